Context: an optimization exercise on an open-source flow, tuned for small area, a short achievable clock period and few clock cycles. The choices shown serve that exercise and are no tape-out recipe.
RTL that was checked went through simulation tests only; none was proved equivalent to the original.
The runs stand in the order in which they began. Some may have run side by side, so a run need not build on the results above it, and the first need not be the original design.
Some runs may be left out. An edit can pass the tests and still lose a function that they never use.
For runs 2, 3, 6 to 11 and 13 to 17, only the layout was checked, not whether the RTL still works.
In runs 8 to 23 the design's own scripts or RTL, not TritonCTS, make the clock network.
The flow treats the clock pin as an ideal source. Dropping or thinning the clock tree relies on that and would not hold on a real chip.
Power figures rest on the tool's default switching activity, not on a simulated workload.

==> flow/design.v <==
`default_nettype none
package mpd_pkg;
  localparam int BYTE_W    = 8;
  localparam int NUM_SLOTS = 4;
  localparam int MEM_DEPTH = 64;
  localparam int HDR_LEN   = 20;
  typedef logic [BYTE_W-1:0]                byte_t;
  typedef logic [$clog2(NUM_SLOTS)-1:0]     slot_t;
  typedef logic [$clog2(MEM_DEPTH)-1:0]     addr_t;
  typedef logic [$clog2(MEM_DEPTH+1)-1:0]   len_t;
  typedef struct packed {
    logic  en;
    logic  first;
    logic  last;
    byte_t data;
  } wr_req_t;
  typedef struct packed {
    logic  en;
    slot_t slot;
    addr_t addr;
  } rd_req_t;
  typedef struct packed {
    logic  en;
    slot_t slot;
  } free_req_t;
  typedef struct packed {
    logic [47:0] dst_mac;
    logic [47:0] src_mac;
    logic [15:0] ether_type;
    logic [47:0] rest;
  } hdr_fields_t;
  typedef union packed {
    hdr_fields_t                fields;
    byte_t [0:HDR_LEN-1]        lanes;
  } hdr_u;
endpackage
`default_nettype wire
`default_nettype none
module slot_table (
  input  wire logic               CLK,
  input  wire logic               RST_N,
  input  wire mpd_pkg::wr_req_t   wr,
  input  wire mpd_pkg::free_req_t rx_free,
  input  wire mpd_pkg::free_req_t tx_free,
  input  wire mpd_pkg::rd_req_t   rd,
  output mpd_pkg::slot_t          free_slot,
  output logic                    any_free,
  output mpd_pkg::byte_t          rd_data,
  output mpd_pkg::len_t           slot_len
);
  mpd_pkg::byte_t mem [mpd_pkg::NUM_SLOTS][mpd_pkg::MEM_DEPTH];
  mpd_pkg::len_t  len [mpd_pkg::NUM_SLOTS];
  logic [mpd_pkg::NUM_SLOTS-1:0] valid;
  logic           writing;
  mpd_pkg::slot_t wr_slot;
  mpd_pkg::addr_t wr_addr;
  mpd_pkg::slot_t cur_slot;
  mpd_pkg::addr_t cur_addr;
  assign cur_slot = wr.first ? free_slot : wr_slot;
  assign cur_addr = wr.first ? '0 : wr_addr;
  always_comb begin
    free_slot = '0;
    any_free  = 1'b0;
    for (int s = mpd_pkg::NUM_SLOTS - 1; s >= 0; s--) begin
      if (!valid[s] && !(writing && wr_slot == mpd_pkg::slot_t'(s))) begin
        free_slot = mpd_pkg::slot_t'(s);
        any_free  = 1'b1;
      end
    end
  end
  assign slot_len = len[rd.slot];
  always_ff @(posedge CLK or negedge RST_N) begin
    if (!RST_N) begin
      valid   <= '0;
      writing <= 1'b0;
      wr_slot <= '0;
      wr_addr <= '0;
    end else begin
      if (wr.en) begin
        wr_slot <= cur_slot;
        wr_addr <= cur_addr + mpd_pkg::addr_t'(1);
        if (wr.first)
          writing <= 1'b1;
        if (wr.last) begin
          writing         <= 1'b0;
          valid[cur_slot] <= 1'b1;
        end
      end
      if (rx_free.en)
        valid[rx_free.slot] <= 1'b0;
      if (tx_free.en)
        valid[tx_free.slot] <= 1'b0;
    end
  end
  always_ff @(posedge CLK) begin
    if (wr.en)
      mem[cur_slot][cur_addr] <= wr.data;
    if (wr.en && wr.last)
      len[cur_slot] <= mpd_pkg::len_t'(cur_addr) + mpd_pkg::len_t'(1);
    if (rd.en)
      rd_data <= mem[rd.slot][rd.addr];
  end
endmodule
`default_nettype wire
`default_nettype none
module header_capture (
  input  wire logic             CLK,
  input  wire logic             RST_N,
  input  wire mpd_pkg::wr_req_t wr,
  output logic                  hdr_valid,
  output mpd_pkg::hdr_u         hdr
);
  logic [$clog2(mpd_pkg::HDR_LEN+1)-1:0] cnt;
  logic [$clog2(mpd_pkg::HDR_LEN+1)-1:0] idx;
  assign idx = wr.first ? '0 : cnt;
  always_ff @(posedge CLK or negedge RST_N) begin
    if (!RST_N) begin
      cnt       <= '0;
      hdr_valid <= 1'b0;
    end else begin
      if (wr.en && idx < mpd_pkg::HDR_LEN)
        cnt <= idx + 1'b1;
      hdr_valid <= wr.en && wr.last;
    end
  end
  always_ff @(posedge CLK) begin
    if (wr.en && wr.first)
      hdr <= '0;
    if (wr.en && idx < mpd_pkg::HDR_LEN)
      hdr.lanes[idx] <= wr.data;
  end
endmodule
`default_nettype wire
`default_nettype none
module rx_dealer (
  input  wire logic             CLK,
  input  wire logic             RST_N,
  input  wire logic             rx_valid,
  input  wire mpd_pkg::byte_t   rx_data,
  input  wire logic             rx_last,
  output logic                  rx_ready,
  input  wire logic             fw_valid,
  input  wire logic             fw_safe,
  input  wire mpd_pkg::slot_t   free_slot,
  input  wire logic             any_free,
  output mpd_pkg::wr_req_t      wr,
  output mpd_pkg::free_req_t    rx_free,
  output logic                  push,
  output mpd_pkg::slot_t        push_slot
);
  typedef enum logic [1:0] {
    S_IDLE,
    S_RECV,
    S_WAIT_FW
  } state_t;
  state_t         state;
  logic           accept;
  logic           free_en;
  mpd_pkg::slot_t cur_slot;
  assign rx_ready = (state == S_IDLE && any_free) || state == S_RECV;
  assign accept   = rx_valid && rx_ready;
  always_comb begin
    wr.en    = accept;
    wr.first = accept && state == S_IDLE;
    wr.last  = accept && rx_last;
    wr.data  = rx_data;
  end
  always_ff @(posedge CLK or negedge RST_N) begin
    if (!RST_N) begin
      state    <= S_IDLE;
      cur_slot <= '0;
      push     <= 1'b0;
      free_en  <= 1'b0;
    end else begin
      push    <= 1'b0;
      free_en <= 1'b0;
      case (state)
        S_IDLE: begin
          if (accept) begin
            cur_slot <= free_slot;
            state    <= rx_last ? S_WAIT_FW : S_RECV;
          end
        end
        S_RECV: begin
          if (accept && rx_last)
            state <= S_WAIT_FW;
        end
        S_WAIT_FW: begin
          if (fw_valid) begin
            push    <= fw_safe;
            free_en <= !fw_safe;
            state   <= S_IDLE;
          end
        end
        default: state <= S_IDLE;
      endcase
    end
  end
  assign push_slot = cur_slot;
  always_comb begin
    rx_free.en   = free_en;
    rx_free.slot = cur_slot;
  end
endmodule
`default_nettype wire
`default_nettype none
module tx_engine (
  input  wire logic             CLK,
  input  wire logic             RST_N,
  input  wire logic             push,
  input  wire mpd_pkg::slot_t   push_slot,
  output mpd_pkg::rd_req_t      rd,
  input  wire mpd_pkg::byte_t   rd_data,
  input  wire mpd_pkg::len_t    slot_len,
  output logic                  tx_valid,
  output logic                  tx_last,
  output mpd_pkg::byte_t        tx_data,
  output mpd_pkg::free_req_t    tx_free
);
  mpd_pkg::slot_t                          q [mpd_pkg::NUM_SLOTS];
  mpd_pkg::slot_t                          wptr;
  mpd_pkg::slot_t                          rptr;
  logic [$clog2(mpd_pkg::NUM_SLOTS+1)-1:0] count;
  logic           pop;
  logic           busy;
  logic           issuing;
  logic           last_addr;
  mpd_pkg::slot_t act_slot;
  mpd_pkg::addr_t nxt_addr;
  logic           rd_pend;
  logic           rd_pend_last;
  logic           free_en;
  assign pop = !busy && count != '0;
  always_ff @(posedge CLK or negedge RST_N) begin
    if (!RST_N) begin
      wptr  <= '0;
      rptr  <= '0;
      count <= '0;
    end else begin
      if (push)
        wptr <= wptr + 1'b1;
      if (pop)
        rptr <= rptr + 1'b1;
      if (push && !pop)
        count <= count + 1'b1;
      else if (!push && pop)
        count <= count - 1'b1;
    end
  end
  always_ff @(posedge CLK) begin
    if (push)
      q[wptr] <= push_slot;
  end
  always_comb begin
    rd.en   = pop || issuing;
    rd.slot = pop ? q[rptr] : act_slot;
    rd.addr = pop ? '0 : nxt_addr;
  end
  assign last_addr = mpd_pkg::len_t'(rd.addr) + mpd_pkg::len_t'(1) == slot_len;
  always_ff @(posedge CLK or negedge RST_N) begin
    if (!RST_N) begin
      busy         <= 1'b0;
      issuing      <= 1'b0;
      act_slot     <= '0;
      nxt_addr     <= '0;
      rd_pend      <= 1'b0;
      rd_pend_last <= 1'b0;
      tx_valid     <= 1'b0;
      tx_last      <= 1'b0;
      free_en      <= 1'b0;
    end else begin
      if (pop) begin
        busy     <= 1'b1;
        act_slot <= q[rptr];
        issuing  <= !last_addr;
        nxt_addr <= mpd_pkg::addr_t'(1);
      end else if (issuing) begin
        nxt_addr <= nxt_addr + mpd_pkg::addr_t'(1);
        if (last_addr)
          issuing <= 1'b0;
      end
      if (tx_last)
        busy <= 1'b0;
      rd_pend      <= rd.en;
      rd_pend_last <= rd.en && last_addr;
      tx_valid     <= rd_pend;
      tx_last      <= rd_pend_last;
      free_en      <= tx_last;
    end
  end
  always_ff @(posedge CLK) begin
    tx_data <= rd_data;
  end
  always_comb begin
    tx_free.en   = free_en;
    tx_free.slot = act_slot;
  end
endmodule
`default_nettype wire
`default_nettype none
module mpd_top (
  input  wire logic           CLK,
  input  wire logic           RST_N,
  input  wire logic           rx_valid,
  input  wire mpd_pkg::byte_t rx_data,
  input  wire logic           rx_last,
  output logic                rx_ready,
  input  wire logic           fw_valid,
  input  wire logic           fw_safe,
  output logic                hdr_valid,
  output mpd_pkg::hdr_u       hdr,
  output logic                tx_valid,
  output mpd_pkg::byte_t      tx_data,
  output logic                tx_last
);
  mpd_pkg::wr_req_t   wr;
  mpd_pkg::free_req_t rx_free;
  mpd_pkg::free_req_t tx_free;
  mpd_pkg::rd_req_t   rd;
  mpd_pkg::slot_t     free_slot;
  logic               any_free;
  mpd_pkg::byte_t     rd_data;
  mpd_pkg::len_t      slot_len;
  logic               push;
  mpd_pkg::slot_t     push_slot;
  slot_table i_slot_table (
    .CLK       (CLK),
    .RST_N     (RST_N),
    .wr        (wr),
    .rx_free   (rx_free),
    .tx_free   (tx_free),
    .rd        (rd),
    .free_slot (free_slot),
    .any_free  (any_free),
    .rd_data   (rd_data),
    .slot_len  (slot_len)
  );
  header_capture i_header_capture (
    .CLK       (CLK),
    .RST_N     (RST_N),
    .wr        (wr),
    .hdr_valid (hdr_valid),
    .hdr       (hdr)
  );
  rx_dealer i_rx_dealer (
    .CLK       (CLK),
    .RST_N     (RST_N),
    .rx_valid  (rx_valid),
    .rx_data   (rx_data),
    .rx_last   (rx_last),
    .rx_ready  (rx_ready),
    .fw_valid  (fw_valid),
    .fw_safe   (fw_safe),
    .free_slot (free_slot),
    .any_free  (any_free),
    .wr        (wr),
    .rx_free   (rx_free),
    .push      (push),
    .push_slot (push_slot)
  );
  tx_engine i_tx_engine (
    .CLK       (CLK),
    .RST_N     (RST_N),
    .push      (push),
    .push_slot (push_slot),
    .rd        (rd),
    .rd_data   (rd_data),
    .slot_len  (slot_len),
    .tx_valid  (tx_valid),
    .tx_last   (tx_last),
    .tx_data   (tx_data),
    .tx_free   (tx_free)
  );
endmodule
`default_nettype wire
==> flow/run.sh <==
#!/bin/bash
# synth_recipe.tcl (not shown) runs the flow's synth.tcl, then flattens the netlist and writes it again
# the make line also repeats each setting of config.mk as NAME=value (left out here)
make -C /OpenROAD-flow-scripts/flow DESIGN_CONFIG=/design/flow/config.mk WORK_HOME=/design/flow/orfs CLKGATE_MAP_FILE= SYNTH_SCRIPT=/design/flow/synth_recipe.tcl finish
==> flow/config.mk <==
export PLATFORM = sky130hd
export DESIGN_NAME = mpd_top
export DESIGN_NICKNAME = mpd_top
export VERILOG_FILES = /design/flow/design.v
export SDC_FILE = /design/flow/constraint.sdc
export NUM_CORES = 4
export LEC_CHECK = 0
export CAP_MARGIN = 20
export CORE_MARGIN = 2
export CORE_UTILIZATION = 40
export SLEW_MARGIN = 20
==> flow/constraint.sdc <==
create_clock -name core_clock -period 7.0 [get_ports {CLK}]
set_input_delay 1.4000 -clock core_clock [delete_from_list [all_inputs] [get_ports {CLK}]]
set_output_delay 1.4000 -clock core_clock [all_outputs]
set_load 0.01 [all_outputs]
==> results.json, run 1 <==
{
  "grt_pass1_vias": 56900,
  "run_status": "timing/DRC/antenna clean",
  "syn_to_final_growth_pct": 13.4,
  "ctsRootBufferMaster": "sky130_fd_sc_hd__clkbuf_16",
  "drive_above_1_share_pct": 10.7,
  "mappedNetlistArea_mm2": 0.0936,
  "yosysWarningCount": 4,
  "synth_area_per_cell_um2": 14.4,
  "gpl_congestion": 0.923,
  "grt_usage_pct": 22.8,
  "drtIter0Drc": 6873,
  "criticalPathCategory": "flip-flop to flip-flop",
  "clk_pin_slew_ns": 0.06,
  "cts_setup_buffers": 0,
  "critical_path.reg2reg.endpoint": "i_header_capture.hdr[42]",
  "powerDensity_mw_per_mm2": 408,
  "cts_tree": "built",
  "fillerInstances": 20300,
  "clkSinkCount": 2307,
  "crit_path_end_kind": "flip-flop",
  "cap_violations": 0,
  "ff2ff_setup_slack_ns": 1.17,
  "routed_wirelength_um": 278000,
  "holdCritPathClass": "flip-flop to flip-flop",
  "drt.antenna.violating_nets": 0,
  "cts_inserted_buffers": 226,
  "grt_pass1_wl_um": 400000,
  "grt_antenna_before_repair": 11,
  "pin_count": 186,
  "tightest_slew_ns": 1.14,
  "die_y_um": 488,
  "synth-edff-count": 2092,
  "nets": 6587,
  "synth-seq-cells": 2307,
  "commonest_non_fill_non_tap_cell_in_the_layout": "sky130_fd_sc_hd__edfxtp_1",
  "tns_ns": 0,
  "core_footprint_mm2": 0.233,
  "cp_data_required_time_ns": 7.70,
  "grt_remaining_overflow": 0,
  "rr_startpoint": "i_slot_table.wr_slot[1]",
  "clock_insertion_delay_worst_skew_ns": 0.89,
  "setup_viol_count_final": 0,
  "grt_max_degree": 167,
  "floorplan.initialDensity_pct": 40.2,
  "hold_path_depth": 0,
  "worst_hold_startpoint": "i_tx_engine.rd_pend",
  "holdWs_ns": 0.349,
  "post_cts_resized": 0,
  "port_buffers": 185,
  "synth-seq-area-share_pct": 72.0,
  "worst_clock_skew_ns": 0.0698,
  "worst_ir_drop_vdd_v": 0.000340,
  "chipWidth_um": 488,
  "ff2ff_path_depth": 14,
  "multiInputGateArea_mm2": 0.0242,
  "clk_buf_depth": 3,
  "maxSlewViolCount": 0,
  "worst-path-max-fanout": 16,
  "rsz0062_at_grt": "false",
  "max_freq_mhz": 172,
  "detailroute.via_count": 58600,
  "static-leakage-power_nw": 33.7,
  "die-area_mm2": 0.238,
  "hold_path_end": "i_tx_engine.tx_valid",
  "holdBufCountCts": 0,
  "max_slew_margin_pct": 24.1,
  "critPathLaunchType": "flip-flop",
  "detail_route.wl_per_cell_um": 28.4,
  "detail_route.drc_violations": 0,
  "layout_worst_path_cycle_share_pct": 83.3,
  "routed_via_density": 5.99,
  "drtPass1Iterations": 8,
  "layout_common_cells": "sky130_fd_sc_hd__edfxtp_1, sky130_fd_sc_hd__nand2_1, sky130_fd_sc_hd__o21ai_0",
  "synthesis.instances": 6484,
  "report.final.hold_viol_count": 0,
  "num_rows": 177,
  "regArea_mm2": 0.0674,
  "synthFlopType": "sky130_fd_sc_hd__edfxtp_1",
  "cts_max_level": 4,
  "crit_arrival_ns": 6.53,
  "post-route-util_pct": 45.6,
  "synthesis.nets": 6521,
  "min_period_ns": 5.83,
  "dp_hpwl_um": 166000,
  "ys_async_sr_fraction_pct": 2.04,
  "synth_cell_type_count": 89
}
flip-flops by register name (all words and copies together) (netlist names), 2 cells and up:
name and count:
i_slot_table.mem 2048, i_header_capture.hdr 160, i_slot_table.len 28, i_slot_table.rd_data 8, i_tx_engine.q 8, i_tx_engine.tx_data 8
i_slot_table.wr_addr 6, i_tx_engine.nxt_addr 6, i_header_capture.cnt 5, i_slot_table.valid 4, i_tx_engine.count 3, i_rx_dealer.cur_slot 2
i_rx_dealer.state 2, i_slot_table.wr_slot 2, i_tx_engine.act_slot 2, i_tx_engine.rptr 2, i_tx_engine.wptr 2
metal layers:
metal | wire length (µm) | up-vias | global-route usage [%]
li1 | - | 25500 | -
met1 | 115000 | 29800 | 31.3
met2 | 130000 | 2858 | 36.5
met3 | 23100 | 448 | 4.03
met4 | 9610 | 0 | 8.16
met5 | 0 | - | 0
cell type report:
| type | count | share of cell area (%) |
|---|---|---|
| diodes | 3 | 0.00707 |
| clock buffers | 308 | 5.86 |
| clock inverters | 113 | 0.986 |
| inverters | 37 | 0.134 |
| multi-input cells | 3631 | 22.8 |
| flip-flops and latches | 2307 | 63.5 |
| well taps | 3043 | 3.59 |
| repair buffers | 347 | 3.13 |
cells by family (layout without fill, tap and decap cells):
family,count (synthesis),after routing,synth area share [%]
xor+xnor,29,29,0.271
compound gates,1597,1597,12.3
simple gates,1519,1519,7.36
other cells,0,3,0
buf+inv,546,805,2.41
fa+ha+maj,23,23,0.316
flops,2307,2307,72.0
mux,463,463,5.36
cells in the mapped netlist (102+ instances only):
master                     instances  area share, %
sky130_fd_sc_hd__nand2_1         712            2.9
sky130_fd_sc_hd__nor2_1          338            1.4
sky130_fd_sc_hd__a211oi_1        170            1.4
sky130_fd_sc_hd__mux2i_1         339            3.6
sky130_fd_sc_hd__edfxtp_1       2092             67
sky130_fd_sc_hd__mux2_2          103            1.2
sky130_fd_sc_hd__buf_2           131           0.70
sky130_fd_sc_hd__o21ai_0         406            2.2
sky130_fd_sc_hd__clkbuf_1        329            1.3
sky130_fd_sc_hd__a21oi_1         170           0.91
sky130_fd_sc_hd__o221ai_1        119            1.1
sky130_fd_sc_hd__dfxtp_1         168            3.6
sky130_fd_sc_hd__nand3_1         102           0.55
worst max-delay path: stages, from the launching register on:
cell,delay (ns)
sky130_fd_sc_hd__dfrtp_1,0.51
sky130_fd_sc_hd__nand3_1,0.16
sky130_fd_sc_hd__o22ai_1,0.57
sky130_fd_sc_hd__a2111o_2,0.36
sky130_fd_sc_hd__nand2_1,0.08
sky130_fd_sc_hd__ha_1,0.39
sky130_fd_sc_hd__nor3_1,0.43
sky130_fd_sc_hd__nand2_1,0.15
sky130_fd_sc_hd__ha_1,0.34
sky130_fd_sc_hd__nor4b_1,0.39
sky130_fd_sc_hd__nand4b_1,0.21
sky130_fd_sc_hd__a2111oi_2,0.53
sky130_fd_sc_hd__nand3_1,0.51
sky130_fd_sc_hd__a211oi_2,0.82
sky130_fd_sc_hd__o21ai_0,0.22
how the worst max path moves through the flow:
stage | to | slack, ns | from
floorplan | i_header_capture.hdr[110] | 1.23 | rx_valid
global placement | i_header_capture.hdr[56] | 0.75 | rx_valid
detailed placement | i_header_capture.hdr[59] | 0.44 | rx_valid
CTS | i_header_capture.hdr[42] | 1.20 | i_slot_table.wr_slot[1]
global route | i_header_capture.hdr[43] | 0.59 | i_slot_table.writing
finish | i_header_capture.hdr[42] | 1.17 | i_slot_table.wr_slot[1]
where the power goes:
part	switching (W)	internal, W	total [W]
logic	0.0106	0.00470	0.0153
registers	0.000557	0.0155	0.0161
clock network	0.00527	0.00674	0.0120
through the flow:
| stage | instance area (µm²) | setup WS, ns | power [W] | std cells |
|---|---|---|---|---|
| floorplan | 93600 | 1.23 | 0.0250 | 6484 |
| global placement | 98800 | 0.752 | 0.0312 | 9362 |
| detailed placement | 98800 | 0.443 | 0.0313 | 9363 |
| CTS | 106000 | 1.20 | 0.0432 | 9784 |
| global route | 106000 | 0.591 | 0.0447 | 9788 |
| finish | 106000 | 1.17 | 0.0433 | 9789 |
Testbench counts, summed over its fixed seeds: cycles 49,945.
==> run 2, diff against run 1 <==
==> flow/design.v (replaced) <==
`default_nettype none
package mpd_pkg;
  localparam int BYTE_W    = 8;
  localparam int NUM_SLOTS = 4;
  localparam int MEM_DEPTH = 64;
  localparam int HDR_LEN   = 20;
  typedef logic [BYTE_W-1:0]                byte_t;
  typedef logic [$clog2(NUM_SLOTS)-1:0]     slot_t;
  typedef logic [$clog2(MEM_DEPTH)-1:0]     addr_t;
  typedef logic [$clog2(MEM_DEPTH+1)-1:0]   len_t;
  typedef struct packed {
    logic  en;
    logic  first;
    logic  last;
    byte_t data;
  } wr_req_t;
  typedef struct packed {
    logic  en;
    slot_t slot;
    addr_t addr;
  } rd_req_t;
  typedef struct packed {
    logic  en;
    slot_t slot;
  } free_req_t;
  typedef struct packed {
    logic [47:0] dst_mac;
    logic [47:0] src_mac;
    logic [15:0] ether_type;
    logic [47:0] rest;
  } hdr_fields_t;
  typedef union packed {
    hdr_fields_t                fields;
    byte_t [0:HDR_LEN-1]        lanes;
  } hdr_u;
endpackage
`default_nettype wire
`default_nettype none
module mpd_top (
  input  wire logic           CLK,
  input  wire logic           RST_N,
  input  wire logic           rx_valid,
  input  wire mpd_pkg::byte_t rx_data,
  input  wire logic           rx_last,
  output logic                rx_ready,
  input  wire logic           fw_valid,
  input  wire logic           fw_safe,
  output logic                hdr_valid,
  output mpd_pkg::hdr_u       hdr,
  output logic                tx_valid,
  output mpd_pkg::byte_t      tx_data,
  output logic                tx_last
);
  localparam int AW    = 6;
  localparam int DEPTH = 1 << AW;
  localparam int FW    = 2;
  localparam int NFR   = 1 << FW;
  localparam int HL    = mpd_pkg::HDR_LEN;
  typedef logic [AW:0] ptr_t;
  typedef logic [FW:0] fptr_t;
  logic           acc;
  logic           a_infr;      
  ptr_t           ap;          
  fptr_t          fs;          
  logic           s_v;
  logic           s_l;
  mpd_pkg::byte_t s_d;
  assign acc = rx_valid && rx_ready;
  always_ff @(posedge CLK) begin
    s_d <= rx_data;
    s_l <= rx_last;
  end
  mpd_pkg::byte_t mem [DEPTH];
  ptr_t           wp;
  logic           w_infr;      
  logic [4:0]     hcnt;
  logic [4:0]     hidx;
  logic           w_first;
  assign w_first = !w_infr;
  assign hidx    = w_first ? 5'd0 : hcnt;
  always_ff @(posedge CLK) begin
    if (s_v)
      mem[wp[AW-1:0]] <= s_d;
  end
  always_ff @(posedge CLK) begin
    for (int i = 0; i < HL; i++) begin
      if (s_v && hidx == 5'(i))
        hdr.lanes[i] <= s_d;
      else if (s_v && w_first)
        hdr.lanes[i] <= '0;
    end
  end
  ptr_t  fq_end  [NFR];
  logic  fq_safe [NFR];
  fptr_t fwp;                  
  fptr_t fdp;                  
  fptr_t frp;                  
  always_ff @(posedge CLK) begin
    if (s_v && s_l)
      fq_end[fwp[FW-1:0]] <= wp + 1'b1;
    if (fw_valid)
      fq_safe[fdp[FW-1:0]] <= fw_safe;
  end
  ptr_t  rp;
  ptr_t  rp_inc;
  ptr_t  cur_end;
  ptr_t  head_end;
  logic  head_safe;
  logic  head_rdy;
  logic  busy;
  logic  last_now;
  logic  take;
  logic  start;
  logic  send;
  logic  last_byte;
  assign rp_inc    = rp + 1'b1;
  assign head_end  = fq_end[frp[FW-1:0]];
  assign head_safe = fq_safe[frp[FW-1:0]];
  assign head_rdy  = fdp != frp;
  assign last_now  = busy && rp_inc == cur_end;
  assign take      = head_rdy && (!busy || last_now);
  assign start     = take && head_safe && !busy;
  assign send      = busy || start;
  assign last_byte = busy ? last_now : rp_inc == head_end;
  always_ff @(posedge CLK) begin
    tx_data <= mem[rp[AW-1:0]];
  end
  ptr_t  ap_n;
  fptr_t fs_n;
  logic  a_infr_n;
  ptr_t  used_n;
  fptr_t nfr_n;
  assign ap_n     = ap + ptr_t'(acc);
  assign fs_n     = fs + fptr_t'(acc && !a_infr);
  assign a_infr_n = acc ? !rx_last : a_infr;
  assign used_n   = ap_n - rp;
  assign nfr_n    = fs_n - frp;
  always_ff @(posedge CLK or negedge RST_N) begin
    if (!RST_N) begin
      rx_ready  <= 1'b0;
      a_infr    <= 1'b0;
      ap        <= '0;
      fs        <= '0;
      s_v       <= 1'b0;
      wp        <= '0;
      w_infr    <= 1'b0;
      hcnt      <= '0;
      hdr_valid <= 1'b0;
      fwp       <= '0;
      fdp       <= '0;
      frp       <= '0;
      rp        <= '0;
      cur_end   <= '0;
      busy      <= 1'b0;
      tx_valid  <= 1'b0;
      tx_last   <= 1'b0;
    end else begin
      ap     <= ap_n;
      fs     <= fs_n;
      a_infr <= a_infr_n;
      s_v    <= acc;
      rx_ready <= used_n != ptr_t'(DEPTH) && (a_infr_n || nfr_n != fptr_t'(NFR));
      if (s_v) begin
        wp     <= wp + 1'b1;
        w_infr <= !s_l;
        hcnt   <= (hidx == 5'(HL)) ? hidx : hidx + 1'b1;
        if (s_l)
          fwp <= fwp + 1'b1;
      end
      hdr_valid <= s_v && s_l;
      if (fw_valid)
        fdp <= fdp + 1'b1;
      if (take)
        frp <= frp + 1'b1;
      if (take && !head_safe)
        rp <= head_end;
      else if (send)
        rp <= rp_inc;
      if (take && head_safe) begin
        cur_end <= head_end;
        busy    <= !(start && last_byte);
      end else if (last_now) begin
        busy    <= 1'b0;
      end
      tx_valid <= send;
      tx_last  <= send && last_byte;
    end
  end
endmodule
`default_nettype wire
==> results.json, run 2 <==
{
  "drive_above_1_share_pct": 16.6,
  "powerDensity_mw_per_mm2": 384,
  "yosys-top-cells-count": "sky130_fd_sc_hd__edfxtp_1, sky130_fd_sc_hd__mux4_2, sky130_fd_sc_hd__and2_1",
  "post_cts_resized": 0,
  "grt_pass1_wl_um": 106000,
  "internal_power_w": 0.00975,
  "tns_ns": 0,
  "crit_arrival_ns": 4.19,
  "worst_hold_startpoint": "fs[2]",
  "synth-compound-area-share_pct": 2.04,
  "tightest_slew_ns": 1.15,
  "ff2ff_path_depth": 7,
  "port_buffers": 185,
  "clk_pin_slew_ns": 0.06,
  "layout_worst_path_cycle_share_pct": 52.9,
  "min_period_ns": 3.70,
  "synthesis.instances": 1622,
  "worst_path_cell_chain": "ha_1 > nand3_1 > or3_4 > xor3_1 > a41oi_4 > nor3_4 > mux2_2",
  "yosys.area_share.xor_xnor_pct": 1.59,
  "route.layer.met1.wl_um": 29000,
  "num_rows": 101,
  "yosys.area_share.simple_pct": 6.75,
  "max_slew_margin_pct": 23.5,
  "cts_inserted_buffers": 79,
  "synth-edff-count": 704,
  "dp_hpwl_um": 42100,
  "worst_clock_skew_ns": 0.0300,
  "holdCritPathClass": "flip-flop to flip-flop",
  "crit_path_end_kind": "flip-flop",
  "criticalPathCategory": "flip-flop to flip-flop",
  "p_sw_share_pct": 29.8,
  "critPathLaunchType": "flip-flop",
  "clk_buf_depth": 3,
  "critical_path_start": "rp[1]",
  "synthFlopType": "sky130_fd_sc_hd__edfxtp_1",
  "drtPass1Iterations": 5,
  "post-route-util_pct": 47.7,
  "hold_path_end": "fs[2]",
  "yosysWarningCount": 1,
  "flip_flop_count_of_the_largest_register_all_copies_and_words_added": 512,
  "clock_power_share_pct": 30.3,
  "final.setup.worst_slack_ns": 3.30,
  "grt_max_degree": 85,
  "yosys-mux-area-fraction_pct": 12.6,
  "cap_violations": 0,
  "static-leakage-power_nw": 12.2,
  "detail_route.wl_per_cell_um": 24.9,
  "mappedNetlistArea_mm2": 0.0306,
  "max_freq_mhz": 270,
  "grt_usage_pct": 18.3,
  "routed-wl-met2_um": 35200,
  "dominant_combinational_cell_family_by_area_after_synthesis": "multiplexers",
  "setup_viol_count_final": 0,
  "yosysMostFrequentCell": "sky130_fd_sc_hd__edfxtp_1",
  "combinationalPowerShare_pct": 26.9,
  "area_share_of_the_largest_cell_type_after_synthesis_pct": 69.0,
  "grt_antenna_before_repair": 0,
  "total_switching_power_w": 0.00415,
  "cp.buffers_inverters": 0,
  "cp_data_required_time_ns": 7.49,
  "synth_cell_type_count": 61,
  "chipWidth_um": 281,
  "cts_tree": "built",
  "antennaDiodeCount": 0,
  "ff2ff_setup_slack_ns": 3.30,
  "die-area_mm2": 0.0788,
  "commonest_non_fill_non_tap_cell_in_the_layout": "sky130_fd_sc_hd__edfxtp_1",
  "detailroute.via_count": 15500,
  "critical_path.max_stage_delay_ns": 1.11,
  "routed_via_density": 5.42,
  "rsz0062_at_grt": "false",
  "floorplan.initialDensity_pct": 40.4,
  "drtIter0Drc": 1220,
  "met3RoutedLength_um": 5270,
  "report.final.hold_viol_count": 0,
  "die_y_um": 281,
  "dp_slack_ns": 2.85,
  "share_seq_of_total_power_pct": 42.8,
  "clock_insertion_delay_worst_skew_ns": 0.63,
  "synth-seq-cells": 773,
  "worst-path-max-fanout": 67,
  "finish.instance_area_mm2": 0.0362,
  "holdBufCountCts": 0,
  "critical_path.reg2reg.endpoint": "cur_end[2]",
  "ys_async_sr_fraction_pct": 6.73,
  "nets": 1862,
  "syn_to_final_growth_pct": 18.0,
  "routed_wirelength_um": 71100,
  "yosys-top-cells-area": "sky130_fd_sc_hd__edfxtp_1, sky130_fd_sc_hd__mux4_2, sky130_fd_sc_hd__dfrtp_1, sky130_fd_sc_hd__and2_1, sky130_fd_sc_hd__nor2_1",
  "ctsRootBufferMaster": "sky130_fd_sc_hd__clkbuf_16",
  "pin_count": 186,
  "synth_area_per_cell_um2": 18.9,
  "top_layer": "met4",
  "cts_max_level": 3,
  "place_area_mm2": 0.0335,
  "grt_pass1_vias": 16000,
  "rr_startpoint": "rp[1]",
  "synth-seq-area-share_pct": 74.4,
  "synthesis.nets": 1664,
  "detail_route.drc_violations": 0,
  "drt.antenna.violating_nets": 0,
  "cpLargestDelayFamily": "flip-flops",
  "cts_setup_buffers": 0,
  "timing.critical_path.slowest_stage_cell": "sky130_fd_sc_hd__dfrtp_4",
  "netlist.top_cell.by_area": "sky130_fd_sc_hd__edfxtp_1",
  "grt_remaining_overflow": 0,
  "worst_ir_drop_vdd_v": 0.000220,
  "run_status": "timing/DRC/antenna clean",
  "gpl_congestion": 0.779,
  "core_footprint_mm2": 0.0758,
  "synth_adder_area_share_pct": 1.14,
  "layout_common_cells": "sky130_fd_sc_hd__edfxtp_1, sky130_fd_sc_hd__clkdlybuf4s50_1, sky130_fd_sc_hd__mux4_2",
  "clkSinkCount": 773,
  "hold_path_depth": 1,
  "maxSlewViolCount": 0
}
[run 2: layout make-up]
type	instances	area (µm²)
fill	6317	39700
sequential	773	22800
multi-input combinational	738	7420
clock buffer	107	2220
timing repair buffer	205	2020
tap	978	1220
clock inverter	36	384
inverter	23	86.3
[run 2: kinds of logic (layout without fill, tap and decap cells)]
logic type,Yosys count,in the layout
multiplexers,195,195
AO/OA/AOI/OAI,85,85
XOR/XNOR,50,50
flip-flops,773,773
adder cells (fa/ha/maj),28,28
buffers and inverters,111,371
AND/OR/NAND/NOR,380,380
[run 2: worst max path at each step]
| stage | slack, ns | cells after the start | endpoint |
|---|---|---|---|
| finish | 3.30 | 7 | cur_end[2] |
| detailed placement | 2.85 | 11 | rx_ready |
| global route | 3.04 | 7 | cur_end[2] |
| floorplan | 3.50 | 10 | rx_ready |
| CTS | 3.19 | 4 | tx_data[6] |
| global placement | 2.86 | 11 | rx_ready |
[run 2: metal layers]
metal / up-vias / track usage [%]
met5: - / 0
met4: 0 / 5.40
met2: 512 / 30.2
met1: 8087 / 24.2
met3: 108 / 4.37
li1: 6793 / -
[run 2: stage by stage]
stage	total power (W)	std cells	hold slack, ns
6_report	0.0139	2860	0.466
5_1_grt	0.0145	2860	0.499
4_1_cts	0.0140	2859	0.472
3_5_place_dp	0.00981	2716	0.463
3_3_place_gp	0.00976	2716	0.465
2_1_floorplan	0.00849	1622	0.447
[run 2: power by group through the flow]
stage / clock (W) / combinational [W] / sequential, W
6_report: 0.00422 / 0.00374 / 0.00594
5_1_grt: 0.00449 / 0.00404 / 0.00600
4_1_cts: 0.00431 / 0.00372 / 0.00602
3_5_place_dp: 0 / 0.00370 / 0.00611
3_3_place_gp: 0 / 0.00366 / 0.00610
2_1_floorplan: 0 / 0.00268 / 0.00581
[run 2: worst register-to-register path, stage by stage, from the launching register on]
cell and delay (ns):
sky130_fd_sc_hd__dfrtp_4 1.11, sky130_fd_sc_hd__ha_1 0.42, sky130_fd_sc_hd__nand3_1 0.19, sky130_fd_sc_hd__or3_4 0.41, sky130_fd_sc_hd__xor3_1 0.28, sky130_fd_sc_hd__a41oi_4 0.33, sky130_fd_sc_hd__nor3_4 0.46, sky130_fd_sc_hd__mux2_2 0.38
==> run 3, diff against run 2 <==
==> flow/design.v (replaced) <==
`default_nettype none
package mpd_pkg;
  localparam int BYTE_W    = 8;
  localparam int NUM_SLOTS = 4;
  localparam int MEM_DEPTH = 64;
  localparam int HDR_LEN   = 20;
  typedef logic [BYTE_W-1:0]                byte_t;
  typedef logic [$clog2(NUM_SLOTS)-1:0]     slot_t;
  typedef logic [$clog2(MEM_DEPTH)-1:0]     addr_t;
  typedef logic [$clog2(MEM_DEPTH+1)-1:0]   len_t;
  typedef struct packed {
    logic  en;
    logic  first;
    logic  last;
    byte_t data;
  } wr_req_t;
  typedef struct packed {
    logic  en;
    slot_t slot;
    addr_t addr;
  } rd_req_t;
  typedef struct packed {
    logic  en;
    slot_t slot;
  } free_req_t;
  typedef struct packed {
    logic [47:0] dst_mac;
    logic [47:0] src_mac;
    logic [15:0] ether_type;
    logic [47:0] rest;
  } hdr_fields_t;
  typedef union packed {
    hdr_fields_t                fields;
    byte_t [0:HDR_LEN-1]        lanes;
  } hdr_u;
endpackage
`default_nettype wire
`default_nettype none
module mpd_top (
  input  wire logic           CLK,
  input  wire logic           RST_N,
  input  wire logic           rx_valid,
  input  wire mpd_pkg::byte_t rx_data,
  input  wire logic           rx_last,
  output logic                rx_ready,
  input  wire logic           fw_valid,
  input  wire logic           fw_safe,
  output logic                hdr_valid,
  output mpd_pkg::hdr_u       hdr,
  output logic                tx_valid,
  output mpd_pkg::byte_t      tx_data,
  output logic                tx_last
);
  localparam int AW    = 6;
  localparam int DEPTH = 1 << AW;
  localparam int FW    = 2;
  localparam int NFR   = 1 << FW;
  localparam int HL    = mpd_pkg::HDR_LEN;
  typedef logic [AW:0] ptr_t;
  typedef logic [FW:0] fptr_t;
  mpd_pkg::byte_t mem [DEPTH];
  logic           acc;
  logic           a_infr;      
  ptr_t           wp;          
  logic [4:0]     hcnt;
  logic [4:0]     hidx;
  assign acc  = rx_valid && rx_ready;
  assign hidx = a_infr ? hcnt : 5'd0;
  always_ff @(posedge CLK) begin
    if (acc)
      mem[wp[AW-1:0]] <= rx_data;
  end
  always_ff @(posedge CLK) begin
    for (int i = 0; i < HL; i++) begin
      if (acc && hidx == 5'(i))
        hdr.lanes[i] <= rx_data;
      else if (acc && !a_infr)
        hdr.lanes[i] <= '0;
    end
    if (acc)
      hcnt <= (hidx == 5'(HL)) ? hidx : hidx + 1'b1;
  end
  ptr_t  fq_end  [NFR];
  logic  fq_safe [NFR];
  fptr_t fwp;                  
  fptr_t fdp;                  
  fptr_t frp;                  
  always_ff @(posedge CLK) begin
    if (acc && rx_last)
      fq_end[fwp[FW-1:0]] <= wp + 1'b1;
    if (fw_valid)
      fq_safe[fdp[FW-1:0]] <= fw_safe;
  end
  ptr_t  rp;
  ptr_t  rp_n;
  ptr_t  cur_end;
  ptr_t  end_n;
  ptr_t  head_end;
  logic  head_safe;
  logic  head_rdy;
  logic  busy;
  logic  at_last;              
  logic  take;
  logic  start;
  logic  send;
  logic  drop;
  logic  last_byte;
  assign head_end  = fq_end[frp[FW-1:0]];
  assign head_safe = (fdp == frp) ? fw_safe : fq_safe[frp[FW-1:0]];
  assign head_rdy  = fdp != frp || fw_valid;
  assign take      = head_rdy && (!busy || at_last);
  assign start     = take && head_safe && !busy;
  assign send      = busy || start;
  assign drop      = take && !head_safe;
  assign last_byte = busy ? at_last : rp + 1'b1 == head_end;
  assign rp_n      = drop ? head_end : send ? rp + 1'b1 : rp;
  assign end_n     = (take && head_safe) ? head_end : cur_end;
  always_ff @(posedge CLK) begin
    tx_data <= mem[rp[AW-1:0]];
    cur_end <= end_n;
    at_last <= rp + 2'd2 == end_n;
  end
  ptr_t  used;
  fptr_t nfq;
  logic  a_infr_n;
  logic  room_byte;
  logic  room_frame;
  assign used       = wp - rp;
  assign nfq        = fwp - frp;
  assign a_infr_n   = acc ? !rx_last : a_infr;
  assign room_byte  = send || drop || !(used == ptr_t'(DEPTH) || (used == ptr_t'(DEPTH - 1) && acc));
  assign room_frame = take || !(nfq == fptr_t'(NFR) || (nfq == fptr_t'(NFR - 1) && acc && rx_last));
  always_ff @(posedge CLK or negedge RST_N) begin
    if (!RST_N) begin
      rx_ready  <= 1'b0;
      a_infr    <= 1'b0;
      wp        <= '0;
      hdr_valid <= 1'b0;
      fwp       <= '0;
      fdp       <= '0;
      frp       <= '0;
      rp        <= '0;
      busy      <= 1'b0;
      tx_valid  <= 1'b0;
      tx_last   <= 1'b0;
    end else begin
      rx_ready  <= room_byte && (a_infr_n || room_frame);
      a_infr    <= a_infr_n;
      if (acc)
        wp <= wp + 1'b1;
      if (acc && rx_last)
        fwp <= fwp + 1'b1;
      hdr_valid <= acc && rx_last;
      if (fw_valid)
        fdp <= fdp + 1'b1;
      if (take)
        frp <= frp + 1'b1;
      rp <= rp_n;
      if (take && head_safe)
        busy <= !(start && last_byte);
      else if (at_last)
        busy <= 1'b0;
      tx_valid <= send;
      tx_last  <= send && last_byte;
    end
  end
endmodule
`default_nettype wire
--- a/flow/config.mk
+++ b/flow/config.mk
@@ -7,5 +7,8 @@
 export LEC_CHECK = 0
 export CAP_MARGIN = 20
 export CORE_MARGIN = 2
-export CORE_UTILIZATION = 40
+export CORE_UTILIZATION = 60
+export CTS_BUF_LIST = sky130_fd_sc_hd__clkbuf_4 sky130_fd_sc_hd__clkbuf_8
+export PLACE_DENSITY = 0.7
+export SETUP_SLACK_MARGIN = 4.5
 export SLEW_MARGIN = 20
==> results.json, run 3 <==
{
  "num_rows": 82,
  "commonest_non_fill_non_tap_cell_in_the_layout": "sky130_fd_sc_hd__edfxtp_1",
  "clock_power_share_pct": 24.5,
  "detail_route.drc_violations": 0,
  "crit_path_end_kind": "output pin",
  "combinationalPowerShare_pct": 36.9,
  "yosysMostFrequentCell": "sky130_fd_sc_hd__edfxtp_1",
  "cp.buffers_inverters": 1,
  "yosysWarningCount": 1,
  "die-area_mm2": 0.0520,
  "nets": 2022,
  "synth-seq-cells": 754,
  "report.final.hold_viol_count": 0,
  "timing.critical_path.slowest_stage_cell": "sky130_fd_sc_hd__edfxtp_1",
  "cts_inserted_buffers": 117,
  "fillerInstances": 2987,
  "synth_cell_type_count": 57,
  "drtPass1Iterations": 5,
  "flip_flop_count_of_the_largest_register_all_copies_and_words_added": 512,
  "static-leakage-power_nw": 13.4,
  "placedCellCount": 2406,
  "grt_pass1_wl_um": 112000,
  "run_status": "timing/DRC/antenna clean",
  "tns_ns": 0,
  "worst_path_cell_chain": "buf_2",
  "drtIter0Drc": 1837,
  "setup_viol_count_final": 0,
  "critical_path.max_stage_delay_ns": 0.39,
  "total_switching_power_w": 0.00508,
  "p_sw_share_pct": 33.7,
  "cp_data_required_time_ns": 5.60,
  "critPathLaunchType": "flip-flop",
  "mappedNetlistArea_mm2": 0.0301,
  "layout_common_cells": "sky130_fd_sc_hd__edfxtp_1, sky130_fd_sc_hd__buf_2, sky130_fd_sc_hd__and3_1",
  "crit_arrival_ns": 1.26,
  "pin_count": 186,
  "detail_route.wl_per_cell_um": 27.9,
  "holdCritPathClass": "flip-flop to flip-flop",
  "yosys-top-cells-area": "sky130_fd_sc_hd__edfxtp_1, sky130_fd_sc_hd__mux4_2, sky130_fd_sc_hd__and3_1, sky130_fd_sc_hd__dfrtp_1, sky130_fd_sc_hd__mux2i_1",
  "cts_max_level": 3,
  "area_share_of_the_largest_cell_type_after_synthesis_pct": 70.7,
  "clock_insertion_delay_worst_skew_ns": 0.72,
  "finish.cell_count_without_fillers": 2751,
  "synth-edff-count": 709,
  "cts_tree": "built",
  "min_period_ns": 2.66,
  "grt_pass1_vias": 17300,
  "cap_violations": 0,
  "chipWidth_um": 228,
  "antennaDiodeCount": 0,
  "ys_async_sr_fraction_pct": 3.85,
  "floorplan.initialDensity_pct": 60.4,
  "worst_clock_skew_ns": 0.0284,
  "cpLargestDelayFamily": "flip-flops",
  "routed_via_density": 6.23,
  "worst-path-max-fanout": 1,
  "port_buffers": 185,
  "syn_to_final_growth_pct": 23.4,
  "synth_area_per_cell_um2": 18.4,
  "internal_power_w": 0.0100,
  "drt.antenna.violating_nets": 0,
  "core_footprint_mm2": 0.0499,
  "criticalPathCategory": "flip-flop to output pin",
  "detailroute.via_count": 17100,
  "maxSlewViolCount": 0,
  "max_freq_mhz": 375,
  "clk_pin_slew_ns": 0.06,
  "dp_hpwl_um": 41100,
  "ctsRootBufferMaster": "sky130_fd_sc_hd__clkbuf_8",
  "layout_worst_path_cycle_share_pct": 38.1,
  "holdBufCountCts": 0,
  "gpl_congestion": 0.783,
  "tightest_slew_ns": 1.13,
  "yosys-top-cells-count": "sky130_fd_sc_hd__edfxtp_1, sky130_fd_sc_hd__and3_1, sky130_fd_sc_hd__mux4_2",
  "powerDensity_mw_per_mm2": 406,
  "rsz0062_at_grt": "true",
  "grt_antenna_before_repair": 0,
  "drive_above_1_share_pct": 40.7,
  "grt_max_degree": 85,
  "synthFlopType": "sky130_fd_sc_hd__edfxtp_1",
  "worst_ir_drop_vdd_v": 0.000226,
  "synthesis.instances": 1637,
  "clkSinkCount": 754,
  "die_y_um": 228,
  "synth-seq-area-share_pct": 74.2,
  "synthesis.nets": 1677,
  "grt_usage_pct": 29.7,
  "netlist.top_cell.by_area": "sky130_fd_sc_hd__edfxtp_1",
  "share_seq_of_total_power_pct": 38.6,
  "max_slew_margin_pct": 25.0,
  "grt_remaining_overflow": 0,
  "routed_wirelength_um": 76900,
  "clk_buf_depth": 3
}
-- run 3: timing repair --
action	4_1_cts	5_1_grt
pin swaps	42	24
gates resized for setup	779	74
setup buffers	79	29
endpoints found under the hold margin	0	0
gates cloned	17	4
setup endpoints to repair	1027	230
-- run 3: power by group through the flow --
stage          Clock, W  Combinational, W  Sequential, W
2_1_floorplan         0           0.00300        0.00587
3_3_place_gp          0           0.00434        0.00601
3_5_place_dp          0           0.00440        0.00602
4_1_cts         0.00373           0.00511        0.00582
5_1_grt         0.00394           0.00586        0.00586
6_report        0.00369           0.00557        0.00582
-- run 3: final timing paths --
check                           start    endpoint  slack (ns)  cells past startpoint
max                           hdr[98]     hdr[98]        4.34                      1
min reg2reg                cur_end[6]  cur_end[6]        0.48                      2
min                        cur_end[6]  cur_end[6]        0.48                      2
max in group asynchronous       RST_N       rp[2]        5.55                      2
max reg2reg                     rp[0]  tx_data[2]        4.34                      6
min in group asynchronous       RST_N    tx_valid        1.10                      2
-- run 3: metal layers --
| metal | wire length [µm] | vias to the layer above | GRT usage, % |
|---|---|---|---|
| met3 | 5910 | 125 | 6.13 |
| met5 | 0 | - | 0 |
| met4 | 2050 | 0 | 8.95 |
| li1 | - | 7231 | - |
| met1 | 30700 | 8968 | 42.3 |
| met2 | 38200 | 808 | 47.2 |
-- run 3: stage by stage --
step                total power, W  hold slack [ns]  setup WS (ns)  area (µm²)  util [%]
finish                      0.0151            0.477           4.34       37100      74.5
global route                0.0157            0.488           4.27       37100      74.5
CTS                         0.0147            0.477           4.28       36500      73.2
detailed placement          0.0104            0.467           2.89       33400      67.0
global placement            0.0103            0.463           3.00       33400      67.0
floorplan                  0.00887            0.446           3.98       31100         -
-- run 3: kinds of logic after synthesis --
| group | Yosys count | synth area share [%] |
|---|---|---|
| AO/OA/AOI/OAI | 93 | 1.97 |
| XOR/XNOR | 42 | 1.22 |
| adder cells (fa/ha/maj) | 26 | 1.13 |
| buffers and inverters | 136 | 1.78 |
| flip-flops | 754 | 74.2 |
| multiplexers | 195 | 12.9 |
| AND/OR/NAND/NOR | 391 | 6.80 |
-- run 3: layout make-up --
cell class	count	area (µm²)	area share, %
flip-flops and latches	754	22400	60.2
well taps	672	841	2.26
clock inverters	62	429	1.16
clock buffers	154	1930	5.18
inverters	25	129	0.347
repair buffers	331	2990	8.06
multi-input cells	752	8450	22.7
repair inverters	1	8.76	0.0236
==> run 4, diff against run 3 <==
--- a/flow/design.v
+++ b/flow/design.v
@@ -70,12 +70,14 @@
     if (acc)
       mem[wp[AW-1:0]] <= rx_data;
   end
+  mpd_pkg::byte_t zd;
+  assign zd = a_infr ? rx_data : '0;
   always_ff @(posedge CLK) begin
-    for (int i = 0; i < HL; i++) begin
-      if (acc && hidx == 5'(i))
-        hdr.lanes[i] <= rx_data;
-      else if (acc && !a_infr)
-        hdr.lanes[i] <= '0;
+    if (acc && !a_infr)
+      hdr.lanes[0] <= rx_data;
+    for (int i = 1; i < HL; i++) begin
+      if (acc && (!a_infr || hcnt == 5'(i)))
+        hdr.lanes[i] <= zd;
     end
     if (acc)
       hcnt <= (hidx == 5'(HL)) ? hidx : hidx + 1'b1;
@@ -115,8 +117,17 @@
   assign last_byte = busy ? at_last : rp + 1'b1 == head_end;
   assign rp_n      = drop ? head_end : send ? rp + 1'b1 : rp;
   assign end_n     = (take && head_safe) ? head_end : cur_end;
+  logic [DEPTH-1:0] rsel;
+  mpd_pkg::byte_t   rd_byte;
+  always_comb begin
+    rd_byte = '0;
+    for (int j = 0; j < DEPTH; j++) begin
+      rsel[j] = rp[AW-1:0] == AW'(j);
+      rd_byte = rd_byte | (mem[j] & {8{rsel[j]}});
+    end
+  end
   always_ff @(posedge CLK) begin
-    tx_data <= mem[rp[AW-1:0]];
+    tx_data <= rd_byte;
     cur_end <= end_n;
     at_last <= rp + 2'd2 == end_n;
   end
--- a/flow/config.mk
+++ b/flow/config.mk
@@ -8,7 +8,9 @@
 export CAP_MARGIN = 20
 export CORE_MARGIN = 2
 export CORE_UTILIZATION = 60
-export CTS_BUF_LIST = sky130_fd_sc_hd__clkbuf_4 sky130_fd_sc_hd__clkbuf_8
+export CTS_BUF_LIST = sky130_fd_sc_hd__clkbuf_8 sky130_fd_sc_hd__clkbuf_16
+export CTS_CLUSTER_DIAMETER = 80
+export CTS_CLUSTER_SIZE = 30
 export PLACE_DENSITY = 0.7
 export SETUP_SLACK_MARGIN = 4.5
 export SLEW_MARGIN = 20
==> results.json, run 4 <==
{
  "run_status": "timing/DRC/antenna clean",
  "ff2ff_path_depth": 10,
  "regArea_mm2": 0.0224,
  "critical_path.max_stage_delay_ns": 0.56,
  "yosys-top-cells-area": "sky130_fd_sc_hd__edfxtp_1, sky130_fd_sc_hd__a221oi_1, sky130_fd_sc_hd__a22o_1, sky130_fd_sc_hd__dfrtp_1, sky130_fd_sc_hd__nor2_1",
  "layout_common_cells": "sky130_fd_sc_hd__edfxtp_1, sky130_fd_sc_hd__buf_2, sky130_fd_sc_hd__buf_4",
  "synthesis.nets": 1597,
  "setup_viol_count_final": 0,
  "die_y_um": 219,
  "crit_path_end_kind": "flip-flop",
  "cts_tree": "built",
  "grt_remaining_overflow": 0,
  "worst_clock_skew_ns": 0.0196,
  "ctsRootBufferMaster": "sky130_fd_sc_hd__clkbuf_16",
  "floorplan.initialDensity_pct": 61.1,
  "maxSlewViolCount": 0,
  "mappedNetlistArea_mm2": 0.0278,
  "synth-seq-cells": 754,
  "routed_via_density": 7.37,
  "grt_usage_pct": 44.8,
  "worst-path-max-fanout": 8,
  "die-area_mm2": 0.0481,
  "core_footprint_mm2": 0.0456,
  "commonest_non_fill_non_tap_cell_in_the_layout": "sky130_fd_sc_hd__edfxtp_1",
  "grt_antenna_before_repair": 3,
  "netlist.top_cell.by_area": "sky130_fd_sc_hd__edfxtp_1",
  "finish.cell_count_without_fillers": 2551,
  "detail_route.wl_per_cell_um": 42.2,
  "yosys-top-cells-count": "sky130_fd_sc_hd__edfxtp_1, sky130_fd_sc_hd__nor2_1, sky130_fd_sc_hd__a221oi_1, sky130_fd_sc_hd__a22o_1, sky130_fd_sc_hd__nand2_1",
  "grt_pass1_wl_um": 143000,
  "tightest_slew_ns": 1.01,
  "hold_path_depth": 1,
  "critical_path.reg2reg.endpoint": "tx_data[1]",
  "cap_violations": 0,
  "fillerInstances": 2407,
  "timing.critical_path.slowest_stage_cell": "sky130_fd_sc_hd__or4_4",
  "grt_max_degree": 51,
  "gpl_congestion": 1.05,
  "synth-seq-area-share_pct": 80.3,
  "cts_max_level": 2,
  "report.final.hold_viol_count": 0,
  "holdCritPathClass": "flip-flop to flip-flop",
  "ys_async_sr_fraction_pct": 3.85,
  "synthesis.instances": 1557,
  "worst_path_cell_chain": "inv_4 > ha_4 > buf_12 > nand2_8 > nor2_2 > buf_6 > a22o_1 > a221oi_4 > nand4_1 > or4_4",
  "layout_worst_path_cycle_share_pct": 40.0,
  "yosysMostFrequentCell": "sky130_fd_sc_hd__edfxtp_1",
  "cts_inserted_buffers": 35,
  "routed_wirelength_um": 108000,
  "hold_path_end": "cur_end[0]",
  "multiInputGateArea_mm2": 0.00781,
  "rsz0062_at_grt": "true",
  "drtPass1Iterations": 5,
  "drt.antenna.violating_nets": 0,
  "clk_pin_slew_ns": 0.10,
  "powerDensity_mw_per_mm2": 339,
  "cp_data_required_time_ns": 7.48,
  "grt_pass1_vias": 17400,
  "critPathLaunchType": "flip-flop",
  "min_period_ns": 2.80,
  "holdWs_ns": 0.497,
  "holdBufCountCts": 0,
  "clock_insertion_delay_worst_skew_ns": 0.62,
  "rr_startpoint": "rp[1]",
  "static-leakage-power_nw": 11.9,
  "synth-edff-count": 709,
  "yosysWarningCount": 1,
  "num_rows": 78,
  "area_share_of_the_largest_cell_type_after_synthesis_pct": 76.5,
  "ff2ff_setup_slack_ns": 4.20,
  "synth_cell_type_count": 57,
  "chipWidth_um": 219,
  "tns_ns": 0,
  "crit_arrival_ns": 3.28,
  "detailroute.via_count": 18800,
  "detail_route.drc_violations": 0,
  "nets": 1970,
  "worst_ir_drop_vdd_v": 0.000387,
  "drtIter0Drc": 3581,
  "flip_flop_count_of_the_largest_register_all_copies_and_words_added": 512,
  "port_buffers": 185,
  "criticalPathCategory": "flip-flop to flip-flop",
  "antennaDiodeCount": 0,
  "max_freq_mhz": 358,
  "dp_hpwl_um": 70600,
  "clk_buf_depth": 3,
  "syn_to_final_growth_pct": 26.6,
  "synthFlopType": "sky130_fd_sc_hd__edfxtp_1",
  "pin_count": 186,
  "drive_above_1_share_pct": 39.1,
  "clkSinkCount": 754,
  "placedCellCount": 2364,
  "synth_area_per_cell_um2": 17.9,
  "worst_hold_startpoint": "cur_end[0]",
  "max_slew_margin_pct": 32.9
}
[run 4: cell count changes in the layout (fill, tap and decap cells not counted), moves of 32 or more]
cell and change:
sky130_fd_sc_hd__a221oi_2 +54, sky130_fd_sc_hd__and3_1 -157, sky130_fd_sc_hd__mux4_2 -143, sky130_fd_sc_hd__a221oi_4 +34, sky130_fd_sc_hd__buf_4 +32, sky130_fd_sc_hd__clkbuf_16 +33
sky130_fd_sc_hd__clkbuf_8 -123, sky130_fd_sc_hd__a22o_1 +93, sky130_fd_sc_hd__clkinv_1 -33
[run 4: logic make-up after synthesis]
group / after synthesis / share of synthesized area, %
muxes: 19 / 1.16
and+or+nand+nor: 335 / 5.76
AOI/OAI and AO/OA: 323 / 9.40
xor gates and xnor gates: 43 / 1.35
DFF: 754 / 80.3
buffers and inverters: 57 / 0.827
adders and majority gates: 26 / 1.22
[run 4: what timing repair did]
item                                    in CTS  in global routing
resized for setup                         1065                 81
pin swaps                                   89                 53
gates cloned                                 1                  0
endpoints found under the setup margin     870                294
setup buffers                               99                 29
[run 4: worst max path at each step]
stage	startpoint	to	slack, ns	depth (start not counted)
6_report	rp[1]	tx_data[1]	4.20	10
2_1_floorplan	rx_valid	mem[11][0]	3.94	5
3_3_place_gp	rx_valid	mem[53][7]	2.79	5
3_5_place_dp	rx_valid	mem[53][7]	2.70	5
4_1_cts	fw_safe	at_last	4.34	9
5_1_grt	fw_valid	at_last	4.25	9
[run 4: final cells by class]
class                   count  share of cell area, %
flip-flops and latches    754                   63.5
multi-input cells         747                   22.2
repair buffers            369                   8.71
clock buffers              37                   2.63
well taps                 600                   2.13
clock inverters            21                  0.618
inverters                  23                  0.302
[run 4: metal layers]
| layer | GRT usage [%] | vias up | routed length [µm] |
|---|---|---|---|
| met5 | 0.417 | - | 42 |
| met3 | 18.2 | 370 | 18700 |
| met1 | 61.1 | 9336 | 36100 |
| li1 | - | 7101 | - |
| met2 | 63.7 | 1981 | 46100 |
| met4 | 20.3 | 6 | 6790 |
[run 4: critical path, delay by kind of cell (launching register included)]
family	cells	cell delay [ns]
simple gates	4	1.00
fa+ha+maj	1	0.21
buf+inv	3	0.38
flops	1	0.48
compound gates	2	0.59
[run 4: through the flow]
stage / util [%] / instance area (µm²) / power [W] / setup WS [ns]
2_1_floorplan: - / 28500 / 0.00719 / 3.94
3_3_place_gp: 68.6 / 31300 / 0.00833 / 2.79
3_5_place_dp: 68.6 / 31300 / 0.00839 / 2.70
4_1_cts: 75.8 / 34600 / 0.0114 / 4.34
5_1_grt: 77.3 / 35200 / 0.0121 / 4.25
6_report: 77.3 / 35200 / 0.0119 / 4.20
[run 4: where the power goes]
group | internal, W | switching (W) | total [W]
clock network | 0.00105 | 0.00147 | 0.00252
registers | 0.00538 | 0.000306 | 0.00568
logic | 0.00138 | 0.00235 | 0.00374
Testbench counts for the RTL of run 4, summed over its fixed seeds: cycles 45,939.
==> run 5, diff against run 4 <==
==> flow/config.mk (replaced) <==
export PLATFORM = sky130hd
export DESIGN_NAME = mpd_top
export DESIGN_NICKNAME = mpd_top
export VERILOG_FILES = /design/flow/design.v
export SDC_FILE = /design/flow/constraint.sdc
export NUM_CORES = 4
export LEC_CHECK = 0
export CAP_MARGIN = 20
export CORE_MARGIN = 2
export CORE_UTILIZATION = 60
export CTS_BUF_LIST = sky130_fd_sc_hd__clkbuf_4 sky130_fd_sc_hd__clkbuf_8
export PLACE_DENSITY = 0.7
export SETUP_SLACK_MARGIN = 4.3
export SLEW_MARGIN = 20
==> results.json, run 5 <==
{
  "yosysWarningCount": 1,
  "setup_viol_count_final": 0,
  "critPathLaunchType": "flip-flop",
  "commonest_non_fill_non_tap_cell_in_the_layout": "sky130_fd_sc_hd__edfxtp_1",
  "floorplan.initialDensity_pct": 61.1,
  "detail_route.wl_per_cell_um": 39.1,
  "cts_inserted_buffers": 112,
  "grt_max_degree": 50,
  "drive_above_1_share_pct": 34.7,
  "clk_buf_depth": 3,
  "port_buffers": 185,
  "synth-seq-area-share_pct": 80.3,
  "gpl_congestion": 1.17,
  "synth_adder_area_share_pct": 1.22,
  "ff2ff_path_depth": 8,
  "grt_pass1_wl_um": 137000,
  "worst_clock_skew_ns": 0.0446,
  "chipWidth_um": 219,
  "maxSlewViolCount": 0,
  "static-leakage-power_nw": 11.5,
  "cp_data_required_time_ns": 7.60,
  "area_share_of_the_largest_cell_type_after_synthesis_pct": 76.5,
  "min_period_ns": 2.80,
  "max_slew_margin_pct": 14.1,
  "critical_path_start": "rp[1]",
  "grt_remaining_overflow": 0,
  "synthesis.instances": 1557,
  "drtIter0Drc": 3532,
  "global_route.peak_usage_layer": "met2",
  "holdCritPathClass": "flip-flop to flip-flop",
  "drt.antenna.violating_nets": 0,
  "dp_hpwl_um": 68900,
  "synthFlopType": "sky130_fd_sc_hd__edfxtp_1",
  "worst_ir_drop_vdd_v": 0.000274,
  "cts_tree": "built",
  "global_route.usage.met2_pct": 58.2,
  "holdBufCountCts": 0,
  "share_seq_of_total_power_pct": 46.0,
  "critical_path.reg2reg.endpoint": "tx_data[4]",
  "synth-seq-cells": 754,
  "num_rows": 78,
  "rr_startpoint": "rp[1]",
  "grt_pass1_vias": 17200,
  "clkSinkCount": 754,
  "mappedNetlistArea_mm2": 0.0278,
  "combinationalPowerShare_pct": 24.9,
  "crit_path_end_kind": "flip-flop",
  "routed_via_density": 7.20,
  "netlist.top_cell.by_area": "sky130_fd_sc_hd__edfxtp_1",
  "dp_slack_ns": 2.55,
  "layout_common_cells": "sky130_fd_sc_hd__edfxtp_1, sky130_fd_sc_hd__buf_2, sky130_fd_sc_hd__clkbuf_8",
  "routed_wirelength_um": 101000,
  "detailroute.via_count": 18600,
  "hold_path_end": "cur_end[5]",
  "cts_max_level": 3,
  "ys_async_sr_fraction_pct": 3.85,
  "cap_violations": 0,
  "synth-compound-area-share_pct": 9.40,
  "max_freq_mhz": 357,
  "synth_area_per_cell_um2": 17.9,
  "clk_pin_slew_ns": 0.06,
  "syn_to_final_growth_pct": 21.6,
  "criticalPathCategory": "flip-flop to flip-flop",
  "grt_antenna_before_repair": 2,
  "yosys.area_share.xor_xnor_pct": 1.35,
  "worst-path-max-fanout": 8,
  "flip_flop_count_of_the_largest_register_all_copies_and_words_added": 512,
  "run_status": "timing/DRC/antenna clean",
  "nets": 1937,
  "drtPass1Iterations": 7,
  "yosys-top-cells-count": "sky130_fd_sc_hd__edfxtp_1, sky130_fd_sc_hd__nor2_1, sky130_fd_sc_hd__a221oi_1, sky130_fd_sc_hd__a22o_1, sky130_fd_sc_hd__nand2_1",
  "yosys.area_share.simple_pct": 5.76,
  "crit_arrival_ns": 3.39,
  "total_switching_power_w": 0.00397,
  "rsz0062_at_grt": "true",
  "hold_path_depth": 1,
  "ctsRootBufferMaster": "sky130_fd_sc_hd__clkbuf_8",
  "layout_worst_path_cycle_share_pct": 40.0,
  "tns_ns": 0,
  "powerDensity_mw_per_mm2": 365,
  "internal_power_w": 0.00838,
  "worst_hold_startpoint": "cur_end[5]",
  "fillerInstances": 2731,
  "yosysMostFrequentCell": "sky130_fd_sc_hd__edfxtp_1",
  "tightest_slew_ns": 1.29,
  "clock_insertion_delay_worst_skew_ns": 0.74,
  "die-area_mm2": 0.0481,
  "core_footprint_mm2": 0.0456,
  "synth_cell_type_count": 57,
  "clock_power_share_pct": 29.1,
  "total_power_w": 0.0123,
  "globalRouteMet1Util_pct": 57.9,
  "final.setup.worst_slack_ns": 4.20,
  "report.final.hold_viol_count": 0,
  "detail_route.drc_violations": 0,
  "synthesis.nets": 1597,
  "ff2ff_setup_slack_ns": 4.20,
  "yosys-top-cells-area": "sky130_fd_sc_hd__edfxtp_1, sky130_fd_sc_hd__a221oi_1, sky130_fd_sc_hd__a22o_1, sky130_fd_sc_hd__dfrtp_1, sky130_fd_sc_hd__nor2_1",
  "yosys-mux-area-fraction_pct": 1.16,
  "pin_count": 186,
  "p_sw_share_pct": 32.2,
  "grt_usage_pct": 42.7,
  "grt.met3_usage_pct": 21.9,
  "die_y_um": 219,
  "synth-edff-count": 709,
  "dominant_combinational_cell_family_by_area_after_synthesis": "compound AO/OA/AOI/OAI gates"
}
run 5: cell counts after synthesis:
No cell type changed its count.
run 5: per-layer routing:
layer  wire [µm]  vias to the layer above
met1       35200                     9221
met2       41600                     1951
met3       18500                      382
li1            -                     7075
met4        5720                        4
met5          27                        -
run 5: worst max-delay path: stages, from the launching register on:
cell and delay, ns:
sky130_fd_sc_hd__dfrtp_2 0.42, sky130_fd_sc_hd__inv_2 0.11, sky130_fd_sc_hd__ha_4 0.21, sky130_fd_sc_hd__nand3_2 0.14, sky130_fd_sc_hd__nor2_2 0.16, sky130_fd_sc_hd__a22o_1 0.31, sky130_fd_sc_hd__a221oi_1 0.67, sky130_fd_sc_hd__nand4_1 0.20
sky130_fd_sc_hd__or4_4 0.45
run 5: worst max path at each step:
stage | to | slack (ns) | cells after the start
CTS | hdr[100] | 4.18 | 1
global route | hdr[100] | 4.19 | 1
global placement | mem[38][0] | 2.58 | 5
floorplan | mem[11][0] | 3.94 | 5
finish | tx_data[4] | 4.20 | 8
detailed placement | mem[38][4] | 2.55 | 5
run 5: kinds of logic after synthesis:
| group | count (synthesis) |
|---|---|
| flip-flops | 754 |
| AND/OR/NAND/NOR | 335 |
| AO/OA/AOI/OAI | 323 |
| XOR/XNOR | 43 |
| buffers and inverters | 57 |
| adder cells (fa/ha/maj) | 26 |
| multiplexers | 19 |
run 5: power by group through the flow:
stage | clock network (W) | logic, W | registers, W
detailed placement | 0 | 0.00248 | 0.00575
global placement | 0 | 0.00245 | 0.00574
finish | 0.00360 | 0.00307 | 0.00568
global route | 0.00378 | 0.00316 | 0.00570
floorplan | 0 | 0.00144 | 0.00564
CTS | 0.00359 | 0.00278 | 0.00566
run 5: per-stage QoR:
stage	hold slack [ns]	instances	cell area, µm²	util (%)
after detailed placement	0.466	2348	30700	67.4
after floorplan	0.431	1557	28000	-
after CTS	0.483	2576	33400	73.2
final	0.481	2587	33800	74.3
after global placement	0.466	2348	30700	67.4
after global routing	0.491	2586	33800	74.3
run 5: final cells by class:
type / instances / area [µm²] / share of cell area [%]
diodes: 1 / 2.50 / 0.00739
clock buffers: 173 / 2080 / 6.15
clock inverters: 30 / 181 / 0.536
inverters: 23 / 111 / 0.329
multi-input cells: 747 / 6730 / 19.9
flip-flops and latches: 754 / 22400 / 66.0
well taps: 600 / 751 / 2.22
repair buffers: 259 / 1640 / 4.86
run 5: repair_timing:
| action | 4_1_cts | 5_1_grt |
|---|---|---|
| gates cloned | 1 | 0 |
| pin swaps | 8 | 19 |
| resized for setup | 927 | 80 |
| setup endpoints to repair | 798 | 58 |
| setup buffers | 24 | 10 |
==> run 6, diff against run 5 <==
--- a/flow/design.v
+++ b/flow/design.v
@@ -117,13 +117,30 @@
   assign last_byte = busy ? at_last : rp + 1'b1 == head_end;
   assign rp_n      = drop ? head_end : send ? rp + 1'b1 : rp;
   assign end_n     = (take && head_safe) ? head_end : cur_end;
-  logic [DEPTH-1:0] rsel;
-  mpd_pkg::byte_t   rd_byte;
+  localparam int GW = AW / 2;
+  localparam int NG = 1 << GW;
+  logic [NG-1:0]  rs_lo;       
+  logic [NG-1:0]  rs_hi;       
+  mpd_pkg::byte_t grp [NG];
+  mpd_pkg::byte_t rd_byte;
   always_comb begin
     rd_byte = '0;
-    for (int j = 0; j < DEPTH; j++) begin
-      rsel[j] = rp[AW-1:0] == AW'(j);
-      rd_byte = rd_byte | (mem[j] & {8{rsel[j]}});
+    for (int g = 0; g < NG; g++) begin
+      grp[g] = '0;
+      for (int i = 0; i < NG; i++)
+        grp[g] = grp[g] | (mem[g*NG+i] & {8{rs_lo[i]}});
+      rd_byte = rd_byte | (grp[g] & {8{rs_hi[g]}});
+    end
+  end
+  always_ff @(posedge CLK or negedge RST_N) begin
+    if (!RST_N) begin
+      rs_lo <= NG'(1);
+      rs_hi <= NG'(1);
+    end else begin
+      for (int i = 0; i < NG; i++) begin
+        rs_lo[i] <= rp_n[GW-1:0] == GW'(i);
+        rs_hi[i] <= rp_n[AW-1:GW] == GW'(i);
+      end
     end
   end
   always_ff @(posedge CLK) begin
==> flow/config.mk (replaced) <==
export PLATFORM = sky130hd
export DESIGN_NAME = mpd_top
export DESIGN_NICKNAME = mpd_top
export VERILOG_FILES = /design/flow/design.v
export SDC_FILE = /design/flow/constraint.sdc
export NUM_CORES = 4
export LEC_CHECK = 0
export CAP_MARGIN = 20
export CORE_MARGIN = 2
export CORE_UTILIZATION = 70
export CTS_BUF_LIST = sky130_fd_sc_hd__clkbuf_16
export CTS_CLUSTER_DIAMETER = 100
export CTS_CLUSTER_SIZE = 24
export PLACE_DENSITY = 0.8
export SETUP_SLACK_MARGIN = 4.4
export SLEW_MARGIN = 20
==> results.json, run 6 <==
{
  "run_status": "timing/DRC/antenna clean",
  "routed_wirelength_um": 71400,
  "clkSinkCount": 770,
  "drt.antenna.violating_nets": 0,
  "detail_route.wl_per_cell_um": 30.0,
  "cts_tree": "built",
  "rr_startpoint": "frp[0]",
  "holdWs_ns": 0.489,
  "rsz0062_at_grt": "true",
  "synth_area_per_cell_um2": 17.2,
  "die_y_um": 206,
  "die-area_mm2": 0.0422,
  "syn_to_final_growth_pct": 13.3,
  "ff2ff_setup_slack_ns": 4.42,
  "netlist.top_cell.by_area": "sky130_fd_sc_hd__edfxtp_1",
  "mappedNetlistArea_mm2": 0.0284,
  "setup_viol_count_final": 0,
  "grt_max_degree": 67,
  "worst_path_cell_chain": "buf_6",
  "commonest_non_fill_non_tap_cell_in_the_layout": "sky130_fd_sc_hd__edfxtp_1",
  "clk_pin_slew_ns": 0.10,
  "grt_pass1_vias": 15900,
  "core_footprint_mm2": 0.0399,
  "worst_clock_skew_ns": 0.0233,
  "max_slew_margin_pct": 31.1,
  "clock_insertion_delay_worst_skew_ns": 0.59,
  "layout_worst_path_cycle_share_pct": 37.0,
  "grt_pass1_wl_um": 105000,
  "detailroute.via_count": 16500,
  "drtIter0Drc": 2330,
  "critical_path.max_stage_delay_ns": 0.47,
  "detail_route.drc_violations": 0,
  "gpl_congestion": 0.915,
  "grt_remaining_overflow": 0,
  "powerDensity_mw_per_mm2": 351,
  "criticalPathCategory": "flip-flop to output pin",
  "synthFlopType": "sky130_fd_sc_hd__edfxtp_1",
  "report.final.hold_viol_count": 0,
  "grt_antenna_before_repair": 1,
  "clk_buf_depth": 3,
  "yosys-top-cells-area": "sky130_fd_sc_hd__edfxtp_1, sky130_fd_sc_hd__a22oi_1, sky130_fd_sc_hd__dfrtp_1, sky130_fd_sc_hd__nand4_1, sky130_fd_sc_hd__nor2_1",
  "pin_count": 186,
  "flip_flop_count_of_the_largest_register_all_copies_and_words_added": 512,
  "synth-edff-count": 709,
  "drive_above_1_share_pct": 23.3,
  "critical_path_start": "rx_ready",
  "critPathLaunchType": "flip-flop",
  "cts_inserted_buffers": 38,
  "yosys-top-cells-count": "sky130_fd_sc_hd__edfxtp_1, sky130_fd_sc_hd__a22oi_1, sky130_fd_sc_hd__nor2_1",
  "cpLargestDelayFamily": "flip-flops",
  "holdBufCountCts": 0,
  "crit_arrival_ns": 1.19,
  "area_share_of_the_largest_cell_type_after_synthesis_pct": 74.9,
  "cp-endpoint": "rx_ready",
  "port_buffers": 185,
  "synth-seq-cells": 770,
  "cp_data_required_time_ns": 5.60,
  "crit_cells": 1,
  "maxSlewViolCount": 0,
  "tns_ns": 0,
  "holdCritPathClass": "flip-flop to flip-flop",
  "num_rows": 73,
  "ctsRootBufferMaster": "sky130_fd_sc_hd__clkbuf_16",
  "synthesis.instances": 1649,
  "nets": 1870,
  "chipWidth_um": 206,
  "cp.buffers_inverters": 1,
  "grt_usage_pct": 34.6,
  "routed_via_density": 6.93,
  "worst-path-max-fanout": 2,
  "timing.critical_path.slowest_stage_cell": "sky130_fd_sc_hd__dfrtp_2",
  "dp_hpwl_um": 42300,
  "floorplan.initialDensity_pct": 71.2,
  "crit_path_end_kind": "output pin",
  "tightest_slew_ns": 1.03,
  "min_period_ns": 2.59,
  "max_freq_mhz": 386,
  "ff2ff_path_depth": 7,
  "yosysWarningCount": 2,
  "cap_violations": 0,
  "synth-seq-area-share_pct": 80.0,
  "synthesis.nets": 1686,
  "yosysMostFrequentCell": "sky130_fd_sc_hd__edfxtp_1",
  "cts_max_level": 2,
  "drtPass1Iterations": 5,
  "synth_cell_type_count": 59,
  "worst_ir_drop_vdd_v": 0.000411,
  "static-leakage-power_nw": 10.6,
  "critical_path.reg2reg.endpoint": "at_last",
  "ys_async_sr_fraction_pct": 5.84,
  "layout_common_cells": "sky130_fd_sc_hd__edfxtp_1, sky130_fd_sc_hd__a22oi_1, sky130_fd_sc_hd__buf_2"
}
run 6: cell count changes in the layout (fill, tap and decap cells not counted), moves of 18 or more:
cell and change:
sky130_fd_sc_hd__a22oi_1 +268, sky130_fd_sc_hd__clkbuf_8 -125, sky130_fd_sc_hd__a22o_1 -115, sky130_fd_sc_hd__a221oi_1 -62, sky130_fd_sc_hd__clkbuf_4 -47, sky130_fd_sc_hd__nor2_2 -44, sky130_fd_sc_hd__clkbuf_16 +41, sky130_fd_sc_hd__nand4_1 +40
sky130_fd_sc_hd__a221oi_2 -37, sky130_fd_sc_hd__buf_4 -28, sky130_fd_sc_hd__inv_1 +27, sky130_fd_sc_hd__a221oi_4 -19, sky130_fd_sc_hd__clkbuf_2 +18
run 6: cell type report:
type	instances	area, µm²
diodes	2	5.00
clock buffers	41	1030
clock inverters	22	109
fillers	2032	7700
inverters	29	120
multi-input cells	761	6090
flip-flops and latches	770	22800
well taps	525	657
repair buffers	233	1440
run 6: routing by layer:
layer  part of all wire (%)  track usage, %  wire length, µm  vias up
met1                     36            48.8            25900     8304
met2                     49            55.5            35000     1151
met3                     11            6.98             8170      155
met5                      0               0                0        -
li1                       -               -                -     6916
met4                    3.3            11.3             2370        0
run 6: worst min path at each step:
stage | to | depth (start not counted) | startpoint
after detailed placement | cur_end[0] | 2 | cur_end[0]
after CTS | cur_end[0] | 2 | cur_end[0]
after global placement | cur_end[0] | 2 | cur_end[0]
after global routing | fwp[2] | 1 | fwp[2]
final | fwp[2] | 1 | fwp[2]
after floorplan | cur_end[0] | 2 | cur_end[0]
run 6: cell families after synthesis:
group	synth area share [%]
buf+inv	1.61
xor+xnor	1.57
flops	80.0
simple gates	5.55
fa+ha+maj	1.07
compound gates	9.24
mux	0.960
run 6: metrics by stage:
stage	power (W)	area [µm²]	std cells	utilization, %	setup WS (ns)
after global placement	0.00860	31100	2286	78.0	3.11
final	0.0113	32200	2383	80.7	4.41
after floorplan	0.00764	28900	1649	-	3.91
after global routing	0.0117	32200	2381	80.7	4.28
after detailed placement	0.00870	31100	2286	78.0	3.07
after CTS	0.0112	32300	2368	80.9	4.39
run 6: report_power, final:
part           switching, W  total [W]  internal, W
registers          0.000344    0.00582      0.00548
logic               0.00199    0.00306      0.00107
clock network       0.00136    0.00243      0.00107
run 6: what timing repair did:
item / 4_1_cts / 5_1_grt
gates resized for setup: 692 / 72
endpoints found under the setup margin: 909 / 210
pin swaps: 14 / 8
setup buffers: 19 / 13
==> run 7, diff against run 6 <==
--- a/flow/design.v
+++ b/flow/design.v
@@ -93,34 +93,44 @@
     if (fw_valid)
       fq_safe[fdp[FW-1:0]] <= fw_safe;
   end
-  ptr_t  rp;
-  ptr_t  rp_n;
-  ptr_t  cur_end;
-  ptr_t  end_n;
-  ptr_t  head_end;
-  logic  head_safe;
-  logic  head_rdy;
-  logic  busy;
-  logic  at_last;              
-  logic  take;
-  logic  start;
-  logic  send;
-  logic  drop;
-  logic  last_byte;
-  assign head_end  = fq_end[frp[FW-1:0]];
-  assign head_safe = (fdp == frp) ? fw_safe : fq_safe[frp[FW-1:0]];
-  assign head_rdy  = fdp != frp || fw_valid;
-  assign take      = head_rdy && (!busy || at_last);
-  assign start     = take && head_safe && !busy;
-  assign send      = busy || start;
-  assign drop      = take && !head_safe;
-  assign last_byte = busy ? at_last : rp + 1'b1 == head_end;
-  assign rp_n      = drop ? head_end : send ? rp + 1'b1 : rp;
-  assign end_n     = (take && head_safe) ? head_end : cur_end;
   localparam int GW = AW / 2;
   localparam int NG = 1 << GW;
-  logic [NG-1:0]  rs_lo;       
-  logic [NG-1:0]  rs_hi;       
+  ptr_t          rp;
+  ptr_t          rp1;
+  ptr_t          cur_end;
+  ptr_t          head_end;
+  logic          busy;
+  logic          at_last;      
+  logic [NG-1:0] rs_lo;        
+  logic [NG-1:0] rs_hi;        
+  logic          dnz;          
+  logic          qsafe;
+  logic          can_take;
+  logic          l1_head;      
+  logic          eq_head;
+  logic          eq_cur;
+  assign rp1      = rp + 1'b1;
+  assign head_end = fq_end[frp[FW-1:0]];
+  assign dnz      = fdp != frp;
+  assign qsafe    = fq_safe[frp[FW-1:0]];
+  assign can_take = !busy || at_last;
+  assign l1_head  = rp1 == head_end;
+  assign eq_head  = rp + 2'd2 == head_end;
+  assign eq_cur   = rp + 2'd2 == cur_end;
+  function automatic logic [NG-1:0] onehot(input logic [GW-1:0] v);
+    onehot = '0;
+    onehot[v] = 1'b1;
+  endfunction
+  logic head_safe;
+  logic take;
+  logic ts;                    
+  logic drop;                  
+  logic send;
+  assign head_safe = dnz ? qsafe : fw_safe;
+  assign take      = (dnz || fw_valid) && can_take;
+  assign ts        = take && head_safe;
+  assign drop      = take && !head_safe;
+  assign send      = busy || ts;
   mpd_pkg::byte_t grp [NG];
   mpd_pkg::byte_t rd_byte;
   always_comb begin
@@ -132,32 +142,31 @@
       rd_byte = rd_byte | (grp[g] & {8{rs_hi[g]}});
     end
   end
-  always_ff @(posedge CLK or negedge RST_N) begin
-    if (!RST_N) begin
-      rs_lo <= NG'(1);
-      rs_hi <= NG'(1);
-    end else begin
-      for (int i = 0; i < NG; i++) begin
-        rs_lo[i] <= rp_n[GW-1:0] == GW'(i);
-        rs_hi[i] <= rp_n[AW-1:GW] == GW'(i);
-      end
-    end
-  end
   always_ff @(posedge CLK) begin
     tx_data <= rd_byte;
-    cur_end <= end_n;
-    at_last <= rp + 2'd2 == end_n;
+    cur_end <= ts ? head_end : cur_end;
+    at_last <= ts ? eq_head : eq_cur;
   end
   ptr_t  used;
   fptr_t nfq;
+  logic  full_b;               
+  logic  near_b;               
+  logic  full_f;
+  logic  near_f;
+  logic  adv;                  
   logic  a_infr_n;
   logic  room_byte;
   logic  room_frame;
   assign used       = wp - rp;
   assign nfq        = fwp - frp;
+  assign full_b     = used == ptr_t'(DEPTH);
+  assign near_b     = used == ptr_t'(DEPTH - 1);
+  assign full_f     = nfq == fptr_t'(NFR);
+  assign near_f     = nfq == fptr_t'(NFR - 1);
+  assign adv        = busy || dnz || fw_valid;
   assign a_infr_n   = acc ? !rx_last : a_infr;
-  assign room_byte  = send || drop || !(used == ptr_t'(DEPTH) || (used == ptr_t'(DEPTH - 1) && acc));
-  assign room_frame = take || !(nfq == fptr_t'(NFR) || (nfq == fptr_t'(NFR - 1) && acc && rx_last));
+  assign room_byte  = adv || !(full_b || (near_b && acc));
+  assign room_frame = take || !(full_f || (near_f && acc && rx_last));
   always_ff @(posedge CLK or negedge RST_N) begin
     if (!RST_N) begin
       rx_ready  <= 1'b0;
@@ -168,6 +177,8 @@
       fdp       <= '0;
       frp       <= '0;
       rp        <= '0;
+      rs_lo     <= NG'(1);
+      rs_hi     <= NG'(1);
       busy      <= 1'b0;
       tx_valid  <= 1'b0;
       tx_last   <= 1'b0;
@@ -183,13 +194,18 @@
         fdp <= fdp + 1'b1;
       if (take)
         frp <= frp + 1'b1;
-      rp <= rp_n;
-      if (take && head_safe)
-        busy <= !(start && last_byte);
-      else if (at_last)
-        busy <= 1'b0;
+      if (drop) begin
+        rp    <= head_end;
+        rs_lo <= onehot(head_end[GW-1:0]);
+        rs_hi <= onehot(head_end[AW-1:GW]);
+      end else if (send) begin
+        rp    <= rp1;
+        rs_lo <= onehot(rp1[GW-1:0]);
+        rs_hi <= onehot(rp1[AW-1:GW]);
+      end
+      busy     <= ts ? (busy || !l1_head) : (busy && !at_last);
       tx_valid <= send;
-      tx_last  <= send && last_byte;
+      tx_last  <= busy ? at_last : (ts && l1_head);
     end
   end
 endmodule
==> results.json, run 7 <==
{
  "worst-path-max-fanout": 47,
  "criticalPathCategory": "flip-flop to flip-flop",
  "commonest_non_fill_non_tap_cell_in_the_layout": "sky130_fd_sc_hd__edfxtp_1",
  "finish.instance_area_mm2": 0.0328,
  "holdBufCountCts": 0,
  "yosys.area_share.simple_pct": 6.13,
  "layout_common_cells": "sky130_fd_sc_hd__edfxtp_1, sky130_fd_sc_hd__a22oi_1, sky130_fd_sc_hd__buf_2",
  "detail_route.drc_violations": 0,
  "worst_hold_startpoint": "fwp[2]",
  "multiInputGateArea_mm2": 0.00654,
  "synthesis.nets": 1769,
  "ctsRootBufferMaster": "sky130_fd_sc_hd__clkbuf_16",
  "worst_path_cell_chain": "buf_4 > a22oi_1 > nand4_1 > a22oi_1 > nand4_1",
  "clk_buf_depth": 3,
  "rsz0062_at_grt": "true",
  "grt_pass1_vias": 16700,
  "hold_path_end": "fwp[2]",
  "run_status": "timing/DRC/antenna clean",
  "cp_data_required_time_ns": 7.39,
  "drtIter0Drc": 2311,
  "worst_clock_skew_ns": 0.0187,
  "cts_tree": "built",
  "powerDensity_mw_per_mm2": 359,
  "synth-seq-cells": 770,
  "synth_cell_type_count": 65,
  "drt.antenna.violating_nets": 0,
  "detailroute.via_count": 17300,
  "floorplan.initialDensity_pct": 70.9,
  "setup_viol_count_final": 0,
  "grt_pass1_wl_um": 109000,
  "maxSlewViolCount": 0,
  "mappedNetlistArea_mm2": 0.0290,
  "grt_remaining_overflow": 0,
  "synthFlopType": "sky130_fd_sc_hd__edfxtp_1",
  "rr_startpoint": "rs_lo[4]",
  "worst_ir_drop_vdd_v": 0.000291,
  "yosys.area_share.xor_xnor_pct": 1.77,
  "die_y_um": 208,
  "num_rows": 74,
  "nets": 1951,
  "drive_above_1_share_pct": 22.1,
  "clk_pin_slew_ns": 0.09,
  "routed_wirelength_um": 73700,
  "detail_route.wl_per_cell_um": 29.9,
  "syn_to_final_growth_pct": 12.9,
  "cts_inserted_buffers": 38,
  "yosysMostFrequentCell": "sky130_fd_sc_hd__edfxtp_1",
  "regArea_mm2": 0.0228,
  "grt_max_degree": 67,
  "yosysWarningCount": 2,
  "crit_arrival_ns": 3.03,
  "critPathLaunchType": "flip-flop",
  "synth-compound-area-share_pct": 9.61,
  "hold_path_depth": 1,
  "synth-edff-count": 716,
  "antennaDiodeCount": 0,
  "timing.critical_path.slowest_stage_cell": "sky130_fd_sc_hd__dfrtp_2",
  "cts_max_level": 2,
  "clock_insertion_delay_worst_skew_ns": 0.58,
  "chipWidth_um": 208,
  "max_freq_mhz": 379,
  "holdWs_ns": 0.499,
  "ff2ff_path_depth": 5,
  "tns_ns": 0,
  "yosys-mux-area-fraction_pct": 0.983,
  "cap_violations": 0,
  "routed_via_density": 7.02,
  "clkSinkCount": 770,
  "synth_area_per_cell_um2": 16.8,
  "synthesis.instances": 1729,
  "max_slew_margin_pct": 31.0,
  "place_area_mm2": 0.0317,
  "yosys-top-cells-count": "sky130_fd_sc_hd__edfxtp_1, sky130_fd_sc_hd__a22oi_1, sky130_fd_sc_hd__nor2_1",
  "dp_slack_ns": 2.84,
  "tightest_slew_ns": 1.03,
  "critical_path.max_stage_delay_ns": 0.58,
  "pin_count": 186,
  "report.final.hold_viol_count": 0,
  "flip_flop_count_of_the_largest_register_all_copies_and_words_added": 512,
  "area_share_of_the_largest_cell_type_after_synthesis_pct": 74.1,
  "yosys-top-cells-area": "sky130_fd_sc_hd__edfxtp_1, sky130_fd_sc_hd__a22oi_1, sky130_fd_sc_hd__dfrtp_1, sky130_fd_sc_hd__nand4_1, sky130_fd_sc_hd__nor2_1",
  "static-leakage-power_nw": 10.8,
  "crit_path_end_kind": "flip-flop",
  "gpl_congestion": 1.05,
  "grt_usage_pct": 34.3,
  "synth_adder_area_share_pct": 1.17,
  "synth-seq-area-share_pct": 78.6,
  "total_power_w": 0.0118,
  "ys_async_sr_fraction_pct": 5.84,
  "drtPass1Iterations": 6,
  "die-area_mm2": 0.0431,
  "core_footprint_mm2": 0.0409,
  "holdCritPathClass": "flip-flop to flip-flop",
  "min_period_ns": 2.64,
  "layout_worst_path_cycle_share_pct": 37.7,
  "port_buffers": 185,
  "ff2ff_setup_slack_ns": 4.36,
  "grt_antenna_before_repair": 1,
  "critical_path.reg2reg.endpoint": "tx_data[3]",
  "fillerInstances": 2209,
  "dp_hpwl_um": 44500,
  "final.setup.worst_slack_ns": 4.36,
  "netlist.top_cell.by_area": "sky130_fd_sc_hd__edfxtp_1",
  "dominant_combinational_cell_family_by_area_after_synthesis": "compound AO/OA/AOI/OAI gates"
}
## run 7: how the worst max path moves through the flow
| stage | end | slack, ns | from |
|---|---|---|---|
| 2_1_floorplan | mem[40][0] | 4.04 | rx_valid |
| 3_3_place_gp | mem[6][3] | 2.88 | rx_valid |
| 3_5_place_dp | mem[6][3] | 2.84 | rx_valid |
| 4_1_cts | hdr[106] | 4.39 | hdr[106] |
| 5_1_grt | mem[58][6] | 4.30 | wp[1] |
| 6_report | tx_data[3] | 4.36 | rs_lo[4] |
## run 7: cells by family (layout without fill, tap and decap cells)
logic type,Yosys count,in the layout
buffers and inverters,131,333
DFF,770,770
AOI/OAI and AO/OA,391,392
and+or+nand+nor,339,339
xor gates and xnor gates,54,54
muxes,18,19
adders and majority gates,26,26
## run 7: report_power, final
part           switching, W  internal [W]  total, W
logic               0.00226       0.00121   0.00347
clock network       0.00135       0.00103   0.00238
registers          0.000376       0.00555   0.00592
## run 7: layout make-up
cell class / instances / area share [%]
Sequential cell: 770 / 69.6
Multi-Input combinational cell: 830 / 20.0
Timing Repair Buffer: 245 / 4.72
Clock buffer: 39 / 2.98
Tap cell: 532 / 2.03
Clock inverter: 23 / 0.359
Inverter: 26 / 0.336
## run 7: timing repair
item / in CTS / in global routing
setup buffers: 26 / 13
pin swaps: 15 / 7
resized for setup: 721 / 54
endpoints found under the setup margin: 891 / 212
cloned: 1 / 1
## run 7: metrics by stage
step           instances  utilization (%)
2_1_floorplan       1729                -
3_3_place_gp        2362             77.4
3_5_place_dp        2362             77.4
4_1_cts             2451             79.8
5_1_grt             2465             80.1
6_report            2465             80.1
## run 7: critical path, delay by kind of cell, from the launching register on
| kind | cells | cell delay [ns] |
|---|---|---|
| compound gates | 2 | 0.81 |
| buf+inv | 1 | 0.42 |
| flops | 1 | 0.58 |
| simple gates | 2 | 0.58 |
## run 7: layer usage
layer	share of wire, %	global-route usage [%]	vias to the layer above
met5	0	0	-
met2	48	54.1	1368
met4	2.9	9.24	0
met3	12	6.75	159
met1	37	50.3	8533
li1	-	-	7245
==> run 8, diff against run 7 <==
==> flow/flow/run.sh (new file) <==
#!/bin/bash
# The standard layout (standard.sh), with the clock tree built by flow/cts_hook.tcl
# instead of TritonCTS. ORFS keeps each step's log under orfs/logs; make's own output goes
# to standard.log.
set -euo pipefail
export PRE_CTS_TCL="$PWD/flow/cts_hook.tcl"
bash standard.sh > standard.log 2>&1
==> flow/flow/cts_hook.tcl (new file) <==
# Sourced by ORFS's cts.tcl before clock_tree_synthesis (PRE_CTS_TCL). Builds a balanced
# two-level clock tree (4 root buffers on the clock port, 32 leaf buffers, equal register
# shares per leaf) and turns the following clock_tree_synthesis call into a no-op.
source [file join [file dirname [info script]] mytree.tcl]
mytree_build 4 8 2 2 sky130_fd_sc_hd__clkbuf_16
set_propagated_clock [all_clocks]
rename clock_tree_synthesis ""
proc clock_tree_synthesis {args} {
  puts "clock tree built by cts_hook.tcl"
}
==> flow/flow/mytree.tcl (new file) <==
# Two-level clock tree: the clock port drives NROOT root buffers, each root drives the
# leaf buffers of one part of the core, each leaf drives an equal share of the registers.
proc mytree_build {ncol nrow rcol rrow bufname} {
  set db [ord::get_db]
  set block [ord::get_db_block]
  set master [$db findMaster $bufname]
  set clk [$block findNet CLK]
  # Register clock pins on the clock net
  set sinks {}
  foreach it [$clk getITerms] {
    set inst [$it getInst]
    set bb [$inst getBBox]
    set x [expr {([$bb xMin] + [$bb xMax]) / 2}]
    set y [expr {([$bb yMin] + [$bb yMax]) / 2}]
    lappend sinks [list $x $y $it]
  }
  set n [llength $sinks]
  puts "mytree: $n sinks, $ncol x $nrow leaves, $rcol x $rrow roots"
  # Columns by x, then rows by y inside each column, equal counts
  set sinks [lsort -integer -index 0 $sinks]
  set leaves {}
  for {set c 0} {$c < $ncol} {incr c} {
    set a [expr {$c * $n / $ncol}]
    set b [expr {($c + 1) * $n / $ncol - 1}]
    set col [lsort -integer -index 1 [lrange $sinks $a $b]]
    set m [llength $col]
    for {set r 0} {$r < $nrow} {incr r} {
      set a2 [expr {$r * $m / $nrow}]
      set b2 [expr {($r + 1) * $m / $nrow - 1}]
      lappend leaves [list $c $r [lrange $col $a2 $b2]]
    }
  }
  # Root buffers
  set roots {}
  for {set i 0} {$i < $rcol * $rrow} {incr i} {
    set rnet [odb::dbNet_create $block "clknet_root_$i"]
    $rnet setSigType CLOCK
    set rinst [odb::dbInst_create $block $master "clkbuf_root_$i"]
    [$rinst findITerm A] connect $clk
    [$rinst findITerm X] connect $rnet
    lappend roots [list $rinst $rnet 0 0 0]
  }
  set li 0
  foreach lf $leaves {
    lassign $lf c r group
    set sx 0; set sy 0
    foreach s $group { incr sx [lindex $s 0]; incr sy [lindex $s 1] }
    set k [llength $group]
    set cx [expr {$sx / $k}]; set cy [expr {$sy / $k}]
    set ri [expr {($c * $rcol / $ncol) * $rrow + ($r * $rrow / $nrow)}]
    lassign [lindex $roots $ri] rinst rnet rx ry rk
    set lnet [odb::dbNet_create $block "clknet_leaf_$li"]
    $lnet setSigType CLOCK
    set linst [odb::dbInst_create $block $master "clkbuf_leaf_$li"]
    [$linst findITerm A] connect $rnet
    [$linst findITerm X] connect $lnet
    $linst setLocation $cx $cy
    $linst setPlacementStatus PLACED
    foreach s $group {
      set it [lindex $s 2]
      $it disconnect
      $it connect $lnet
    }
    lset roots $ri [list $rinst $rnet [expr {$rx + $cx}] [expr {$ry + $cy}] [expr {$rk + 1}]]
    incr li
  }
  foreach rt $roots {
    lassign $rt rinst rnet rx ry rk
    $rinst setLocation [expr {$rx / $rk}] [expr {$ry / $rk}]
    $rinst setPlacementStatus PLACED
  }
}
==> flow/standard.sh (new file) <==
#!/bin/bash
# synth_recipe.tcl (not shown) runs the flow's synth.tcl, then flattens the netlist and writes it again
# the make line also repeats each setting of config.mk as NAME=value (left out here)
make -C /OpenROAD-flow-scripts/flow DESIGN_CONFIG=/design/flow/config.mk WORK_HOME=/design/flow/orfs CLKGATE_MAP_FILE= SYNTH_SCRIPT=/design/flow/synth_recipe.tcl "${@:-finish}"
--- a/flow/config.mk
+++ b/flow/config.mk
@@ -12,5 +12,5 @@
 export CTS_CLUSTER_DIAMETER = 100
 export CTS_CLUSTER_SIZE = 24
 export PLACE_DENSITY = 0.8
-export SETUP_SLACK_MARGIN = 4.4
+export SETUP_SLACK_MARGIN = 4.6
 export SLEW_MARGIN = 20
removed: flow/run.sh
==> results.json, run 8 <==
{
  "run_status": "timing/DRC/antenna clean",
  "final.setup.worst_slack_ns": 4.34,
  "post-route-util_pct": 83.1,
  "layout_common_cells": "sky130_fd_sc_hd__edfxtp_1, sky130_fd_sc_hd__a22oi_1, sky130_fd_sc_hd__buf_2",
  "globalRouteMet1Util_pct": 49.9,
  "critical_path.max_stage_delay_ns": 0.36,
  "place_area_mm2": 0.0321,
  "max_slew_margin_pct": 34.7,
  "nets": 2018,
  "cap_violations": 0,
  "crit_path_end_kind": "flip-flop",
  "cpLargestDelayFamily": "buffers and inverters",
  "critPathLaunchType": "primary input",
  "ff2ff_setup_slack_ns": 4.39,
  "clock_insertion_delay_worst_skew_ns": 0.39,
  "finish.instance_area_mm2": 0.0340,
  "static-leakage-power_nw": 11.2,
  "max_freq_mhz": 376,
  "syn_to_final_growth_pct": 17.1,
  "detailroute.via_count": 17900,
  "dp_hpwl_um": 44000,
  "drive_above_1_share_pct": 28.1,
  "synthFlopType": "sky130_fd_sc_hd__edfxtp_1",
  "routed_wirelength_um": 76500,
  "clock_power_share_pct": 18.2,
  "area_share_of_the_largest_cell_type_after_synthesis_pct": 74.1,
  "commonest_non_fill_non_tap_cell_in_the_layout": "sky130_fd_sc_hd__edfxtp_1",
  "internal_power_w": 0.00794,
  "cp.buffers_inverters": 4,
  "worst_clock_skew_ns": 0.0258,
  "holdBufCountCts": 0,
  "grt.met3_usage_pct": 5.22,
  "grt_usage_pct": 34.4,
  "rsz0062_at_grt": "true",
  "mappedNetlistArea_mm2": 0.0290,
  "powerDensity_mw_per_mm2": 356,
  "ff2ff_path_depth": 8,
  "combinationalPowerShare_pct": 32.9,
  "synth-seq-area-share_pct": 78.6,
  "worst-path-max-fanout": 7,
  "synth_area_per_cell_um2": 16.8,
  "report.final.hold_viol_count": 0,
  "global_route.usage.met2_pct": 56.3,
  "synth-edff-count": 716,
  "drtIter0Drc": 2801,
  "grt_remaining_overflow": 0,
  "core_footprint_mm2": 0.0409,
  "timing.critical_path.slowest_stage_cell": "sky130_fd_sc_hd__mux2_4",
  "detail_route.drc_violations": 0,
  "ys_async_sr_fraction_pct": 5.84,
  "die-area_mm2": 0.0431,
  "maxSlewViolCount": 0,
  "worst_ir_drop_vdd_v": 0.000397,
  "drtPass1Iterations": 6,
  "synth_cell_type_count": 65,
  "grt_pass1_vias": 17100,
  "grt_max_degree": 67,
  "global_route.peak_usage_layer": "met2",
  "tns_ns": 0,
  "synthesis.instances": 1729,
  "yosys-top-cells-count": "sky130_fd_sc_hd__edfxtp_1, sky130_fd_sc_hd__a22oi_1, sky130_fd_sc_hd__nor2_1",
  "chipWidth_um": 208,
  "grt_antenna_before_repair": 1,
  "hold_path_depth": 1,
  "dp_slack_ns": 2.65,
  "total_power_w": 0.0121,
  "share_seq_of_total_power_pct": 49.0,
  "yosysWarningCount": 2,
  "num_rows": 74,
  "netlist.top_cell.by_area": "sky130_fd_sc_hd__edfxtp_1",
  "grt_pass1_wl_um": 111000,
  "criticalPathCategory": "primary input to flip-flop",
  "total_switching_power_w": 0.00415,
  "cp_data_required_time_ns": 7.31,
  "clk_pin_slew_ns": 0.10,
  "synth-seq-cells": 770,
  "layout_worst_path_cycle_share_pct": 38.0,
  "p_sw_share_pct": 34.3,
  "fillerInstances": 1961,
  "floorplan.initialDensity_pct": 70.9,
  "tightest_slew_ns": 0.980,
  "detail_route.wl_per_cell_um": 30.5,
  "routed_via_density": 7.13,
  "die_y_um": 208,
  "synthesis.nets": 1769,
  "antennaDiodeCount": 0,
  "port_buffers": 185,
  "min_period_ns": 2.66,
  "pin_count": 186,
  "yosysMostFrequentCell": "sky130_fd_sc_hd__edfxtp_1",
  "yosys-top-cells-area": "sky130_fd_sc_hd__edfxtp_1, sky130_fd_sc_hd__a22oi_1, sky130_fd_sc_hd__dfrtp_1, sky130_fd_sc_hd__nand4_1, sky130_fd_sc_hd__nor2_1",
  "drt.antenna.violating_nets": 0,
  "flip_flop_count_of_the_largest_register_all_copies_and_words_added": 512,
  "setup_viol_count_final": 0,
  "crit_arrival_ns": 2.97,
  "crit_cells": 10,
  "gpl_congestion": 0.893,
  "holdCritPathClass": "flip-flop to flip-flop",
  "worst_path_cell_chain": "buf_12 > buf_8 > nand2b_4 > nor4_4 > buf_4 > o21ai_4 > buf_12 > mux2_4 > nand2b_4 > o21ai_2"
}
[run 8: cell families after synthesis]
family                     after synthesis  synth area share [%]
muxes                                   18                 0.983
DFF                                    770                  78.6
buffers and inverters                  131                  1.77
adders and majority gates               26                  1.17
xor gates and xnor gates                54                  1.77
and+or+nand+nor                        339                  6.13
AOI/OAI and AO/OA                      391                  9.61
[run 8: power by group through the flow]
stage / Sequential (W) / Clock [W] / Combinational [W]
after floorplan: 0.00586 / 0 / 0.00230
after global placement: 0.00602 / 0 / 0.00328
after detailed placement: 0.00604 / 0 / 0.00338
after CTS: 0.00591 / 0.00217 / 0.00360
after global routing: 0.00595 / 0.00232 / 0.00420
final: 0.00592 / 0.00220 / 0.00398
[run 8: repair_timing]
action / 4_1_cts / 5_1_grt
gates cloned: 3 / 2
setup endpoints to repair: 1050 / 333
gates resized for setup: 675 / 141
pin swaps: 45 / 34
setup buffers: 79 / 27
[run 8: routing by layer]
layer  wire length, µm  vias up
li1                  -     7361
met1             27200     8887
met2             37300     1434
met3              9190      197
met4              2800        2
met5                13        -
[run 8: cell type report]
type	instances	area (µm²)	share of cell area (%)
Multi-Input combinational cell	830	6960	20.5
Inverter	26	121	0.357
Timing Repair Buffer	313	2490	7.33
Buffer	36	901	2.65
Sequential cell	770	22800	67.2
Timing Repair inverter	1	8.76	0.0258
Tap cell	532	666	1.96
[run 8: per-stage QoR]
stage,hold WS (ns),cells
2_1_floorplan,0.460,1729
5_1_grt,0.515,2508
6_report,0.494,2508
4_1_cts,0.492,2479
3_5_place_dp,0.475,2361
3_3_place_gp,0.473,2361
[run 8: path summary, 6_finish.rpt]
path / to / from
worst max-delay path: rs_hi[5] / fw_valid
worst min-delay path: fwp[2] / fwp[2]
worst max register to register: rs_hi[5] / frp[1]
worst min register to register: fwp[2] / fwp[2]
max in group asynchronous: rs_lo[4] / RST_N
min in group asynchronous: hdr_valid / RST_N
==> run 9, diff against run 8 <==
--- a/flow/design.v
+++ b/flow/design.v
@@ -121,15 +121,13 @@
     onehot = '0;
     onehot[v] = 1'b1;
   endfunction
-  logic head_safe;
   logic take;
   logic ts;                    
   logic drop;                  
   logic send;
-  assign head_safe = dnz ? qsafe : fw_safe;
-  assign take      = (dnz || fw_valid) && can_take;
-  assign ts        = take && head_safe;
-  assign drop      = take && !head_safe;
+  assign take      = dnz && can_take;
+  assign ts        = take && qsafe;
+  assign drop      = take && !qsafe;
   assign send      = busy || ts;
   mpd_pkg::byte_t grp [NG];
   mpd_pkg::byte_t rd_byte;
@@ -163,7 +161,7 @@
   assign near_b     = used == ptr_t'(DEPTH - 1);
   assign full_f     = nfq == fptr_t'(NFR);
   assign near_f     = nfq == fptr_t'(NFR - 1);
-  assign adv        = busy || dnz || fw_valid;
+  assign adv        = busy || dnz;
   assign a_infr_n   = acc ? !rx_last : a_infr;
   assign room_byte  = adv || !(full_b || (near_b && acc));
   assign room_frame = take || !(full_f || (near_f && acc && rx_last));
==> results.json, run 9 <==
{
  "detail_route.wl_per_cell_um": 31.4,
  "drtIter0Drc": 2770,
  "max_freq_mhz": 394,
  "global_route.peak_usage_layer": "met2",
  "chipWidth_um": 207,
  "die-area_mm2": 0.0428,
  "holdCritPathClass": "flip-flop to flip-flop",
  "yosys.area_share.xor_xnor_pct": 1.61,
  "drive_above_1_share_pct": 26.0,
  "cp_data_required_time_ns": 7.25,
  "netlist.top_cell.by_area": "sky130_fd_sc_hd__edfxtp_1",
  "synth-edff-count": 716,
  "min_period_ns": 2.54,
  "rsz0062_at_grt": "true",
  "drt.antenna.violating_nets": 0,
  "synth_adder_area_share_pct": 1.18,
  "cpLargestDelayFamily": "simple AND/OR/NAND/NOR gates",
  "critical_path.max_stage_delay_ns": 0.55,
  "grt_antenna_before_repair": 2,
  "max_slew_margin_pct": 35.7,
  "grt_usage_pct": 35.0,
  "synth-seq-cells": 770,
  "worst_path_cell_chain": "clkinv_4 > ha_4 > fa_2 > or4_4 > or4_4 > nor3_4 > a311oi_2",
  "port_buffers": 185,
  "grt_remaining_overflow": 0,
  "syn_to_final_growth_pct": 14.8,
  "timing.critical_path.slowest_stage_cell": "sky130_fd_sc_hd__or4_4",
  "synthesis.instances": 1687,
  "grt_pass1_wl_um": 108000,
  "num_rows": 74,
  "run_status": "timing/DRC/antenna clean",
  "critPathLaunchType": "flip-flop",
  "yosys-top-cells-area": "sky130_fd_sc_hd__edfxtp_1, sky130_fd_sc_hd__a22oi_1, sky130_fd_sc_hd__dfrtp_1, sky130_fd_sc_hd__nand4_1, sky130_fd_sc_hd__nor2_1",
  "routed_via_density": 7.13,
  "fillerInstances": 2095,
  "cp.buffers_inverters": 1,
  "area_share_of_the_largest_cell_type_after_synthesis_pct": 74.6,
  "worst-path-max-fanout": 2,
  "synthesis.nets": 1727,
  "synthFlopType": "sky130_fd_sc_hd__edfxtp_1",
  "routed_wirelength_um": 77000,
  "dp_hpwl_um": 45100,
  "drtPass1Iterations": 6,
  "global_route.usage.met2_pct": 56.5,
  "final.setup.worst_slack_ns": 4.46,
  "detail_route.drc_violations": 0,
  "dp_slack_ns": 2.64,
  "placedCellCount": 2327,
  "die_y_um": 207,
  "yosysMostFrequentCell": "sky130_fd_sc_hd__edfxtp_1",
  "core_footprint_mm2": 0.0407,
  "pin_count": 186,
  "powerDensity_mw_per_mm2": 374,
  "dominant_combinational_cell_family_by_area_after_synthesis": "compound AO/OA/AOI/OAI gates",
  "layout_worst_path_cycle_share_pct": 36.2,
  "post-route-util_pct": 81.2,
  "setup_viol_count_final": 0,
  "ys_async_sr_fraction_pct": 5.84,
  "synth-compound-area-share_pct": 9.72,
  "cap_violations": 0,
  "grt.met3_usage_pct": 5.51,
  "criticalPathCategory": "flip-flop to flip-flop",
  "crit_path_end_kind": "flip-flop",
  "clock_insertion_delay_worst_skew_ns": 0.38,
  "yosys.area_share.simple_pct": 5.70,
  "grt_pass1_vias": 16300,
  "tightest_slew_ns": 0.965,
  "holdBufCountCts": 0,
  "nets": 1962,
  "clk_pin_slew_ns": 0.10,
  "worst_clock_skew_ns": 0.0144,
  "grt_max_degree": 67,
  "tns_ns": 0,
  "globalRouteMet1Util_pct": 50.8,
  "yosys-mux-area-fraction_pct": 0.803,
  "static-leakage-power_nw": 10.8,
  "detailroute.via_count": 17500,
  "yosys-top-cells-count": "sky130_fd_sc_hd__edfxtp_1, sky130_fd_sc_hd__a22oi_1, sky130_fd_sc_hd__nor2_1",
  "flip_flop_count_of_the_largest_register_all_copies_and_words_added": 512,
  "report.final.hold_viol_count": 0,
  "gpl_congestion": 0.947,
  "crit_arrival_ns": 2.78,
  "floorplan.initialDensity_pct": 70.7,
  "critPathMostFrequentCell": "sky130_fd_sc_hd__or4_4",
  "finish.cell_count_without_fillers": 2452,
  "worst_ir_drop_vdd_v": 0.000318,
  "synth_cell_type_count": 64,
  "yosysWarningCount": 2,
  "mappedNetlistArea_mm2": 0.0288,
  "synth-seq-area-share_pct": 79.2,
  "antennaDiodeCount": 0,
  "synth_area_per_cell_um2": 17.1,
  "commonest_non_fill_non_tap_cell_in_the_layout": "sky130_fd_sc_hd__edfxtp_1",
  "layout_common_cells": "sky130_fd_sc_hd__edfxtp_1, sky130_fd_sc_hd__a22oi_1, sky130_fd_sc_hd__buf_2",
  "maxSlewViolCount": 0
}
-- run 9: cell types whose count changed after synthesis, moves of 4 or more --
cell                       delta
sky130_fd_sc_hd__nand2_1      +9
sky130_fd_sc_hd__a22o_1       +5
sky130_fd_sc_hd__mux2i_1      -5
sky130_fd_sc_hd__nor4_1       -7
sky130_fd_sc_hd__o21ai_1      +5
sky130_fd_sc_hd__clkbuf_1     -8
sky130_fd_sc_hd__or3_1        -5
sky130_fd_sc_hd__a21oi_1     -11
sky130_fd_sc_hd__o21ai_0      -5
sky130_fd_sc_hd__nor2_1      -14
sky130_fd_sc_hd__nor3b_1      -4
-- run 9: cells by family after synthesis --
logic type / Yosys count
mux: 13
buf+inv: 127
compound gates: 384
flops: 770
xor+xnor: 53
simple gates: 314
fa+ha+maj: 26
-- run 9: area by class of cell --
class | instances | area [µm²] | share of cell area [%]
inverters | 29 | 138 | 0.416
well taps | 532 | 666 | 2.01
flip-flops and latches | 770 | 22800 | 69.1
repair inverters | 1 | 8.76 | 0.0265
plain buffers | 36 | 901 | 2.72
repair buffers | 292 | 2010 | 6.09
multi-input cells | 792 | 6500 | 19.7
-- run 9: metal layers --
metal | share of wire (%) | vias to the layer above
li1 | - | 7184
met1 | 35 | 8603
met2 | 48 | 1470
met3 | 12 | 222
met4 | 4.2 | 0
met5 | 0 | -
-- run 9: final timing paths --
check	end	cells after the start	from	slack [ns]
min reg2reg	fwp[2]	1	fwp[2]	0.50
max reg2reg	rx_ready	7	wp[0]	4.46
max in group asynchronous	frp[0]	2	RST_N	5.36
min in group asynchronous	hdr_valid	2	RST_N	1.13
min	fwp[2]	1	fwp[2]	0.50
max	rx_ready	7	wp[0]	4.46
-- run 9: power by group --
| part | leakage (nW) | switching, W | internal, W |
|---|---|---|---|
| registers | 7.13 | 0.000378 | 0.00566 |
| logic | 3.27 | 0.00267 | 0.00146 |
| clock network | 0.444 | 0.00126 | 0.000927 |
| total | 10.8 | 0.00431 | 0.00805 |
-- run 9: per-stage QoR --
step / instance area, µm² / hold WS (ns) / power, W
6_report: 33100 / 0.499 / 0.0124
5_1_grt: 33100 / 0.523 / 0.0128
4_1_cts: 32800 / 0.496 / 0.0119
3_5_place_dp: 31700 / 0.480 / 0.00968
3_3_place_gp: 31700 / 0.475 / 0.00956
2_1_floorplan: 29500 / 0.460 / 0.00830
-- run 9: repair_timing --
item | in CTS | in global routing
endpoints found under the setup margin | 1030 | 365
hold endpoints to repair | 0 | 0
cloned | 2 | 1
pin swaps | 22 | 15
resized for setup | 674 | 92
setup buffers | 53 | 33
==> run 10, diff against run 9 <==
--- a/flow/design.v
+++ b/flow/design.v
@@ -56,6 +56,8 @@
   localparam int FW    = 2;
   localparam int NFR   = 1 << FW;
   localparam int HL    = mpd_pkg::HDR_LEN;
+  localparam int GW    = AW / 2;
+  localparam int NG    = 1 << GW;
   typedef logic [AW:0] ptr_t;
   typedef logic [FW:0] fptr_t;
   mpd_pkg::byte_t mem [DEPTH];
@@ -67,16 +69,16 @@
   assign acc  = rx_valid && rx_ready;
   assign hidx = a_infr ? hcnt : 5'd0;
   always_ff @(posedge CLK) begin
-    if (acc)
+    if (rx_ready)
       mem[wp[AW-1:0]] <= rx_data;
   end
   mpd_pkg::byte_t zd;
   assign zd = a_infr ? rx_data : '0;
   always_ff @(posedge CLK) begin
-    if (acc && !a_infr)
+    if (rx_ready && !a_infr)
       hdr.lanes[0] <= rx_data;
     for (int i = 1; i < HL; i++) begin
-      if (acc && (!a_infr || hcnt == 5'(i)))
+      if (rx_ready && (!a_infr || hcnt == 5'(i)))
         hdr.lanes[i] <= zd;
     end
     if (acc)
@@ -87,48 +89,60 @@
   fptr_t fwp;                  
   fptr_t fdp;                  
   fptr_t frp;                  
-  always_ff @(posedge CLK) begin
-    if (acc && rx_last)
+  fptr_t nfq;
+  logic  q_full;
+  assign nfq    = fwp - frp;
+  assign q_full = nfq == fptr_t'(NFR);
+  always_ff @(posedge CLK) begin
+    if (!q_full)
       fq_end[fwp[FW-1:0]] <= wp + 1'b1;
-    if (fw_valid)
+  end
+  logic h_v;                   
+  logic h_d;                   
+  logic h_s;                   
+  ptr_t h_end;
+  logic take;
+  logic ld;                    
+  logic q_dec;                 
+  logic fw_head;               
+  assign take    = h_v && h_d && can_take;
+  assign ld      = (!h_v || take) && nfq != '0;
+  assign q_dec   = fdp != frp;
+  assign fw_head = h_v && !h_d;
+  always_ff @(posedge CLK) begin
+    if (fw_valid && !fw_head)
       fq_safe[fdp[FW-1:0]] <= fw_safe;
   end
-  localparam int GW = AW / 2;
-  localparam int NG = 1 << GW;
+  always_ff @(posedge CLK) begin
+    if (ld)
+      h_end <= fq_end[frp[FW-1:0]];
+    if (ld)
+      h_s <= q_dec ? fq_safe[frp[FW-1:0]] : fw_safe;
+    else if (fw_valid && fw_head)
+      h_s <= fw_safe;
+  end
   ptr_t          rp;
   ptr_t          rp1;
   ptr_t          cur_end;
-  ptr_t          head_end;
   logic          busy;
   logic          at_last;      
+  logic          can_take;
+  logic          ts;           
+  logic          drop;         
+  logic          send;
+  logic          l1_head;      
   logic [NG-1:0] rs_lo;        
   logic [NG-1:0] rs_hi;        
-  logic          dnz;          
-  logic          qsafe;
-  logic          can_take;
-  logic          l1_head;      
-  logic          eq_head;
-  logic          eq_cur;
   assign rp1      = rp + 1'b1;
-  assign head_end = fq_end[frp[FW-1:0]];
-  assign dnz      = fdp != frp;
-  assign qsafe    = fq_safe[frp[FW-1:0]];
   assign can_take = !busy || at_last;
-  assign l1_head  = rp1 == head_end;
-  assign eq_head  = rp + 2'd2 == head_end;
-  assign eq_cur   = rp + 2'd2 == cur_end;
+  assign ts       = take && h_s;
+  assign drop     = take && !h_s;
+  assign send     = busy || ts;
+  assign l1_head  = rp1 == h_end;
   function automatic logic [NG-1:0] onehot(input logic [GW-1:0] v);
     onehot = '0;
     onehot[v] = 1'b1;
   endfunction
-  logic take;
-  logic ts;                    
-  logic drop;                  
-  logic send;
-  assign take      = dnz && can_take;
-  assign ts        = take && qsafe;
-  assign drop      = take && !qsafe;
-  assign send      = busy || ts;
   mpd_pkg::byte_t grp [NG];
   mpd_pkg::byte_t rd_byte;
   always_comb begin
@@ -142,29 +156,20 @@
   end
   always_ff @(posedge CLK) begin
     tx_data <= rd_byte;
-    cur_end <= ts ? head_end : cur_end;
-    at_last <= ts ? eq_head : eq_cur;
-  end
-  ptr_t  used;
-  fptr_t nfq;
-  logic  full_b;               
-  logic  near_b;               
-  logic  full_f;
-  logic  near_f;
-  logic  adv;                  
-  logic  a_infr_n;
-  logic  room_byte;
-  logic  room_frame;
+    if (ts)
+      cur_end <= h_end;
+    at_last <= rp + 2'd2 == (ts ? h_end : cur_end);
+  end
+  ptr_t used;
+  logic adv;                   
+  logic a_infr_n;
+  logic room_byte;
+  logic room_frame;
   assign used       = wp - rp;
-  assign nfq        = fwp - frp;
-  assign full_b     = used == ptr_t'(DEPTH);
-  assign near_b     = used == ptr_t'(DEPTH - 1);
-  assign full_f     = nfq == fptr_t'(NFR);
-  assign near_f     = nfq == fptr_t'(NFR - 1);
-  assign adv        = busy || dnz;
+  assign adv        = busy || (h_v && h_d);
   assign a_infr_n   = acc ? !rx_last : a_infr;
-  assign room_byte  = adv || !(full_b || (near_b && acc));
-  assign room_frame = take || !(full_f || (near_f && acc && rx_last));
+  assign room_byte  = adv || !(used == ptr_t'(DEPTH) || (used == ptr_t'(DEPTH - 1) && acc));
+  assign room_frame = ld || !(q_full || (nfq == fptr_t'(NFR - 1) && acc && rx_last));
   always_ff @(posedge CLK or negedge RST_N) begin
     if (!RST_N) begin
       rx_ready  <= 1'b0;
@@ -174,6 +179,8 @@
       fwp       <= '0;
       fdp       <= '0;
       frp       <= '0;
+      h_v       <= 1'b0;
+      h_d       <= 1'b0;
       rp        <= '0;
       rs_lo     <= NG'(1);
       rs_hi     <= NG'(1);
@@ -188,14 +195,24 @@
       if (acc && rx_last)
         fwp <= fwp + 1'b1;
       hdr_valid <= acc && rx_last;
-      if (fw_valid)
+      if (ld) begin
+        frp <= frp + 1'b1;
+        h_v <= 1'b1;
+        h_d <= q_dec || fw_valid;
+      end else begin
+        if (take)
+          h_v <= 1'b0;
+        if (fw_valid && fw_head)
+          h_d <= 1'b1;
+      end
+      if (ld && !q_dec)
         fdp <= fdp + 1'b1;
-      if (take)
-        frp <= frp + 1'b1;
+      else if (fw_valid && !fw_head)
+        fdp <= fdp + 1'b1;
       if (drop) begin
-        rp    <= head_end;
-        rs_lo <= onehot(head_end[GW-1:0]);
-        rs_hi <= onehot(head_end[AW-1:GW]);
+        rp    <= h_end;
+        rs_lo <= onehot(h_end[GW-1:0]);
+        rs_hi <= onehot(h_end[AW-1:GW]);
       end else if (send) begin
         rp    <= rp1;
         rs_lo <= onehot(rp1[GW-1:0]);
==> results.json, run 10 <==
{
  "run_status": "timing/DRC/antenna clean",
  "yosys-top-cells-area": "sky130_fd_sc_hd__edfxtp_1, sky130_fd_sc_hd__a22oi_1, sky130_fd_sc_hd__dfrtp_1, sky130_fd_sc_hd__nand4_1, sky130_fd_sc_hd__nor2_1",
  "mappedNetlistArea_mm2": 0.0291,
  "grt_usage_pct": 31.7,
  "drt.antenna.violating_nets": 0,
  "static-leakage-power_nw": 10.7,
  "grt_remaining_overflow": 0,
  "grt_pass1_wl_um": 103000,
  "yosysWarningCount": 2,
  "routed_via_density": 6.95,
  "critical_path.reg2reg.endpoint": "mem[44][5]",
  "cp-endpoint": "mem[44][5]",
  "crit_path_end_kind": "flip-flop",
  "dp_hpwl_um": 41000,
  "worst_clock_skew_ns": 0.0290,
  "fillerInstances": 2191,
  "combinationalPowerShare_pct": 30.7,
  "num_rows": 74,
  "clock_power_share_pct": 16.6,
  "die_y_um": 208,
  "floorplan.initialDensity_pct": 71.0,
  "worst_ir_drop_vdd_v": 0.000224,
  "total_power_w": 0.0131,
  "detailroute.via_count": 16900,
  "ys_async_sr_fraction_pct": 6.03,
  "crit_arrival_ns": 2.60,
  "tns_ns": 0,
  "commonest_non_fill_non_tap_cell_in_the_layout": "sky130_fd_sc_hd__edfxtp_1",
  "gpl_congestion": 0.852,
  "nets": 1940,
  "cp_data_required_time_ns": 7.01,
  "cpLargestDelayFamily": "simple AND/OR/NAND/NOR gates",
  "routed_wirelength_um": 69700,
  "synthesis.nets": 1751,
  "core_footprint_mm2": 0.0409,
  "p_sw_share_pct": 34.1,
  "pin_count": 186,
  "clk_pin_slew_ns": 0.09,
  "netlist.top_cell.by_area": "sky130_fd_sc_hd__edfxtp_1",
  "synth-seq-cells": 780,
  "yosysMostFrequentCell": "sky130_fd_sc_hd__edfxtp_1",
  "grt_pass1_vias": 16400,
  "finish.instance_area_mm2": 0.0322,
  "synth-seq-area-share_pct": 79.2,
  "ff2ff_setup_slack_ns": 4.41,
  "grt_max_degree": 67,
  "place_area_mm2": 0.0314,
  "critical_path_start": "rx_ready",
  "max_slew_margin_pct": 30.7,
  "internal_power_w": 0.00863,
  "chipWidth_um": 208,
  "crit_cells": 4,
  "layout_worst_path_cycle_share_pct": 36.9,
  "setup_viol_count_final": 0,
  "drive_above_1_share_pct": 22.1,
  "drtPass1Iterations": 6,
  "detail_route.wl_per_cell_um": 28.7,
  "maxSlewViolCount": 0,
  "die-area_mm2": 0.0432,
  "antennaDiodeCount": 0,
  "detail_route.drc_violations": 0,
  "timing.critical_path.slowest_stage_cell": "sky130_fd_sc_hd__nor2_2",
  "yosys-top-cells-count": "sky130_fd_sc_hd__edfxtp_1, sky130_fd_sc_hd__a22oi_1, sky130_fd_sc_hd__nor2_1",
  "ff2ff_path_depth": 4,
  "worst-path-max-fanout": 11,
  "synth-edff-count": 717,
  "total_switching_power_w": 0.00447,
  "flip_flop_count_of_the_largest_register_all_copies_and_words_added": 512,
  "synthFlopType": "sky130_fd_sc_hd__edfxtp_1",
  "holdCritPathClass": "flip-flop to flip-flop",
  "tightest_slew_ns": 1.04,
  "synth_cell_type_count": 65,
  "synth_area_per_cell_um2": 17.0,
  "layout_common_cells": "sky130_fd_sc_hd__edfxtp_1, sky130_fd_sc_hd__a22oi_1, sky130_fd_sc_hd__buf_2",
  "cap_violations": 0,
  "worst_path_cell_chain": "buf_4 > nor2b_1 > nand2_1 > nor2_2",
  "critPathLaunchType": "flip-flop",
  "report.final.hold_viol_count": 0,
  "rsz0062_at_grt": "true",
  "cp.buffers_inverters": 1,
  "holdBufCountCts": 0,
  "synthesis.instances": 1711,
  "rr_startpoint": "rx_ready",
  "criticalPathCategory": "flip-flop to flip-flop",
  "critical_path.max_stage_delay_ns": 0.69,
  "max_freq_mhz": 387,
  "powerDensity_mw_per_mm2": 406,
  "area_share_of_the_largest_cell_type_after_synthesis_pct": 74.0,
  "clock_insertion_delay_worst_skew_ns": 0.39,
  "port_buffers": 185,
  "syn_to_final_growth_pct": 10.8,
  "share_seq_of_total_power_pct": 52.6,
  "drtIter0Drc": 2372,
  "min_period_ns": 2.59,
  "grt_antenna_before_repair": 1
}
[run 10: cell count changes in the layout (fill, tap and decap cells not counted), moves of 9 or more]
cell | before | now
sky130_fd_sc_hd__buf_12 | 12 | 0
sky130_fd_sc_hd__buf_2 | 148 | 135
sky130_fd_sc_hd__buf_4 | 78 | 58
sky130_fd_sc_hd__buf_6 | 14 | 5
sky130_fd_sc_hd__nor2_2 | 8 | 43
sky130_fd_sc_hd__nor2_4 | 58 | 21
sky130_fd_sc_hd__o21ai_0 | 15 | 35
sky130_fd_sc_hd__o21ai_4 | 18 | 0
[run 10: worst min-delay path, cell delays in order, from the launching register on]
cell and delay [ns]:
sky130_fd_sc_hd__dfxtp_1 0.33, sky130_fd_sc_hd__nand2_1 0.06, sky130_fd_sc_hd__nand2_1 0.05
[run 10: kinds of logic after synthesis]
| kind of cell | count (synthesis) | synth area share (%) |
|---|---|---|
| XOR/XNOR | 47 | 1.47 |
| buffers and inverters | 124 | 1.66 |
| flip-flops | 780 | 79.2 |
| multiplexers | 18 | 1.00 |
| AO/OA/AOI/OAI | 385 | 9.63 |
| AND/OR/NAND/NOR | 331 | 5.87 |
| adder cells (fa/ha/maj) | 26 | 1.17 |
[run 10: area by class of cell]
class | instances | area [µm²] | area share (%)
flip-flops and latches | 780 | 23100 | 71.6
well taps | 532 | 666 | 2.07
repair buffers | 246 | 1480 | 4.60
plain buffers | 36 | 901 | 2.80
inverters | 29 | 119 | 0.369
multi-input cells | 807 | 5990 | 18.6
[run 10: worst min path at each step]
stage | startpoint | end | slack, ns | depth (start not counted)
2_1_floorplan | cur_end[2] | cur_end[2] | 0.43 | 2
3_3_place_gp | cur_end[2] | cur_end[2] | 0.44 | 2
3_5_place_dp | cur_end[2] | cur_end[2] | 0.45 | 2
4_1_cts | cur_end[2] | cur_end[2] | 0.47 | 2
5_1_grt | cur_end[2] | cur_end[2] | 0.50 | 2
6_report | cur_end[2] | cur_end[2] | 0.48 | 2
[run 10: power groups by stage]
stage | logic, W | clock network (W) | registers, W
4_1_cts | 0.00386 | 0.00218 | 0.00689
5_1_grt | 0.00430 | 0.00233 | 0.00696
6_report | 0.00403 | 0.00218 | 0.00689
3_3_place_gp | 0.00382 | 0 | 0.00700
3_5_place_dp | 0.00394 | 0 | 0.00703
2_1_floorplan | 0.00211 | 0 | 0.00683
[run 10: stage by stage]
step	setup slack, ns	instances	utilization [%]	hold WS (ns)
6_report	4.41	2430	78.7	0.478
5_1_grt	4.45	2430	78.7	0.498
4_1_cts	4.41	2410	78.8	0.469
3_5_place_dp	3.76	2363	76.8	0.455
3_3_place_gp	3.84	2363	76.8	0.443
2_1_floorplan	4.59	1711	-	0.434
[run 10: metal layers]
layer  part of all wire, %  up-vias  GRT usage (%)
li1                      -     7150              -
met1                    37     8317           46.4
met2                    47     1215           50.1
met3                    11      198           5.31
met4                   3.7        2           10.1
met5                 0.019        -              0
[run 10: timing repair]
item | 4_1_cts | 5_1_grt
gates resized for setup | 680 | 102
pin swaps | 2 | 9
setup buffers | 11 | 20
setup endpoints to repair | 870 | 471
==> run 11, diff against run 10 <==
==> flow/design.v (replaced) <==
`default_nettype none
package mpd_pkg;
  localparam int BYTE_W    = 8;
  localparam int NUM_SLOTS = 4;
  localparam int MEM_DEPTH = 64;
  localparam int HDR_LEN   = 20;
  typedef logic [BYTE_W-1:0]                byte_t;
  typedef logic [$clog2(NUM_SLOTS)-1:0]     slot_t;
  typedef logic [$clog2(MEM_DEPTH)-1:0]     addr_t;
  typedef logic [$clog2(MEM_DEPTH+1)-1:0]   len_t;
  typedef struct packed {
    logic  en;
    logic  first;
    logic  last;
    byte_t data;
  } wr_req_t;
  typedef struct packed {
    logic  en;
    slot_t slot;
    addr_t addr;
  } rd_req_t;
  typedef struct packed {
    logic  en;
    slot_t slot;
  } free_req_t;
  typedef struct packed {
    logic [47:0] dst_mac;
    logic [47:0] src_mac;
    logic [15:0] ether_type;
    logic [47:0] rest;
  } hdr_fields_t;
  typedef union packed {
    hdr_fields_t                fields;
    byte_t [0:HDR_LEN-1]        lanes;
  } hdr_u;
endpackage
`default_nettype wire
`default_nettype none
module mpd_top (
  input  wire logic           CLK,
  input  wire logic           RST_N,
  input  wire logic           rx_valid,
  input  wire mpd_pkg::byte_t rx_data,
  input  wire logic           rx_last,
  output logic                rx_ready,
  input  wire logic           fw_valid,
  input  wire logic           fw_safe,
  output logic                hdr_valid,
  output mpd_pkg::hdr_u       hdr,
  output logic                tx_valid,
  output mpd_pkg::byte_t      tx_data,
  output logic                tx_last
);
  localparam int AW    = 6;
  localparam int DEPTH = 1 << AW;
  localparam int FW    = 2;
  localparam int NFR   = 1 << FW;
  localparam int HL    = mpd_pkg::HDR_LEN;
  typedef logic [AW:0] ptr_t;
  typedef logic [FW:0] fptr_t;
  mpd_pkg::byte_t mem [DEPTH];
  logic           acc;
  logic           a_infr;      
  ptr_t           wp;          
  logic [4:0]     hcnt;
  logic [4:0]     hidx;
  assign acc  = rx_valid && rx_ready;
  assign hidx = a_infr ? hcnt : 5'd0;
  always_ff @(posedge CLK) begin
    if (acc)
      mem[wp[AW-1:0]] <= rx_data;
  end
  mpd_pkg::byte_t zd;
  assign zd = a_infr ? rx_data : '0;
  always_ff @(posedge CLK) begin
    if (acc && !a_infr)
      hdr.lanes[0] <= rx_data;
    for (int i = 1; i < HL; i++) begin
      if (acc && (!a_infr || hcnt == 5'(i)))
        hdr.lanes[i] <= zd;
    end
    if (acc)
      hcnt <= (hidx == 5'(HL)) ? hidx : hidx + 1'b1;
  end
  ptr_t  fq_end  [NFR];
  logic  fq_safe [NFR];
  fptr_t fwp;                  
  fptr_t fdp;                  
  fptr_t frp;                  
  always_ff @(posedge CLK) begin
    if (acc && rx_last)
      fq_end[fwp[FW-1:0]] <= wp + 1'b1;
    if (fw_valid)
      fq_safe[fdp[FW-1:0]] <= fw_safe;
  end
  ptr_t  rp;
  ptr_t  rp_n;
  ptr_t  cur_end;
  ptr_t  end_n;
  ptr_t  head_end;
  logic  head_safe;
  logic  head_rdy;
  logic  h_dec;                
  logic  h_safe;               
  fptr_t ndec;                 
  fptr_t frp1;
  assign ndec = fdp - frp;
  assign frp1 = frp + 1'b1;
  logic  busy;
  logic  at_last;              
  logic  take;
  logic  start;
  logic  send;
  logic  drop;
  logic  last_byte;
  always_ff @(posedge CLK) begin
    if (take)
      h_safe <= (ndec > fptr_t'(1)) ? fq_safe[frp1[FW-1:0]] : fw_safe;
    else
      h_safe <= (ndec != '0) ? fq_safe[frp[FW-1:0]] : fw_safe;
  end
  assign head_end  = fq_end[frp[FW-1:0]];
  assign head_safe = h_safe;
  assign head_rdy  = h_dec;
  assign take      = head_rdy && (!busy || at_last);
  assign start     = take && head_safe && !busy;
  assign send      = busy || start;
  assign drop      = take && !head_safe;
  assign last_byte = busy ? at_last : rp + 1'b1 == head_end;
  assign rp_n      = drop ? head_end : send ? rp + 1'b1 : rp;
  assign end_n     = (take && head_safe) ? head_end : cur_end;
  localparam int GW = AW / 2;
  localparam int NG = 1 << GW;
  logic [NG-1:0]  rs_lo;       
  logic [NG-1:0]  rs_hi;       
  mpd_pkg::byte_t grp [NG];
  mpd_pkg::byte_t rd_byte;
  always_comb begin
    rd_byte = '0;
    for (int g = 0; g < NG; g++) begin
      grp[g] = '0;
      for (int i = 0; i < NG; i++)
        grp[g] = grp[g] | (mem[g*NG+i] & {8{rs_lo[i]}});
      rd_byte = rd_byte | (grp[g] & {8{rs_hi[g]}});
    end
  end
  always_ff @(posedge CLK or negedge RST_N) begin
    if (!RST_N) begin
      rs_lo <= NG'(1);
      rs_hi <= NG'(1);
    end else begin
      for (int i = 0; i < NG; i++) begin
        rs_lo[i] <= rp_n[GW-1:0] == GW'(i);
        rs_hi[i] <= rp_n[AW-1:GW] == GW'(i);
      end
    end
  end
  always_ff @(posedge CLK) begin
    tx_data <= rd_byte;
    cur_end <= end_n;
    at_last <= rp + 2'd2 == end_n;
  end
  ptr_t  used;
  fptr_t nfq;
  logic  a_infr_n;
  logic  room_byte;
  logic  room_frame;
  assign used       = wp - rp;
  assign nfq        = fwp - frp;
  assign a_infr_n   = acc ? !rx_last : a_infr;
  assign room_byte  = send || drop || !(used == ptr_t'(DEPTH) || (used == ptr_t'(DEPTH - 1) && acc));
  assign room_frame = take || !(nfq == fptr_t'(NFR) || (nfq == fptr_t'(NFR - 1) && acc && rx_last));
  always_ff @(posedge CLK or negedge RST_N) begin
    if (!RST_N) begin
      rx_ready  <= 1'b0;
      a_infr    <= 1'b0;
      wp        <= '0;
      hdr_valid <= 1'b0;
      fwp       <= '0;
      fdp       <= '0;
      frp       <= '0;
      h_dec     <= 1'b0;
      rp        <= '0;
      busy      <= 1'b0;
      tx_valid  <= 1'b0;
      tx_last   <= 1'b0;
    end else begin
      rx_ready  <= room_byte && (a_infr_n || room_frame);
      a_infr    <= a_infr_n;
      if (acc)
        wp <= wp + 1'b1;
      if (acc && rx_last)
        fwp <= fwp + 1'b1;
      hdr_valid <= acc && rx_last;
      if (fw_valid)
        fdp <= fdp + 1'b1;
      if (take)
        frp <= frp + 1'b1;
      h_dec <= fw_valid || ndec > fptr_t'(1) || (ndec == fptr_t'(1) && !take);
      rp <= rp_n;
      if (take && head_safe)
        busy <= !(start && last_byte);
      else if (at_last)
        busy <= 1'b0;
      tx_valid <= send;
      tx_last  <= send && last_byte;
    end
  end
endmodule
`default_nettype wire
==> results.json, run 11 <==
{
  "synth_adder_area_share_pct": 1.18,
  "detailroute.via_count": 16600,
  "holdCritPathClass": "flip-flop to flip-flop",
  "synth_cell_type_count": 61,
  "dp_hpwl_um": 44000,
  "max_freq_mhz": 405,
  "clk_pin_slew_ns": 0.10,
  "yosysWarningCount": 2,
  "maxSlewViolCount": 0,
  "yosys-mux-area-fraction_pct": 1.04,
  "drtIter0Drc": 2353,
  "run_status": "timing/DRC/antenna clean",
  "port_buffers": 185,
  "share_seq_of_total_power_pct": 51.3,
  "routed_wirelength_um": 71800,
  "mappedNetlistArea_mm2": 0.0285,
  "worst_path_cell_chain": "buf_2",
  "cap_violations": 0,
  "die_y_um": 206,
  "crit_path_end_kind": "output pin",
  "yosys-top-cells-area": "sky130_fd_sc_hd__edfxtp_1, sky130_fd_sc_hd__a22oi_1, sky130_fd_sc_hd__dfrtp_1, sky130_fd_sc_hd__nand4_1, sky130_fd_sc_hd__nor2_1",
  "syn_to_final_growth_pct": 12.4,
  "tns_ns": 0,
  "grt_antenna_before_repair": 0,
  "synth-compound-area-share_pct": 8.96,
  "detail_route.wl_per_cell_um": 30.5,
  "clock_insertion_delay_worst_skew_ns": 0.38,
  "synthFlopType": "sky130_fd_sc_hd__edfxtp_1",
  "holdBufCountCts": 0,
  "chipWidth_um": 206,
  "static-leakage-power_nw": 10.4,
  "dominant_combinational_cell_family_by_area_after_synthesis": "compound AO/OA/AOI/OAI gates",
  "placedCellCount": 2289,
  "die-area_mm2": 0.0423,
  "grt_max_degree": 65,
  "cp_data_required_time_ns": 5.60,
  "tightest_slew_ns": 1.01,
  "synth-seq-area-share_pct": 80.1,
  "crit_arrival_ns": 1.07,
  "ys_async_sr_fraction_pct": 5.96,
  "powerDensity_mw_per_mm2": 371,
  "yosys-top-cells-count": "sky130_fd_sc_hd__edfxtp_1, sky130_fd_sc_hd__a22oi_1, sky130_fd_sc_hd__nor2_1",
  "finish.cell_count_without_fillers": 2351,
  "fillerInstances": 2109,
  "min_period_ns": 2.47,
  "grt_usage_pct": 34.0,
  "total_switching_power_w": 0.00400,
  "detail_route.drc_violations": 0,
  "drive_above_1_share_pct": 22.8,
  "clock_power_share_pct": 18.3,
  "p_sw_share_pct": 33.7,
  "synthesis.instances": 1645,
  "internal_power_w": 0.00788,
  "rsz0062_at_grt": "true",
  "worst_clock_skew_ns": 0.0172,
  "report.final.hold_viol_count": 0,
  "setup_viol_count_final": 0,
  "netlist.top_cell.by_area": "sky130_fd_sc_hd__edfxtp_1",
  "timing.critical_path.slowest_stage_cell": "sky130_fd_sc_hd__edfxtp_1",
  "gpl_congestion": 0.991,
  "yosys.area_share.xor_xnor_pct": 1.46,
  "cpLargestDelayFamily": "flip-flops",
  "num_rows": 73,
  "pin_count": 186,
  "critical_path.max_stage_delay_ns": 0.49,
  "floorplan.initialDensity_pct": 71.3,
  "grt_pass1_vias": 15900,
  "synth_area_per_cell_um2": 17.3,
  "drtPass1Iterations": 9,
  "area_share_of_the_largest_cell_type_after_synthesis_pct": 74.8,
  "criticalPathCategory": "flip-flop to output pin",
  "yosysMostFrequentCell": "sky130_fd_sc_hd__edfxtp_1",
  "nets": 1867,
  "worst-path-max-fanout": 1,
  "grt_remaining_overflow": 0,
  "core_footprint_mm2": 0.0399,
  "commonest_non_fill_non_tap_cell_in_the_layout": "sky130_fd_sc_hd__edfxtp_1",
  "synthesis.nets": 1684,
  "routed_via_density": 7.06,
  "critPathLaunchType": "flip-flop",
  "combinationalPowerShare_pct": 30.4,
  "antennaDiodeCount": 0,
  "flip_flop_count_of_the_largest_register_all_copies_and_words_added": 512,
  "drt.antenna.violating_nets": 0,
  "synth-seq-cells": 772,
  "yosys.area_share.simple_pct": 5.67,
  "max_slew_margin_pct": 32.4,
  "grt_pass1_wl_um": 104000,
  "synth-edff-count": 709,
  "layout_worst_path_cycle_share_pct": 35.3,
  "cp.buffers_inverters": 1,
  "worst_ir_drop_vdd_v": 0.000422,
  "ff2ff_setup_slack_ns": 4.65,
  "layout_common_cells": "sky130_fd_sc_hd__edfxtp_1, sky130_fd_sc_hd__a22oi_1, sky130_fd_sc_hd__buf_2"
}
run 11: cell count changes after synthesis, moves of 5 or more:
cell,before,now
sky130_fd_sc_hd__nor2b_1,9,3
sky130_fd_sc_hd__edfxtp_1,717,709
sky130_fd_sc_hd__and2_1,19,14
sky130_fd_sc_hd__nor2_1,89,100
sky130_fd_sc_hd__nor3b_1,8,3
sky130_fd_sc_hd__o31ai_1,6,1
sky130_fd_sc_hd__nand3_1,24,18
sky130_fd_sc_hd__nand2_1,55,50
sky130_fd_sc_hd__nor3_1,13,8
run 11: cell families after synthesis:
family / count (synthesis)
DFF: 772
AOI/OAI and AO/OA: 352
and+or+nand+nor: 318
buffers and inverters: 114
xor gates and xnor gates: 46
adders and majority gates: 25
muxes: 18
run 11: metrics by stage:
step,cell area [µm²],hold WS [ns],total power (W),setup slack [ns],utilization [%]
finish,32000,0.466,0.0119,4.53,80.1
global route,32000,0.499,0.0123,4.52,80.1
CTS,32100,0.467,0.0118,4.50,80.5
detailed placement,31300,0.454,0.00967,3.04,78.4
global placement,31300,0.440,0.00956,3.10,78.4
floorplan,29000,0.431,0.00821,4.41,-
run 11: routing by layer:
layer	vias up	part of all wire, %	GRT usage, %
met2	1361	48	54.8
met5	-	0	0
li1	6874	-	-
met3	197	13	5.43
met4	0	3.7	9.38
met1	8159	36	49.6
run 11: layout make-up:
class,instances,area (µm²),share of cell area (%)
Multi-Input combinational cell,759,6040,18.9
Tap cell,525,657,2.05
Inverter,26,113,0.352
Sequential cell,772,22800,71.3
Buffer,36,901,2.82
Timing Repair Buffer,233,1470,4.60
run 11: final timing paths:
kind | start | end | depth (start not counted)
setup reg to reg | frp[0] | at_last | 6
setup / recovery | hdr[152] | hdr[152] | 1
min in group asynchronous | RST_N | rs_lo[6] | 2
hold / removal | cur_end[6] | cur_end[6] | 2
hold reg to reg | cur_end[6] | cur_end[6] | 2
max in group asynchronous | RST_N | frp[0] | 2
run 11: what timing repair did:
item	in CTS	in global routing
resized for setup	660	76
setup endpoints to repair	1079	320
setup buffers	16	10
pin swaps	7	6
run 11: tightest hold or removal path, delay by kind of cell, from the launching register on:
kind / cells / cell delay [ns]
AND/OR/NAND/NOR: 2 / 0.09
flip-flops: 1 / 0.33
run 11: power groups by stage:
stage | Combinational [W] | Clock [W] | Sequential [W]
finish | 0.00361 | 0.00218 | 0.00609
global route | 0.00384 | 0.00231 | 0.00614
CTS | 0.00351 | 0.00217 | 0.00609
detailed placement | 0.00345 | 0 | 0.00623
global placement | 0.00336 | 0 | 0.00620
floorplan | 0.00209 | 0 | 0.00612
==> run 12, diff against run 11 <==
--- a/flow/design.v
+++ b/flow/design.v
@@ -100,12 +100,6 @@
   ptr_t  head_end;
   logic  head_safe;
   logic  head_rdy;
-  logic  h_dec;                
-  logic  h_safe;               
-  fptr_t ndec;                 
-  fptr_t frp1;
-  assign ndec = fdp - frp;
-  assign frp1 = frp + 1'b1;
   logic  busy;
   logic  at_last;              
   logic  take;
@@ -113,15 +107,9 @@
   logic  send;
   logic  drop;
   logic  last_byte;
-  always_ff @(posedge CLK) begin
-    if (take)
-      h_safe <= (ndec > fptr_t'(1)) ? fq_safe[frp1[FW-1:0]] : fw_safe;
-    else
-      h_safe <= (ndec != '0) ? fq_safe[frp[FW-1:0]] : fw_safe;
-  end
   assign head_end  = fq_end[frp[FW-1:0]];
-  assign head_safe = h_safe;
-  assign head_rdy  = h_dec;
+  assign head_safe = fq_safe[frp[FW-1:0]];
+  assign head_rdy  = fdp != frp;
   assign take      = head_rdy && (!busy || at_last);
   assign start     = take && head_safe && !busy;
   assign send      = busy || start;
@@ -179,7 +167,6 @@
       fwp       <= '0;
       fdp       <= '0;
       frp       <= '0;
-      h_dec     <= 1'b0;
       rp        <= '0;
       busy      <= 1'b0;
       tx_valid  <= 1'b0;
@@ -196,7 +183,6 @@
         fdp <= fdp + 1'b1;
       if (take)
         frp <= frp + 1'b1;
-      h_dec <= fw_valid || ndec > fptr_t'(1) || (ndec == fptr_t'(1) && !take);
       rp <= rp_n;
       if (take && head_safe)
         busy <= !(start && last_byte);
==> results.json, run 12 <==
{
  "synthesis.instances": 1611,
  "die_y_um": 205,
  "port_buffers": 185,
  "synth-seq-area-share_pct": 80.4,
  "finish.instance_area_mm2": 0.0318,
  "grt_max_degree": 67,
  "grt_antenna_before_repair": 0,
  "clock_insertion_delay_worst_skew_ns": 0.38,
  "grt_remaining_overflow": 0,
  "ys_async_sr_fraction_pct": 5.84,
  "floorplan.initialDensity_pct": 71.0,
  "grt_pass1_wl_um": 102000,
  "synthFlopType": "sky130_fd_sc_hd__edfxtp_1",
  "die-area_mm2": 0.0420,
  "maxSlewViolCount": 0,
  "synth_area_per_cell_um2": 17.6,
  "grt_usage_pct": 33.7,
  "min_period_ns": 2.44,
  "static-leakage-power_nw": 10.3,
  "place_area_mm2": 0.0313,
  "chipWidth_um": 205,
  "worst_ir_drop_vdd_v": 0.000402,
  "detailroute.via_count": 16200,
  "clk_pin_slew_ns": 0.09,
  "crit_path_end_kind": "flip-flop",
  "worst_clock_skew_ns": 0.0240,
  "drtIter0Drc": 2307,
  "run_status": "timing/DRC/antenna clean",
  "yosys-top-cells-count": "sky130_fd_sc_hd__edfxtp_1, sky130_fd_sc_hd__a22oi_1, sky130_fd_sc_hd__nor2_1",
  "tightest_slew_ns": 0.956,
  "cp_data_required_time_ns": 7.04,
  "total_power_w": 0.0113,
  "yosys-top-cells-area": "sky130_fd_sc_hd__edfxtp_1, sky130_fd_sc_hd__a22oi_1, sky130_fd_sc_hd__dfrtp_1, sky130_fd_sc_hd__nand4_1, sky130_fd_sc_hd__nor2_1",
  "powerDensity_mw_per_mm2": 355,
  "syn_to_final_growth_pct": 12.4,
  "max_freq_mhz": 409,
  "setup_viol_count_final": 0,
  "rsz0062_at_grt": "true",
  "synth_cell_type_count": 62,
  "mappedNetlistArea_mm2": 0.0283,
  "netlist.top_cell.by_area": "sky130_fd_sc_hd__edfxtp_1",
  "routed_via_density": 7.02,
  "yosysMostFrequentCell": "sky130_fd_sc_hd__edfxtp_1",
  "global_route.usage.met2_pct": 54.8,
  "commonest_non_fill_non_tap_cell_in_the_layout": "sky130_fd_sc_hd__edfxtp_1",
  "synthesis.nets": 1648,
  "area_share_of_the_largest_cell_type_after_synthesis_pct": 75.3,
  "core_footprint_mm2": 0.0398,
  "dp_hpwl_um": 42300,
  "criticalPathCategory": "flip-flop to flip-flop",
  "tns_ns": 0,
  "routed_wirelength_um": 70600,
  "layout_worst_path_cycle_share_pct": 34.9,
  "holdCritPathClass": "flip-flop to flip-flop",
  "globalRouteMet1Util_pct": 49.5,
  "grt_pass1_vias": 15600,
  "layout_common_cells": "sky130_fd_sc_hd__edfxtp_1, sky130_fd_sc_hd__a22oi_1, sky130_fd_sc_hd__buf_2",
  "antennaDiodeCount": 0,
  "yosysWarningCount": 2,
  "holdBufCountCts": 0,
  "pin_count": 186,
  "crit_arrival_ns": 2.49,
  "nets": 1826,
  "worst-path-max-fanout": 11,
  "grt.met3_usage_pct": 3.77,
  "synth-edff-count": 709,
  "detail_route.wl_per_cell_um": 30.5,
  "gpl_congestion": 0.916,
  "drt.antenna.violating_nets": 0,
  "cap_violations": 0,
  "detail_route.drc_violations": 0,
  "global_route.peak_usage_layer": "met2",
  "flip_flop_count_of_the_largest_register_all_copies_and_words_added": 512,
  "drtPass1Iterations": 6,
  "synth-seq-cells": 770,
  "num_rows": 73,
  "critPathLaunchType": "flip-flop",
  "report.final.hold_viol_count": 0,
  "drive_above_1_share_pct": 23.1,
  "max_slew_margin_pct": 36.1
}
==> run 12: cell count changes after synthesis, moves of 5 or more <==
cell / before / now
sky130_fd_sc_hd__clkbuf_1: 67 / 62
sky130_fd_sc_hd__mux4_1: 0 / 6
sky130_fd_sc_hd__mux4_2: 8 / 2
sky130_fd_sc_hd__nand2_1: 50 / 39
sky130_fd_sc_hd__nand3_1: 18 / 13
sky130_fd_sc_hd__o21ai_0: 35 / 26
sky130_fd_sc_hd__xor2_1: 14 / 20
==> run 12: final cells by class <==
class | count | area, µm²
Buffer | 36 | 901
Fill cell | 2164 | 8040
Inverter | 25 | 109
Multi-Input combinational cell | 730 | 5970
Sequential cell | 770 | 22800
Tap cell | 525 | 657
Timing Repair Buffer | 226 | 1390
==> run 12: logic make-up (layout without fill, tap and decap cells) <==
kind of cell / Yosys count / in the layout / share of synthesized area (%)
simple gates: 295 / 295 / 5.35
xor+xnor: 49 / 49 / 1.52
compound gates: 345 / 345 / 8.96
mux: 18 / 18 / 1.10
fa+ha+maj: 23 / 23 / 1.07
flops: 770 / 770 / 80.4
buf+inv: 111 / 287 / 1.59
==> run 12: where the power goes <==
part	switching, W	internal [W]	total (W)
combinational	0.00213	0.00104	0.00318
sequential	0.000354	0.00559	0.00594
clock	0.00124	0.000927	0.00217
==> run 12: timing repair <==
| action | 4_1_cts | 5_1_grt |
|---|---|---|
| pin swaps | 10 | 12 |
| setup buffers | 21 | 2 |
| endpoints found under the setup margin | 1038 | 504 |
| resized for setup | 586 | 106 |
==> run 12: metrics by stage <==
| stage | hold slack, ns | util (%) | setup slack (ns) | cells |
|---|---|---|---|---|
| global route | 0.508 | 79.8 | 4.48 | 2312 |
| floorplan | 0.421 | - | 4.41 | 1611 |
| CTS | 0.484 | 80.8 | 4.60 | 2310 |
| detailed placement | 0.447 | 78.5 | 3.45 | 2253 |
| global placement | 0.463 | 78.5 | 3.47 | 2253 |
| finish | 0.485 | 79.8 | 4.56 | 2312 |
==> run 12: critical path: stages, from the launching register on <==
cell                       delay [ns]
sky130_fd_sc_hd__dfrtp_1         0.79
sky130_fd_sc_hd__nand3b_1        0.81
sky130_fd_sc_hd__nor2_4          0.50
==> run 12: path summary, 6_finish.rpt <==
kind | startpoint | slack, ns | to | cells past startpoint
worst max register to register | wp[5] | 4.56 | mem[43][7] | 2
min in group asynchronous | RST_N | 1.12 | wp[6] | 2
worst max-delay path | wp[5] | 4.56 | mem[43][7] | 2
worst min register to register | at_last | 0.49 | tx_last | 2
worst min-delay path | at_last | 0.49 | tx_last | 2
max in group asynchronous | RST_N | 5.38 | wp[3] | 2
==> run 12: per-layer routing <==
metal	routed length, µm	vias to the layer above
met1	25500	8090
met4	2900	0
li1	-	6757
met2	34400	1191
met3	7790	187
met5	0	-
Testbench counts for the RTL of run 12, summed over its fixed seeds: cycles 46,237.
==> run 13, diff against run 12 <==
--- a/flow/design.v
+++ b/flow/design.v
@@ -67,16 +67,16 @@
   assign acc  = rx_valid && rx_ready;
   assign hidx = a_infr ? hcnt : 5'd0;
   always_ff @(posedge CLK) begin
-    if (acc)
+    if (rx_ready)
       mem[wp[AW-1:0]] <= rx_data;
   end
   mpd_pkg::byte_t zd;
   assign zd = a_infr ? rx_data : '0;
   always_ff @(posedge CLK) begin
-    if (acc && !a_infr)
+    if (rx_ready && !a_infr)
       hdr.lanes[0] <= rx_data;
     for (int i = 1; i < HL; i++) begin
-      if (acc && (!a_infr || hcnt == 5'(i)))
+      if (rx_ready && (!a_infr || hcnt == 5'(i)))
         hdr.lanes[i] <= zd;
     end
     if (acc)
@@ -100,6 +100,12 @@
   ptr_t  head_end;
   logic  head_safe;
   logic  head_rdy;
+  logic  h_dec;                
+  logic  h_safe;               
+  fptr_t ndec;                 
+  fptr_t frp1;
+  assign ndec = fdp - frp;
+  assign frp1 = frp + 1'b1;
   logic  busy;
   logic  at_last;              
   logic  take;
@@ -107,9 +113,15 @@
   logic  send;
   logic  drop;
   logic  last_byte;
+  always_ff @(posedge CLK) begin
+    if (take)
+      h_safe <= (ndec > fptr_t'(1)) ? fq_safe[frp1[FW-1:0]] : fw_safe;
+    else
+      h_safe <= (ndec != '0) ? fq_safe[frp[FW-1:0]] : fw_safe;
+  end
   assign head_end  = fq_end[frp[FW-1:0]];
-  assign head_safe = fq_safe[frp[FW-1:0]];
-  assign head_rdy  = fdp != frp;
+  assign head_safe = h_safe;
+  assign head_rdy  = h_dec;
   assign take      = head_rdy && (!busy || at_last);
   assign start     = take && head_safe && !busy;
   assign send      = busy || start;
@@ -167,6 +179,7 @@
       fwp       <= '0;
       fdp       <= '0;
       frp       <= '0;
+      h_dec     <= 1'b0;
       rp        <= '0;
       busy      <= 1'b0;
       tx_valid  <= 1'b0;
@@ -183,6 +196,7 @@
         fdp <= fdp + 1'b1;
       if (take)
         frp <= frp + 1'b1;
+      h_dec <= fw_valid || ndec > fptr_t'(1) || (ndec == fptr_t'(1) && !take);
       rp <= rp_n;
       if (take && head_safe)
         busy <= !(start && last_byte);
==> results.json, run 13 <==
{
  "worst_ir_drop_vdd_v": 0.000447,
  "grt_pass1_wl_um": 99300,
  "max_slew_margin_pct": 32.8,
  "gpl_congestion": 0.893,
  "yosysWarningCount": 2,
  "drtIter0Drc": 1880,
  "synth-seq-cells": 772,
  "cp_data_required_time_ns": 7.00,
  "critical_path.reg2reg.endpoint": "mem[0][1]",
  "yosysMostFrequentCell": "sky130_fd_sc_hd__edfxtp_1",
  "critical_path.max_stage_delay_ns": 0.71,
  "synth-seq-area-share_pct": 80.1,
  "critical_path_start": "rx_ready",
  "area_share_of_the_largest_cell_type_after_synthesis_pct": 74.8,
  "yosys-top-cells-count": "sky130_fd_sc_hd__edfxtp_1, sky130_fd_sc_hd__a22oi_1, sky130_fd_sc_hd__nor2_1",
  "synthFlopType": "sky130_fd_sc_hd__edfxtp_1",
  "clock_insertion_delay_worst_skew_ns": 0.38,
  "report.final.hold_viol_count": 0,
  "min_period_ns": 2.56,
  "pin_count": 186,
  "tns_ns": 0,
  "holdWs_ns": 0.465,
  "crit_path_end_kind": "flip-flop",
  "layout_common_cells": "sky130_fd_sc_hd__edfxtp_1, sky130_fd_sc_hd__a22oi_1, sky130_fd_sc_hd__buf_2",
  "dp_hpwl_um": 40700,
  "grt_remaining_overflow": 0,
  "die-area_mm2": 0.0423,
  "ys_async_sr_fraction_pct": 5.96,
  "chipWidth_um": 206,
  "worst_hold_startpoint": "cur_end[0]",
  "fillerInstances": 2122,
  "detail_route.wl_per_cell_um": 29.1,
  "mappedNetlistArea_mm2": 0.0284,
  "holdCritPathClass": "flip-flop to flip-flop",
  "commonest_non_fill_non_tap_cell_in_the_layout": "sky130_fd_sc_hd__edfxtp_1",
  "cap_violations": 0,
  "criticalPathCategory": "flip-flop to flip-flop",
  "port_buffers": 185,
  "routed_via_density": 6.94,
  "grt_pass1_vias": 15600,
  "tightest_slew_ns": 1.01,
  "critPathLaunchType": "flip-flop",
  "powerDensity_mw_per_mm2": 407,
  "drt.antenna.violating_nets": 0,
  "netlist.top_cell.by_area": "sky130_fd_sc_hd__edfxtp_1",
  "max_freq_mhz": 390,
  "worst-path-max-fanout": 8,
  "clk_pin_slew_ns": 0.09,
  "yosys-top-cells-area": "sky130_fd_sc_hd__edfxtp_1, sky130_fd_sc_hd__a22oi_1, sky130_fd_sc_hd__dfrtp_1, sky130_fd_sc_hd__nand4_1, sky130_fd_sc_hd__nor2_1",
  "die_y_um": 206,
  "synth_cell_type_count": 62,
  "drive_above_1_share_pct": 21.0,
  "grt_usage_pct": 32.0,
  "layout_worst_path_cycle_share_pct": 36.6,
  "worst_path_cell_chain": "buf_4 > nor2b_1 > nand2_1 > nor2_2",
  "synthesis.instances": 1636,
  "flip_flop_count_of_the_largest_register_all_copies_and_words_added": 512,
  "ff2ff_path_depth": 4,
  "drtPass1Iterations": 5,
  "detail_route.drc_violations": 0,
  "worst_clock_skew_ns": 0.0247,
  "grt_max_degree": 67,
  "rr_startpoint": "rx_ready",
  "antennaDiodeCount": 0,
  "grt_antenna_before_repair": 1,
  "synthesis.nets": 1675,
  "setup_viol_count_final": 0,
  "crit_arrival_ns": 2.57,
  "static-leakage-power_nw": 10.4,
  "holdBufCountCts": 0,
  "core_footprint_mm2": 0.0399,
  "detailroute.via_count": 16200,
  "maxSlewViolCount": 0,
  "num_rows": 73,
  "rsz0062_at_grt": "true",
  "syn_to_final_growth_pct": 10.8,
  "synth_area_per_cell_um2": 17.4,
  "ff2ff_setup_slack_ns": 4.44,
  "post-route-util_pct": 79.0,
  "synth-edff-count": 709,
  "nets": 1854,
  "floorplan.initialDensity_pct": 71.3,
  "timing.critical_path.slowest_stage_cell": "sky130_fd_sc_hd__nor2_2",
  "run_status": "timing/DRC/antenna clean",
  "routed_wirelength_um": 67900,
  "cp-endpoint": "mem[0][1]"
}
-- run 13: changes by cell type in the layout (fill, tap and decap cells not counted), moves of 6 or more --
cell / change
sky130_fd_sc_hd__nor2_4: -51
sky130_fd_sc_hd__clkdlybuf4s15_1: +7
sky130_fd_sc_hd__o21ai_2: -6
sky130_fd_sc_hd__nand2_8: -6
sky130_fd_sc_hd__nor2_2: +46
sky130_fd_sc_hd__and2_2: +7
sky130_fd_sc_hd__buf_2: -13
sky130_fd_sc_hd__o21ai_0: +10
sky130_fd_sc_hd__mux2_2: -6
sky130_fd_sc_hd__clkbuf_2: +6
sky130_fd_sc_hd__o21ai_4: -15
sky130_fd_sc_hd__nand2_1: +12
sky130_fd_sc_hd__o21ai_1: +9
-- run 13: cells by family (layout without fill, tap and decap cells) --
| group | after synthesis | count (layout) | synth area share [%] |
|---|---|---|---|
| flip-flops | 772 | 772 | 80.1 |
| AO/OA/AOI/OAI | 354 | 354 | 9.08 |
| AND/OR/NAND/NOR | 315 | 315 | 5.72 |
| buffers and inverters | 109 | 286 | 1.51 |
| XOR/XNOR | 51 | 51 | 1.57 |
| adder cells (fa/ha/maj) | 25 | 25 | 1.18 |
| multiplexers | 10 | 10 | 0.840 |
-- run 13: worst min-delay path by stage --
| stage | end | slack, ns | cells after the start |
|---|---|---|---|
| after floorplan | cur_end[0] | 0.43 | 2 |
| after global placement | cur_end[1] | 0.45 | 2 |
| after detailed placement | cur_end[6] | 0.45 | 2 |
| after CTS | cur_end[2] | 0.47 | 2 |
| after global routing | cur_end[0] | 0.49 | 2 |
| final | cur_end[0] | 0.47 | 2 |
-- run 13: area by class of cell --
class / instances / area, µm² / area share [%]
Sequential cell: 772 / 22800 / 72.4
Multi-Input combinational cell: 755 / 5620 / 17.8
Timing Repair Buffer: 225 / 1440 / 4.58
Buffer: 36 / 901 / 2.86
Tap cell: 525 / 657 / 2.08
Inverter: 25 / 98.8 / 0.314
-- run 13: critical path: cells and delay by family (launching register included) --
| family | cells | cell delay, ns |
|---|---|---|
| simple gates | 3 | 1.62 |
| flops | 1 | 0.38 |
| buf+inv | 1 | 0.19 |
-- run 13: metal layers --
metal  wire length [µm]  global-route usage, %  part of all wire (%)
met5                 13                      0                 0.019
met1              25400                   47.0                    37
met3               6940                   3.36                    10
met2              33600                   52.7                    49
met4               1940                   8.04                   2.9
-- run 13: where the power goes --
group	internal, W	switching, W	total [W]	leakage (nW)
Combinational	0.00135	0.00275	0.00410	2.72
Sequential	0.00609	0.000480	0.00657	7.22
Clock	0.000926	0.00123	0.00216	0.444
-- run 13: what timing repair did --
action	4_1_cts	5_1_grt
setup buffers	5	10
gates resized for setup	584	164
endpoints found under the setup margin	880	604
gates cloned	0	0
pin swaps	1	7
-- run 13: metrics by stage --
step	power [W]	cells	setup slack [ns]	instance area, µm²
final	0.0128	2338	4.44	31500
after global routing	0.0133	2338	4.47	31500
after CTS	0.0127	2328	4.33	31600
after detailed placement	0.0108	2287	3.78	30800
after global placement	0.0106	2287	3.85	30800
after floorplan	0.00871	1636	4.61	28400
==> run 14, diff against run 13 <==
--- a/flow/design.v
+++ b/flow/design.v
@@ -165,10 +165,16 @@
   logic  a_infr_n;
   logic  room_byte;
   logic  room_frame;
+  logic  h_dec_n;
+  logic  busy_n;
+  assign h_dec_n = fw_valid || ndec > fptr_t'(1) || (ndec == fptr_t'(1) && !take);
+  assign busy_n  = (take && head_safe) ? !(start && last_byte) : (busy && !at_last);
   assign used       = wp - rp;
   assign nfq        = fwp - frp;
   assign a_infr_n   = acc ? !rx_last : a_infr;
-  assign room_byte  = send || drop || !(used == ptr_t'(DEPTH) || (used == ptr_t'(DEPTH - 1) && acc));
+  assign room_byte  = busy_n || h_dec_n ||
+                      ((send || drop) ? !(used == ptr_t'(DEPTH) && acc)
+                                      : !(used == ptr_t'(DEPTH) || (used == ptr_t'(DEPTH - 1) && acc)));
   assign room_frame = take || !(nfq == fptr_t'(NFR) || (nfq == fptr_t'(NFR - 1) && acc && rx_last));
   always_ff @(posedge CLK or negedge RST_N) begin
     if (!RST_N) begin
@@ -196,12 +202,9 @@
         fdp <= fdp + 1'b1;
       if (take)
         frp <= frp + 1'b1;
-      h_dec <= fw_valid || ndec > fptr_t'(1) || (ndec == fptr_t'(1) && !take);
+      h_dec <= h_dec_n;
       rp <= rp_n;
-      if (take && head_safe)
-        busy <= !(start && last_byte);
-      else if (at_last)
-        busy <= 1'b0;
+      busy <= busy_n;
       tx_valid <= send;
       tx_last  <= send && last_byte;
     end
==> results.json, run 14 <==
{
  "maxSlewViolCount": 0,
  "routed_via_density": 7.01,
  "globalRouteMet1Util_pct": 48.9,
  "drive_above_1_share_pct": 22.1,
  "pin_count": 186,
  "max_slew_margin_pct": 32.2,
  "place_area_mm2": 0.0309,
  "synth-edff-count": 709,
  "worst_hold_startpoint": "fdp[2]",
  "crit_path_end_kind": "flip-flop",
  "nets": 1861,
  "rsz0062_at_grt": "true",
  "mappedNetlistArea_mm2": 0.0285,
  "hold_path_end": "fdp[2]",
  "syn_to_final_growth_pct": 10.8,
  "min_period_ns": 2.59,
  "grt_pass1_vias": 15800,
  "critical_path.reg2reg.endpoint": "mem[0][5]",
  "yosysWarningCount": 2,
  "synth_area_per_cell_um2": 17.4,
  "powerDensity_mw_per_mm2": 401,
  "synth_cell_type_count": 58,
  "drtIter0Drc": 2513,
  "grt.met3_usage_pct": 4.24,
  "grt_antenna_before_repair": 1,
  "detail_route.drc_violations": 0,
  "multiInputGateArea_mm2": 0.00566,
  "worst_clock_skew_ns": 0.0139,
  "netlist.top_cell.by_area": "sky130_fd_sc_hd__edfxtp_1",
  "drtPass1Iterations": 8,
  "grt_pass1_wl_um": 102000,
  "die_y_um": 206,
  "finish.instance_area_mm2": 0.0316,
  "core_footprint_mm2": 0.0400,
  "finish.cell_count_without_fillers": 2345,
  "antennaDiodeCount": 0,
  "report.final.hold_viol_count": 0,
  "tightest_slew_ns": 1.02,
  "yosys-top-cells-count": "sky130_fd_sc_hd__edfxtp_1, sky130_fd_sc_hd__a22oi_1, sky130_fd_sc_hd__nor2_1",
  "global_route.peak_usage_layer": "met2",
  "critPathLaunchType": "flip-flop",
  "routed_wirelength_um": 69500,
  "cp.buffers_inverters": 1,
  "flip_flop_count_of_the_largest_register_all_copies_and_words_added": 512,
  "dp_hpwl_um": 41200,
  "ff2ff_setup_slack_ns": 4.41,
  "clk_pin_slew_ns": 0.09,
  "yosys-top-cells-area": "sky130_fd_sc_hd__edfxtp_1, sky130_fd_sc_hd__a22oi_1, sky130_fd_sc_hd__dfrtp_1, sky130_fd_sc_hd__nand4_1, sky130_fd_sc_hd__nor2_1",
  "tns_ns": 0,
  "regArea_mm2": 0.0228,
  "chipWidth_um": 206,
  "layout_common_cells": "sky130_fd_sc_hd__edfxtp_1, sky130_fd_sc_hd__a22oi_1, sky130_fd_sc_hd__buf_2",
  "timing.critical_path.slowest_stage_cell": "sky130_fd_sc_hd__nor2_2",
  "die-area_mm2": 0.0424,
  "rr_startpoint": "rx_ready",
  "ff2ff_path_depth": 4,
  "grt_max_degree": 67,
  "global_route.usage.met2_pct": 53.1,
  "synthFlopType": "sky130_fd_sc_hd__edfxtp_1",
  "synth-seq-area-share_pct": 79.9,
  "max_freq_mhz": 387,
  "num_rows": 73,
  "worst-path-max-fanout": 11,
  "critical_path.max_stage_delay_ns": 0.68,
  "detail_route.wl_per_cell_um": 29.6,
  "hold_path_depth": 1,
  "cap_violations": 0,
  "grt_usage_pct": 33.0,
  "layout_worst_path_cycle_share_pct": 37.0,
  "clock_insertion_delay_worst_skew_ns": 0.38,
  "yosysMostFrequentCell": "sky130_fd_sc_hd__edfxtp_1",
  "grt_remaining_overflow": 0,
  "commonest_non_fill_non_tap_cell_in_the_layout": "sky130_fd_sc_hd__edfxtp_1",
  "floorplan.initialDensity_pct": 71.3,
  "synthesis.instances": 1636,
  "area_share_of_the_largest_cell_type_after_synthesis_pct": 74.7,
  "synth-seq-cells": 772,
  "cpLargestDelayFamily": "simple AND/OR/NAND/NOR gates",
  "worst_path_cell_chain": "buf_4 > nor2b_1 > nand2_1 > nor2_2",
  "setup_viol_count_final": 0,
  "cp_data_required_time_ns": 7.01,
  "drt.antenna.violating_nets": 0,
  "fillerInstances": 2154,
  "holdCritPathClass": "flip-flop to flip-flop",
  "worst_ir_drop_vdd_v": 0.000381,
  "run_status": "timing/DRC/antenna clean",
  "placedCellCount": 2284,
  "criticalPathCategory": "flip-flop to flip-flop",
  "crit_arrival_ns": 2.60,
  "synthesis.nets": 1675,
  "port_buffers": 185,
  "static-leakage-power_nw": 10.5,
  "ys_async_sr_fraction_pct": 5.96,
  "detailroute.via_count": 16400,
  "gpl_congestion": 0.844
}
[run 14: cell types whose count changed after synthesis, moves of 3 or more]
cell and delta:
sky130_fd_sc_hd__nor2_1 -6, sky130_fd_sc_hd__and2_1 -6, sky130_fd_sc_hd__nor4_1 -4, sky130_fd_sc_hd__mux4_2 +7, sky130_fd_sc_hd__and3_1 +6, sky130_fd_sc_hd__xnor3_1 +4
sky130_fd_sc_hd__a211oi_1 +4, sky130_fd_sc_hd__mux4_1 -7, sky130_fd_sc_hd__clkbuf_1 +3, sky130_fd_sc_hd__xnor2_1 -9, sky130_fd_sc_hd__mux2_2 +8, sky130_fd_sc_hd__a21oi_1 -6
sky130_fd_sc_hd__inv_1 +4, sky130_fd_sc_hd__buf_2 +4
[run 14: cell families after synthesis]
family	after synthesis	share of synthesized area, %
and+or+nand+nor	305	5.51
DFF	772	79.9
xor gates and xnor gates	48	1.72
AOI/OAI and AO/OA	350	8.99
muxes	20	1.13
buffers and inverters	116	1.58
adders and majority gates	25	1.18
[run 14: per-stage QoR]
| stage | setup WS [ns] | total power (W) | utilization, % | hold WS, ns |
|---|---|---|---|---|
| after global routing | 4.35 | 0.0131 | 79.0 | 0.492 |
| after global placement | 3.76 | 0.0104 | 77.2 | 0.460 |
| after CTS | 4.34 | 0.0126 | 79.1 | 0.485 |
| after detailed placement | 3.76 | 0.0106 | 77.2 | 0.472 |
| final | 4.41 | 0.0127 | 79.0 | 0.486 |
| after floorplan | 4.53 | 0.00862 | - | 0.443 |
[run 14: worst max path at each step]
| stage | start | cells past startpoint | to |
|---|---|---|---|
| finish | rx_ready | 4 | mem[0][5] |
| global route | wp[2] | 3 | mem[45][5] |
| CTS | rx_ready | 4 | mem[38][4] |
| floorplan | rx_valid | 6 | rx_ready |
| global placement | rx_valid | 7 | rx_ready |
| detailed placement | rx_valid | 7 | rx_ready |
[run 14: repair_timing]
action | in CTS | in global routing
setup endpoints to repair | 878 | 523
hold buffers | 0 | 0
pin swaps | 4 | 4
resized for setup | 666 | 109
setup buffers | 16 | 9
[run 14: area by class of cell]
cell class / count / share of cell area, %
plain buffers: 36 / 2.85
repair buffers: 237 / 4.57
well taps: 525 / 2.08
flip-flops and latches: 772 / 72.2
multi-input cells: 748 / 17.9
inverters: 27 / 0.380
[run 14: worst register-to-register path, delay by kind of cell (launching register included)]
| family | cells | cell delay (ns) |
|---|---|---|
| buffers and inverters | 1 | 0.23 |
| flip-flops | 1 | 0.42 |
| AND/OR/NAND/NOR | 3 | 1.57 |
[run 14: where the power goes]
part,total [W],switching (W),internal [W]
sequential,0.00670,0.000641,0.00606
clock,0.00217,0.00125,0.000927
combinational,0.00381,0.00245,0.00136
total,0.0127,0.00434,0.00835
[run 14: per-layer routing]
| layer | wire length [µm] | vias to the layer above | part of all wire, % |
|---|---|---|---|
| met2 | 33600 | 1220 | 48 |
| met5 | 0 | - | 0 |
| met4 | 2360 | 0 | 3.4 |
| li1 | - | 6874 | - |
| met3 | 8040 | 171 | 12 |
| met1 | 25500 | 8176 | 37 |
==> run 15, diff against run 14 <==
--- a/flow/design.v
+++ b/flow/design.v
@@ -66,17 +66,18 @@
   logic [4:0]     hidx;
   assign acc  = rx_valid && rx_ready;
   assign hidx = a_infr ? hcnt : 5'd0;
-  always_ff @(posedge CLK) begin
-    if (rx_ready)
+  logic wen;
+  always_ff @(posedge CLK) begin
+    if (wen)
       mem[wp[AW-1:0]] <= rx_data;
   end
   mpd_pkg::byte_t zd;
   assign zd = a_infr ? rx_data : '0;
   always_ff @(posedge CLK) begin
-    if (rx_ready && !a_infr)
+    if (!a_infr)
       hdr.lanes[0] <= rx_data;
     for (int i = 1; i < HL; i++) begin
-      if (rx_ready && (!a_infr || hcnt == 5'(i)))
+      if (!a_infr || hcnt == 5'(i))
         hdr.lanes[i] <= zd;
     end
     if (acc)
@@ -179,6 +180,7 @@
   always_ff @(posedge CLK or negedge RST_N) begin
     if (!RST_N) begin
       rx_ready  <= 1'b0;
+      wen       <= 1'b0;
       a_infr    <= 1'b0;
       wp        <= '0;
       hdr_valid <= 1'b0;
@@ -192,6 +194,7 @@
       tx_last   <= 1'b0;
     end else begin
       rx_ready  <= room_byte && (a_infr_n || room_frame);
+      wen       <= room_byte;
       a_infr    <= a_infr_n;
       if (acc)
         wp <= wp + 1'b1;
==> results.json, run 15 <==
{
  "netlist.top_cell.by_area": "sky130_fd_sc_hd__edfxtp_1",
  "timing.critical_path.slowest_stage_cell": "sky130_fd_sc_hd__nor2_2",
  "tightest_slew_ns": 1.04,
  "cp_data_required_time_ns": 7.01,
  "cpLargestDelayFamily": "simple AND/OR/NAND/NOR gates",
  "critical_path.reg2reg.endpoint": "mem[56][2]",
  "crit_arrival_ns": 2.59,
  "num_rows": 74,
  "holdCritPathClass": "flip-flop to flip-flop",
  "grt_pass1_wl_um": 103000,
  "chipWidth_um": 206,
  "finish.cell_count_without_fillers": 2357,
  "synthesis.instances": 1654,
  "clk_pin_slew_ns": 0.09,
  "static-leakage-power_nw": 10.4,
  "max_freq_mhz": 387,
  "worst_ir_drop_vdd_v": 0.000516,
  "setup_viol_count_final": 0,
  "grt_antenna_before_repair": 0,
  "crit_path_end_kind": "flip-flop",
  "cp.buffers_inverters": 0,
  "commonest_non_fill_non_tap_cell_in_the_layout": "sky130_fd_sc_hd__edfxtp_1",
  "drive_above_1_share_pct": 21.2,
  "run_status": "timing/DRC/antenna clean",
  "routed_wirelength_um": 71000,
  "synth-seq-area-share_pct": 79.7,
  "yosys-top-cells-area": "sky130_fd_sc_hd__edfxtp_1, sky130_fd_sc_hd__a22oi_1, sky130_fd_sc_hd__dfrtp_1, sky130_fd_sc_hd__nand4_1, sky130_fd_sc_hd__nor2_1",
  "port_buffers": 185,
  "grt_remaining_overflow": 0,
  "maxSlewViolCount": 0,
  "area_share_of_the_largest_cell_type_after_synthesis_pct": 74.4,
  "detail_route.wl_per_cell_um": 30.1,
  "drtIter0Drc": 2276,
  "ff2ff_path_depth": 3,
  "synthesis.nets": 1693,
  "yosysMostFrequentCell": "sky130_fd_sc_hd__edfxtp_1",
  "layout_common_cells": "sky130_fd_sc_hd__edfxtp_1, sky130_fd_sc_hd__a22oi_1, sky130_fd_sc_hd__buf_2",
  "grt_usage_pct": 33.0,
  "rr_startpoint": "wen",
  "drtPass1Iterations": 6,
  "die-area_mm2": 0.0425,
  "ff2ff_setup_slack_ns": 4.41,
  "worst_clock_skew_ns": 0.0224,
  "routed_via_density": 7.04,
  "drt.antenna.violating_nets": 0,
  "pin_count": 186,
  "floorplan.initialDensity_pct": 70.6,
  "clock_insertion_delay_worst_skew_ns": 0.38,
  "detailroute.via_count": 16600,
  "dp_hpwl_um": 40600,
  "post-route-util_pct": 78.1,
  "synth_cell_type_count": 61,
  "yosysWarningCount": 2,
  "critPathLaunchType": "flip-flop",
  "synth-seq-cells": 773,
  "grt_pass1_vias": 16000,
  "cp-endpoint": "mem[56][2]",
  "worst-path-max-fanout": 8,
  "synth_area_per_cell_um2": 17.3,
  "yosys-top-cells-count": "sky130_fd_sc_hd__edfxtp_1, sky130_fd_sc_hd__a22oi_1, sky130_fd_sc_hd__nor2_1",
  "mappedNetlistArea_mm2": 0.0286,
  "synthFlopType": "sky130_fd_sc_hd__edfxtp_1",
  "placedCellCount": 2303,
  "report.final.hold_viol_count": 0,
  "rsz0062_at_grt": "true",
  "tns_ns": 0,
  "crit_cells": 3,
  "max_slew_margin_pct": 30.5,
  "criticalPathCategory": "flip-flop to flip-flop",
  "die_y_um": 206,
  "ys_async_sr_fraction_pct": 6.08,
  "grt_max_degree": 67,
  "cap_violations": 0,
  "powerDensity_mw_per_mm2": 371,
  "gpl_congestion": 0.858,
  "core_footprint_mm2": 0.0406,
  "critical_path_start": "wen",
  "flip_flop_count_of_the_largest_register_all_copies_and_words_added": 512,
  "min_period_ns": 2.59,
  "syn_to_final_growth_pct": 10.7,
  "layout_worst_path_cycle_share_pct": 36.9,
  "holdBufCountCts": 0,
  "synth-edff-count": 709,
  "nets": 1866,
  "worst_path_cell_chain": "nor2b_1 > nand2_1 > nor2_2",
  "detail_route.drc_violations": 0,
  "critical_path.max_stage_delay_ns": 0.70,
  "antennaDiodeCount": 0
}
-- run 15: timing repair --
action,in CTS,in global routing
pin swaps,7,7
resized for setup,608,151
endpoints found under the setup margin,876,625
setup buffers,12,6
-- run 15: report_power, final --
group          switching [W]  total, W  leakage [nW]  internal [W]
combinational        0.00198   0.00316          2.77       0.00118
clock                0.00125   0.00218         0.444      0.000927
sequential          0.000736   0.00642          7.23       0.00568
-- run 15: layout make-up --
| class | count | area [µm²] |
|---|---|---|
| Sequential cell | 773 | 22900 |
| Multi-Input combinational cell | 767 | 5780 |
| Fill cell | 2224 | 8870 |
| Inverter | 25 | 104 |
| Buffer | 36 | 901 |
| Tap cell | 532 | 666 |
| Timing Repair Buffer | 224 | 1380 |
-- run 15: worst register-to-register path: cells and delay by family (launching register included) --
kind | cells | cell delay, ns
flops | 1 | 0.53
simple gates | 3 | 1.69
-- run 15: layer usage --
metal	GRT usage (%)	wire, µm	vias up
li1	-	-	6906
met5	0	0	-
met3	4.75	7940	162
met2	54.5	35200	1213
met4	8.85	2120	0
met1	47.2	25800	8311
-- run 15: through the flow --
step | power [W] | worst slack (ns) | hold WS, ns | area (µm²)
6_report | 0.0118 | 4.41 | 0.483 | 31700
5_1_grt | 0.0121 | 4.39 | 0.498 | 31700
4_1_cts | 0.0115 | 4.37 | 0.493 | 31800
3_5_place_dp | 0.00946 | 3.57 | 0.481 | 31000
3_3_place_gp | 0.00934 | 3.63 | 0.469 | 31000
2_1_floorplan | 0.00802 | 4.38 | 0.443 | 28700
-- run 15: worst min-delay path by stage --
stage / end / startpoint / slack (ns) / cells after the start
2_1_floorplan: fdp[2] / fdp[2] / 0.44 / 1
3_3_place_gp: cur_end[2] / cur_end[2] / 0.47 / 1
3_5_place_dp: fdp[2] / fdp[2] / 0.48 / 1
4_1_cts: fdp[2] / fdp[2] / 0.49 / 1
5_1_grt: fdp[2] / fdp[2] / 0.50 / 1
6_report: fdp[2] / fdp[2] / 0.48 / 1
-- run 15: logic make-up (layout without fill, tap and decap cells) --
logic type                 after synthesis  in the layout  synth area share, %
DFF                                    773            773                 79.7
adders and majority gates               25             25                 1.17
buffers and inverters                  114            285                 1.53
xor gates and xnor gates                46             46                 1.58
AOI/OAI and AO/OA                      361            361                 9.13
and+or+nand+nor                        317            317                 5.76
muxes                                   18             18                 1.11
==> run 16, diff against run 15 <==
--- a/flow/design.v
+++ b/flow/design.v
@@ -66,18 +66,17 @@
   logic [4:0]     hidx;
   assign acc  = rx_valid && rx_ready;
   assign hidx = a_infr ? hcnt : 5'd0;
-  logic wen;
-  always_ff @(posedge CLK) begin
-    if (wen)
+  always_ff @(posedge CLK) begin
+    if (acc)
       mem[wp[AW-1:0]] <= rx_data;
   end
   mpd_pkg::byte_t zd;
   assign zd = a_infr ? rx_data : '0;
   always_ff @(posedge CLK) begin
-    if (!a_infr)
+    if (acc && !a_infr)
       hdr.lanes[0] <= rx_data;
     for (int i = 1; i < HL; i++) begin
-      if (!a_infr || hcnt == 5'(i))
+      if (acc && (!a_infr || hcnt == 5'(i)))
         hdr.lanes[i] <= zd;
     end
     if (acc)
@@ -180,7 +179,6 @@
   always_ff @(posedge CLK or negedge RST_N) begin
     if (!RST_N) begin
       rx_ready  <= 1'b0;
-      wen       <= 1'b0;
       a_infr    <= 1'b0;
       wp        <= '0;
       hdr_valid <= 1'b0;
@@ -194,7 +192,6 @@
       tx_last   <= 1'b0;
     end else begin
       rx_ready  <= room_byte && (a_infr_n || room_frame);
-      wen       <= room_byte;
       a_infr    <= a_infr_n;
       if (acc)
         wp <= wp + 1'b1;
==> results.json, run 16 <==
{
  "core_footprint_mm2": 0.0399,
  "routed_via_density": 7.08,
  "worst-path-max-fanout": 11,
  "grt_max_degree": 67,
  "netlist.top_cell.by_area": "sky130_fd_sc_hd__edfxtp_1",
  "grt_pass1_vias": 16000,
  "grt_antenna_before_repair": 0,
  "synthFlopType": "sky130_fd_sc_hd__edfxtp_1",
  "area_share_of_the_largest_cell_type_after_synthesis_pct": 74.8,
  "synth-seq-cells": 772,
  "holdBufCountCts": 0,
  "port_buffers": 185,
  "run_status": "timing/DRC/antenna clean",
  "floorplan.initialDensity_pct": 71.3,
  "die_y_um": 206,
  "max_freq_mhz": 390,
  "crit_path_end_kind": "flip-flop",
  "static-leakage-power_nw": 10.5,
  "num_rows": 73,
  "die-area_mm2": 0.0423,
  "yosys-top-cells-area": "sky130_fd_sc_hd__edfxtp_1, sky130_fd_sc_hd__a22oi_1, sky130_fd_sc_hd__dfrtp_1, sky130_fd_sc_hd__nand4_1, sky130_fd_sc_hd__nor2_1",
  "detail_route.drc_violations": 0,
  "synth-seq-area-share_pct": 80.0,
  "synth_area_per_cell_um2": 17.3,
  "worst_ir_drop_vdd_v": 0.000289,
  "ys_async_sr_fraction_pct": 5.96,
  "clk_pin_slew_ns": 0.09,
  "place_area_mm2": 0.0313,
  "worst_clock_skew_ns": 0.0136,
  "detail_route.wl_per_cell_um": 30.6,
  "routed_wirelength_um": 72000,
  "post-route-util_pct": 80.7,
  "cap_violations": 0,
  "report.final.hold_viol_count": 0,
  "chipWidth_um": 206,
  "crit_arrival_ns": 2.80,
  "setup_viol_count_final": 0,
  "dp_hpwl_um": 43400,
  "gpl_congestion": 0.934,
  "commonest_non_fill_non_tap_cell_in_the_layout": "sky130_fd_sc_hd__edfxtp_1",
  "drtPass1Iterations": 6,
  "nets": 1869,
  "criticalPathCategory": "flip-flop to flip-flop",
  "synth_cell_type_count": 60,
  "tns_ns": 0,
  "drt.antenna.violating_nets": 0,
  "rsz0062_at_grt": "true",
  "yosysMostFrequentCell": "sky130_fd_sc_hd__edfxtp_1",
  "synthesis.instances": 1642,
  "layout_common_cells": "sky130_fd_sc_hd__edfxtp_1, sky130_fd_sc_hd__a22oi_1, sky130_fd_sc_hd__buf_2",
  "max_slew_margin_pct": 27.8,
  "clock_insertion_delay_worst_skew_ns": 0.38,
  "ff2ff_setup_slack_ns": 4.44,
  "grt_pass1_wl_um": 105000,
  "grt_remaining_overflow": 0,
  "pin_count": 186,
  "total_power_w": 0.0112,
  "finish.instance_area_mm2": 0.0322,
  "antennaDiodeCount": 0,
  "detailroute.via_count": 16700,
  "drive_above_1_share_pct": 23.7,
  "yosys-top-cells-count": "sky130_fd_sc_hd__edfxtp_1, sky130_fd_sc_hd__a22oi_1, sky130_fd_sc_hd__nor2_1",
  "min_period_ns": 2.56,
  "yosysWarningCount": 2,
  "flip_flop_count_of_the_largest_register_all_copies_and_words_added": 512,
  "layout_worst_path_cycle_share_pct": 36.6,
  "maxSlewViolCount": 0,
  "grt_usage_pct": 34.2,
  "syn_to_final_growth_pct": 13.2,
  "synthesis.nets": 1681,
  "mappedNetlistArea_mm2": 0.0285,
  "cp_data_required_time_ns": 7.24,
  "tightest_slew_ns": 1.08,
  "critPathLaunchType": "flip-flop",
  "powerDensity_mw_per_mm2": 347,
  "holdWs_ns": 0.488,
  "synth-edff-count": 709,
  "holdCritPathClass": "flip-flop to flip-flop",
  "drtIter0Drc": 2376
}
==> run 16: through the flow <==
step	setup WS [ns]	cells
global route	4.39	2353
floorplan	4.41	1642
global placement	3.02	2282
detailed placement	3.01	2282
CTS	4.48	2345
finish	4.44	2353
==> run 16: worst max-delay path, stage by stage (launching register included) <==
cell,delay (ns)
sky130_fd_sc_hd__dfrtp_2,0.56
sky130_fd_sc_hd__ha_1,0.40
sky130_fd_sc_hd__inv_1,0.12
sky130_fd_sc_hd__and3_1,0.21
sky130_fd_sc_hd__a211o_1,0.28
sky130_fd_sc_hd__a311oi_2,0.28
sky130_fd_sc_hd__nand3_1,0.17
sky130_fd_sc_hd__o31ai_2,0.26
sky130_fd_sc_hd__a41oi_2,0.15
==> run 16: cell families (layout without fill, tap and decap cells) <==
group | Yosys count | count (layout) | synth area share (%)
AND/OR/NAND/NOR | 310 | 310 | 5.53
multiplexers | 20 | 20 | 1.13
buffers and inverters | 116 | 302 | 1.60
adder cells (fa/ha/maj) | 25 | 25 | 1.18
AO/OA/AOI/OAI | 352 | 352 | 9.03
XOR/XNOR | 47 | 47 | 1.49
flip-flops | 772 | 772 | 80.0
==> run 16: path summary, 6_finish.rpt <==
| check | from | endpoint | cells past startpoint |
|---|---|---|---|
| hold / removal | cur_end[5] | cur_end[5] | 1 |
| min in group asynchronous | RST_N | tx_valid | 1 |
| max in group asynchronous | RST_N | wp[5] | 1 |
| setup / recovery | wp[5] | rx_ready | 8 |
| setup reg to reg | wp[5] | rx_ready | 8 |
| hold reg to reg | cur_end[5] | cur_end[5] | 1 |
==> run 16: cell type report <==
type                            count  area (µm²)
Sequential cell                   772       22800
Fill cell                        2016        7680
Multi-Input combinational cell    754        6160
Timing Repair Buffer              239        1590
Buffer                             36         901
Tap cell                          525         657
Inverter                           27         113
==> run 16: report_power, final <==
part | internal, W | switching (W) | total [W]
Clock | 0.000927 | 0.00124 | 0.00217
Combinational | 0.00109 | 0.00208 | 0.00317
Sequential | 0.00552 | 0.000341 | 0.00586
==> run 16: what timing repair did <==
item	CTS	global route
endpoints found under the setup margin	1045	400
setup buffers	27	8
gates resized for setup	673	91
pin swaps	25	10
==> run 16: routing by layer <==
metal,vias to the layer above,routed length (µm),track usage (%)
met5,-,0,0
met1,8216,25400,48.7
met3,231,8420,4.75
li1,6889,-,-
met4,0,2970,10.6
met2,1335,35200,56.1
==> run 17, diff against run 16 <==
--- a/flow/config.mk
+++ b/flow/config.mk
@@ -12,5 +12,5 @@
 export CTS_CLUSTER_DIAMETER = 100
 export CTS_CLUSTER_SIZE = 24
 export PLACE_DENSITY = 0.8
-export SETUP_SLACK_MARGIN = 4.6
+export SETUP_SLACK_MARGIN = 4.5
 export SLEW_MARGIN = 20
==> results.json, run 17 <==
{
  "run_status": "timing/DRC/antenna clean",
  "yosys-top-cells-area": "sky130_fd_sc_hd__edfxtp_1, sky130_fd_sc_hd__a22oi_1, sky130_fd_sc_hd__dfrtp_1, sky130_fd_sc_hd__nand4_1, sky130_fd_sc_hd__nor2_1",
  "finish.cell_count_without_fillers": 2349,
  "detailroute.via_count": 16700,
  "area_share_of_the_largest_cell_type_after_synthesis_pct": 74.8,
  "detail_route.wl_per_cell_um": 30.7,
  "synthesis.instances": 1642,
  "drtIter0Drc": 2290,
  "grt_max_degree": 67,
  "yosysWarningCount": 2,
  "ff2ff_setup_slack_ns": 4.46,
  "grt_usage_pct": 34.3,
  "regArea_mm2": 0.0228,
  "drtPass1Iterations": 6,
  "static-leakage-power_nw": 10.6,
  "syn_to_final_growth_pct": 14.6,
  "cap_violations": 0,
  "clk_pin_slew_ns": 0.09,
  "report.final.hold_viol_count": 0,
  "ff2ff_path_depth": 9,
  "crit_arrival_ns": 2.79,
  "die_y_um": 206,
  "max_freq_mhz": 393,
  "core_footprint_mm2": 0.0399,
  "detail_route.drc_violations": 0,
  "worst-path-max-fanout": 13,
  "placedCellCount": 2285,
  "fillerInstances": 1957,
  "synthFlopType": "sky130_fd_sc_hd__edfxtp_1",
  "maxSlewViolCount": 0,
  "cp_data_required_time_ns": 7.24,
  "min_period_ns": 2.54,
  "synth-seq-cells": 772,
  "netlist.top_cell.by_area": "sky130_fd_sc_hd__edfxtp_1",
  "die-area_mm2": 0.0423,
  "timing.critical_path.slowest_stage_cell": "sky130_fd_sc_hd__dfrtp_2",
  "routed_wirelength_um": 72000,
  "setup_viol_count_final": 0,
  "flip_flop_count_of_the_largest_register_all_copies_and_words_added": 512,
  "synthesis.nets": 1681,
  "nets": 1864,
  "ys_async_sr_fraction_pct": 5.96,
  "worst_clock_skew_ns": 0.0198,
  "powerDensity_mw_per_mm2": 343,
  "dp_hpwl_um": 44000,
  "mappedNetlistArea_mm2": 0.0285,
  "grt_pass1_wl_um": 105000,
  "clock_insertion_delay_worst_skew_ns": 0.38,
  "total_power_w": 0.0112,
  "gpl_congestion": 0.911,
  "dp_slack_ns": 2.95,
  "max_slew_margin_pct": 28.6,
  "routed_via_density": 7.11,
  "yosys-top-cells-count": "sky130_fd_sc_hd__edfxtp_1, sky130_fd_sc_hd__a22oi_1, sky130_fd_sc_hd__nor2_1",
  "cp-endpoint": "rx_ready",
  "critical_path_start": "wp[3]",
  "holdBufCountCts": 0,
  "holdCritPathClass": "flip-flop to flip-flop",
  "synth_cell_type_count": 60,
  "rsz0062_at_grt": "true",
  "synth-edff-count": 709,
  "chipWidth_um": 206,
  "port_buffers": 185,
  "drive_above_1_share_pct": 14.6,
  "grt_antenna_before_repair": 2,
  "critical_path.reg2reg.endpoint": "rx_ready",
  "post-route-util_pct": 81.8,
  "worst_path_cell_chain": "ha_1 > o21ai_0 > a21oi_1 > nor4_1 > a311oi_2 > nand3_1 > buf_4 > o41ai_2 > a41oi_1",
  "grt_remaining_overflow": 0,
  "num_rows": 73,
  "drt.antenna.violating_nets": 0,
  "critical_path.max_stage_delay_ns": 0.57,
  "yosysMostFrequentCell": "sky130_fd_sc_hd__edfxtp_1",
  "tightest_slew_ns": 1.07,
  "commonest_non_fill_non_tap_cell_in_the_layout": "sky130_fd_sc_hd__edfxtp_1",
  "synth_area_per_cell_um2": 17.3,
  "grt_pass1_vias": 15800,
  "critPathLaunchType": "flip-flop",
  "layout_common_cells": "sky130_fd_sc_hd__edfxtp_1, sky130_fd_sc_hd__a22oi_1, sky130_fd_sc_hd__dlygate4sd2_1",
  "final.setup.worst_slack_ns": 4.46,
  "synth-seq-area-share_pct": 80.0,
  "crit_path_end_kind": "flip-flop",
  "layout_worst_path_cycle_share_pct": 36.4,
  "criticalPathCategory": "flip-flop to flip-flop",
  "floorplan.initialDensity_pct": 71.3,
  "rr_startpoint": "wp[3]",
  "tns_ns": 0,
  "worst_ir_drop_vdd_v": 0.000515,
  "multiInputGateArea_mm2": 0.00609,
  "pin_count": 186
}
## run 17: cell types whose count changed in the layout (fill, tap and decap cells not counted), sizes merged, moves of 30 or more
cell,delta
buf,-130
dlygate4sd2,+124
clkdlybuf4s15,+31
clkbuf,-30
## run 17: layout make-up
| type | instances | share of cell area (%) |
|---|---|---|
| sequential | 772 | 69.9 |
| multi-input combinational | 754 | 18.6 |
| timing repair buffer | 234 | 6.34 |
| buffer | 36 | 2.76 |
| tap | 525 | 2.01 |
| inverter | 27 | 0.337 |
| antenna | 1 | 0.00767 |
## run 17: per-layer routing
layer,up-vias,global-route usage [%],routed length [µm]
li1,6886,-,-
met1,8240,49.6,25100
met2,1383,56.0,35500
met3,184,4.69,8670
met4,0,10.3,2720
met5,-,0,0
## run 17: logic make-up after synthesis
group	share of synthesized area [%]
flops	80.0
compound gates	9.03
simple gates	5.53
buf+inv	1.60
xor+xnor	1.49
fa+ha+maj	1.18
mux	1.13
## run 17: through the flow
step / cell area, µm² / hold slack (ns)
global placement: 31200 / 0.462
CTS: 32500 / 0.488
global route: 32600 / 0.499
detailed placement: 31200 / 0.466
finish: 32600 / 0.486
floorplan: 28900 / 0.444
## run 17: what timing repair did
action / 4_1_cts / 5_1_grt
setup buffers: 20 / 7
setup endpoints to repair: 1000 / 306
pin swaps: 21 / 6
hold endpoints to repair: 0 / 0
resized for setup: 305 / 39
## run 17: critical path, delay by kind of cell, from the launching register on
kind            cells  cell delay, ns
compound gates      5            0.93
buf+inv             1            0.17
fa+ha+maj           1            0.42
simple gates        2            0.30
flops               1            0.57
## run 17: how the worst min path moves through the flow
stage	cells past startpoint	startpoint	endpoint
2_1_floorplan	2	cur_end[4]	cur_end[4]
3_3_place_gp	2	cur_end[4]	cur_end[4]
3_5_place_dp	1	cur_end[5]	cur_end[5]
4_1_cts	1	cur_end[5]	cur_end[5]
5_1_grt	1	cur_end[5]	cur_end[5]
6_report	1	cur_end[5]	cur_end[5]
## run 17: power breakdown
group          switching, W  internal (W)  total [W]  leakage [nW]
sequential         0.000324       0.00552    0.00584          7.15
clock               0.00125      0.000927    0.00217         0.444
combinational       0.00210       0.00108    0.00318          2.99
==> run 18, diff against run 17 <==
--- a/flow/design.v
+++ b/flow/design.v
@@ -58,13 +58,23 @@
   localparam int HL    = mpd_pkg::HDR_LEN;
   typedef logic [AW:0] ptr_t;
   typedef logic [FW:0] fptr_t;
+  function automatic ptr_t inc(input ptr_t v);
+    logic c;
+    c = 1'b1;
+    for (int i = 0; i <= AW; i++) begin
+      inc[i] = v[i] ^ c;
+      c      = c & v[i];
+    end
+  endfunction
   mpd_pkg::byte_t mem [DEPTH];
   logic           acc;
   logic           a_infr;      
   ptr_t           wp;          
+  ptr_t           wp1;
   logic [4:0]     hcnt;
   logic [4:0]     hidx;
   assign acc  = rx_valid && rx_ready;
+  assign wp1  = inc(wp);
   assign hidx = a_infr ? hcnt : 5'd0;
   always_ff @(posedge CLK) begin
     if (acc)
@@ -89,11 +99,19 @@
   fptr_t frp;                  
   always_ff @(posedge CLK) begin
     if (acc && rx_last)
-      fq_end[fwp[FW-1:0]] <= wp + 1'b1;
+      fq_end[fwp[FW-1:0]] <= wp1;
     if (fw_valid)
       fq_safe[fdp[FW-1:0]] <= fw_safe;
   end
   ptr_t  rp;
+  ptr_t  rp1;
+  ptr_t  rp2;
+  logic  full_b;               
+  logic  near_b;               
+  assign rp1    = inc(rp);
+  assign rp2    = inc(rp1);
+  assign full_b = wp[AW-1:0] == rp[AW-1:0] && wp[AW] != rp[AW];
+  assign near_b = wp1[AW-1:0] == rp[AW-1:0] && wp1[AW] != rp[AW];
   ptr_t  rp_n;
   ptr_t  cur_end;
   ptr_t  end_n;
@@ -126,8 +144,8 @@
   assign start     = take && head_safe && !busy;
   assign send      = busy || start;
   assign drop      = take && !head_safe;
-  assign last_byte = busy ? at_last : rp + 1'b1 == head_end;
-  assign rp_n      = drop ? head_end : send ? rp + 1'b1 : rp;
+  assign last_byte = busy ? at_last : rp1 == head_end;
+  assign rp_n      = drop ? head_end : send ? rp1 : rp;
   assign end_n     = (take && head_safe) ? head_end : cur_end;
   localparam int GW = AW / 2;
   localparam int NG = 1 << GW;
@@ -158,9 +176,8 @@
   always_ff @(posedge CLK) begin
     tx_data <= rd_byte;
     cur_end <= end_n;
-    at_last <= rp + 2'd2 == end_n;
-  end
-  ptr_t  used;
+    at_last <= rp2 == end_n;
+  end
   fptr_t nfq;
   logic  a_infr_n;
   logic  room_byte;
@@ -169,12 +186,10 @@
   logic  busy_n;
   assign h_dec_n = fw_valid || ndec > fptr_t'(1) || (ndec == fptr_t'(1) && !take);
   assign busy_n  = (take && head_safe) ? !(start && last_byte) : (busy && !at_last);
-  assign used       = wp - rp;
   assign nfq        = fwp - frp;
   assign a_infr_n   = acc ? !rx_last : a_infr;
   assign room_byte  = busy_n || h_dec_n ||
-                      ((send || drop) ? !(used == ptr_t'(DEPTH) && acc)
-                                      : !(used == ptr_t'(DEPTH) || (used == ptr_t'(DEPTH - 1) && acc)));
+                      ((send || drop) ? !(full_b && acc) : !(full_b || (near_b && acc)));
   assign room_frame = take || !(nfq == fptr_t'(NFR) || (nfq == fptr_t'(NFR - 1) && acc && rx_last));
   always_ff @(posedge CLK or negedge RST_N) begin
     if (!RST_N) begin
@@ -194,7 +209,7 @@
       rx_ready  <= room_byte && (a_infr_n || room_frame);
       a_infr    <= a_infr_n;
       if (acc)
-        wp <= wp + 1'b1;
+        wp <= wp1;
       if (acc && rx_last)
         fwp <= fwp + 1'b1;
       hdr_valid <= acc && rx_last;
--- a/flow/config.mk
+++ b/flow/config.mk
@@ -12,5 +12,5 @@
 export CTS_CLUSTER_DIAMETER = 100
 export CTS_CLUSTER_SIZE = 24
 export PLACE_DENSITY = 0.8
-export SETUP_SLACK_MARGIN = 4.5
+export SETUP_SLACK_MARGIN = 4.6
 export SLEW_MARGIN = 20
==> results.json, run 18 <==
{
  "flip_flop_count_of_the_largest_register_all_copies_and_words_added": 512,
  "yosys-top-cells-count": "sky130_fd_sc_hd__edfxtp_1, sky130_fd_sc_hd__a22oi_1, sky130_fd_sc_hd__nor2_1",
  "synth_adder_area_share_pct": 1.33,
  "netlist.top_cell.by_area": "sky130_fd_sc_hd__edfxtp_1",
  "die-area_mm2": 0.0421,
  "dp_hpwl_um": 42200,
  "finish.instance_area_mm2": 0.0321,
  "ff2ff_setup_slack_ns": 4.64,
  "tightest_slew_ns": 1.06,
  "placedCellCount": 2253,
  "report.final.hold_viol_count": 0,
  "yosysWarningCount": 2,
  "worst_clock_skew_ns": 0.0148,
  "antennaDiodeCount": 0,
  "clock_insertion_delay_worst_skew_ns": 0.38,
  "worst-path-max-fanout": 10,
  "commonest_non_fill_non_tap_cell_in_the_layout": "sky130_fd_sc_hd__edfxtp_1",
  "dominant_combinational_cell_family_by_area_after_synthesis": "compound AO/OA/AOI/OAI gates",
  "worst_path_cell_chain": "clkdlybuf4s50_1 > and3_4 > nand3b_1 > mux2i_1 > nand3_1 > a22o_1",
  "drtPass1Iterations": 7,
  "synth-edff-count": 709,
  "yosys.area_share.simple_pct": 5.45,
  "internal_power_w": 0.00763,
  "setup_viol_count_final": 0,
  "detailroute.via_count": 16300,
  "rsz0062_at_grt": "true",
  "chipWidth_um": 205,
  "syn_to_final_growth_pct": 13.3,
  "max_freq_mhz": 418,
  "place_area_mm2": 0.0311,
  "floorplan.initialDensity_pct": 71.2,
  "total_power_w": 0.0113,
  "detail_route.wl_per_cell_um": 30.2,
  "grt_usage_pct": 33.5,
  "synthesis.nets": 1653,
  "grt_pass1_wl_um": 102000,
  "critPathLaunchType": "primary input",
  "cap_violations": 0,
  "min_period_ns": 2.39,
  "combinationalPowerShare_pct": 28.2,
  "total_switching_power_w": 0.00366,
  "synthFlopType": "sky130_fd_sc_hd__edfxtp_1",
  "mappedNetlistArea_mm2": 0.0283,
  "yosys.area_share.xor_xnor_pct": 1.28,
  "port_buffers": 185,
  "die_y_um": 205,
  "yosysMostFrequentCell": "sky130_fd_sc_hd__edfxtp_1",
  "timing.critical_path.slowest_stage_cell": "sky130_fd_sc_hd__clkdlybuf4s50_1",
  "cp_data_required_time_ns": 7.27,
  "gpl_congestion": 0.921,
  "routed_wirelength_um": 69900,
  "yosys-mux-area-fraction_pct": 1.39,
  "tns_ns": 0,
  "powerDensity_mw_per_mm2": 352,
  "pin_count": 186,
  "maxSlewViolCount": 0,
  "critical_path.max_stage_delay_ns": 0.47,
  "finish.cell_count_without_fillers": 2315,
  "cp.buffers_inverters": 1,
  "p_sw_share_pct": 32.4,
  "yosys-top-cells-area": "sky130_fd_sc_hd__edfxtp_1, sky130_fd_sc_hd__a22oi_1, sky130_fd_sc_hd__dfrtp_1, sky130_fd_sc_hd__nand4_1, sky130_fd_sc_hd__dfxtp_1",
  "area_share_of_the_largest_cell_type_after_synthesis_pct": 75.1,
  "synth_area_per_cell_um2": 17.6,
  "num_rows": 73,
  "synth-compound-area-share_pct": 8.61,
  "synth-seq-cells": 772,
  "run_status": "timing/DRC/antenna clean",
  "grt_max_degree": 67,
  "holdBufCountCts": 0,
  "clock_power_share_pct": 19.2,
  "drive_above_1_share_pct": 23.4,
  "synth_cell_type_count": 52,
  "crit_arrival_ns": 2.67,
  "static-leakage-power_nw": 10.5,
  "share_seq_of_total_power_pct": 52.5,
  "criticalPathCategory": "primary input to flip-flop",
  "grt_pass1_vias": 15900,
  "crit_path_end_kind": "flip-flop",
  "synthesis.instances": 1610,
  "grt_remaining_overflow": 0,
  "dp_slack_ns": 3.09,
  "clk_pin_slew_ns": 0.10,
  "drtIter0Drc": 2154,
  "holdCritPathClass": "flip-flop to flip-flop",
  "routed_via_density": 7.05,
  "core_footprint_mm2": 0.0398,
  "final.setup.worst_slack_ns": 4.61,
  "max_slew_margin_pct": 29.7,
  "nets": 1835,
  "cpLargestDelayFamily": "buffers and inverters",
  "drt.antenna.violating_nets": 0,
  "layout_worst_path_cycle_share_pct": 34.2,
  "worst_ir_drop_vdd_v": 0.000218,
  "ys_async_sr_fraction_pct": 5.96,
  "detail_route.drc_violations": 0,
  "layout_common_cells": "sky130_fd_sc_hd__edfxtp_1, sky130_fd_sc_hd__a22oi_1, sky130_fd_sc_hd__buf_2",
  "grt_antenna_before_repair": 0,
  "synth-seq-area-share_pct": 80.4
}
==> run 18: cell types whose count changed after synthesis, moves of 4 or more <==
cell,change
sky130_fd_sc_hd__and3_1,-4
sky130_fd_sc_hd__buf_1,+4
sky130_fd_sc_hd__clkbuf_1,-5
sky130_fd_sc_hd__ha_1,+5
sky130_fd_sc_hd__inv_1,-6
sky130_fd_sc_hd__mux2_2,+4
sky130_fd_sc_hd__mux4_1,+5
sky130_fd_sc_hd__mux4_2,-4
sky130_fd_sc_hd__nand2_1,+7
sky130_fd_sc_hd__nor2_1,-10
sky130_fd_sc_hd__nor3_1,-12
sky130_fd_sc_hd__xnor2_1,-10
==> run 18: path summary, 6_finish.rpt <==
check | start | to | cells after the start
setup / recovery | rx_last | rx_ready | 6
hold / removal | cur_end[5] | cur_end[5] | 1
setup reg to reg | wp[1] | rx_ready | 10
hold reg to reg | cur_end[5] | cur_end[5] | 1
max in group asynchronous | RST_N | wp[1] | 2
min in group asynchronous | RST_N | hdr_valid | 2
==> run 18: kinds of logic after synthesis <==
kind of cell	Yosys count
compound gates	337
xor+xnor	40
fa+ha+maj	29
mux	24
simple gates	301
flops	772
buf+inv	107
==> run 18: final cells by class <==
cell class                 count  area, µm²
buffer                        36        901
sequential                   772      22800
multi-input combinational    731       6170
tap                          525        657
inverter                      20       80.1
timing repair buffer         231       1490
fill                        2054       7720
==> run 18: power by group through the flow <==
stage               Sequential, W  Combinational, W  Clock (W)
global placement          0.00602           0.00287          0
CTS                       0.00591           0.00311    0.00216
floorplan                 0.00593           0.00186          0
global route              0.00597           0.00339    0.00231
finish                    0.00593           0.00319    0.00217
detailed placement        0.00604           0.00294          0
==> run 18: what timing repair did <==
item | in CTS | in global routing
setup endpoints to repair | 961 | 484
resized for setup | 658 | 92
pin swaps | 29 | 16
setup buffers | 24 | 2
==> run 18: routing by layer <==
metal / track usage (%) / routed length (µm) / up-vias
met5: 0 / 0 / -
met4: 11.8 / 3110 / 0
met3: 5.24 / 8070 / 221
met2: 53.4 / 33500 / 1307
met1: 48.3 / 25200 / 8022
li1: - / - / 6762
==> run 18: metrics by stage <==
stage / hold slack, ns / utilization, %
2_1_floorplan: 0.459 / -
3_3_place_gp: 0.474 / 78.2
3_5_place_dp: 0.475 / 78.2
4_1_cts: 0.498 / 81.2
5_1_grt: 0.524 / 80.6
6_report: 0.496 / 80.6
Testbench counts for the RTL of run 18, summed over its fixed seeds: cycles 46,082.
==> run 19, diff against run 18 <==
--- a/flow/config.mk
+++ b/flow/config.mk
@@ -12,5 +12,5 @@
 export CTS_CLUSTER_DIAMETER = 100
 export CTS_CLUSTER_SIZE = 24
 export PLACE_DENSITY = 0.8
-export SETUP_SLACK_MARGIN = 4.6
+export SETUP_SLACK_MARGIN = 4.7
 export SLEW_MARGIN = 20
==> results.json, run 19 <==
{
  "port_buffers": 185,
  "tightest_slew_ns": 0.911,
  "critPathLaunchType": "flip-flop",
  "cpLargestDelayFamily": "flip-flops",
  "worst_clock_skew_ns": 0.0197,
  "static-leakage-power_nw": 10.6,
  "synthFlopType": "sky130_fd_sc_hd__edfxtp_1",
  "detail_route.wl_per_cell_um": 31.4,
  "drtIter0Drc": 2307,
  "yosys-top-cells-area": "sky130_fd_sc_hd__edfxtp_1, sky130_fd_sc_hd__a22oi_1, sky130_fd_sc_hd__dfrtp_1, sky130_fd_sc_hd__nand4_1, sky130_fd_sc_hd__dfxtp_1",
  "rr_startpoint": "wp[1]",
  "die-area_mm2": 0.0421,
  "commonest_non_fill_non_tap_cell_in_the_layout": "sky130_fd_sc_hd__edfxtp_1",
  "core_footprint_mm2": 0.0398,
  "crit_path_end_kind": "output pin",
  "holdWs_ns": 0.496,
  "detail_route.drc_violations": 0,
  "report.final.hold_viol_count": 0,
  "synth-seq-area-share_pct": 80.4,
  "critical_path_start": "hdr[32]",
  "critical_path.max_stage_delay_ns": 0.46,
  "cp-endpoint": "hdr[32]",
  "gpl_congestion": 0.923,
  "die_y_um": 205,
  "drt.antenna.violating_nets": 0,
  "setup_viol_count_final": 0,
  "placedCellCount": 2252,
  "holdCritPathClass": "flip-flop to flip-flop",
  "drive_above_1_share_pct": 25.6,
  "yosys-top-cells-count": "sky130_fd_sc_hd__edfxtp_1, sky130_fd_sc_hd__a22oi_1, sky130_fd_sc_hd__nor2_1",
  "cp.buffers_inverters": 1,
  "critical_path.reg2reg.endpoint": "rx_ready",
  "finish.cell_count_without_fillers": 2331,
  "layout_worst_path_cycle_share_pct": 34.3,
  "grt_remaining_overflow": 0,
  "ys_async_sr_fraction_pct": 5.96,
  "clock_insertion_delay_worst_skew_ns": 0.39,
  "holdBufCountCts": 0,
  "antennaDiodeCount": 0,
  "synthesis.instances": 1610,
  "floorplan.initialDensity_pct": 71.2,
  "routed_via_density": 7.13,
  "max_freq_mhz": 417,
  "criticalPathCategory": "flip-flop to output pin",
  "synth-seq-cells": 772,
  "layout_common_cells": "sky130_fd_sc_hd__edfxtp_1, sky130_fd_sc_hd__a22oi_1, sky130_fd_sc_hd__buf_2",
  "worst_ir_drop_vdd_v": 0.000336,
  "yosysMostFrequentCell": "sky130_fd_sc_hd__edfxtp_1",
  "chipWidth_um": 205,
  "tns_ns": 0,
  "fillerInstances": 1981,
  "grt_pass1_wl_um": 106000,
  "yosysWarningCount": 2,
  "ff2ff_setup_slack_ns": 4.65,
  "min_period_ns": 2.40,
  "pin_count": 186,
  "grt_max_degree": 67,
  "grt_pass1_vias": 16100,
  "timing.critical_path.slowest_stage_cell": "sky130_fd_sc_hd__edfxtp_1",
  "crit_arrival_ns": 1.00,
  "drtPass1Iterations": 17,
  "mappedNetlistArea_mm2": 0.0283,
  "crit_cells": 1,
  "nets": 1851,
  "final.setup.worst_slack_ns": 4.60,
  "powerDensity_mw_per_mm2": 357,
  "synth_area_per_cell_um2": 17.6,
  "area_share_of_the_largest_cell_type_after_synthesis_pct": 75.1,
  "grt_antenna_before_repair": 0,
  "ff2ff_path_depth": 10,
  "grt_usage_pct": 34.8,
  "cap_violations": 0,
  "routed_wirelength_um": 73100,
  "clk_pin_slew_ns": 0.09,
  "syn_to_final_growth_pct": 14.7,
  "maxSlewViolCount": 0,
  "detailroute.via_count": 16600,
  "synth-edff-count": 709,
  "worst-path-max-fanout": 1,
  "max_slew_margin_pct": 39.3,
  "num_rows": 73,
  "cp_data_required_time_ns": 5.60,
  "worst_path_cell_chain": "buf_2",
  "rsz0062_at_grt": "true",
  "dp_slack_ns": 3.15,
  "dp_hpwl_um": 43600,
  "netlist.top_cell.by_area": "sky130_fd_sc_hd__edfxtp_1",
  "synth_cell_type_count": 52,
  "synthesis.nets": 1653,
  "flip_flop_count_of_the_largest_register_all_copies_and_words_added": 512,
  "run_status": "timing/DRC/antenna clean"
}
==> run 19: cell counts after synthesis <==
Identical to the previous run, type by type.
==> run 19: final cells by class <==
class                   instances  area, µm²  share of cell area [%]
well taps                     525        657                    2.02
flip-flops and latches        772      22800                    70.2
inverters                      20       91.3                   0.281
multi-input cells             731       6340                    19.5
repair buffers                247       1700                    5.23
plain buffers                  36        901                    2.77
==> run 19: cell families after synthesis <==
kind of cell / count (synthesis) / synth area share (%)
compound gates: 337 / 8.61
xor+xnor: 40 / 1.28
fa+ha+maj: 29 / 1.33
buf+inv: 107 / 1.53
flops: 772 / 80.4
mux: 24 / 1.39
simple gates: 301 / 5.45
==> run 19: worst min path at each step <==
stage / from / end / cells past startpoint
floorplan: at_last / tx_last / 2
global placement: cur_end[5] / cur_end[5] / 1
detailed placement: cur_end[5] / cur_end[5] / 1
CTS: cur_end[5] / cur_end[5] / 1
global route: cur_end[5] / cur_end[5] / 1
finish: cur_end[5] / cur_end[5] / 1
==> run 19: power breakdown <==
group | switching, W | total [W] | leakage (nW) | internal (W)
clock network | 0.00125 | 0.00217 | 0.444 | 0.000927
logic | 0.00224 | 0.00349 | 2.99 | 0.00125
registers | 0.000336 | 0.00594 | 7.15 | 0.00560
total | 0.00383 | 0.0116 | 10.6 | 0.00777
==> run 19: repair_timing <==
| action | 4_1_cts | 5_1_grt |
|---|---|---|
| pin swaps | 46 | 29 |
| gates cloned | 1 | 0 |
| setup buffers | 38 | 4 |
| resized for setup | 834 | 35 |
| endpoints found under the setup margin | 1136 | 779 |
| endpoints found under the hold margin | 0 | 0 |
==> run 19: layer usage <==
metal	vias to the layer above	track usage [%]	part of all wire, %	wire [µm]
met2	1335	55.3	48	35100
met1	8265	50.2	35	25900
met3	214	7.48	13	9320
met4	0	9.69	3.8	2790
met5	-	0	0	0
li1	6798	-	-	-
==> run 19: per-stage QoR <==
| step | instance area (µm²) | utilization [%] | total power, W |
|---|---|---|---|
| 6_report | 32500 | 81.6 | 0.0116 |
| 5_1_grt | 32500 | 81.6 | 0.0120 |
| 4_1_cts | 32300 | 81.2 | 0.0114 |
| 3_5_place_dp | 31200 | 78.3 | 0.00903 |
| 3_3_place_gp | 31200 | 78.3 | 0.00893 |
| 2_1_floorplan | 29000 | - | 0.00781 |
==> run 20, diff against run 19 <==
--- a/flow/config.mk
+++ b/flow/config.mk
@@ -12,5 +12,6 @@
 export CTS_CLUSTER_DIAMETER = 100
 export CTS_CLUSTER_SIZE = 24
 export PLACE_DENSITY = 0.8
-export SETUP_SLACK_MARGIN = 4.7
+export SETUP_SLACK_MARGIN = 4.6
 export SLEW_MARGIN = 20
+export TNS_END_PERCENT = 5
==> results.json, run 20 <==
{
  "total_switching_power_w": 0.00372,
  "syn_to_final_growth_pct": 15.7,
  "ff2ff_setup_slack_ns": 4.51,
  "commonest_non_fill_non_tap_cell_in_the_layout": "sky130_fd_sc_hd__edfxtp_1",
  "synth-edff-count": 709,
  "final.setup.worst_slack_ns": 4.34,
  "routed_via_density": 7.09,
  "yosys-top-cells-area": "sky130_fd_sc_hd__edfxtp_1, sky130_fd_sc_hd__a22oi_1, sky130_fd_sc_hd__dfrtp_1, sky130_fd_sc_hd__nand4_1, sky130_fd_sc_hd__dfxtp_1",
  "cpLargestDelayFamily": "buffers and inverters",
  "synthFlopType": "sky130_fd_sc_hd__edfxtp_1",
  "synthesis.instances": 1610,
  "post-route-util_pct": 82.3,
  "mappedNetlistArea_mm2": 0.0283,
  "die_y_um": 205,
  "ys_async_sr_fraction_pct": 5.96,
  "internal_power_w": 0.00774,
  "chipWidth_um": 205,
  "layout_common_cells": "sky130_fd_sc_hd__edfxtp_1, sky130_fd_sc_hd__a22oi_1, sky130_fd_sc_hd__dlygate4sd2_1",
  "worst-path-max-fanout": 1,
  "grt_usage_pct": 34.5,
  "worst_ir_drop_vdd_v": 0.000315,
  "num_rows": 73,
  "flip_flop_count_of_the_largest_register_all_copies_and_words_added": 512,
  "report.final.hold_viol_count": 0,
  "antennaDiodeCount": 0,
  "holdWs_ns": 0.512,
  "share_seq_of_total_power_pct": 51.8,
  "synth_cell_type_count": 52,
  "detail_route.wl_per_cell_um": 31.1,
  "drive_above_1_share_pct": 14.8,
  "ff2ff_path_depth": 2,
  "crit_path_end_kind": "output pin",
  "maxSlewViolCount": 0,
  "die-area_mm2": 0.0421,
  "clock_power_share_pct": 18.9,
  "grt_antenna_before_repair": 0,
  "worst_clock_skew_ns": 0.0269,
  "synth_area_per_cell_um2": 17.6,
  "rr_startpoint": "wp[5]",
  "worst_path_cell_chain": "clkdlybuf4s50_1",
  "detailroute.via_count": 16500,
  "critical_path_start": "hdr[33]",
  "combinationalPowerShare_pct": 29.3,
  "multiInputGateArea_mm2": 0.00608,
  "max_freq_mhz": 375,
  "grt_pass1_vias": 15800,
  "crit_arrival_ns": 1.26,
  "critPathLaunchType": "flip-flop",
  "yosysMostFrequentCell": "sky130_fd_sc_hd__edfxtp_1",
  "synth-seq-cells": 772,
  "drt.antenna.violating_nets": 0,
  "holdCritPathClass": "flip-flop to flip-flop",
  "floorplan.initialDensity_pct": 71.2,
  "netlist.top_cell.by_area": "sky130_fd_sc_hd__edfxtp_1",
  "pin_count": 186,
  "grt_remaining_overflow": 0,
  "tightest_slew_ns": 1.09,
  "powerDensity_mw_per_mm2": 350,
  "core_footprint_mm2": 0.0398,
  "hold_path_end": "fdp[2]",
  "synth-seq-area-share_pct": 80.4,
  "cp_data_required_time_ns": 5.60,
  "regArea_mm2": 0.0228,
  "cp.buffers_inverters": 1,
  "gpl_congestion": 0.954,
  "yosys-top-cells-count": "sky130_fd_sc_hd__edfxtp_1, sky130_fd_sc_hd__a22oi_1, sky130_fd_sc_hd__nor2_1",
  "p_sw_share_pct": 32.4,
  "drtPass1Iterations": 6,
  "cap_violations": 0,
  "nets": 1851,
  "detail_route.drc_violations": 0,
  "dp_slack_ns": 3.17,
  "hold_path_depth": 1,
  "min_period_ns": 2.66,
  "rsz0062_at_grt": "true",
  "static-leakage-power_nw": 10.7,
  "worst_hold_startpoint": "fdp[2]",
  "fillerInstances": 1960,
  "dp_hpwl_um": 43600,
  "port_buffers": 185,
  "area_share_of_the_largest_cell_type_after_synthesis_pct": 75.1,
  "drtIter0Drc": 2597,
  "max_slew_margin_pct": 27.0,
  "routed_wirelength_um": 72600,
  "layout_worst_path_cycle_share_pct": 38.1,
  "holdBufCountCts": 0,
  "grt_pass1_wl_um": 105000,
  "critical_path.max_stage_delay_ns": 0.54,
  "timing.critical_path.slowest_stage_cell": "sky130_fd_sc_hd__clkdlybuf4s50_1",
  "run_status": "timing/DRC/antenna clean",
  "yosysWarningCount": 2,
  "synthesis.nets": 1653,
  "grt_max_degree": 67,
  "critical_path.reg2reg.endpoint": "mem[40][3]",
  "tns_ns": 0,
  "total_power_w": 0.0115,
  "setup_viol_count_final": 0,
  "criticalPathCategory": "flip-flop to output pin",
  "clk_pin_slew_ns": 0.09,
  "clock_insertion_delay_worst_skew_ns": 0.38
}
-- run 20: logic make-up (layout without fill, tap and decap cells) --
group	after synthesis	in the layout	synth area share, %
compound gates	337	337	8.61
flops	772	772	80.4
xor+xnor	40	40	1.28
buf+inv	107	303	1.53
simple gates	301	301	5.45
fa+ha+maj	29	29	1.33
mux	24	24	1.39
-- run 20: area by class of cell --
class                   count  area share (%)
flip-flops and latches    772            69.6
well taps                 525            2.00
inverters                  20           0.263
multi-input cells         731            18.6
repair buffers            247            6.84
plain buffers              36            2.75
-- run 20: how the worst max path moves through the flow --
stage,endpoint,slack (ns),cells after the start
2_1_floorplan,hdr[100],4.40,5
4_1_cts,hdr[103],4.35,1
3_3_place_gp,mem[58][2],3.28,5
5_1_grt,hdr[33],4.31,1
3_5_place_dp,mem[26][5],3.17,5
6_report,hdr[33],4.34,1
-- run 20: through the flow --
step | cell area [µm²] | std cells
after floorplan | 28800 | 1610
after global placement | 31100 | 2253
after detailed placement | 31100 | 2253
after CTS | 32500 | 2307
after global routing | 32800 | 2331
final | 32800 | 2331
-- run 20: repair_timing --
action                                  4_1_cts  5_1_grt
pin swaps                                    23        9
gates resized for setup                     213       35
cloned                                        0        0
endpoints found under the setup margin     1051     1153
setup buffers                                18       24
-- run 20: power by group through the flow --
stage               combinational (W)  sequential (W)  clock (W)
CTS                           0.00309         0.00593    0.00215
floorplan                     0.00184         0.00593          0
global route                  0.00355         0.00597    0.00231
detailed placement            0.00296         0.00604          0
finish                        0.00336         0.00593    0.00217
global placement              0.00286         0.00602          0
-- run 20: per-layer routing --
layer / wire length, µm / vias to the layer above / track usage [%] / share of wire (%)
li1: - / 6790 / - / -
met1: 25600 / 8128 / 50.9 / 35
met2: 34800 / 1408 / 54.5 / 48
met3: 9230 / 211 / 5.59 / 13
met4: 2970 / 0 / 10.3 / 4.1
met5: 0 / - / 0 / 0
==> run 21, diff against run 20 <==
--- a/flow/config.mk
+++ b/flow/config.mk
@@ -12,6 +12,6 @@
 export CTS_CLUSTER_DIAMETER = 100
 export CTS_CLUSTER_SIZE = 24
 export PLACE_DENSITY = 0.8
-export SETUP_SLACK_MARGIN = 4.6
+export SETUP_SLACK_MARGIN = 4.7
 export SLEW_MARGIN = 20
 export TNS_END_PERCENT = 5
==> results.json, run 21 <==
{
  "run_status": "timing/DRC/antenna clean",
  "fillerInstances": 1938,
  "grt_usage_pct": 34.1,
  "tightest_slew_ns": 0.958,
  "ys_async_sr_fraction_pct": 5.96,
  "worst_hold_startpoint": "fdp[2]",
  "flip_flop_count_of_the_largest_register_all_copies_and_words_added": 512,
  "drt.antenna.violating_nets": 0,
  "detail_route.drc_violations": 0,
  "clk_pin_slew_ns": 0.09,
  "holdCritPathClass": "flip-flop to flip-flop",
  "num_rows": 73,
  "globalRouteMet1Util_pct": 50.3,
  "crit_arrival_ns": 1.15,
  "synth_cell_type_count": 52,
  "detailroute.via_count": 16400,
  "tns_ns": 0,
  "holdBufCountCts": 0,
  "worst_path_cell_chain": "dlygate4sd2_1",
  "cpLargestDelayFamily": "flip-flops",
  "die_y_um": 205,
  "synthFlopType": "sky130_fd_sc_hd__edfxtp_1",
  "cp.buffers_inverters": 1,
  "yosys-top-cells-count": "sky130_fd_sc_hd__edfxtp_1, sky130_fd_sc_hd__a22oi_1, sky130_fd_sc_hd__nor2_1",
  "grt.met3_usage_pct": 5.27,
  "setup_viol_count_final": 0,
  "grt_pass1_vias": 15800,
  "hold_path_end": "fdp[2]",
  "criticalPathCategory": "flip-flop to output pin",
  "place_area_mm2": 0.0311,
  "yosys-top-cells-area": "sky130_fd_sc_hd__edfxtp_1, sky130_fd_sc_hd__a22oi_1, sky130_fd_sc_hd__dfrtp_1, sky130_fd_sc_hd__nand4_1, sky130_fd_sc_hd__dfxtp_1",
  "dp_hpwl_um": 43600,
  "grt_antenna_before_repair": 0,
  "max_slew_margin_pct": 36.1,
  "layout_worst_path_cycle_share_pct": 36.4,
  "cp_data_required_time_ns": 5.60,
  "grt_max_degree": 67,
  "synthesis.instances": 1610,
  "cap_violations": 0,
  "critical_path.max_stage_delay_ns": 0.46,
  "min_period_ns": 2.55,
  "commonest_non_fill_non_tap_cell_in_the_layout": "sky130_fd_sc_hd__edfxtp_1",
  "layout_common_cells": "sky130_fd_sc_hd__edfxtp_1, sky130_fd_sc_hd__a22oi_1, sky130_fd_sc_hd__dlygate4sd2_1",
  "yosysWarningCount": 2,
  "global_route.peak_usage_layer": "met2",
  "gpl_congestion": 0.954,
  "core_footprint_mm2": 0.0398,
  "worst_clock_skew_ns": 0.0239,
  "routed_via_density": 7.05,
  "syn_to_final_growth_pct": 15.9,
  "critical_path.reg2reg.endpoint": "at_last",
  "synth_area_per_cell_um2": 17.6,
  "powerDensity_mw_per_mm2": 350,
  "synth-edff-count": 709,
  "hold_path_depth": 1,
  "ff2ff_setup_slack_ns": 4.59,
  "max_freq_mhz": 393,
  "rr_startpoint": "rp[0]",
  "worst_ir_drop_vdd_v": 0.000313,
  "maxSlewViolCount": 0,
  "synthesis.nets": 1653,
  "drive_above_1_share_pct": 15.5,
  "synth-seq-area-share_pct": 80.4,
  "report.final.hold_viol_count": 0,
  "grt_remaining_overflow": 0,
  "die-area_mm2": 0.0421,
  "ff2ff_path_depth": 10,
  "pin_count": 186,
  "critPathLaunchType": "flip-flop",
  "static-leakage-power_nw": 10.8,
  "finish.instance_area_mm2": 0.0329,
  "crit_path_end_kind": "output pin",
  "rsz0062_at_grt": "true",
  "detail_route.wl_per_cell_um": 30.9,
  "area_share_of_the_largest_cell_type_after_synthesis_pct": 75.1,
  "netlist.top_cell.by_area": "sky130_fd_sc_hd__edfxtp_1",
  "synth-seq-cells": 772,
  "mappedNetlistArea_mm2": 0.0283,
  "clock_insertion_delay_worst_skew_ns": 0.38,
  "floorplan.initialDensity_pct": 71.2,
  "drtIter0Drc": 2541,
  "drtPass1Iterations": 6,
  "grt_pass1_wl_um": 104000,
  "chipWidth_um": 205,
  "timing.critical_path.slowest_stage_cell": "sky130_fd_sc_hd__dfrtp_2",
  "nets": 1853,
  "yosysMostFrequentCell": "sky130_fd_sc_hd__edfxtp_1",
  "global_route.usage.met2_pct": 54.1,
  "antennaDiodeCount": 0,
  "port_buffers": 185,
  "routed_wirelength_um": 72100,
  "worst-path-max-fanout": 3
}
-- run 21: cell types whose count changed in the layout (fill, tap and decap cells not counted), moves of 3 or more --
cell                              delta
sky130_fd_sc_hd__and2_1              -4
sky130_fd_sc_hd__and2_2              +4
sky130_fd_sc_hd__clkdlybuf4s50_1    -40
sky130_fd_sc_hd__dlygate4sd2_1      +42
sky130_fd_sc_hd__dlymetal6s2s_1      -3
sky130_fd_sc_hd__ha_4                +4
sky130_fd_sc_hd__nand2b_1            -3
-- run 21: logic make-up after synthesis --
logic type / after synthesis / share of synthesized area [%]
AO/OA/AOI/OAI: 337 / 8.61
AND/OR/NAND/NOR: 301 / 5.45
flip-flops: 772 / 80.4
XOR/XNOR: 40 / 1.28
adder cells (fa/ha/maj): 29 / 1.33
multiplexers: 24 / 1.39
buffers and inverters: 107 / 1.53
-- run 21: layout make-up --
type	count	area (µm²)	area share, %
inverter	20	83.8	0.255
tap	525	657	2.00
sequential	772	22800	69.4
multi-input combinational	731	6180	18.8
buffer	36	901	2.74
timing repair buffer	249	2220	6.75
-- run 21: how the worst max path moves through the flow --
stage	end	startpoint	slack [ns]	cells after the start
5_1_grt	at_last	rp[1]	4.40	10
3_3_place_gp	mem[58][2]	rx_valid	3.28	5
2_1_floorplan	hdr[100]	rx_valid	4.40	5
6_report	rx_ready	rx_ready	4.45	1
3_5_place_dp	mem[26][5]	rx_valid	3.17	5
4_1_cts	fq_end[1][1]	rx_last	4.44	3
-- run 21: layer usage --
layer	vias to the layer above	wire length, µm	share of wire [%]
met1	8046	25500	35
met4	0	2980	4.1
met5	-	0	0
met3	218	9140	13
li1	6791	-	-
met2	1389	34500	48
-- run 21: timing repair --
action	4_1_cts	5_1_grt
gates cloned	0	0
endpoints found under the setup margin	1207	1099
resized for setup	276	39
hold endpoints to repair	0	0
pin swaps	29	12
setup buffers	23	21
-- run 21: metrics by stage --
step | util [%] | power, W | setup WS, ns | hold WS, ns | cells
2_1_floorplan | - | 0.00777 | 4.40 | 0.459 | 1610
6_report | 82.5 | 0.0115 | 4.45 | 0.517 | 2333
5_1_grt | 82.5 | 0.0119 | 4.40 | 0.546 | 2333
4_1_cts | 81.6 | 0.0112 | 4.44 | 0.513 | 2312
3_3_place_gp | 78.1 | 0.00888 | 3.28 | 0.475 | 2253
3_5_place_dp | 78.1 | 0.00899 | 3.17 | 0.487 | 2253
-- run 21: where the power goes --
group,switching [W],leakage (nW),internal (W),total [W]
Clock,0.00124,0.444,0.000927,0.00217
Sequential,0.000329,7.15,0.00560,0.00593
Combinational,0.00218,3.17,0.00122,0.00341
==> run 22, diff against run 21 <==
--- a/flow/config.mk
+++ b/flow/config.mk
@@ -7,11 +7,10 @@
 export LEC_CHECK = 0
 export CAP_MARGIN = 20
 export CORE_MARGIN = 2
-export CORE_UTILIZATION = 70
+export CORE_UTILIZATION = 65
 export CTS_BUF_LIST = sky130_fd_sc_hd__clkbuf_16
 export CTS_CLUSTER_DIAMETER = 100
 export CTS_CLUSTER_SIZE = 24
-export PLACE_DENSITY = 0.8
-export SETUP_SLACK_MARGIN = 4.7
+export PLACE_DENSITY = 0.75
+export SETUP_SLACK_MARGIN = 4.6
 export SLEW_MARGIN = 20
-export TNS_END_PERCENT = 5
==> results.json, run 22 <==
{
  "synth-edff-count": 709,
  "maxSlewViolCount": 0,
  "core_footprint_mm2": 0.0431,
  "drtIter0Drc": 2412,
  "ff2ff_setup_slack_ns": 4.62,
  "flip_flop_count_of_the_largest_register_all_copies_and_words_added": 512,
  "regArea_mm2": 0.0228,
  "chipWidth_um": 213,
  "synthFlopType": "sky130_fd_sc_hd__edfxtp_1",
  "report.final.hold_viol_count": 0,
  "ys_async_sr_fraction_pct": 5.96,
  "placedCellCount": 2313,
  "pin_count": 186,
  "holdCritPathClass": "flip-flop to flip-flop",
  "cpLargestDelayFamily": "flip-flops",
  "yosysMostFrequentCell": "sky130_fd_sc_hd__edfxtp_1",
  "floorplan.initialDensity_pct": 65.8,
  "max_freq_mhz": 419,
  "timing.critical_path.slowest_stage_cell": "sky130_fd_sc_hd__edfxtp_1",
  "yosys-top-cells-count": "sky130_fd_sc_hd__edfxtp_1, sky130_fd_sc_hd__a22oi_1, sky130_fd_sc_hd__nor2_1",
  "rr_startpoint": "rs_lo[0]",
  "hold_path_end": "fwp[2]",
  "cap_violations": 0,
  "finish.cell_count_without_fillers": 2388,
  "tns_ns": 0,
  "synth-seq-cells": 772,
  "yosys-top-cells-area": "sky130_fd_sc_hd__edfxtp_1, sky130_fd_sc_hd__a22oi_1, sky130_fd_sc_hd__dfrtp_1, sky130_fd_sc_hd__nand4_1, sky130_fd_sc_hd__dfxtp_1",
  "min_period_ns": 2.39,
  "clk_pin_slew_ns": 0.10,
  "grt_usage_pct": 30.9,
  "worst_path_cell_chain": "buf_6",
  "crit_path_end_kind": "output pin",
  "die_y_um": 213,
  "static-leakage-power_nw": 10.5,
  "detail_route.wl_per_cell_um": 29.5,
  "num_rows": 76,
  "netlist.top_cell.by_area": "sky130_fd_sc_hd__edfxtp_1",
  "synth_cell_type_count": 52,
  "synthesis.nets": 1653,
  "run_status": "timing/DRC/antenna clean",
  "yosysWarningCount": 2,
  "final.setup.worst_slack_ns": 4.61,
  "commonest_non_fill_non_tap_cell_in_the_layout": "sky130_fd_sc_hd__edfxtp_1",
  "critical_path.reg2reg.endpoint": "tx_data[2]",
  "clock_insertion_delay_worst_skew_ns": 0.38,
  "nets": 1848,
  "layout_worst_path_cycle_share_pct": 34.1,
  "antennaDiodeCount": 0,
  "area_share_of_the_largest_cell_type_after_synthesis_pct": 75.1,
  "grt_max_degree": 67,
  "syn_to_final_growth_pct": 14.1,
  "max_slew_margin_pct": 29.6,
  "die-area_mm2": 0.0453,
  "holdBufCountCts": 0,
  "criticalPathCategory": "flip-flop to output pin",
  "critical_path.max_stage_delay_ns": 0.46,
  "grt_remaining_overflow": 0,
  "worst_hold_startpoint": "fwp[2]",
  "routed_wirelength_um": 70400,
  "layout_common_cells": "sky130_fd_sc_hd__edfxtp_1, sky130_fd_sc_hd__a22oi_1, sky130_fd_sc_hd__buf_2",
  "place_area_mm2": 0.0312,
  "routed_via_density": 6.71,
  "drtPass1Iterations": 7,
  "finish.instance_area_mm2": 0.0323,
  "critPathLaunchType": "flip-flop",
  "crit_arrival_ns": 0.99,
  "grt_pass1_vias": 15500,
  "port_buffers": 185,
  "setup_viol_count_final": 0,
  "ff2ff_path_depth": 5,
  "drive_above_1_share_pct": 24.1,
  "worst-path-max-fanout": 1,
  "hold_path_depth": 1,
  "cp_data_required_time_ns": 5.60,
  "rsz0062_at_grt": "true",
  "dp_hpwl_um": 42900,
  "post-route-util_pct": 75.1,
  "synth_area_per_cell_um2": 17.6,
  "multiInputGateArea_mm2": 0.00622,
  "worst_clock_skew_ns": 0.0184,
  "synth-seq-area-share_pct": 80.4,
  "synthesis.instances": 1610,
  "detail_route.drc_violations": 0,
  "mappedNetlistArea_mm2": 0.0283,
  "gpl_congestion": 0.920,
  "dp_slack_ns": 3.13,
  "drt.antenna.violating_nets": 0,
  "worst_ir_drop_vdd_v": 0.000187,
  "fillerInstances": 2533,
  "grt_pass1_wl_um": 101000,
  "tightest_slew_ns": 1.06,
  "powerDensity_mw_per_mm2": 353,
  "grt_antenna_before_repair": 0,
  "detailroute.via_count": 16000,
  "cp.buffers_inverters": 1
}
run 22: cell counts after synthesis:
No cell type changed its count.
run 22: cell families (layout without fill, tap and decap cells):
kind of cell,count (synthesis),in the layout,synth area share [%]
xor gates and xnor gates,40,40,1.28
buffers and inverters,107,300,1.53
AOI/OAI and AO/OA,337,337,8.61
and+or+nand+nor,301,301,5.45
DFF,772,772,80.4
adders and majority gates,29,29,1.33
muxes,24,24,1.39
run 22: final cells by class:
| type | instances | area share [%] |
|---|---|---|
| flip-flops and latches | 772 | 70.5 |
| repair buffers | 244 | 4.94 |
| well taps | 585 | 2.26 |
| inverters | 20 | 0.248 |
| plain buffers | 36 | 2.79 |
| multi-input cells | 731 | 19.2 |
run 22: per-layer routing:
metal | routed length (µm) | track usage, %
met3 | 7930 | 5.19
met1 | 26400 | 45.2
met4 | 2430 | 9.04
met5 | 0 | 0
met2 | 33700 | 48.9
run 22: through the flow:
stage	total power (W)	hold slack (ns)
2_1_floorplan	0.00779	0.459
3_3_place_gp	0.00894	0.476
3_5_place_dp	0.00901	0.482
4_1_cts	0.0112	0.499
5_1_grt	0.0118	0.507
6_report	0.0114	0.494
run 22: repair_timing:
action,4_1_cts,5_1_grt
setup buffers,22,17
setup endpoints to repair,1003,519
gates resized for setup,649,103
pin swaps,21,19
run 22: how the worst max path moves through the flow:
stage	from	endpoint	slack (ns)	cells past startpoint
after floorplan	rx_valid	hdr[100]	4.40	5
after global placement	rx_valid	mem[40][0]	3.21	5
after detailed placement	rx_valid	mem[58][1]	3.13	5
after CTS	wp[5]	mem[40][0]	4.57	2
after global routing	hdr[102]	hdr[102]	4.59	1
final	hdr[102]	hdr[102]	4.61	1
run 22: report_power, final:
| part | internal, W | switching, W |
|---|---|---|
| registers | 0.00560 | 0.000331 |
| logic | 0.00117 | 0.00213 |
| clock network | 0.000927 | 0.00125 |
| total | 0.00770 | 0.00370 |
==> run 23, diff against run 22 <==
--- a/flow/config.mk
+++ b/flow/config.mk
@@ -7,10 +7,10 @@
 export LEC_CHECK = 0
 export CAP_MARGIN = 20
 export CORE_MARGIN = 2
-export CORE_UTILIZATION = 65
+export CORE_UTILIZATION = 70
 export CTS_BUF_LIST = sky130_fd_sc_hd__clkbuf_16
 export CTS_CLUSTER_DIAMETER = 100
 export CTS_CLUSTER_SIZE = 24
-export PLACE_DENSITY = 0.75
-export SETUP_SLACK_MARGIN = 4.6
+export PLACE_DENSITY = 0.8
+export SETUP_SLACK_MARGIN = 4.65
 export SLEW_MARGIN = 20
==> results.json, run 23 <==
{
  "run_status": "timing/DRC/antenna clean",
  "chipWidth_um": 205,
  "clk_pin_slew_ns": 0.09,
  "crit_arrival_ns": 1.05,
  "combinationalPowerShare_pct": 29.1,
  "drive_above_1_share_pct": 24.9,
  "synth-seq-area-share_pct": 80.4,
  "p_sw_share_pct": 32.7,
  "nets": 1848,
  "static-leakage-power_nw": 10.5,
  "hold_path_end": "cur_end[5]",
  "synth_area_per_cell_um2": 17.6,
  "critical_path.reg2reg.endpoint": "mem[24][1]",
  "floorplan.initialDensity_pct": 71.2,
  "finish.instance_area_mm2": 0.0323,
  "ff2ff_path_depth": 2,
  "total_switching_power_w": 0.00374,
  "max_slew_margin_pct": 30.1,
  "yosys-top-cells-count": "sky130_fd_sc_hd__edfxtp_1, sky130_fd_sc_hd__a22oi_1, sky130_fd_sc_hd__nor2_1",
  "yosys-top-cells-area": "sky130_fd_sc_hd__edfxtp_1, sky130_fd_sc_hd__a22oi_1, sky130_fd_sc_hd__dfrtp_1, sky130_fd_sc_hd__nand4_1, sky130_fd_sc_hd__dfxtp_1",
  "max_freq_mhz": 408,
  "netlist.top_cell.by_area": "sky130_fd_sc_hd__edfxtp_1",
  "min_period_ns": 2.45,
  "antennaDiodeCount": 0,
  "setup_viol_count_final": 0,
  "syn_to_final_growth_pct": 14.0,
  "commonest_non_fill_non_tap_cell_in_the_layout": "sky130_fd_sc_hd__edfxtp_1",
  "cpLargestDelayFamily": "flip-flops",
  "routed_via_density": 7.07,
  "share_seq_of_total_power_pct": 51.8,
  "holdCritPathClass": "flip-flop to flip-flop",
  "grt_remaining_overflow": 0,
  "place_area_mm2": 0.0312,
  "pin_count": 186,
  "flip_flop_count_of_the_largest_register_all_copies_and_words_added": 512,
  "clock_insertion_delay_worst_skew_ns": 0.38,
  "port_buffers": 185,
  "final.setup.worst_slack_ns": 4.55,
  "tightest_slew_ns": 1.05,
  "cap_violations": 0,
  "report.final.hold_viol_count": 0,
  "rr_startpoint": "wp[4]",
  "rsz0062_at_grt": "true",
  "ff2ff_setup_slack_ns": 4.67,
  "gpl_congestion": 0.924,
  "num_rows": 73,
  "layout_worst_path_cycle_share_pct": 35.0,
  "powerDensity_mw_per_mm2": 354,
  "synthFlopType": "sky130_fd_sc_hd__edfxtp_1",
  "grt_pass1_vias": 15700,
  "clock_power_share_pct": 19.0,
  "worst_clock_skew_ns": 0.0234,
  "ys_async_sr_fraction_pct": 5.96,
  "worst_ir_drop_vdd_v": 0.000207,
  "core_footprint_mm2": 0.0398,
  "detail_route.drc_violations": 0,
  "yosysMostFrequentCell": "sky130_fd_sc_hd__edfxtp_1",
  "drtPass1Iterations": 6,
  "grt_pass1_wl_um": 104000,
  "synthesis.instances": 1610,
  "synth-edff-count": 709,
  "timing.critical_path.slowest_stage_cell": "sky130_fd_sc_hd__edfxtp_1",
  "tns_ns": 0,
  "die-area_mm2": 0.0421,
  "mappedNetlistArea_mm2": 0.0283,
  "drtIter0Drc": 2218,
  "synthesis.nets": 1653,
  "holdWs_ns": 0.516,
  "detailroute.via_count": 16500,
  "internal_power_w": 0.00769,
  "critical_path.max_stage_delay_ns": 0.49,
  "total_power_w": 0.0114,
  "grt_max_degree": 67,
  "synth_cell_type_count": 52,
  "grt_usage_pct": 34.3,
  "dp_slack_ns": 3.09,
  "cp_data_required_time_ns": 5.60,
  "hold_path_depth": 1,
  "yosysWarningCount": 2,
  "layout_common_cells": "sky130_fd_sc_hd__edfxtp_1, sky130_fd_sc_hd__a22oi_1, sky130_fd_sc_hd__buf_2",
  "drt.antenna.violating_nets": 0,
  "synth-seq-cells": 772,
  "dp_hpwl_um": 43200,
  "worst_path_cell_chain": "buf_2",
  "criticalPathCategory": "flip-flop to output pin",
  "worst-path-max-fanout": 1,
  "detail_route.wl_per_cell_um": 31.1,
  "cp.buffers_inverters": 1,
  "die_y_um": 205,
  "area_share_of_the_largest_cell_type_after_synthesis_pct": 75.1,
  "crit_path_end_kind": "output pin",
  "maxSlewViolCount": 0,
  "worst_hold_startpoint": "cur_end[5]",
  "routed_wirelength_um": 72400,
  "grt_antenna_before_repair": 0,
  "critPathLaunchType": "flip-flop"
}
[run 23: how the worst max path moves through the flow]
stage | start | slack (ns) | endpoint | cells after the start
final | hdr[103] | 4.55 | hdr[103] | 1
after global routing | hdr[103] | 4.51 | hdr[103] | 1
after CTS | hdr[100] | 4.61 | hdr[100] | 1
after detailed placement | rx_valid | 3.09 | mem[0][2] | 5
after global placement | rx_valid | 3.18 | mem[42][3] | 5
after floorplan | rx_valid | 4.40 | hdr[100] | 5
[run 23: layer usage]
metal	track usage, %	wire [µm]	vias up
li1	-	-	6800
met1	51.0	25800	8095
met2	54.4	34900	1342
met3	4.70	8570	215
met4	10.8	3070	0
met5	0	0	-
[run 23: what timing repair did]
item / in CTS / in global routing
hold buffers: 0 / 0
resized for setup: 794 / 44
setup endpoints to repair: 1053 / 472
pin swaps: 33 / 24
setup buffers: 29 / 12
[run 23: logic make-up after synthesis]
logic type                 count (synthesis)  synth area share (%)
and+or+nand+nor                          301                  5.45
xor gates and xnor gates                  40                  1.28
muxes                                     24                  1.39
AOI/OAI and AO/OA                        337                  8.61
DFF                                      772                  80.4
adders and majority gates                 29                  1.33
buffers and inverters                    107                  1.53
[run 23: power groups by stage]
stage	clock network (W)	registers [W]	logic, W
final	0.00218	0.00592	0.00333
after global routing	0.00231	0.00596	0.00353
after CTS	0.00215	0.00591	0.00315
after detailed placement	0	0.00604	0.00295
after global placement	0	0.00603	0.00287
after floorplan	0	0.00593	0.00187
[run 23: layout make-up]
cell class                 instances  area (µm²)
buffer                            36         901
fill                            2037        7510
inverter                          20        86.3
multi-input combinational        731        6220
sequential                       772       22800
tap                              525         657
timing repair buffer             244        1640
[run 23: stage by stage]
step / instances / utilization, %
2_1_floorplan: 1610 / -
3_3_place_gp: 2251 / 78.2
3_5_place_dp: 2251 / 78.2
4_1_cts: 2316 / 80.6
5_1_grt: 2328 / 81.1
6_report: 2328 / 81.1

==> re-timing with driven ports <==
Ports are ideal in the flow. The routed layouts listed here were re-timed in OpenROAD. Step 1 assumes that a clkbuf_16 drives the clock port and a buf_2 every other input. Step 2 times the ports against the registers' clock, not the clock port: input delays grow and output delays shrink by t, the midpoint of the rising clock arrivals with the driver on. Three values: no drivers, after step 1, after step 2; two values: the first two.
run | t, ns | slack for setup (ns) | hold slack, ns | worst slew at a driven data input, ns
run 1 | 0.942 | 1.169 / 1.169 / 0.354 | 0.349 / 0.349 / 0.349 | 0.11
run 2 | 0.673 | 3.300 / 3.300 / 2.811 | 0.466 / 0.466 / 0.466 | 0.03
run 3 | 0.761 | 4.336 / 4.282 / 3.638 | 0.477 / 0.477 / 0.477 | 0.05
run 4 | 0.666 | 4.203 / 4.203 / 3.629 | 0.497 / 0.497 / 0.497 | 0.08
run 5 | 0.780 | 4.201 / 4.173 / 3.606 | 0.481 / 0.481 / 0.481 | 0.03
run 6 | 0.635 | 4.413 / 4.354 / 3.892 | 0.489 / 0.489 / 0.489 | 0.04
run 7 | 0.639 | 4.359 / 4.354 / 3.812 | 0.499 / 0.499 / 0.499 | 0.06
run 8 | 0.506 | 4.340 / 4.389 / 3.909 | 0.494 / 0.494 / 0.494 | 0.08
run 9 | 0.503 | 4.464 / 4.464 / 4.038 | 0.499 / 0.499 / 0.499 | 0.06
run 10 | 0.502 | 4.414 / 4.414 / 4.251 | 0.478 / 0.478 / 0.478 | 0.03
run 11 | 0.506 | 4.528 / 4.397 / 4.189 | 0.466 / 0.466 / 0.466 | 0.04
run 12 | 0.493 | 4.556 / 4.494 / 4.175 | 0.485 / 0.485 / 0.485 | 0.05
run 13 | 0.492 | 4.435 / 4.387 / 4.274 | 0.465 / 0.465 / 0.465 | 0.03
run 14 | 0.495 | 4.413 / 4.382 / 4.258 | 0.486 / 0.486 / 0.486 | 0.03
run 15 | 0.496 | 4.415 / 4.415 / 4.176 | 0.483 / 0.483 / 0.483 | 0.05
run 16 | 0.499 | 4.439 / 4.439 / 4.136 | 0.488 / 0.488 / 0.488 | 0.07
run 17 | 0.497 | 4.455 / 4.379 / 4.139 | 0.486 / 0.486 / 0.486 | 0.03
run 18 | 0.491 | 4.605 / 4.504 / 4.206 | 0.496 / 0.496 / 0.496 | 0.04
run 19 | 0.502 | 4.601 / 4.474 / 4.196 | 0.496 / 0.496 / 0.496 | 0.06
run 20 | 0.493 | 4.335 / 4.212 / 3.971 | 0.512 / 0.512 / 0.512 | 0.03
run 21 | 0.492 | 4.454 / 4.332 / 4.099 | 0.517 / 0.517 / 0.517 | 0.04
run 22 | 0.497 | 4.612 / 4.484 / 4.220 | 0.494 / 0.494 / 0.494 | 0.04
run 23 | 0.494 | 4.547 / 4.426 / 4.186 | 0.516 / 0.516 / 0.516 | 0.07
After both steps setup and hold are still met in every run listed. For run 1, which loses most, drivers alone change the setup slack by 0.000 ns; drivers and shift together by -0.815 ns.
